Context: an optimization exercise on an open-source flow, tuned for small area. The choices shown serve that exercise and are no tape-out recipe. Only simulation tests tie the RTL to the original design; equivalence was not proved. Runs are listed by start time; runs that overlapped did not see each other's results, and the first one shown may already differ from the original design. Some runs may be left out. An edit can pass the tests and still lose a function that they never use.

==> design.v <==
package irc_pkg;
    localparam int INT_W = 16;
    localparam int RNG_W = 16;
endpackage
module intensity_reflector_cluster_detect
(
    input  logic        clk,
    input  logic        rst_n,
    input  logic        cfg_we,
    input  logic [2:0]  cfg_index,
    input  logic [22:0] cfg_data,
    input  logic        beam_valid,
    output logic        beam_stall,
    input  logic [15:0] beam_intensity,
    input  logic [15:0] beam_range_mm,
    input  logic        beam_range_finite,
    input  logic        beam_last,
    output logic        result_valid,
    input  logic        result_stall,
    output logic [19:0] result_center_index_q8,
    output logic [11:0] result_peak_index,
    output logic [11:0] result_start_index,
    output logic [11:0] result_end_index,
    output logic [15:0] result_peak_intensity,
    output logic [15:0] result_center_range_mm
);
    localparam logic [2:0] S_IDLE  = 3'd0;
    localparam logic [2:0] S_CLR   = 3'd1;    
    localparam logic [2:0] S_ACC   = 3'd2;    
    localparam logic [2:0] S_ACPT  = 3'd3;    
    localparam logic [2:0] S_ACPTC = 3'd4;    
    localparam logic [2:0] S_MUL   = 3'd5;    
    localparam logic [2:0] S_DIV   = 3'd6;    
    localparam logic [2:0] S_PRES  = 3'd7;    
    logic [15:0] thr_q;
    logic [12:0] minp_q;
    logic [15:0] span_q;
    logic [22:0] wmin_q;
    logic [22:0] wmax_q;
    logic [17:0] step_q;
    logic [15:0] lo_q;
    logic [15:0] hi_q;
    always_ff @(posedge clk or negedge rst_n)
    begin
        if (!rst_n)
        begin
            thr_q  <= 16'd45;
            minp_q <= 13'd5;
            span_q <= 16'd30;
            wmin_q <= 23'd10000;
            wmax_q <= 23'd120000;
            step_q <= 18'd8727;
            lo_q   <= 16'd150;
            hi_q   <= 16'd12000;
        end
        else if (cfg_we)
        begin
            case (cfg_index)
                3'd0: thr_q  <= cfg_data[15:0];
                3'd1: minp_q <= cfg_data[12:0];
                3'd2: span_q <= cfg_data[15:0];
                3'd3: wmin_q <= cfg_data;
                3'd4: wmax_q <= cfg_data;
                3'd5: step_q <= cfg_data[17:0];
                3'd6: lo_q   <= cfg_data[15:0];
                default: hi_q <= cfg_data[15:0];
            endcase
        end
    end
    logic [2:0]  st;
    logic [7:0]  t;
    logic [12:0] e_q;        
    logic        in_cl;      
    logic        dj;         
    logic        lastf;      
    logic        any_add;    
    logic [83:0] ring;
    logic [27:0] ws;
    logic [28:0] rem;
    logic [15:0] near_q;
    logic [15:0] far_q;
    logic [15:0] peak_q;
    logic [11:0] start_q;
    logic        ij;         
    logic [12:0] e_inc;
    logic [11:0] idx;
    logic        in_window;
    logic        bright;
    logic        rng_ok;
    logic        join_b;
    logic        add_b;
    logic        close_b;
    assign e_inc     = e_q + 13'd1;
    assign idx       = e_inc[11:0];
    assign in_window = (e_q != 13'h0FFF);
    assign bright    = (beam_intensity >= thr_q);
    assign rng_ok    = beam_range_finite && (beam_range_mm >= lo_q) && (beam_range_mm <= hi_q);
    assign join_b    = in_window && bright;
    assign add_b     = join_b && rng_ok;
    assign close_b   = in_cl && (beam_last ? (dj || !join_b) : (!dj && in_window && !bright));
    logic [11:0] n_sz;       
    logic [12:0] size_v;
    logic [15:0] span_v;
    logic        sgn;
    logic [17:0] m_v;
    logic        nj;
    logic        accept;
    assign n_sz   = e_q[11:0] - start_q;
    assign size_v = {1'b0, n_sz} + 13'd1;
    assign span_v = far_q - near_q;
    assign sgn    = step_q[17];
    assign m_v    = step_q ^ {18{sgn}};
    assign nj     = n_sz[4'd11 - t[3:0]];
    assign accept = (size_v >= minp_q) && (ws != 28'd0) && (span_v <= span_q)
                    && (rem >= {6'd0, wmin_q}) && (rem <= {6'd0, wmax_q});
    logic        divm;
    logic        clr;
    logic        din;
    logic [28:0] tr;
    logic [28:0] bv;
    logic        cin;
    logic [29:0] sv;
    logic        fits;
    assign divm = (st == S_DIV);
    assign clr  = (t == 8'd0) || (divm && t == 8'd124);
    assign din  = divm && ((t < 8'd40) || (t >= 8'd124)) && ring[83];
    assign tr   = {rem[27:0] & {28{!clr}}, din};
    assign bv   = divm ? {1'b1, ~ws} : {11'd0, nj ? m_v : 18'd0};
    assign cin  = divm ? 1'b1 : (nj && sgn);
    assign sv   = {1'b0, tr} + {1'b0, bv} + {29'd0, cin};
    assign fits = sv[29];
    always_ff @(posedge clk)
    begin
        rem <= (divm && !fits) ? tr : sv[28:0];
    end
    logic [83:0] rot;
    logic [15:0] addend;
    logic [43:0] asum;
    logic        ring_en;
    logic        inj0;
    logic        inj40;
    logic [83:0] ring_d;
    logic [27:0] wrot;
    logic [27:0] wsum;
    logic        ws_en;
    logic [27:0] ws_d;
    assign rot    = {ring[82:0], ring[83]};
    assign addend = (t < 8'd48) ? ({4'd0, idx} & {16{ij}}) : (beam_range_mm & {16{ij}});
    assign asum   = rot[43:0] + {28'd0, addend};
    assign ring_en = (st == S_CLR) || (st == S_ACC) || divm;
    assign inj0   = (st == S_CLR) || (divm && ((t < 8'd40) || (t >= 8'd124)));
    assign inj40  = divm && (t >= 8'd40) && (t < 8'd48);
    always_comb
    begin
        ring_d = {rot[83:44], asum};
        if (inj0)
            ring_d[0] = divm && fits;
        if (inj40)
            ring_d[40] = fits;
    end
    assign wrot  = {ws[26:0], ws[27]};
    assign wsum  = wrot + {27'd0, ij};
    assign ws_en = (st == S_CLR) || ((st == S_ACC) && (t >= 8'd56));
    assign ws_d  = {wsum[27:1], wsum[0] && (st != S_CLR)};
    always_ff @(posedge clk)
    begin
        if (ring_en)
            ring <= ring_d;
        if (ws_en)
            ws <= ws_d;
    end
    logic [7:0] tn;
    logic       win_n;
    logic [3:0] jn;
    assign tn    = t + 8'd1;
    assign win_n = ((tn >= 8'd24) && (tn < 8'd40)) || (tn >= 8'd68);
    assign jn    = (tn < 8'd48) ? (4'd7 - tn[3:0]) : (4'd3 - tn[3:0]);
    always_ff @(posedge clk)
    begin
        ij <= (st == S_ACC) && (tn < 8'd84) && win_n && add_b && beam_intensity[jn];
    end
    always_ff @(posedge clk)
    begin
        if ((st == S_ACC) && (t == 8'd0) && add_b)
        begin
            if (!any_add || (beam_range_mm < near_q))
                near_q <= beam_range_mm;
            if (!any_add || (beam_range_mm > far_q))
                far_q <= beam_range_mm;
            if (!any_add || (beam_intensity > peak_q))
                peak_q <= beam_intensity;
        end
        if ((st == S_IDLE) && beam_valid && !dj && join_b && !in_cl)
            start_q <= idx;
    end
    logic go;        
    always_ff @(posedge clk or negedge rst_n)
    begin
        if (!rst_n)
        begin
            st      <= S_IDLE;
            t       <= 8'd0;
            e_q     <= 13'h1FFF;
            in_cl   <= 1'b0;
            dj      <= 1'b0;
            lastf   <= 1'b0;
            any_add <= 1'b0;
        end
        else
        begin
            t <= t + 8'd1;
            case (st)
                S_IDLE:
                begin
                    t <= 8'd0;
                    if (beam_valid)
                    begin
                        if (!dj && join_b)
                        begin
                            if (!in_cl)
                            begin
                                in_cl   <= 1'b1;
                                any_add <= 1'b0;
                                st      <= S_CLR;
                            end
                            else
                                st <= S_ACC;
                        end
                        else
                            st <= close_b ? S_ACPTC : S_ACPT;
                    end
                end
                S_CLR:
                begin
                    if (t == 8'd83)
                    begin
                        t  <= 8'd0;
                        st <= S_ACC;
                    end
                end
                S_ACC:
                begin
                    if (t == 8'd0 && add_b)
                        any_add <= 1'b1;
                    if (t == 8'd83)
                    begin
                        e_q <= e_inc;
                        dj  <= 1'b1;
                        st  <= S_IDLE;
                    end
                end
                S_ACPT:
                begin
                    dj <= 1'b0;
                    if (beam_last)
                        e_q <= 13'h1FFF;
                    else if (!dj && in_window)
                        e_q <= e_inc;
                    st <= S_IDLE;
                end
                S_ACPTC:
                begin
                    dj    <= 1'b0;
                    lastf <= beam_last;
                    t     <= 8'd0;
                    st    <= S_MUL;
                end
                S_MUL:
                begin
                    if (t == 8'd12)
                    begin
                        t <= 8'd0;
                        if (accept)
                            st <= S_DIV;
                        else
                        begin
                            e_q   <= lastf ? 13'h1FFF : e_inc;
                            in_cl <= 1'b0;
                            st    <= S_IDLE;
                        end
                    end
                end
                S_DIV:
                begin
                    if (t == 8'd167)
                        st <= S_PRES;
                end
                default:  
                begin
                    if (!result_stall)
                    begin
                        e_q   <= lastf ? 13'h1FFF : e_inc;
                        in_cl <= 1'b0;
                        st    <= S_IDLE;
                    end
                end
            endcase
        end
    end
    assign beam_stall   = !((st == S_ACPT) || (st == S_ACPTC));
    assign result_valid = (st == S_PRES);
    assign result_center_index_q8 = {ring[55:44], ring[83:76]};
    assign result_peak_index      = ring[55:44] + {11'd0, ring[83]};
    assign result_start_index     = start_q;
    assign result_end_index       = e_q[11:0];
    assign result_peak_intensity  = peak_q;
    assign result_center_range_mm = ring[15:0];
endmodule
==> run.sh <==
#!/bin/bash
# synth_recipe.tcl (not shown) runs the flow's synth.tcl, then flattens the netlist and writes it again
# the make line also repeats each setting of config.mk as NAME=value (left out here)
make -C /OpenROAD-flow-scripts/flow DESIGN_CONFIG=/design/flow/config.mk WORK_HOME=/design/flow/orfs CLKGATE_MAP_FILE= SYNTH_SCRIPT=/design/flow/synth_recipe.tcl finish
==> config.mk <==
export PLATFORM = sky130hd
export DESIGN_NAME = intensity_reflector_cluster_detect
export DESIGN_NICKNAME = intensity_reflector_cluster_detect
export VERILOG_FILES = /design/flow/design.v
export SDC_FILE = /design/flow/constraint.sdc
export NUM_CORES = 4
export LEC_CHECK = 0
export CAP_MARGIN = 20
export CORE_MARGIN = 2
export CORE_UTILIZATION = 40
export SLEW_MARGIN = 20
==> constraint.sdc <==
create_clock -name core_clock -period 9.0 [get_ports {clk}]
set_input_delay 1.8000 -clock core_clock [delete_from_list [all_inputs] [get_ports {clk}]]
set_output_delay 1.8000 -clock core_clock [all_outputs]
set_load 0.01 [all_outputs]
==> out/qor.txt, run 1 <==
Final setup viols: 0
Req. time, crit path: 9.46 ns
Total global routing overflow: 0
Buffers on Ports: 154
Seq/Total Area, Yosys: 42.47%
Post-synth design cell area: 23690 um^2
CP Launch Type: flip-flop
FP Rows: 89
Clock-pin slew on the worst setup and hold paths: 0.06 ns
DIE HEIGHT: 247.4 um
Yosys warns: 1
Flip-flop cell with the highest count after synthesis: edfxtp_1
CTS sink cnt: 371
Final hold violations: 0
FFs w/ async S/R, synth: 45.55%
First-pass iteration count of the detailed router: 6
Number of global-route vias before repair: 17520
Routed WL per cell: 18.96 um
CTS tree: done
Hold Crit Start: ring[73]
WHS: 0.4166 ns
Root Buffer: clkbuf_16
Worst-Margin Slew: 1.072 ns
Final TNS setup: 0 ns
Nets@finish: 2777
Worst hold stages: 0
Routed vias: 17480
RePlAce Congestion: 0.8823
Crit path DAT: 7.08 ns
Fin crit period: 6.615 ns
Area Growth Syn to Fin: 15.31%
Postcts setup bufs: 0
Htree depth: 2
Post-Route WL: 61840 um
Worst r2r src: e_q[0]
Slew Viols, Final: 0
Share of cells above drive strength 1: 10.66%
Syn_area_per_cell: 10.12 um^2
Max FO, Critical Path: 33
FMAX: 151.2 MHz
Hold worst-path end: ring[74]
Max_slew headroom: 28.53%
Initial Util: 40.29%
Largest net degree at the start of global routing: 84
DRC viols: 0
Drt via density: 5.360
Deepest clock path buffer count: 3
Die width: 247.4 um
Final Util: 46.46%
Dpl hpwl: 45910 um
Initial antenna violation count: 2
Post-route ant nets: 0
Reg2Reg Depth: 23
Fillcell total: 5473
GR Util All Layers: 20.24%
Period Utilization, post-route: 73.50%
Max_cap viols: 0
Final setup skew: 0.02892 ns
Crit-path max cell delay: 0.59 ns
Hold buffers post-CTS: 0
Unrepaired setup endpoints after global routing: false
Initial DRC count: 1291
Worst path cell trace: inv_1 > ha_1 > fa_1 > nor2b_1 > o21ai_1 > a21oi_1 > o21a_1 > or2_2 > xnor2_2 > mux4_2 > mux2i_1 > a22oi_4 > o22a_1 > fa_1 > nor2b_1 > o31a_1 > a21oi_1 > o31a_1 > o31ai_1 > a211o_1 > a221oi_4 > nand2_2 > mux2_2
Core region area: 58800 um^2
Die area: 61180 um^2
First-pass GRT wire length: 96610 um
Inserted Clock Buffers: 44
CP endpoint kind: flip-flop
Clk latency of the worst-skew pair: 0.58 ns
Status: finished clean
Post-cts sizing count: 0
EDFF count, synth: 172
Setup CP Type: reg -> reg
#FFs+latches synth: 371
HP Class: reg -> reg
Critical-path top delay cell: dfstp_2
Net Count, Synth: 2666
Cell variety after synth: 81
Cells after Synth: 2340
Register-to-register setup slack: 2.38 ns
Io pins: 155
Critical R2R Capture: rem[14]
==> critical path, delay by kind of cell, from the launching register on <==
family          cells  cell delay (ns)
mux                 3             1.13
simple gates        4             0.93
compound gates     11             2.54
xor+xnor            1             0.10
fa+ha+maj           3             1.08
buf+inv             1             0.10
flops               1             0.59
==> flip-flops by register name, summed over array words and instances (netlist names), 18 cells and up <==
register and flops:
wmax_q 23, ring 84, ws 28, step_q 18, rem 29, wmin_q 23
==> placed cells by master (no fill, tap or decap), types with 91 or more instances in the layout <==
cell             instances
a21oi_1                131
clkdlybuf4s50_1        153
dfrtp_1                117
edfxtp_1               172
ha_1                   256
inv_1                  218
nand2_1                191
nor2_1                 115
o21ai_0                134
xnor2_1                 91
==> cell families (layout without fill, tap and decap cells) <==
group	count (synthesis)	count (layout)	share of synthesized area (%)
other	0	2	0
adders and majority gates	261	261	13.94
xor gates and xnor gates	167	167	6.206
and+or+nand+nor	627	627	13.24
AOI/OAI and AO/OA	495	495	13.30
muxes	93	93	4.785
buffers and inverters	326	473	6.053
DFF	371	371	42.47
==> per-stage QoR <==
step,setup WS [ns],cells,cell area [um^2]
2_1_floorplan,3.586,2340,23690
3_3_place_gp,2.454,3176,25750
3_5_place_dp,2.408,3176,25750
4_1_cts,2.376,3258,27280
5_1_grt,1.919,3260,27310
6_report,2.385,3262,27310
==> area by class of cell <==
cell class | instances | area, um^2 | share of cell area (%)
antenna | 2 | 5.005 | 0.01832
clock buffer | 66 | 1374 | 5.030
clock inverter | 16 | 152.6 | 0.5588
inverter | 218 | 818.3 | 2.996
multi-input combinational | 1643 | 12240 | 44.82
sequential | 371 | 10060 | 36.83
tap | 773 | 967.2 | 3.541
timing repair buffer | 173 | 1697 | 6.211
==> how the worst max path moves through the flow <==
stage               depth (start not counted)  startpoint  endpoint
finish                                     23      e_q[0]   rem[14]
CTS                                        23      e_q[0]    rem[3]
floorplan                                  25      e_q[0]   rem[28]
global placement                           23      e_q[0]   rem[19]
detailed placement                         23      e_q[0]   rem[19]
global route                               23      e_q[0]   rem[19]
==> synthesized netlist by cell type, types with 9 or more instances <==
| cell | number | share of area, % |
|---|---|---|
| a211oi_1 | 12 | 0.38 |
| a21o_1 | 70 | 2.2 |
| a21oi_1 | 132 | 2.8 |
| and2_1 | 33 | 0.87 |
| and3_1 | 38 | 1.0 |
| and4_1 | 16 | 0.59 |
| buf_4 | 49 | 1.6 |
| clkbuf_1 | 50 | 0.79 |
| dfrtp_1 | 117 | 12 |
| dfstp_2 | 52 | 5.8 |
| dfxtp_1 | 30 | 2.5 |
| edfxtp_1 | 172 | 22 |
| ha_1 | 256 | 14 |
| inv_1 | 218 | 3.5 |
| mux2_2 | 81 | 3.9 |
| nand2_1 | 191 | 3.0 |
| nand2b_1 | 31 | 0.82 |
| nand3_1 | 60 | 1.3 |
| nand4_1 | 36 | 0.95 |
| nor2_1 | 115 | 1.8 |
| nor2b_1 | 35 | 0.92 |
| nor3_1 | 18 | 0.38 |
| nor4_1 | 16 | 0.42 |
| o21a_1 | 30 | 0.95 |
| o21ai_0 | 134 | 2.8 |
| o21ai_1 | 12 | 0.25 |
| o21bai_1 | 9 | 0.29 |
| o22ai_1 | 18 | 0.48 |
| xnor2_1 | 91 | 3.4 |
| xor2_1 | 75 | 2.8 |
==> metal layers <==
layer  global-route usage (%)  routed length [um]  vias to the layer above
met5                        0                  13                        -
met4                    6.428                1850                        2
met3                    4.293                3990                       99
met2                    32.30               27720                      429
met1                    27.44               28270                     8471
li1                         -                   -                     8482
Power of run 1 is not shown: the default activity estimate is doubtful for this run.
==> run 2, diff against run 1 <==
--- a/design.v
+++ b/design.v
@@ -24,6 +24,24 @@
     output logic [15:0] result_peak_intensity,
     output logic [15:0] result_center_range_mm
 );
+    function automatic logic cmp_ge(input logic [28:0] a, input logic [28:0] b, input logic c0);
+        logic c;
+        c = c0;
+        for (int i = 0; i < 29; i++)
+            c = (a[i] & ~b[i]) | (c & (a[i] | ~b[i]));
+        cmp_ge = c;
+    endfunction
+    function automatic logic [12:0] inc13(input logic [12:0] a);
+        logic [12:0] s;
+        logic        c;
+        c = 1'b1;
+        for (int i = 0; i < 13; i++)
+        begin
+            s[i] = a[i] ^ c;
+            c    = a[i] & c;
+        end
+        inc13 = s;
+    endfunction
     localparam logic [2:0] S_IDLE  = 3'd0;
     localparam logic [2:0] S_CLR   = 3'd1;    
     localparam logic [2:0] S_ACC   = 3'd2;    
@@ -90,29 +108,40 @@
     logic        join_b;
     logic        add_b;
     logic        close_b;
-    assign e_inc     = e_q + 13'd1;
+    assign e_inc     = inc13(e_q);
     assign idx       = e_inc[11:0];
     assign in_window = (e_q != 13'h0FFF);
-    assign bright    = (beam_intensity >= thr_q);
-    assign rng_ok    = beam_range_finite && (beam_range_mm >= lo_q) && (beam_range_mm <= hi_q);
+    assign bright    = cmp_ge({13'd0, beam_intensity}, {13'd0, thr_q}, 1'b1);
+    assign rng_ok    = beam_range_finite && cmp_ge({13'd0, beam_range_mm}, {13'd0, lo_q}, 1'b1)
+                       && cmp_ge({13'd0, hi_q}, {13'd0, beam_range_mm}, 1'b1);
     assign join_b    = in_window && bright;
     assign add_b     = join_b && rng_ok;
     assign close_b   = in_cl && (beam_last ? (dj || !join_b) : (!dj && in_window && !bright));
-    logic [11:0] n_sz;       
-    logic [12:0] size_v;
-    logic [15:0] span_v;
+    logic [13:0] sz_x;
+    logic [13:0] sz_y;
+    logic [13:0] sz_z;
+    logic [13:0] sz_s;
+    logic [14:0] sz_c;
+    logic        size_ok;
+    logic [15:0] sp_s;
+    logic [16:0] sp_c;
+    logic        span_ok;
     logic        sgn;
-    logic [17:0] m_v;
-    logic        nj;
+    logic        dpos;       
+    logic        dneg;       
     logic        accept;
-    assign n_sz   = e_q[11:0] - start_q;
-    assign size_v = {1'b0, n_sz} + 13'd1;
-    assign span_v = far_q - near_q;
+    assign sz_x = {1'b0, e_inc};
+    assign sz_y = {2'b11, ~start_q};
+    assign sz_z = ~{1'b0, minp_q};
+    assign sz_s = sz_x ^ sz_y ^ sz_z;
+    assign sz_c = {(sz_x & sz_y) | (sz_x & sz_z) | (sz_y & sz_z), 1'b1};
+    assign size_ok = sz_c[14] & cmp_ge({15'd0, sz_s}, {15'd0, ~sz_c[13:0]}, 1'b1);
+    assign sp_s = near_q ^ span_q ^ ~far_q;
+    assign sp_c = {(near_q & span_q) | (near_q & ~far_q) | (span_q & ~far_q), 1'b0};
+    assign span_ok = sp_c[16] | cmp_ge({13'd0, sp_s}, {13'd0, ~sp_c[15:0]}, 1'b1);
     assign sgn    = step_q[17];
-    assign m_v    = step_q ^ {18{sgn}};
-    assign nj     = n_sz[4'd11 - t[3:0]];
-    assign accept = (size_v >= minp_q) && (ws != 28'd0) && (span_v <= span_q)
-                    && (rem >= {6'd0, wmin_q}) && (rem <= {6'd0, wmax_q});
+    assign accept = size_ok && (ws != 28'd0) && span_ok
+                    && cmp_ge(rem, {6'd0, wmin_q}, 1'b1) && cmp_ge({6'd0, wmax_q}, rem, 1'b1);
     logic        divm;
     logic        clr;
     logic        din;
@@ -121,17 +150,26 @@
     logic        cin;
     logic [29:0] sv;
     logic        fits;
+    logic [15:0] e_dig;
+    logic [15:0] s_dig;
+    logic [3:0]  wj;
+    assign e_dig = {4'd0, e_q[11:0]};
+    assign s_dig = {4'd0, start_q};
+    assign wj    = (st == S_MUL) ? (4'd10 - t[3:0]) : 4'd11;
     assign divm = (st == S_DIV);
     assign clr  = (t == 8'd0) || (divm && t == 8'd124);
     assign din  = divm && ((t < 8'd40) || (t >= 8'd124)) && ring[83];
     assign tr   = {rem[27:0] & {28{!clr}}, din};
-    assign bv   = divm ? {1'b1, ~ws} : {11'd0, nj ? m_v : 18'd0};
-    assign cin  = divm ? 1'b1 : (nj && sgn);
+    assign bv   = divm ? {1'b1, ~ws}
+                       : ({{11{dneg}}, step_q ^ {18{sgn ^ dneg}}} & {29{dpos | dneg}});
+    assign cin  = divm ? 1'b1 : ((dpos && sgn) || (dneg && !sgn));
     assign sv   = {1'b0, tr} + {1'b0, bv} + {29'd0, cin};
     assign fits = sv[29];
     always_ff @(posedge clk)
     begin
-        rem <= (divm && !fits) ? tr : sv[28:0];
+        rem  <= (divm && !fits) ? tr : sv[28:0];
+        dpos <= e_dig[wj] && !s_dig[wj];
+        dneg <= !e_dig[wj] && s_dig[wj];
     end
     logic [83:0] rot;
     logic [15:0] addend;
@@ -183,11 +221,11 @@
     begin
         if ((st == S_ACC) && (t == 8'd0) && add_b)
         begin
-            if (!any_add || (beam_range_mm < near_q))
+            if (!any_add || cmp_ge({13'd0, near_q}, {13'd0, beam_range_mm}, 1'b0))
                 near_q <= beam_range_mm;
-            if (!any_add || (beam_range_mm > far_q))
+            if (!any_add || cmp_ge({13'd0, beam_range_mm}, {13'd0, far_q}, 1'b0))
                 far_q <= beam_range_mm;
-            if (!any_add || (beam_intensity > peak_q))
+            if (!any_add || cmp_ge({13'd0, beam_intensity}, {13'd0, peak_q}, 1'b0))
                 peak_q <= beam_intensity;
         end
         if ((st == S_IDLE) && beam_valid && !dj && join_b && !in_cl)
==> run 2 against run 1 <==
Still clean; global-route usage increased by 0.78 points; maximum frequency grew 3.5%; critical path depth down 3; utilization rose by 1.1 points; synthesized cell count is 16% lower; worst hold slack better by 0.0034 ns; flip-flop and latch count rose by 2; setup slack improved by 0.22 ns; die area down 9.4%; non-clock buffer count up 2; largest cell class unchanged.
==> out/qor.txt, run 2 <==
Cells after Synth: 1974
Fin crit period: 6.392 ns
First-pass iteration count of the detailed router: 5
Worst path cell trace: clkinv_1 > ha_1 > and4b_1 > a21oi_1 > buf_4 > nand2_1 > inv_1 > ha_1 > nor2b_1 > o21ai_0 > a21oi_1 > o21ai_0 > a311oi_1 > a31o_2 > a21oi_1 > o31ai_1 > a21o_1 > a211o_1 > buf_4 > mux2_2
Final setup skew: 0.04163 ns
Top cell type's share of synthesized area: 24.11%
Unrepaired setup endpoints after global routing: false
CP Launch Type: flip-flop
Crit path DAT: 6.84 ns
Nets@finish: 2252
Yosys warns: 1
Flip-flop cell with the highest count after synthesis: edfxtp_1
Buf/Inv on CP: 4
Number of global-route vias before repair: 15460
CTS sink cnt: 373
CP endpoint kind: flip-flop
HP Class: reg -> reg
Period Utilization, post-route: 71.02%
Routed vias: 15580
Area Growth Syn to Fin: 17.26%
Final hold violations: 0
Largest net degree at the start of global routing: 72
Seq/Total Area, Yosys: 47.15%
FP Rows: 84
CTS tree: done
Die width: 235.4 um
Max_slew headroom: 24.12%
Total global routing overflow: 0
Fillcell total: 4881
CP Launch Point: t[0]
Status: finished clean
Htree depth: 2
Initial DRC count: 1289
Area leader, netlist: edfxtp_1
EDFF count, synth: 172
Drt via density: 5.531
Clk latency of the worst-skew pair: 0.60 ns
Largest registers: ring x84, rem x29, ws x28
Net Count, Synth: 2135
Postcts setup bufs: 0
Final TNS setup: 0 ns
Share of cells above drive strength 1: 15.51%
Root Buffer: clkbuf_16
Req. time, crit path: 9.45 ns
Number of flip-flops under the largest register name: 84
Max FO, Critical Path: 28
DRC viols: 0
Hold buffers post-CTS: 0
DIE HEIGHT: 235.4 um
Top post-synthesis cells by area: edfxtp_1 24%, dfrtp_1 14%, mux2_2 7.3%
GR Util All Layers: 21.02%
Most common cell after layout, fill and taps aside: edfxtp_1
Most common cell in the netlist: edfxtp_1
Biggest register: ring
RePlAce Congestion: 0.8941
#FFs+latches synth: 373
Initial antenna violation count: 3
Routed WL per cell: 20.76 um
Cell variety after synth: 77
Worst r2r src: t[0]
Final setup viols: 0
Crit-path max cell delay: 0.93 ns
Inserted Clock Buffers: 44
FFs w/ async S/R, synth: 45.31%
First-pass GRT wire length: 90990 um
Post-route ant nets: 0
Setup CP Type: reg -> reg
Die area: 55420 um^2
Most frequent cells in the layout: 172 x edfxtp_1, 155 x nand2_1, 153 x clkdlybuf4s50_1, 149 x inv_1, 138 x mux2_2
Post-synth design cell area: 21420 um^2
Slew Viols, Final: 0
FMAX: 156.4 MHz
Critical-path top delay cell: dfrtp_1
Post-synth top cells: 172 x edfxtp_1, 155 x nand2_1, 149 x inv_1
Io pins: 155
Crit-path leading delay family: compound AO/OA/AOI/OAI gates
Syn_area_per_cell: 10.85 um^2
Deepest clock path buffer count: 3
Hold Crit Start: ring[71]
Dpl hpwl: 42370 um
Most used cell, CP: a21oi_1
Worst-Margin Slew: 1.131 ns
Post-Route WL: 58450 um
Initial Util: 40.60%
Buffers on Ports: 154
Post-cts sizing count: 0
Max_cap viols: 0
Core region area: 52760 um^2
Clock-pin slew on the worst setup and hold paths: 0.07 ns
run 2: cell type report:
type | count | area (um^2) | share of cell area [%]
diodes | 1 | 2.502 | 0.009963
clock buffers | 61 | 1344 | 5.350
clock inverters | 21 | 272.8 | 1.086
inverters | 150 | 563.0 | 2.242
multi-input cells | 1347 | 10260 | 40.84
flip-flops and latches | 373 | 10100 | 40.21
well taps | 688 | 860.8 | 3.427
repair buffers | 175 | 1715 | 6.830
run 2: cell families after synthesis:
logic type	after synthesis	share of synthesized area, %
AND/OR/NAND/NOR	511	11.89
AO/OA/AOI/OAI	382	11.87
flip-flops	373	47.15
buffers and inverters	254	5.304
adder cells (fa/ha/maj)	171	10.21
multiplexers	156	8.388
XOR/XNOR	127	5.193
run 2: path summary, 6_finish.rpt:
kind / depth (start not counted) / to / slack, ns
worst max-delay path: 20 / rem[9] / 2.61
worst min-delay path: 0 / ring[72] / 0.42
worst max register to register: 20 / rem[9] / 2.61
worst min register to register: 0 / ring[72] / 0.42
max in group asynchronous: 3 / wmax_q[13] / 5.99
min in group asynchronous: 1 / thr_q[1] / 1.21
run 2: layer usage:
metal | vias up | global-route usage [%] | wire length [um]
li1 | 7320 | - | -
met1 | 7763 | 28.82 | 26510
met2 | 390 | 33.56 | 26960
met3 | 103 | 3.318 | 2932
met4 | 0 | 7.991 | 2039
met5 | - | 0 | 0
run 2: per-stage QoR:
| stage | util [%] | hold slack [ns] | instances | setup WS, ns | area, um^2 |
|---|---|---|---|---|---|
| final | 47.60 | 0.4200 | 2816 | 2.608 | 25120 |
| after global routing | 47.60 | 0.4289 | 2815 | 2.115 | 25110 |
| after CTS | 47.56 | 0.4180 | 2814 | 2.707 | 25100 |
| after detailed placement | 44.50 | 0.4052 | 2732 | 2.442 | 23480 |
| after global placement | 44.46 | 0.4073 | 2730 | 2.561 | 23460 |
| after floorplan | - | 0.4003 | 1974 | 2.856 | 21420 |
Power of run 2 is not shown: the default activity estimate is doubtful for this run.
==> run 3, diff against run 2 <==
--- a/design.v
+++ b/design.v
@@ -31,16 +31,17 @@
             c = (a[i] & ~b[i]) | (c & (a[i] | ~b[i]));
         cmp_ge = c;
     endfunction
-    function automatic logic [12:0] inc13(input logic [12:0] a);
-        logic [12:0] s;
+    function automatic logic [29:0] rip_add(input logic [28:0] a, input logic [28:0] b, input logic c0);
+        logic [29:0] s;
         logic        c;
-        c = 1'b1;
-        for (int i = 0; i < 13; i++)
+        c = c0;
+        for (int i = 0; i < 29; i++)
         begin
-            s[i] = a[i] ^ c;
-            c    = a[i] & c;
+            s[i] = a[i] ^ b[i] ^ c;
+            c    = (a[i] & b[i]) | (a[i] & c) | (b[i] & c);
         end
-        inc13 = s;
+        s[29] = c;
+        rip_add = s;
     endfunction
     localparam logic [2:0] S_IDLE  = 3'd0;
     localparam logic [2:0] S_CLR   = 3'd1;    
@@ -86,7 +87,8 @@
         end
     end
     logic [2:0]  st;
-    logic [7:0]  t;
+    logic [7:0]  t;          
+    logic [1:0]  ph;         
     logic [12:0] e_q;        
     logic        in_cl;      
     logic        dj;         
@@ -100,6 +102,26 @@
     logic [15:0] peak_q;
     logic [11:0] start_q;
     logic        ij;         
+    logic        dpos;       
+    logic        dneg;       
+    logic divm;
+    logic w_iws;             
+    logic w_rws;             
+    logic d_div;             
+    logic d_shift;           
+    logic slow;              
+    logic stp;               
+    logic cy;                
+    assign divm    = (st == S_DIV);
+    assign w_iws   = cmp_ge({21'd0, t}, 29'd24, 1'b1) && !cmp_ge({21'd0, t}, 29'd40, 1'b1);
+    assign w_rws   = cmp_ge({21'd0, t}, 29'd68, 1'b1);
+    assign d_shift = !cmp_ge({21'd0, t}, 29'd28, 1'b1)
+                     || (cmp_ge({21'd0, t}, 29'd124, 1'b1) && !cmp_ge({21'd0, t}, 29'd152, 1'b1));
+    assign d_div   = (cmp_ge({21'd0, t}, 29'd28, 1'b1) && !cmp_ge({21'd0, t}, 29'd48, 1'b1))
+                     || cmp_ge({21'd0, t}, 29'd152, 1'b1);
+    assign slow    = ((st == S_ACC) && (w_iws || w_rws)) || (st == S_MUL) || (divm && d_div);
+    assign stp     = !slow || (ph == 2'd2);
+    assign cy      = (ph != 2'd0);
     logic [12:0] e_inc;
     logic [11:0] idx;
     logic        in_window;
@@ -108,7 +130,16 @@
     logic        join_b;
     logic        add_b;
     logic        close_b;
-    assign e_inc     = inc13(e_q);
+    always_comb
+    begin
+        logic c;
+        c = 1'b1;
+        for (int i = 0; i < 13; i++)
+        begin
+            e_inc[i] = e_q[i] ^ c;
+            c        = e_q[i] & c;
+        end
+    end
     assign idx       = e_inc[11:0];
     assign in_window = (e_q != 13'h0FFF);
     assign bright    = cmp_ge({13'd0, beam_intensity}, {13'd0, thr_q}, 1'b1);
@@ -127,8 +158,6 @@
     logic [16:0] sp_c;
     logic        span_ok;
     logic        sgn;
-    logic        dpos;       
-    logic        dneg;       
     logic        accept;
     assign sz_x = {1'b0, e_inc};
     assign sz_y = {2'b11, ~start_q};
@@ -142,66 +171,109 @@
     assign sgn    = step_q[17];
     assign accept = size_ok && (ws != 28'd0) && span_ok
                     && cmp_ge(rem, {6'd0, wmin_q}, 1'b1) && cmp_ge({6'd0, wmax_q}, rem, 1'b1);
-    logic        divm;
+    logic [15:0] e_dig;
+    logic [15:0] s_dig;
+    logic [3:0]  wj;
     logic        clr;
     logic        din;
     logic [28:0] tr;
     logic [28:0] bv;
     logic        cin;
-    logic [29:0] sv;
+    logic [29:0] sa;
+    logic [29:0] sb;
+    logic [29:0] sc;
+    logic [28:0] sv;
+    logic        ca_q;
+    logic        cb_q;
     logic        fits;
-    logic [15:0] e_dig;
-    logic [15:0] s_dig;
-    logic [3:0]  wj;
     assign e_dig = {4'd0, e_q[11:0]};
     assign s_dig = {4'd0, start_q};
     assign wj    = (st == S_MUL) ? (4'd10 - t[3:0]) : 4'd11;
-    assign divm = (st == S_DIV);
     assign clr  = (t == 8'd0) || (divm && t == 8'd124);
-    assign din  = divm && ((t < 8'd40) || (t >= 8'd124)) && ring[83];
+    assign din  = divm && (!cmp_ge({21'd0, t}, 29'd40, 1'b1) || cmp_ge({21'd0, t}, 29'd124, 1'b1))
+                  && ring[83];
     assign tr   = {rem[27:0] & {28{!clr}}, din};
     assign bv   = divm ? {1'b1, ~ws}
                        : ({{11{dneg}}, step_q ^ {18{sgn ^ dneg}}} & {29{dpos | dneg}});
     assign cin  = divm ? 1'b1 : ((dpos && sgn) || (dneg && !sgn));
-    assign sv   = {1'b0, tr} + {1'b0, bv} + {29'd0, cin};
-    assign fits = sv[29];
+    assign sa   = rip_add({19'd0, tr[9:0]}, {19'd0, bv[9:0]}, cin);
+    assign sb   = rip_add({19'd0, tr[19:10]}, {19'd0, bv[19:10]}, ca_q && cy);
+    assign sc   = rip_add({20'd0, tr[28:20]}, {20'd0, bv[28:20]}, cb_q && cy);
+    assign sv   = {sc[8:0], sb[9:0], sa[9:0]};
+    assign fits = sc[9];
     always_ff @(posedge clk)
     begin
-        rem  <= (divm && !fits) ? tr : sv[28:0];
-        dpos <= e_dig[wj] && !s_dig[wj];
-        dneg <= !e_dig[wj] && s_dig[wj];
+        ca_q <= sa[10];
+        cb_q <= sb[10];
+        if (stp)
+        begin
+            rem  <= ((divm && (d_shift || !fits))) ? tr : sv;
+            dpos <= e_dig[wj] && !s_dig[wj];
+            dneg <= !e_dig[wj] && s_dig[wj];
+        end
     end
     logic [83:0] rot;
     logic [15:0] addend;
+    logic [29:0] ra;
+    logic [29:0] rb;
+    logic [27:0] rc;
+    logic        rca_q;
+    logic        rcb_q;
     logic [43:0] asum;
     logic        ring_en;
     logic        inj0;
     logic        inj40;
+    logic        qbit;
     logic [83:0] ring_d;
     logic [27:0] wrot;
     logic [27:0] wsum;
     logic        ws_en;
     logic [27:0] ws_d;
     assign rot    = {ring[82:0], ring[83]};
-    assign addend = (t < 8'd48) ? ({4'd0, idx} & {16{ij}}) : (beam_range_mm & {16{ij}});
-    assign asum   = rot[43:0] + {28'd0, addend};
-    assign ring_en = (st == S_CLR) || (st == S_ACC) || divm;
-    assign inj0   = (st == S_CLR) || (divm && ((t < 8'd40) || (t >= 8'd124)));
-    assign inj40  = divm && (t >= 8'd40) && (t < 8'd48);
+    assign addend = w_iws ? ({4'd0, idx} & {16{ij}}) : (beam_range_mm & {16{ij}});
+    assign ra     = rip_add({21'd0, rot[7:0]}, {21'd0, addend[7:0]}, 1'b0);
+    assign rb     = rip_add({21'd0, rot[15:8]}, {21'd0, addend[15:8]}, rca_q && cy);
+    always_comb
+    begin
+        logic c;
+        c = rcb_q && cy;
+        for (int i = 0; i < 28; i++)
+        begin
+            rc[i] = rot[16 + i] ^ c;
+            c     = rot[16 + i] & c;
+        end
+    end
+    assign asum    = {rc, rb[7:0], ra[7:0]};
+    assign ring_en = ((st == S_CLR) || (st == S_ACC) || divm) && stp;
+    assign inj0    = (st == S_CLR) || (divm && !(cmp_ge({21'd0, t}, 29'd40, 1'b1)
+                                                 && !cmp_ge({21'd0, t}, 29'd124, 1'b1)));
+    assign inj40   = divm && cmp_ge({21'd0, t}, 29'd40, 1'b1) && !cmp_ge({21'd0, t}, 29'd48, 1'b1);
+    assign qbit    = divm && d_div && fits;
     always_comb
     begin
         ring_d = {rot[83:44], asum};
         if (inj0)
-            ring_d[0] = divm && fits;
+            ring_d[0] = qbit;
         if (inj40)
-            ring_d[40] = fits;
+            ring_d[40] = qbit;
     end
     assign wrot  = {ws[26:0], ws[27]};
-    assign wsum  = wrot + {27'd0, ij};
-    assign ws_en = (st == S_CLR) || ((st == S_ACC) && (t >= 8'd56));
+    assign ws_en = ((st == S_CLR) || ((st == S_ACC) && cmp_ge({21'd0, t}, 29'd56, 1'b1))) && stp;
+    always_comb
+    begin
+        logic c;
+        c = ij;
+        for (int i = 0; i < 28; i++)
+        begin
+            wsum[i] = wrot[i] ^ c;
+            c       = wrot[i] & c;
+        end
+    end
     assign ws_d  = {wsum[27:1], wsum[0] && (st != S_CLR)};
     always_ff @(posedge clk)
     begin
+        rca_q <= ra[8];
+        rcb_q <= rb[8];
         if (ring_en)
             ring <= ring_d;
         if (ws_en)
@@ -210,12 +282,23 @@
     logic [7:0] tn;
     logic       win_n;
     logic [3:0] jn;
-    assign tn    = t + 8'd1;
-    assign win_n = ((tn >= 8'd24) && (tn < 8'd40)) || (tn >= 8'd68);
-    assign jn    = (tn < 8'd48) ? (4'd7 - tn[3:0]) : (4'd3 - tn[3:0]);
+    always_comb
+    begin
+        logic c;
+        c = 1'b1;
+        for (int i = 0; i < 8; i++)
+        begin
+            tn[i] = t[i] ^ c;
+            c     = t[i] & c;
+        end
+    end
+    assign win_n = (cmp_ge({21'd0, tn}, 29'd24, 1'b1) && !cmp_ge({21'd0, tn}, 29'd40, 1'b1))
+                   || (cmp_ge({21'd0, tn}, 29'd68, 1'b1) && !cmp_ge({21'd0, tn}, 29'd84, 1'b1));
+    assign jn    = !cmp_ge({21'd0, tn}, 29'd48, 1'b1) ? (4'd7 - tn[3:0]) : (4'd3 - tn[3:0]);
     always_ff @(posedge clk)
     begin
-        ij <= (st == S_ACC) && (tn < 8'd84) && win_n && add_b && beam_intensity[jn];
+        if (stp)
+            ij <= (st == S_ACC) && win_n && add_b && beam_intensity[jn];
     end
     always_ff @(posedge clk)
     begin
@@ -231,35 +314,47 @@
         if ((st == S_IDLE) && beam_valid && !dj && join_b && !in_cl)
             start_q <= idx;
     end
-    logic go;        
+    always_ff @(posedge clk)
+    begin
+        ph <= (slow && ph != 2'd2) ? ph + 2'd1 : 2'd0;
+        if (stp)
+            t <= tn;
+        if ((st == S_IDLE) && beam_valid && !dj && join_b && !in_cl)
+            any_add <= 1'b0;
+        if ((st == S_ACC) && (t == 8'd0) && add_b)
+            any_add <= 1'b1;
+        if (st == S_ACPTC)
+            lastf <= beam_last;
+        case (st)
+            S_IDLE: t <= 8'd0;
+            S_CLR: if (t == 8'd83) t <= 8'd0;
+            S_ACPTC: t <= 8'd0;
+            S_MUL: if (t == 8'd12) t <= 8'd0;
+            default: ;
+        endcase
+    end
     always_ff @(posedge clk or negedge rst_n)
     begin
         if (!rst_n)
         begin
-            st      <= S_IDLE;
-            t       <= 8'd0;
-            e_q     <= 13'h1FFF;
-            in_cl   <= 1'b0;
-            dj      <= 1'b0;
-            lastf   <= 1'b0;
-            any_add <= 1'b0;
+            st    <= S_IDLE;
+            e_q   <= 13'h1FFF;
+            in_cl <= 1'b0;
+            dj    <= 1'b0;
         end
         else
         begin
-            t <= t + 8'd1;
             case (st)
                 S_IDLE:
                 begin
-                    t <= 8'd0;
                     if (beam_valid)
                     begin
                         if (!dj && join_b)
                         begin
                             if (!in_cl)
                             begin
-                                in_cl   <= 1'b1;
-                                any_add <= 1'b0;
-                                st      <= S_CLR;
+                                in_cl <= 1'b1;
+                                st    <= S_CLR;
                             end
                             else
                                 st <= S_ACC;
@@ -271,16 +366,11 @@
                 S_CLR:
                 begin
                     if (t == 8'd83)
-                    begin
-                        t  <= 8'd0;
                         st <= S_ACC;
-                    end
                 end
                 S_ACC:
                 begin
-                    if (t == 8'd0 && add_b)
-                        any_add <= 1'b1;
-                    if (t == 8'd83)
+                    if (t == 8'd83 && stp)
                     begin
                         e_q <= e_inc;
                         dj  <= 1'b1;
@@ -298,16 +388,13 @@
                 end
                 S_ACPTC:
                 begin
-                    dj    <= 1'b0;
-                    lastf <= beam_last;
-                    t     <= 8'd0;
-                    st    <= S_MUL;
+                    dj <= 1'b0;
+                    st <= S_MUL;
                 end
                 S_MUL:
                 begin
                     if (t == 8'd12)
                     begin
-                        t <= 8'd0;
                         if (accept)
                             st <= S_DIV;
                         else
@@ -320,7 +407,7 @@
                 end
                 S_DIV:
                 begin
-                    if (t == 8'd167)
+                    if (t == 8'd167 && stp)
                         st <= S_PRES;
                 end
                 default:  
@@ -337,8 +424,17 @@
     end
     assign beam_stall   = !((st == S_ACPT) || (st == S_ACPTC));
     assign result_valid = (st == S_PRES);
+    always_comb
+    begin
+        logic c;
+        c = ring[83];
+        for (int i = 0; i < 12; i++)
+        begin
+            result_peak_index[i] = ring[44 + i] ^ c;
+            c                    = ring[44 + i] & c;
+        end
+    end
     assign result_center_index_q8 = {ring[55:44], ring[83:76]};
-    assign result_peak_index      = ring[55:44] + {11'd0, ring[83]};
     assign result_start_index     = start_q;
     assign result_end_index       = e_q[11:0];
     assign result_peak_intensity  = peak_q;
==> run 3 against run 2 <==
Still clean; first-iteration DRC count fell by 16%; routed wire length fell by 6.4%; maximum frequency shrank 15%.
==> out/qor.txt, run 3 <==
Crit path DAT: 7.84 ns
FP Rows: 83
#FFs+latches synth: 379
Post-route ant nets: 0
CP endpoint kind: flip-flop
Buffers on Ports: 154
Final setup viols: 0
Largest registers: ring x84, rem x29, ws x28
Max_cap viols: 0
Most used routing layer: met2
DIE HEIGHT: 231.8 um
CTS tree: done
Slew Viols, Final: 0
Total global routing overflow: 0
Post-synthesis mux area share: 9.401%
Status: finished clean
Adder-Cell Fraction of Synth Area: 14.08%
First-pass iteration count of the detailed router: 5
Final TNS setup: 0 ns
RePlAce Congestion: 0.8718
Die area: 53710 um^2
Net Count, Synth: 1939
Io pins: 155
Met2 usage: 33.04%
Clk latency of the worst-skew pair: 0.59 ns
Drt via density: 5.466
Inserted Clock Buffers: 44
Number of global-route vias before repair: 14060
Simple-Gate Fraction of Synth Area: 8.894%
Most common cell after layout, fill and taps aside: edfxtp_1
Dpl hpwl: 39680 um
Cell variety after synth: 80
DRC viols: 0
Post-synth design cell area: 20750 um^2
M3 GR Usage: 4.224%
# diodes: 0
Final hold violations: 0
FFs w/ async S/R, synth: 41.95%
Setup CP Type: reg -> reg
GR Util All Layers: 20.61%
Req. time, crit path: 9.31 ns
Deepest clock path buffer count: 3
Area Growth Syn to Fin: 16.51%
Area leader, netlist: edfxtp_1
Most frequent cells in the layout: 205 x edfxtp_1, 153 x clkdlybuf4s50_1, 145 x inv_1, 137 x mux2_2, 121 x nand2_1
Post-synth top cells: 205 x edfxtp_1, 145 x inv_1, 137 x mux2_2
Routed vias: 13930
Yosys warns: 1
Most common cell in the netlist: edfxtp_1
Post-Route WL: 54690 um
Max FO, Critical Path: 23
Syn_area_per_cell: 12.10 um^2
Top post-synthesis cells by area: edfxtp_1 30%, dfrtp_1 13%, mux2_2 7.4%
Max_slew headroom: 28.59%
Nets@finish: 2058
Largest net degree at the start of global routing: 99
CP Launch Type: flip-flop
Period Utilization, post-route: 83.69%
HP Class: reg -> reg
Biggest register: ring
Largest family of logic cells by synthesized area: adder cells
Hold buffers post-CTS: 0
Die width: 231.8 um
Post-cts sizing count: 0
Final setup skew: 0.03002 ns
Top cell type's share of synthesized area: 29.67%
Xor and xnor area share after synthesis: 1.140%
Postcts setup bufs: 0
Clock-pin slew on the worst setup and hold paths: 0.06 ns
Share of cells above drive strength 1: 17.07%
Core region area: 51300 um^2
Worst-Margin Slew: 1.071 ns
Root Buffer: clkbuf_16
Share of the synthesized area in compound gates (AO/OA/AOI/OAI): 10.44%
Number of flip-flops under the largest register name: 84
M1 GR Usage: 27.93%
Htree depth: 2
FMAX: 132.8 MHz
Fin crit period: 7.532 ns
Routed WL per cell: 21.45 um
EDFF count, synth: 205
First-pass GRT wire length: 84050 um
Unrepaired setup endpoints after global routing: false
Flip-flop cell with the highest count after synthesis: edfxtp_1
Cells after Synth: 1715
Seq/Total Area, Yosys: 50.60%
Initial antenna violation count: 1
Initial Util: 40.45%
Initial DRC count: 1087
CTS sink cnt: 379
-- run 3: cell types whose count changed in the layout (fill, tap and decap cells not counted), moves of 15 or more --
cell      before  now
and3_1        23    7
dfxtp_1       32   15
edfxtp_1     172  205
fa_1          30   71
ha_1          66   88
maj3_1        68   32
nand2_1      155  121
nand3_1       47   18
nor2_1        90   74
nor3_1        27   12
o21ai_0       90   63
xnor2_1       80   22
xor2_1        46    4
-- run 3: through the flow --
stage	worst slack, ns	util [%]	area [um^2]	hold WS (ns)	std cells
4_1_cts	1.497	47.10	24160	0.4200	2549
2_1_floorplan	2.307	-	20750	0.3925	1715
6_report	1.468	47.12	24180	0.4208	2549
5_1_grt	1.029	47.12	24180	0.4352	2549
3_5_place_dp	1.527	44.46	22810	0.4074	2468
3_3_place_gp	1.788	44.44	22800	0.3993	2467
-- run 3: layout make-up --
cell class | instances | area (um^2)
clock buffer | 57 | 1201
sequential | 379 | 10500
timing repair buffer | 175 | 1704
fill | 4621 | 27130
tap | 680 | 850.8
multi-input combinational | 1086 | 9211
clock inverter | 24 | 152.6
inverter | 148 | 555.5
-- run 3: metal layers --
| layer | up-vias | wire, um |
|---|---|---|
| met3 | 74 | 3410 |
| met1 | 7025 | 24150 |
| li1 | 6424 | - |
| met5 | - | 0 |
| met2 | 411 | 25420 |
| met4 | 0 | 1705 |
-- run 3: critical path: stages, from the launching register on --
cell and delay, ns:
dfxtp_1 0.69, clkinv_1 0.46, ha_1 0.36, nand3b_1 0.12
nor3_1 0.08, a41oi_2 0.26, nand2_1 0.12, fa_1 0.47
fa_1 0.41, fa_1 0.42, fa_1 0.42, fa_1 0.40
fa_1 0.40, fa_1 0.40, fa_1 0.41, fa_1 0.41
a21oi_1 0.12, o21ai_0 0.14, nand2_1 0.78, mux2_2 0.42
-- run 3: cells by family (layout without fill, tap and decap cells) --
group,after synthesis,after routing
flip-flops,379,379
AND/OR/NAND/NOR,370,370
AO/OA/AOI/OAI,326,326
buffers and inverters,250,404
adder cells (fa/ha/maj),198,198
multiplexers,165,165
XOR/XNOR,27,27
-- run 3: final timing paths --
| kind | slack, ns | from | endpoint | depth (start not counted) |
|---|---|---|---|---|
| setup / recovery | 1.47 | t[0] | rem[3] | 19 |
| hold / removal | 0.42 | ring[66] | ring[67] | 0 |
| setup reg to reg | 1.47 | t[0] | rem[3] | 19 |
| hold reg to reg | 0.42 | ring[66] | ring[67] | 0 |
| max in group asynchronous | 6.20 | rst_n | minp_q[1] | 2 |
| min in group asynchronous | 1.35 | rst_n | lo_q[12] | 1 |
Power of run 3 is not shown: the default activity estimate is doubtful for this run.
==> run 4, diff against run 3 <==
--- a/design.v
+++ b/design.v
@@ -59,32 +59,25 @@
     logic [17:0] step_q;
     logic [15:0] lo_q;
     logic [15:0] hi_q;
-    always_ff @(posedge clk or negedge rst_n)
+    logic [7:0]  cfg_en;
+    always_comb
     begin
+        cfg_en = 8'd0;
+        if (cfg_we)
+            cfg_en[cfg_index] = 1'b1;
         if (!rst_n)
-        begin
-            thr_q  <= 16'd45;
-            minp_q <= 13'd5;
-            span_q <= 16'd30;
-            wmin_q <= 23'd10000;
-            wmax_q <= 23'd120000;
-            step_q <= 18'd8727;
-            lo_q   <= 16'd150;
-            hi_q   <= 16'd12000;
-        end
-        else if (cfg_we)
-        begin
-            case (cfg_index)
-                3'd0: thr_q  <= cfg_data[15:0];
-                3'd1: minp_q <= cfg_data[12:0];
-                3'd2: span_q <= cfg_data[15:0];
-                3'd3: wmin_q <= cfg_data;
-                3'd4: wmax_q <= cfg_data;
-                3'd5: step_q <= cfg_data[17:0];
-                3'd6: lo_q   <= cfg_data[15:0];
-                default: hi_q <= cfg_data[15:0];
-            endcase
-        end
+            cfg_en = 8'hFF;
+    end
+    always_ff @(posedge clk)
+    begin
+        if (cfg_en[0]) thr_q  <= rst_n ? cfg_data[15:0] : 16'd45;
+        if (cfg_en[1]) minp_q <= rst_n ? cfg_data[12:0] : 13'd5;
+        if (cfg_en[2]) span_q <= rst_n ? cfg_data[15:0] : 16'd30;
+        if (cfg_en[3]) wmin_q <= rst_n ? cfg_data : 23'd10000;
+        if (cfg_en[4]) wmax_q <= rst_n ? cfg_data : 23'd120000;
+        if (cfg_en[5]) step_q <= rst_n ? cfg_data[17:0] : 18'd8727;
+        if (cfg_en[6]) lo_q   <= rst_n ? cfg_data[15:0] : 16'd150;
+        if (cfg_en[7]) hi_q   <= rst_n ? cfg_data[15:0] : 16'd12000;
     end
     logic [2:0]  st;
     logic [7:0]  t;          
@@ -96,9 +89,10 @@
     logic        any_add;    
     logic [83:0] ring;
     logic [27:0] ws;
-    logic [28:0] rem;
+    logic [28:0] rem;        
     logic [15:0] near_q;
     logic [15:0] far_q;
+    logic        spok_q;     
     logic [15:0] peak_q;
     logic [11:0] start_q;
     logic        ij;         
@@ -169,7 +163,7 @@
     assign sp_c = {(near_q & span_q) | (near_q & ~far_q) | (span_q & ~far_q), 1'b0};
     assign span_ok = sp_c[16] | cmp_ge({13'd0, sp_s}, {13'd0, ~sp_c[15:0]}, 1'b1);
     assign sgn    = step_q[17];
-    assign accept = size_ok && (ws != 28'd0) && span_ok
+    assign accept = size_ok && (ws != 28'd0) && spok_q
                     && cmp_ge(rem, {6'd0, wmin_q}, 1'b1) && cmp_ge({6'd0, wmax_q}, rem, 1'b1);
     logic [15:0] e_dig;
     logic [15:0] s_dig;
@@ -201,13 +195,19 @@
     assign sc   = rip_add({20'd0, tr[28:20]}, {20'd0, bv[28:20]}, cb_q && cy);
     assign sv   = {sc[8:0], sb[9:0], sa[9:0]};
     assign fits = sc[9];
+    logic [28:0] rem_d;
+    logic        rem_en;
+    assign rem    = {far_q[12:0], near_q};
+    assign rem_d  = (divm && (d_shift || !fits)) ? tr : sv;
+    assign rem_en = stp && ((st == S_MUL) || divm);
     always_ff @(posedge clk)
     begin
         ca_q <= sa[10];
         cb_q <= sb[10];
+        if (st == S_ACPTC)
+            spok_q <= span_ok;
         if (stp)
         begin
-            rem  <= ((divm && (d_shift || !fits))) ? tr : sv;
             dpos <= e_dig[wj] && !s_dig[wj];
             dneg <= !e_dig[wj] && s_dig[wj];
         end
@@ -302,6 +302,11 @@
     end
     always_ff @(posedge clk)
     begin
+        if (rem_en)
+        begin
+            near_q       <= rem_d[15:0];
+            far_q[12:0]  <= rem_d[28:16];
+        end
         if ((st == S_ACC) && (t == 8'd0) && add_b)
         begin
             if (!any_add || cmp_ge({13'd0, near_q}, {13'd0, beam_range_mm}, 1'b0))
--- a/config.mk
+++ b/config.mk
@@ -8,4 +8,5 @@
 export CAP_MARGIN = 20
 export CORE_MARGIN = 2
 export CORE_UTILIZATION = 40
+export CTS_BUF_LIST = sky130_fd_sc_hd__clkbuf_4
 export SLEW_MARGIN = 20
==> run 4 against run 3 <==
Still clean on timing, DRC and antenna; worst hold slack got worse by 0.00084 ns; setup slack got worse by 0.076 ns; maximum frequency fell by 0.99%; non-clock buffer count rose by 2; final area fell by 4.8%; flip-flop and latch count fell by 28; clock skew rose by 0.039 ns; count of clock-buffer cells in the layout rose by 100; sequential share of layout area rose by 0.12 points; register-to-register slack got worse by 0.08 ns; utilization rose by 0.10 points.
==> out/qor.txt, run 4 <==
Status: finished clean
DRC viols: 0
Buffers on Ports: 154
FF/Latch Area: 10030 um^2
Period Utilization, post-route: 84.53%
Drt via density: 5.398
Most common cell in the netlist: edfxtp_1
Crit-path max cell delay: 0.75 ns
Biggest register: ring
Die area: 50970 um^2
Area Growth Syn to Fin: 17.03%
Routed WL per cell: 21.56 um
CTS tree: done
Post-route ant nets: 0
Number of flip-flops under the largest register name: 84
Area leader, netlist: edfxtp_1
EDFF count, synth: 289
Register-to-register setup slack: 1.39 ns
Top cell type's share of synthesized area: 44.12%
Slew Viols, Final: 0
CP Launch Type: flip-flop
Worst-Margin Slew: 1.029 ns
Top post-synthesis cells by area: edfxtp_1 44%, fa_1 7.2%, ha_1 5.9%
Most used cell, CP: fa_1
Die width: 225.8 um
Most frequent cells in the layout: 289 x edfxtp_1, 157 x clkbuf_4, 153 x clkdlybuf4s50_1, 139 x nand2_1, 116 x inv_1
Final setup skew: 0.06907 ns
Root Buffer: clkbuf_4
Final TNS setup: 0 ns
Nets@finish: 2051
Inserted Clock Buffers: 99
Postcts setup bufs: 0
HP Class: reg -> reg
Post-cts sizing count: 0
Htree depth: 3
Initial Util: 40.35%
Routed vias: 13890
Clk latency of the worst-skew pair: 0.89 ns
Cell variety after synth: 93
Post-Route WL: 55470 um
Final hold violations: 0
CP endpoint kind: flip-flop
Final setup viols: 0
Most common cell after layout, fill and taps aside: edfxtp_1
Flip-flop cell with the highest count after synthesis: edfxtp_1
Post-synth top cells: 289 x edfxtp_1, 139 x nand2_1, 116 x inv_1
Number of global-route vias before repair: 13690
Max_slew headroom: 31.37%
Multi-input combinational cell area: 8638 um^2
Hold buffers post-CTS: 0
Fin crit period: 7.607 ns
Share of cells above drive strength 1: 14.56%
Initial DRC count: 1053
Clock-pin slew on the worst setup and hold paths: 0.07 ns
Dpl hpwl: 41700 um
CTS sink cnt: 351
Buf/Inv on CP: 3
Core region area: 48750 um^2
Worst path cell trace: clkinv_1 > ha_1 > and3_1 > nand2_1 > a21boi_2 > buf_4 > nand2_1 > fa_1 > fa_1 > fa_1 > fa_1 > fa_1 > fa_1 > fa_1 > fa_1 > a21oi_1 > o31ai_1 > nand2_1 > buf_4 > a21oi_1 > a211oi_1 > a21oi_1 > mux2i_1
Unrepaired setup endpoints after global routing: false
FMAX: 131.5 MHz
Post-synth design cell area: 19670 um^2
Syn_area_per_cell: 11.97 um^2
First-pass GRT wire length: 82410 um
Final Util: 47.22%
Crit path DAT: 8.41 ns
Fillcell total: 4515
FP Rows: 81
Total global routing overflow: 0
Seq/Total Area, Yosys: 50.97%
Initial antenna violation count: 5
Cells after Synth: 1644
Crit-path leading delay family: adder cells
Largest registers: ring x84, ws x28
#FFs+latches synth: 351
First-pass iteration count of the detailed router: 8
FFs w/ async S/R, synth: 5.128%
Max_cap viols: 0
Setup CP Type: reg -> reg
Deepest clock path buffer count: 3
RePlAce Congestion: 0.9058
GR Util All Layers: 21.83%
Req. time, crit path: 9.80 ns
Yosys warns: 1
Critical-path top delay cell: dfxtp_1
Max FO, Critical Path: 37
Net Count, Synth: 1872
Io pins: 155
DIE HEIGHT: 225.8 um
Largest net degree at the start of global routing: 81
[run 4: layer usage]
layer  vias up  wire, um  global-route usage, %
li1       6390         -                      -
met1      6860     23890                  28.63
met2       534     25770                  35.10
met3       104      4227                  5.477
met4         0      1578                  7.733
met5         -         0                      0
[run 4: layout make-up]
class | instances | area share (%)
inverters | 131 | 2.136
clock inverters | 23 | 0.5598
clock buffers | 157 | 5.120
well taps | 664 | 3.609
diodes | 7 | 0.07609
flip-flops and latches | 351 | 43.55
repair buffers | 177 | 7.424
multi-input cells | 1063 | 37.52
[run 4: per-stage QoR]
| stage | setup WS, ns | hold WS [ns] | cells | instance area [um^2] |
|---|---|---|---|---|
| 6_report | 1.393 | 0.4200 | 2573 | 23020 |
| 5_1_grt | 0.8917 | 0.4278 | 2571 | 23020 |
| 4_1_cts | 1.460 | 0.4239 | 2566 | 23000 |
| 3_5_place_dp | 1.509 | 0.4045 | 2386 | 21690 |
| 3_3_place_gp | 1.793 | 0.4008 | 2386 | 21690 |
| 2_1_floorplan | 1.867 | 0.3925 | 1644 | 19670 |
[run 4: path summary, 6_finish.rpt]
check,cells after the start,end,startpoint
setup / recovery,23,far_q[10],t[0]
hold / removal,0,ring[59],ring[58]
setup reg to reg,23,far_q[10],t[0]
hold reg to reg,0,ring[59],ring[58]
max in group asynchronous,2,st[1],rst_n
min in group asynchronous,2,dj,rst_n
[run 4: cell families (layout without fill, tap and decap cells)]
| kind of cell | after synthesis | in the layout | synth area share, % |
|---|---|---|---|
| buffers and inverters | 230 | 488 | 5.534 |
| muxes | 62 | 62 | 3.753 |
| adders and majority gates | 225 | 225 | 16.36 |
| other | 0 | 7 | 0 |
| and+or+nand+nor | 405 | 405 | 10.39 |
| AOI/OAI and AO/OA | 342 | 342 | 11.71 |
| xor gates and xnor gates | 29 | 29 | 1.291 |
| DFF | 351 | 351 | 50.97 |
[run 4: worst register-to-register path, stage by stage (launching register included)]
cell and delay, ns:
dfxtp_1 0.75, clkinv_1 0.50, ha_1 0.35, and3_1 0.16
nand2_1 0.13, a21boi_2 0.21, buf_4 0.35, nand2_1 0.17
fa_1 0.49, fa_1 0.42, fa_1 0.40, fa_1 0.40
fa_1 0.41, fa_1 0.39, fa_1 0.39, fa_1 0.40
a21oi_1 0.13, o31ai_1 0.12, nand2_1 0.51, buf_4 0.35
a21oi_1 0.07, a211oi_1 0.24, a21oi_1 0.06, mux2i_1 0.13
Power of run 4 is not shown: the default activity estimate is doubtful for this run.
==> run 5, diff against run 4 <==
==> flow/run.sh (new file) <==
#!/bin/bash
# Own layout flow: the standard layout (standard.sh, unchanged synthesis
# and steps), with the port buffers made from the smallest buffer cell.
# Runs in the work folder; make's full output goes to flow_make.log there,
# and ORFS keeps each step's own log under orfs/logs.
set -uo pipefail
export BUFFER_PORTS_ARGS="-buffer_cell sky130_fd_sc_hd__buf_1"
bash standard.sh > flow_make.log 2>&1
==> standard.sh (new file) <==
#!/bin/bash
# synth_recipe.tcl (not shown) runs the flow's synth.tcl, then flattens the netlist and writes it again
# the make line also repeats each setting of config.mk as NAME=value (left out here)
make -C /OpenROAD-flow-scripts/flow DESIGN_CONFIG=/design/flow/config.mk WORK_HOME=/design/flow/orfs CLKGATE_MAP_FILE= SYNTH_SCRIPT=/design/flow/synth_recipe.tcl "${@:-finish}"
--- a/config.mk
+++ b/config.mk
@@ -8,5 +8,4 @@
 export CAP_MARGIN = 20
 export CORE_MARGIN = 2
 export CORE_UTILIZATION = 40
-export CTS_BUF_LIST = sky130_fd_sc_hd__clkbuf_4
 export SLEW_MARGIN = 20
removed: run.sh
==> run 5 against run 4 <==
Synthesized cell count unchanged; still clean on timing, DRC and antenna; utilization down 1.8 points; worst hold slack worse by 0.0044 ns; register-to-register slack worse by 0.05 ns; setup slack worse by 0.048 ns; largest cell class unchanged; critical path type unchanged; flip-flop and latch count unchanged; routed wire length down 2.4%; count of clock-buffer cells in the layout down 102; sequential share of layout area up 1.7 points.
==> out/qor.txt, run 5 <==
Status: finished clean
Top cell type's share of synthesized area: 44.12%
Cells after Synth: 1644
Slew Viols, Final: 0
Worst hold stages: 0
CP Launch Type: flip-flop
Critical R2R Capture: far_q[6]
Setup CP Type: reg -> reg
Initial DRC count: 1315
Seq/Total Area, Yosys: 50.97%
Fillcell total: 4454
Yosys warns: 1
Area leader, netlist: edfxtp_1
Worst r2r src: t[0]
HP Class: reg -> reg
Pre-CTS setup slack: 1.480 ns
Core region area: 48750 um^2
CP endpoint kind: flip-flop
Max_cap viols: 0
Number of flip-flops under the largest register name: 84
Hold worst-path end: ring[61]
Crit path DAT: 8.16 ns
DIE HEIGHT: 225.8 um
Final setup viols: 0
Final setup skew: 0.04330 ns
Cell variety after synth: 93
Most frequent cells in the layout: 289 x edfxtp_1, 153 x buf_1, 139 x nand2_1, 116 x inv_1, 102 x a21oi_1
Post-cts sizing count: 0
FMAX: 130.6 MHz
Unrepaired setup endpoints after global routing: false
Fin crit period: 7.656 ns
First-pass GRT wire length: 81450 um
Post-synth design cell area: 19670 um^2
Largest net degree at the start of global routing: 85
Most common cell in the netlist: edfxtp_1
Io pins: 155
Net Count, Synth: 1872
RePlAce Congestion: 0.9082
Register-to-register setup slack: 1.34 ns
Multi-input combinational cell area: 8633 um^2
Post-DP Area: 20730 um^2
Routed vias: 13550
Post-route ant nets: 0
Hold Crit Start: ring[60]
Total global routing overflow: 0
EDFF count, synth: 289
Biggest register: ring
Deepest clock path buffer count: 3
Initial Util: 40.35%
Routed WL per cell: 21.95 um
Non-Filler Cell Area, Final: 22150 um^2
Setup slack after layout: 1.344 ns
Final hold violations: 0
CTS tree: done
FP Rows: 81
Share of cells above drive strength 1: 9.667%
First-pass iteration count of the detailed router: 6
Buffers on Ports: 154
Post-synth top cells: 289 x edfxtp_1, 139 x nand2_1, 116 x inv_1
Die width: 225.8 um
Most common cell after layout, fill and taps aside: edfxtp_1
Postcts setup bufs: 0
Clk latency of the worst-skew pair: 0.59 ns
Top post-synthesis cells by area: edfxtp_1 44%, fa_1 7.2%, ha_1 5.9%
Nets@finish: 1994
Hold buffers post-CTS: 0
Dpl hpwl: 41250 um
DRC viols: 0
Post-Route WL: 54130 um
Max_slew headroom: 27.37%
Req. time, crit path: 9.51 ns
FF/Latch Area: 10030 um^2
Htree depth: 2
Worst-Margin Slew: 1.089 ns
Period Utilization, post-route: 85.06%
Flip-flop cell with the highest count after synthesis: edfxtp_1
Root Buffer: clkbuf_16
GR Util All Layers: 21.39%
Largest registers: ring x84, ws x28
#FFs+latches synth: 351
Die area: 50970 um^2
Reg2Reg Depth: 23
Initial antenna violation count: 2
Clock-pin slew on the worst setup and hold paths: 0.06 ns
Max FO, Critical Path: 37
FFs w/ async S/R, synth: 5.128%
Number of global-route vias before repair: 13330
Area Growth Syn to Fin: 12.57%
Inserted Clock Buffers: 42
CTS sink cnt: 351
Syn_area_per_cell: 11.97 um^2
Drt via density: 5.494
Final TNS setup: 0 ns
[run 5: kinds of logic after synthesis]
family,after synthesis,synth area share [%]
AOI/OAI and AO/OA,342,11.71
muxes,62,3.753
DFF,351,50.97
adders and majority gates,225,16.36
and+or+nand+nor,405,10.39
xor gates and xnor gates,29,1.291
buffers and inverters,230,5.534
[run 5: layer usage]
metal	wire (um)	vias up	global-route usage, %	part of all wire (%)
li1	-	6191	-	-
met1	24060	6762	29.86	44
met2	25020	513	34.07	46
met3	3616	83	3.643	6.7
met4	1437	0	6.516	2.7
met5	0	-	0	0
[run 5: worst max-delay path by stage]
stage               startpoint       end
floorplan                 t[0]  far_q[7]
CTS                       t[0]  far_q[9]
global route              t[0]  far_q[6]
finish                    t[0]  far_q[6]
global placement          t[0]  far_q[6]
detailed placement        t[0]  far_q[6]
[run 5: layout make-up]
type / count / area share (%)
clock buffer: 55 / 5.102
timing repair buffer: 177 / 3.486
tap: 664 / 3.752
multi-input combinational: 1063 / 38.99
clock inverter: 23 / 1.158
inverter: 131 / 2.220
sequential: 351 / 45.27
antenna: 2 / 0.02260
[run 5: stage by stage]
step                      std cells  hold slack [ns]  util [%]
after global routing           2464           0.4237     45.42
after global placement         2385           0.4034     42.52
final                          2466           0.4156     45.43
after floorplan                1644           0.3925         -
after CTS                      2463           0.4191     45.36
after detailed placement       2385           0.4045     42.52
[run 5: critical path: stages (launching register included)]
cell      delay, ns
dfxtp_1        0.73
clkinv_1       0.50
ha_1           0.34
and3_1         0.17
nand2_1        0.13
a21boi_2       0.22
buf_4          0.36
nand2_1        0.17
fa_1           0.47
fa_1           0.39
fa_1           0.40
fa_1           0.42
fa_1           0.41
fa_1           0.40
fa_1           0.42
fa_1           0.41
a21oi_1        0.12
o31ai_1        0.14
nand2_1        0.53
buf_4          0.35
a21oi_1        0.07
a211oi_1       0.21
a21oi_1        0.07
mux2i_1        0.14
Power of run 5 is not shown: the default activity estimate is doubtful for this run.
==> run 6, diff against run 5 <==
==> run.sh (new file) <==
#!/bin/bash
# synth_recipe.tcl (not shown) runs the flow's synth.tcl, then flattens the netlist and writes it again
# the make line also repeats each setting of config.mk as NAME=value (left out here)
make -C /OpenROAD-flow-scripts/flow DESIGN_CONFIG=/design/flow/config.mk WORK_HOME=/design/flow/orfs CLKGATE_MAP_FILE= SYNTH_SCRIPT=/design/flow/synth_recipe.tcl finish
--- a/config.mk
+++ b/config.mk
@@ -8,4 +8,7 @@
 export CAP_MARGIN = 20
 export CORE_MARGIN = 2
 export CORE_UTILIZATION = 40
+export CTS_BUF_LIST = sky130_fd_sc_hd__clkbuf_16
+export CTS_CLUSTER_DIAMETER = 100
+export CTS_CLUSTER_SIZE = 30
 export SLEW_MARGIN = 20
removed: flow/run.sh
removed: standard.sh
==> run 6 against run 5 <==
Cell count down 2.1%; utilization up 0.16 points; first-iteration DRC count down 16%; global-route usage down 0.35 points; count of clock-buffer cells in the layout down 38; maximum frequency up 0.34%; synthesized area unchanged; via count down 2.0%; highest routed layer unchanged; non-clock buffer count unchanged.
==> out/qor.txt, run 6 <==
Status: finished clean
CP Launch Type: flip-flop
Hold buffers post-CTS: 0
Nets@finish: 1969
Setup CP Type: reg -> reg
Post-Route WL: 54000 um
Clk latency of the worst-skew pair: 0.55 ns
Max_slew headroom: 20.64%
Seq/Total Area, Yosys: 50.97%
DRC viols: 0
Simple-Gate Fraction of Synth Area: 10.39%
Most frequent cells in the layout: 289 x edfxtp_1, 153 x clkdlybuf4s50_1, 139 x nand2_1, 122 x inv_1, 102 x a21oi_1
Net Count, Synth: 1872
Area Growth Syn to Fin: 12.98%
Most used routing layer: met2
Most common cell after layout, fill and taps aside: edfxtp_1
Core region area: 48750 um^2
Largest family of logic cells by synthesized area: adder cells
First-pass iteration count of the detailed router: 5
Initial DRC count: 1100
Largest registers: ring x84, ws x28
Worst-Margin Slew: 1.180 ns
Critical R2R Capture: far_q[6]
Most common cell in the netlist: edfxtp_1
Drt via density: 5.497
Max_cap viols: 0
Hold worst-path end: ring[71]
Postcts setup bufs: 0
Initial Util: 40.35%
Inserted Clock Buffers: 17
Slew Viols, Final: 0
Final setup viols: 0
Xor and xnor area share after synthesis: 1.291%
Post-synthesis mux area share: 3.753%
Area leader, netlist: edfxtp_1
#FFs+latches synth: 351
Post-Place Cells: 2386
Dpl hpwl: 41700 um
Root Buffer: clkbuf_16
Final TNS setup: 0 ns
Deepest clock path buffer count: 3
GR Util All Layers: 21.04%
FMAX: 131.1 MHz
Routed vias: 13280
Final hold violations: 0
Top cell type's share of synthesized area: 44.12%
Post-route ant nets: 0
Initial antenna violation count: 3
Number of global-route vias before repair: 12950
CTS tree: done
Routed WL per cell: 22.36 um
Biggest register: ring
Met2 usage: 34.86%
Post-cts sizing count: 0
Worst r2r src: t[0]
FP Rows: 81
Hold Crit Start: ring[70]
Share of cells above drive strength 1: 7.653%
Number of flip-flops under the largest register name: 84
Cells after Synth: 1644
Req. time, crit path: 9.48 ns
Htree depth: 1
Worst hold stages: 0
RePlAce Congestion: 0.9058
Unrepaired setup endpoints after global routing: false
FF/Latch Area: 10030 um^2
Buffers on Ports: 154
Adder-Cell Fraction of Synth Area: 16.36%
M1 GR Usage: 29.16%
Crit path DAT: 8.11 ns
Yosys warns: 1
Fillcell total: 4513
Post-synth design cell area: 19670 um^2
Syn_area_per_cell: 11.97 um^2
Flip-flop cell with the highest count after synthesis: edfxtp_1
CTS sink cnt: 351
Max FO, Critical Path: 37
Final setup skew: 0.03543 ns
Top post-synthesis cells by area: edfxtp_1 44%, fa_1 7.2%, ha_1 5.9%
Period Utilization, post-route: 84.78%
HP Class: reg -> reg
Io pins: 155
Fin crit period: 7.630 ns
EDFF count, synth: 289
Cell variety after synth: 93
# diodes: 0
Post-synth top cells: 289 x edfxtp_1, 139 x nand2_1, 116 x inv_1
Total global routing overflow: 0
DIE HEIGHT: 225.8 um
Largest net degree at the start of global routing: 81
M3 GR Usage: 2.888%
FFs w/ async S/R, synth: 5.128%
Share of the synthesized area in compound gates (AO/OA/AOI/OAI): 11.71%
First-pass GRT wire length: 80340 um
Multi-input combinational cell area: 8633 um^2
Die width: 225.8 um
Register-to-register setup slack: 1.37 ns
Reg2Reg Depth: 23
Die area: 50970 um^2
Clock-pin slew on the worst setup and hold paths: 0.12 ns
Non-filler cells, final: 2415
CP endpoint kind: flip-flop
-- run 6: cell counts after synthesis --
Identical to the previous run, type by type.
-- run 6: how the worst max path moves through the flow --
stage	start	endpoint	slack (ns)	cells past startpoint
final	t[0]	far_q[6]	1.37	23
after global placement	t[0]	far_q[7]	1.79	23
after detailed placement	t[0]	far_q[6]	1.51	23
after global routing	t[0]	far_q[12]	0.87	23
after floorplan	t[0]	far_q[7]	1.87	27
after CTS	t[0]	far_q[7]	1.45	23
-- run 6: final cells by class --
type                            count  area share, %
Clock buffer                       17          1.914
Clock inverter                     12         0.4898
Inverter                          131          2.212
Multi-Input combinational cell   1063          38.84
Sequential cell                   351          45.11
Tap cell                          664          3.738
Timing Repair Buffer              177          7.690
-- run 6: logic make-up after synthesis --
logic type / after synthesis
XOR/XNOR: 29
buffers and inverters: 230
AO/OA/AOI/OAI: 342
flip-flops: 351
multiplexers: 62
adder cells (fa/ha/maj): 225
AND/OR/NAND/NOR: 405
-- run 6: worst max-delay path, cell delays in order, from the launching register on --
cell	delay (ns)
dfxtp_1	0.77
clkinv_1	0.50
ha_1	0.35
and3_1	0.16
nand2_1	0.13
a21boi_2	0.20
buf_4	0.35
nand2_1	0.17
fa_1	0.50
fa_1	0.42
fa_1	0.40
fa_1	0.40
fa_1	0.41
fa_1	0.39
fa_1	0.39
fa_1	0.40
a21oi_1	0.13
o31ai_1	0.12
nand2_1	0.51
buf_4	0.35
a21oi_1	0.06
a211oi_1	0.23
a21oi_1	0.07
mux2i_1	0.14
-- run 6: layer usage --
metal / wire length (um) / part of all wire (%)
met1: 24090 / 45
met2: 25380 / 47
met3: 3153 / 5.8
met4: 1382 / 2.6
met5: 0 / 0
-- run 6: stage by stage --
stage	area [um^2]	setup slack [ns]	util, %	hold slack, ns
2_1_floorplan	19670	1.867	-	0.3925
3_3_place_gp	21690	1.793	44.50	0.4008
3_5_place_dp	21690	1.509	44.50	0.4045
4_1_cts	22230	1.453	45.59	0.4341
5_1_grt	22230	0.8743	45.59	0.4449
6_report	22230	1.370	45.59	0.4303
Power of run 6 is not shown: the default activity estimate is doubtful for this run.
==> run 7, diff against run 6 <==
==> flow/run.sh (new file) <==
#!/bin/bash
# Own layout flow: the standard layout (standard.sh, unchanged synthesis
# and steps), with the port buffers made from the smallest buffer cell.
# Runs in the work folder; make's full output goes to flow_make.log there,
# and ORFS keeps each step's own log under orfs/logs.
set -uo pipefail
export BUFFER_PORTS_ARGS="-buffer_cell sky130_fd_sc_hd__buf_1"
bash standard.sh > flow_make.log 2>&1
==> standard.sh (new file) <==
#!/bin/bash
# synth_recipe.tcl (not shown) runs the flow's synth.tcl, then flattens the netlist and writes it again
# the make line also repeats each setting of config.mk as NAME=value (left out here)
make -C /OpenROAD-flow-scripts/flow DESIGN_CONFIG=/design/flow/config.mk WORK_HOME=/design/flow/orfs CLKGATE_MAP_FILE= SYNTH_SCRIPT=/design/flow/synth_recipe.tcl "${@:-finish}"
--- a/config.mk
+++ b/config.mk
@@ -8,7 +8,7 @@
 export CAP_MARGIN = 20
 export CORE_MARGIN = 2
 export CORE_UTILIZATION = 40
-export CTS_BUF_LIST = sky130_fd_sc_hd__clkbuf_16
-export CTS_CLUSTER_DIAMETER = 100
-export CTS_CLUSTER_SIZE = 30
+export CTS_BUF_LIST = sky130_fd_sc_hd__clkbuf_8 sky130_fd_sc_hd__clkbuf_16
+export CTS_CLUSTER_DIAMETER = 60
+export CTS_CLUSTER_SIZE = 25
 export SLEW_MARGIN = 20
removed: run.sh
==> run 7 against run 6 <==
Synthesized area unchanged; count of clock-buffer cells in the layout increased by 20; largest cell class unchanged; critical path type unchanged; sequential share of layout area increased by 0.42 points; utilization decreased by 0.42 points; register-to-register slack got worse by 0.03 ns; die area unchanged; still clean on timing, DRC and antenna; routed wire length about the same.
==> out/qor.txt, run 7 <==
Status: finished clean
Htree depth: 2
Clock-pin slew on the worst setup and hold paths: 0.07 ns
Unrepaired setup endpoints after global routing: false
Die width: 225.8 um
Root Buffer: clkbuf_16
First-pass iteration count of the detailed router: 6
Final setup skew: 0.03545 ns
Core region area: 48750 um^2
Flip-flop cell with the highest count after synthesis: edfxtp_1
Worst path cell trace: clkinv_1 > ha_1 > and3_1 > nand2_1 > a21boi_2 > buf_4 > nand2_1 > fa_1 > fa_1 > fa_1 > fa_1 > fa_1 > fa_1 > fa_1 > fa_1 > a21oi_1 > o31ai_1 > nand2_1 > buf_4 > a21oi_1 > a211oi_1 > a21oi_1 > mux2i_1
Routed vias: 13500
Cells after Synth: 1644
Max_cap viols: 0
EDFF count, synth: 289
Most common cell in the netlist: edfxtp_1
Fin crit period: 7.655 ns
Buf/Inv on CP: 3
Most frequent cells in the layout: 289 x edfxtp_1, 153 x buf_1, 139 x nand2_1, 117 x inv_1, 102 x a21oi_1
Most used cell, CP: fa_1
Max_slew headroom: 26.80%
Syn_area_per_cell: 11.97 um^2
#FFs+latches synth: 351
Top post-synthesis cells by area: edfxtp_1 44%, fa_1 7.2%, ha_1 5.9%
Clk latency of the worst-skew pair: 0.58 ns
Inserted Clock Buffers: 36
Area leader, netlist: edfxtp_1
Crit path DAT: 8.15 ns
DRC viols: 0
Slew Viols, Final: 0
Postcts setup bufs: 0
Cell variety after synth: 93
Critical-path top delay cell: dfxtp_1
Deepest clock path buffer count: 3
Top cell type's share of synthesized area: 44.12%
Post-synth design cell area: 19670 um^2
Initial Util: 40.35%
CTS sink cnt: 351
Register-to-register setup slack: 1.35 ns
Worst r2r src: t[0]
Die area: 50970 um^2
Post-synth top cells: 289 x edfxtp_1, 139 x nand2_1, 116 x inv_1
Dpl hpwl: 41250 um
Final TNS setup: 0 ns
First-pass GRT wire length: 81450 um
Final setup viols: 0
Post-route ant nets: 0
Yosys warns: 1
Drt via density: 5.500
Worst-Margin Slew: 1.089 ns
Post-Route WL: 54050 um
Post-cts sizing count: 0
CP Launch Type: flip-flop
Seq/Total Area, Yosys: 50.97%
Period Utilization, post-route: 85.05%
CP endpoint kind: flip-flop
Routed WL per cell: 22.03 um
CTS tree: done
Hold Crit Start: ph[0]
DIE HEIGHT: 225.8 um
FFs w/ async S/R, synth: 5.128%
Net Count, Synth: 1872
Largest registers: ring x84, ws x28
FP Rows: 81
Largest net degree at the start of global routing: 85
Number of flip-flops under the largest register name: 84
Number of global-route vias before repair: 13240
Io pins: 155
Total global routing overflow: 0
Nets@finish: 1988
Area Growth Syn to Fin: 11.94%
Setup CP Type: reg -> reg
HP Class: reg -> reg
Final hold violations: 0
Initial DRC count: 1369
RePlAce Congestion: 0.9082
Hold buffers post-CTS: 0
FMAX: 130.6 MHz
Max FO, Critical Path: 37
CP Launch Point: t[0]
Biggest register: ring
Fillcell total: 4443
Crit-path max cell delay: 0.73 ns
GR Util All Layers: 21.38%
Crit-path leading delay family: adder cells
Most common cell after layout, fill and taps aside: edfxtp_1
Share of cells above drive strength 1: 9.843%
Buffers on Ports: 154
Initial antenna violation count: 0
Req. time, crit path: 9.49 ns
==> run 7: cell counts after synthesis <==
No cell type changed its count.
==> run 7: cells by family after synthesis <==
family | share of synthesized area (%)
AO/OA/AOI/OAI | 11.71
XOR/XNOR | 1.291
adder cells (fa/ha/maj) | 16.36
buffers and inverters | 5.534
flip-flops | 50.97
multiplexers | 3.753
AND/OR/NAND/NOR | 10.39
==> run 7: path summary, 6_finish.rpt <==
kind | to | depth (start not counted)
hold / removal | ph[0] | 1
setup / recovery | far_q[9] | 23
min in group asynchronous | dj | 2
max in group asynchronous | st[2] | 2
setup reg to reg | far_q[9] | 23
hold reg to reg | ph[0] | 1
==> run 7: worst register-to-register path: stages (launching register included) <==
cell,delay [ns]
dfxtp_1,0.73
clkinv_1,0.49
ha_1,0.34
and3_1,0.16
nand2_1,0.13
a21boi_2,0.21
buf_4,0.36
nand2_1,0.18
fa_1,0.47
fa_1,0.39
fa_1,0.40
fa_1,0.43
fa_1,0.42
fa_1,0.41
fa_1,0.41
fa_1,0.41
a21oi_1,0.13
o31ai_1,0.13
nand2_1,0.53
buf_4,0.36
a21oi_1,0.07
a211oi_1,0.22
a21oi_1,0.06
mux2i_1,0.15
==> run 7: through the flow <==
stage	setup slack, ns	area (um^2)	hold WS, ns	utilization [%]	instances
detailed placement	1.480	20730	0.4045	42.52	2385
global route	0.8669	22010	0.4282	45.16	2452
global placement	1.696	20730	0.4034	42.52	2385
floorplan	1.867	19670	0.3925	-	1644
CTS	1.420	21990	0.4202	45.10	2451
finish	1.345	22020	0.4144	45.17	2454
==> run 7: layout make-up <==
| class | instances | area [um^2] | share of cell area (%) |
|---|---|---|---|
| timing repair buffer | 177 | 772.0 | 3.506 |
| inverter | 131 | 491.7 | 2.233 |
| sequential | 351 | 10030 | 45.53 |
| clock buffer | 37 | 914.6 | 4.154 |
| tap | 664 | 830.8 | 3.773 |
| multi-input combinational | 1063 | 8633 | 39.21 |
| antenna | 2 | 5.005 | 0.02273 |
| clock inverter | 29 | 346.6 | 1.574 |
==> run 7: layer usage <==
metal	up-vias	global-route usage (%)	share of wire [%]
li1	6186	-	-
met1	6717	29.54	44
met2	499	34.12	46
met3	94	3.578	6.9
met4	0	7.199	3.1
met5	-	0	0
Power of run 7 is not shown: the default activity estimate is doubtful for this run.
==> run 8, diff against run 7 <==
--- a/config.mk
+++ b/config.mk
@@ -8,7 +8,7 @@
 export CAP_MARGIN = 20
 export CORE_MARGIN = 2
 export CORE_UTILIZATION = 40
-export CTS_BUF_LIST = sky130_fd_sc_hd__clkbuf_8 sky130_fd_sc_hd__clkbuf_16
-export CTS_CLUSTER_DIAMETER = 60
-export CTS_CLUSTER_SIZE = 25
+export CTS_BUF_LIST = sky130_fd_sc_hd__clkbuf_16
+export CTS_CLUSTER_DIAMETER = 80
+export CTS_CLUSTER_SIZE = 20
 export SLEW_MARGIN = 20
==> run 8 against run 7 <==
Via count fell by 0.36%; non-clock buffer count did not move; count of clock-buffer cells in the layout fell by 11; utilization fell by 0.88 points; clock skew rose by 0.013 ns; die area did not move.
==> out/qor.txt, run 8 <==
Root Buffer: clkbuf_16
Cells after Synth: 1644
Core region area: 48750 um^2
Initial Util: 40.35%
Area leader, netlist: edfxtp_1
Top cell type's share of synthesized area: 44.12%
Routed vias: 13450
Seq/Total Area, Yosys: 50.97%
Drt via density: 5.522
Io pins: 155
Max_slew headroom: 26.58%
Yosys warns: 1
FP Rows: 81
Die width: 225.8 um
CP endpoint kind: flip-flop
Post-Route WL: 53620 um
Final setup skew: 0.04806 ns
Initial antenna violation count: 0
FMAX: 131.2 MHz
Max_cap viols: 0
Clock-pin slew on the worst setup and hold paths: 0.09 ns
Number of flip-flops under the largest register name: 84
Worst-Margin Slew: 1.092 ns
Final TNS setup: 0 ns
Post-synth top cells: 289 x edfxtp_1, 139 x nand2_1, 116 x inv_1
Crit path DAT: 8.13 ns
CTS sink cnt: 351
HP Class: reg -> reg
Clk latency of the worst-skew pair: 0.60 ns
Htree depth: 1
Fin crit period: 7.624 ns
Post-synth design cell area: 19670 um^2
Top post-synthesis cells by area: edfxtp_1 44%, fa_1 7.2%, ha_1 5.9%
RePlAce Congestion: 0.9082
DIE HEIGHT: 225.8 um
Setup CP Type: reg -> reg
Unrepaired setup endpoints after global routing: false
First-pass iteration count of the detailed router: 8
Most common cell in the netlist: edfxtp_1
Die area: 50970 um^2
EDFF count, synth: 289
Dpl hpwl: 41250 um
CTS tree: done
Final setup viols: 0
Largest net degree at the start of global routing: 85
Net Count, Synth: 1872
#FFs+latches synth: 351
Post-cts sizing count: 0
Cell variety after synth: 93
Syn_area_per_cell: 11.97 um^2
Final hold violations: 0
Largest registers: ring x84, ws x28
Share of cells above drive strength 1: 8.475%
Inserted Clock Buffers: 26
Postcts setup bufs: 0
Period Utilization, post-route: 84.71%
Max FO, Critical Path: 37
Area Growth Syn to Fin: 9.764%
Hold buffers post-CTS: 0
Most common cell after layout, fill and taps aside: edfxtp_1
FFs w/ async S/R, synth: 5.128%
Nets@finish: 1978
CP Launch Type: flip-flop
Status: finished clean
Most frequent cells in the layout: 289 x edfxtp_1, 153 x buf_1, 139 x nand2_1, 123 x inv_1, 102 x a21oi_1
Post-route ant nets: 0
Deepest clock path buffer count: 3
Req. time, crit path: 9.50 ns
Flip-flop cell with the highest count after synthesis: edfxtp_1
Routed WL per cell: 22.02 um
GR Util All Layers: 21.05%
Total global routing overflow: 0
Number of global-route vias before repair: 13110
DRC viols: 0
Initial DRC count: 1272
Buffers on Ports: 154
Biggest register: ring
First-pass GRT wire length: 80750 um
Slew Viols, Final: 0
## run 8: changes by cell type in the layout (fill, tap and decap cells not counted), sizes merged
cell,before,now
inv,144,140
clkbuf,38,27
bufinv,2,0
clkinv,12,13
diode,2,1
clkinvlp,2,0
## run 8: through the flow
step	hold slack, ns	instance area (um^2)	utilization, %	setup WS [ns]	std cells
2_1_floorplan	0.3925	19670	-	1.867	1644
3_3_place_gp	0.4034	20730	42.52	1.696	2385
3_5_place_dp	0.4045	20730	42.52	1.480	2385
4_1_cts	0.4235	21560	44.23	1.405	2433
5_1_grt	0.4302	21590	44.29	0.8416	2434
6_report	0.4200	21590	44.29	1.376	2435
## run 8: cell families (layout without fill, tap and decap cells)
family	after synthesis	in the layout	synth area share [%]
simple gates	405	405	10.39
flops	351	351	50.97
compound gates	342	342	11.71
buf+inv	230	356	5.534
fa+ha+maj	225	225	16.36
mux	62	62	3.753
xor+xnor	29	29	1.291
other cells	0	1	0
## run 8: per-layer routing
layer | GRT usage [%] | vias to the layer above | part of all wire (%)
li1 | - | 6163 | -
met1 | 29.85 | 6698 | 44
met2 | 34.11 | 507 | 46
met3 | 2.602 | 79 | 6.7
met4 | 5.554 | 0 | 2.8
met5 | 0 | - | 0
## run 8: worst max-delay path: stages, from the launching register on
cell	delay (ns)
dfxtp_1	0.73
clkinv_1	0.48
ha_1	0.34
and3_1	0.17
nand2_1	0.13
a21boi_2	0.21
buf_4	0.36
nand2_1	0.17
fa_1	0.46
fa_1	0.39
fa_1	0.40
fa_1	0.42
fa_1	0.41
fa_1	0.40
fa_1	0.41
fa_1	0.41
a21oi_1	0.12
o31ai_1	0.13
nand2_1	0.52
buf_4	0.34
a21oi_1	0.06
a211oi_1	0.23
a21oi_1	0.06
mux2i_1	0.15
## run 8: area by class of cell
type / instances / area, um^2
fill: 4502 / 27160
sequential: 351 / 10030
multi-input combinational: 1063 / 8633
tap: 664 / 830.8
timing repair buffer: 177 / 772.0
clock buffer: 26 / 650.6
inverter: 131 / 491.7
clock inverter: 22 / 185.2
antenna: 1 / 2.502
## run 8: final timing paths
path,from,to,slack (ns),depth (start not counted)
max in group asynchronous,rst_n,st[2],7.13,2
worst max-delay path,t[0],far_q[11],1.38,23
worst max register to register,t[0],far_q[11],1.38,23
worst min register to register,ph[0],ph[0],0.42,1
min in group asynchronous,rst_n,dj,1.40,2
worst min-delay path,ph[0],ph[0],0.42,1
Power of run 8 is not shown: the default activity estimate is doubtful for this run.
==> run 9, diff against run 8 <==
--- a/config.mk
+++ b/config.mk
@@ -5,10 +5,10 @@
 export SDC_FILE = /design/flow/constraint.sdc
 export NUM_CORES = 4
 export LEC_CHECK = 0
-export CAP_MARGIN = 20
+export CAP_MARGIN = 0
 export CORE_MARGIN = 2
-export CORE_UTILIZATION = 40
+export CORE_UTILIZATION = 65
 export CTS_BUF_LIST = sky130_fd_sc_hd__clkbuf_16
 export CTS_CLUSTER_DIAMETER = 80
 export CTS_CLUSTER_SIZE = 20
-export SLEW_MARGIN = 20
+export SLEW_MARGIN = 0
==> run 9 against run 8 <==
Utilization increased by 26 points; synthesized cell count unchanged; setup slack got worse by 0.43 ns; sequential share of layout area increased by 1.3 points; worst hold slack improved by 0.00062 ns; first-iteration DRC count increased by 17%; critical path type unchanged; critical path depth increased by 1; via count grew 1.6%.
==> out/qor.txt, run 9 <==
Drt via density: 6.355
Die area: 31670 um^2
Top cell type's share of synthesized area: 44.12%
Fin crit period: 8.058 ns
First-pass iteration count of the detailed router: 6
Flip-flop cell with the highest count after synthesis: edfxtp_1
Setup CP Type: reg -> reg
Initial Util: 66.20%
Hold worst-path end: ph[0]
CP endpoint kind: flip-flop
Final setup viols: 0
Dpl hpwl: 38770 um
Area Growth Syn to Fin: 6.698%
Most common cell after layout, fill and taps aside: edfxtp_1
EDFF count, synth: 289
Wire length on met1: 20360 um
Max Used Layer: met4
Post-cts sizing count: 0
Routed vias: 13660
Simple-Gate Fraction of Synth Area: 10.39%
GR Util All Layers: 32.87%
HP Class: reg -> reg
Worst-Margin Slew: 1.067 ns
Most common cell in the netlist: edfxtp_1
Xor and xnor area share after synthesis: 1.291%
RePlAce Congestion: 0.9709
Hold Crit Start: ph[0]
DRC viols: 0
Routed WL per cell: 23.97 um
Worst r2r src: t[0]
Number of global-route vias before repair: 12930
WHS: 0.4207 ns
Share of cells above drive strength 1: 7.570%
#FFs+latches synth: 351
Max FO, Critical Path: 38
Biggest register: ring
Final Util: 70.63%
Syn_area_per_cell: 11.97 um^2
Area leader, netlist: edfxtp_1
Non-Filler Cell Area, Final: 20990 um^2
Post-synth design cell area: 19670 um^2
Crit path DAT: 8.52 ns
Slew Viols, Final: 0
Yosys warns: 1
Number of flip-flops under the largest register name: 84
Core region area: 29720 um^2
Largest family of logic cells by synthesized area: adder cells
Post-synthesis mux area share: 3.753%
Register-to-register setup slack: 0.94 ns
Clock-pin slew on the worst setup and hold paths: 0.09 ns
DIE HEIGHT: 178.0 um
Reg2Reg Depth: 24
Deepest clock path buffer count: 3
Status: finished clean
Hold buffers post-CTS: 0
Unrepaired setup endpoints after global routing: false
Root Buffer: clkbuf_16
Seq/Total Area, Yosys: 50.97%
Htree depth: 1
CTS tree: done
FP Rows: 63
Die width: 178.0 um
Post-route ant nets: 0
Largest registers: ring x84, ws x28
Initial antenna violation count: 4
Postcts setup bufs: 0
FMAX: 124.1 MHz
Max_cap viols: 0
Critical R2R Capture: near_q[9]
Final TNS setup: 0 ns
Post-DP Area: 20380 um^2
Post-synth top cells: 289 x edfxtp_1, 139 x nand2_1, 116 x inv_1
Post-Route WL: 51520 um
Clk latency of the worst-skew pair: 0.54 ns
Period Utilization, post-route: 89.54%
Max_slew headroom: 28.26%
Cells after Synth: 1644
CTS sink cnt: 351
Io pins: 155
Final hold violations: 0
Net Count, Synth: 1872
Inserted Clock Buffers: 21
Top post-synthesis cells by area: edfxtp_1 44%, fa_1 7.2%, ha_1 5.9%
Worst hold stages: 1
Metal2 WL: 24100 um
Most frequent cells in the layout: 289 x edfxtp_1, 153 x buf_1, 139 x nand2_1, 129 x inv_1, 102 x a21oi_1
CP Launch Type: flip-flop
Adder-Cell Fraction of Synth Area: 16.36%
Final setup skew: 0.01476 ns
Buffers on Ports: 154
Nets@finish: 1971
Met3 WL: 4623 um
Req. time, crit path: 9.47 ns
Largest net degree at the start of global routing: 85
Cell variety after synth: 93
Total global routing overflow: 0
First-pass GRT wire length: 76850 um
Initial DRC count: 1482
FFs w/ async S/R, synth: 5.128%
Share of the synthesized area in compound gates (AO/OA/AOI/OAI): 11.71%
## run 9: cell types whose count changed in the layout (fill, tap and decap cells not counted), moves of 2 or more
| cell | previous run | this run |
|---|---|---|
| inv_6 | 2 | 0 |
| clkbuf_16 | 26 | 22 |
| clkinv_8 | 5 | 0 |
| inv_8 | 3 | 0 |
| inv_1 | 123 | 129 |
| clkinv_1 | 5 | 3 |
## run 9: worst max-delay path by stage
stage                           end  slack (ns)  from
final                     near_q[9]        0.94  t[0]
after global routing      near_q[9]        0.44  t[0]
after CTS                 near_q[9]        1.08  t[0]
after detailed placement  near_q[9]        1.09  t[0]
after global placement     far_q[2]        1.41  t[0]
after floorplan            far_q[7]        1.87  t[0]
## run 9: worst max-delay path, stage by stage (launching register included)
cell	delay, ns
dfxtp_1	0.77
clkinv_1	0.49
ha_1	0.33
and3_1	0.17
nand2_1	0.12
a21boi_2	0.16
buf_4	0.34
nand2_1	0.14
fa_1	0.47
fa_1	0.39
fa_1	0.40
fa_1	0.40
fa_1	0.41
fa_1	0.42
fa_1	0.41
fa_1	0.40
fa_1	0.42
a21oi_1	0.13
o31ai_1	0.13
nand2_1	0.59
buf_4	0.33
a21oi_1	0.06
a211oi_1	0.25
a21oi_1	0.07
mux2i_1	0.14
## run 9: layout make-up
class | instances | area, um^2
flip-flops and latches | 351 | 10030
well taps | 390 | 488.0
clock inverters | 15 | 57.56
multi-input cells | 1063 | 8633
inverters | 131 | 491.7
repair buffers | 175 | 737.0
fillers | 2172 | 8728
diodes | 2 | 5.005
clock buffers | 22 | 550.5
## run 9: stage by stage
step,setup slack (ns),std cells
after floorplan,1.867,1644
after global placement,1.408,2110
after detailed placement,1.093,2110
after CTS,1.080,2147
after global routing,0.4417,2147
final,0.9416,2149
## run 9: metal layers
metal	up-vias	track usage (%)
li1	6130	-
met1	6669	44.40
met2	731	52.81
met3	127	5.805
met4	0	13.83
met5	-	0
## run 9: logic make-up (layout without fill, tap and decap cells)
group / after synthesis / count (layout)
AO/OA/AOI/OAI: 342 / 342
XOR/XNOR: 29 / 29
adder cells (fa/ha/maj): 225 / 225
buffers and inverters: 230 / 343
flip-flops: 351 / 351
multiplexers: 62 / 62
other: 0 / 2
AND/OR/NAND/NOR: 405 / 405
Power of run 9 is not shown: the default activity estimate is doubtful for this run.
==> run 10, diff against run 9 <==
--- a/design.v
+++ b/design.v
@@ -51,12 +51,15 @@
     localparam logic [2:0] S_MUL   = 3'd5;    
     localparam logic [2:0] S_DIV   = 3'd6;    
     localparam logic [2:0] S_PRES  = 3'd7;    
+    logic [15:0] thr_n;
     logic [15:0] thr_q;
     logic [12:0] minp_q;
     logic [15:0] span_q;
+    logic [22:0] wmin_n;
     logic [22:0] wmin_q;
     logic [22:0] wmax_q;
     logic [17:0] step_q;
+    logic [15:0] lo_n;
     logic [15:0] lo_q;
     logic [15:0] hi_q;
     logic [7:0]  cfg_en;
@@ -70,15 +73,18 @@
     end
     always_ff @(posedge clk)
     begin
-        if (cfg_en[0]) thr_q  <= rst_n ? cfg_data[15:0] : 16'd45;
+        if (cfg_en[0]) thr_n  <= rst_n ? ~cfg_data[15:0] : ~16'd45;
         if (cfg_en[1]) minp_q <= rst_n ? cfg_data[12:0] : 13'd5;
         if (cfg_en[2]) span_q <= rst_n ? cfg_data[15:0] : 16'd30;
-        if (cfg_en[3]) wmin_q <= rst_n ? cfg_data : 23'd10000;
+        if (cfg_en[3]) wmin_n <= rst_n ? ~cfg_data : ~23'd10000;
         if (cfg_en[4]) wmax_q <= rst_n ? cfg_data : 23'd120000;
         if (cfg_en[5]) step_q <= rst_n ? cfg_data[17:0] : 18'd8727;
-        if (cfg_en[6]) lo_q   <= rst_n ? cfg_data[15:0] : 16'd150;
+        if (cfg_en[6]) lo_n   <= rst_n ? ~cfg_data[15:0] : ~16'd150;
         if (cfg_en[7]) hi_q   <= rst_n ? cfg_data[15:0] : 16'd12000;
     end
+    assign thr_q  = ~thr_n;
+    assign wmin_q = ~wmin_n;
+    assign lo_q   = ~lo_n;
     logic [2:0]  st;
     logic [7:0]  t;          
     logic [1:0]  ph;         
@@ -225,12 +231,13 @@
     logic        inj40;
     logic        qbit;
     logic [83:0] ring_d;
-    logic [27:0] wrot;
-    logic [27:0] wsum;
+    logic        w_ws;       
+    logic        wc_q;       
+    logic        wsb;
     logic        ws_en;
     logic [27:0] ws_d;
     assign rot    = {ring[82:0], ring[83]};
-    assign addend = w_iws ? ({4'd0, idx} & {16{ij}}) : (beam_range_mm & {16{ij}});
+    assign addend = w_iws ? ({4'd0, idx} & {16{ij}}) : (beam_range_mm & {16{ij && w_rws}});
     assign ra     = rip_add({21'd0, rot[7:0]}, {21'd0, addend[7:0]}, 1'b0);
     assign rb     = rip_add({21'd0, rot[15:8]}, {21'd0, addend[15:8]}, rca_q && cy);
     always_comb
@@ -257,23 +264,15 @@
         if (inj40)
             ring_d[40] = qbit;
     end
-    assign wrot  = {ws[26:0], ws[27]};
-    assign ws_en = ((st == S_CLR) || ((st == S_ACC) && cmp_ge({21'd0, t}, 29'd56, 1'b1))) && stp;
-    always_comb
-    begin
-        logic c;
-        c = ij;
-        for (int i = 0; i < 28; i++)
-        begin
-            wsum[i] = wrot[i] ^ c;
-            c       = wrot[i] & c;
-        end
-    end
-    assign ws_d  = {wsum[27:1], wsum[0] && (st != S_CLR)};
+    assign w_ws  = cmp_ge({21'd0, t}, 29'd40, 1'b1) && !cmp_ge({21'd0, t}, 29'd68, 1'b1);
+    assign ws_en = ((st == S_CLR) || (st == S_ACC)) && w_ws && stp;
+    assign wsb   = (ws[0] ^ ij ^ wc_q) && (st != S_CLR);
+    assign ws_d  = {wsb, ws[27:1]};
     always_ff @(posedge clk)
     begin
         rca_q <= ra[8];
         rcb_q <= rb[8];
+        wc_q  <= (st == S_ACC) && w_ws && ((ws[0] & ij) | (ws[0] & wc_q) | (ij & wc_q));
         if (ring_en)
             ring <= ring_d;
         if (ws_en)
@@ -292,9 +291,10 @@
             c     = t[i] & c;
         end
     end
-    assign win_n = (cmp_ge({21'd0, tn}, 29'd24, 1'b1) && !cmp_ge({21'd0, tn}, 29'd40, 1'b1))
+    assign win_n = (cmp_ge({21'd0, tn}, 29'd24, 1'b1) && !cmp_ge({21'd0, tn}, 29'd56, 1'b1))
                    || (cmp_ge({21'd0, tn}, 29'd68, 1'b1) && !cmp_ge({21'd0, tn}, 29'd84, 1'b1));
-    assign jn    = !cmp_ge({21'd0, tn}, 29'd48, 1'b1) ? (4'd7 - tn[3:0]) : (4'd3 - tn[3:0]);
+    assign jn    = !cmp_ge({21'd0, tn}, 29'd40, 1'b1) ? (4'd7 - tn[3:0])
+                   : (!cmp_ge({21'd0, tn}, 29'd56, 1'b1) ? (tn[3:0] ^ 4'd8) : (4'd3 - tn[3:0]));
     always_ff @(posedge clk)
     begin
         if (stp)
==> run 10 against run 9 <==
First-iteration DRC count rose by 15%; synthesized area is 1.3% lower; setup slack better by 0.72 ns; non-clock buffer count increased by 1; critical endpoint is now far_q[0]; synthesized cell count rose by 1.1%; register-to-register slack better by 0.72 ns.
==> out/qor.txt, run 10 <==
Status: finished clean
FF/Latch Area: 10050 um^2
Cells after Synth: 1662
#FFs+latches synth: 352
Buf/Inv on CP: 2
Buffers on Ports: 154
First-pass iteration count of the detailed router: 8
FMAX: 136.3 MHz
Post-synth design cell area: 19410 um^2
Root Buffer: clkbuf_16
Max FO, Critical Path: 55
Share of cells above drive strength 1: 6.534%
First-pass GRT wire length: 77240 um
Fin crit period: 7.335 ns
CTS tree: done
Worst path cell trace: nand2b_1 > or2_1 > buf_4 > o32ai_1 > nand3b_1 > buf_4 > nand2_1 > fa_1 > fa_1 > fa_1 > fa_1 > fa_1 > fa_1 > fa_1 > fa_1 > nor2_1 > o21ai_0 > and2_2 > nand3_1 > o21ai_0 > nand2_1 > o21ai_0 > mux2_2
Syn_area_per_cell: 11.68 um^2
Top post-synthesis cells by area: edfxtp_1 45%, fa_1 7.4%, dfxtp_1 4.6%
Total global routing overflow: 0
Drt via density: 6.391
Deepest clock path buffer count: 3
Final hold violations: 0
Post-cts sizing count: 0
Area leader, netlist: edfxtp_1
Cell variety after synth: 86
Slew Viols, Final: 0
Period Utilization, post-route: 81.50%
Routed vias: 13750
Max_cap viols: 0
Hold buffers post-CTS: 0
RePlAce Congestion: 0.9658
Hold Crit Start: ring[67]
Worst hold stages: 0
Fillcell total: 2196
Number of global-route vias before repair: 13000
Max_slew headroom: 32.28%
Setup CP Type: reg -> reg
Net Count, Synth: 1864
Final TNS setup: 0 ns
GR Util All Layers: 33.13%
CP endpoint kind: flip-flop
Req. time, crit path: 9.44 ns
Multi-input combinational cell area: 8165 um^2
Top cell type's share of synthesized area: 44.72%
Htree depth: 1
Die width: 176.8 um
Critical R2R Capture: far_q[0]
Worst r2r src: st[0]
Largest registers: ring x84, ws x28
CTS sink cnt: 352
Postcts setup bufs: 0
Crit-path leading delay family: adder cells
Initial antenna violation count: 1
Final setup skew: 0.01850 ns
Flip-flop cell with the highest count after synthesis: edfxtp_1
Routed WL per cell: 23.89 um
Most common cell after layout, fill and taps aside: edfxtp_1
Most common cell in the netlist: edfxtp_1
CP Launch Point: st[0]
Nets@finish: 1946
Crit-path max cell delay: 0.67 ns
Worst path depth: 23
Yosys warns: 1
Initial DRC count: 1698
Critical-path top delay cell: dfrtp_1
Post-synth top cells: 289 x edfxtp_1, 153 x inv_1, 116 x nand2_1
Die area: 31250 um^2
Io pins: 155
Post-Route WL: 51380 um
Inserted Clock Buffers: 22
DRC viols: 0
Seq/Total Area, Yosys: 51.77%
FP Rows: 63
Largest net degree at the start of global routing: 85
Worst-Margin Slew: 1.016 ns
Most frequent cells in the layout: 289 x edfxtp_1, 167 x inv_1, 153 x buf_1, 116 x nand2_1, 93 x nor2_1
Post-route ant nets: 0
Area Growth Syn to Fin: 6.596%
Core region area: 29480 um^2
Initial Util: 65.83%
DIE HEIGHT: 176.8 um
Dpl hpwl: 38420 um
FFs w/ async S/R, synth: 5.114%
CP Launch Type: flip-flop
Register-to-register setup slack: 1.67 ns
Number of flip-flops under the largest register name: 84
Unrepaired setup endpoints after global routing: false
HP Class: reg -> reg
Most used cell, CP: fa_1
Crit path DAT: 7.78 ns
Biggest register: ring
EDFF count, synth: 289
Reg2Reg Depth: 23
Hold worst-path end: ring[68]
Clock-pin slew on the worst setup and hold paths: 0.09 ns
Final setup viols: 0
Clk latency of the worst-skew pair: 0.55 ns
-- run 10: final cells by class --
type | count | share of cell area [%]
antenna | 1 | 0.01210
clock buffer | 22 | 2.661
clock inverter | 18 | 0.5202
inverter | 155 | 2.813
multi-input combinational | 1037 | 39.47
sequential | 352 | 48.56
tap | 390 | 2.359
timing repair buffer | 176 | 3.599
-- run 10: worst max-delay path by stage --
stage	end	slack (ns)
final	far_q[0]	1.67
after floorplan	near_q[15]	2.53
after global placement	far_q[0]	1.93
after detailed placement	far_q[0]	1.79
after CTS	far_q[0]	1.78
after global routing	far_q[0]	1.28
-- run 10: worst reg2reg max path, stage by stage (launching register included) --
cell      delay (ns)
dfrtp_1         0.67
nand2b_1        0.24
or2_1           0.13
buf_4           0.34
o32ai_1         0.15
nand3b_1        0.19
buf_4           0.49
nand2_1         0.17
fa_1            0.48
fa_1            0.39
fa_1            0.39
fa_1            0.39
fa_1            0.41
fa_1            0.42
fa_1            0.39
fa_1            0.42
nor2_1          0.12
o21ai_0         0.11
and2_2          0.55
nand3_1         0.22
o21ai_0         0.10
nand2_1         0.11
o21ai_0         0.08
mux2_2          0.27
-- run 10: through the flow --
step | cells | hold WS (ns) | setup WS, ns | cell area [um^2] | utilization [%]
after global routing | 2151 | 0.4408 | 1.278 | 20690 | 70.17
after detailed placement | 2110 | 0.4065 | 1.789 | 20030 | 67.93
final | 2151 | 0.4270 | 1.665 | 20690 | 70.17
after CTS | 2150 | 0.4251 | 1.777 | 20680 | 70.16
after global placement | 2110 | 0.4050 | 1.926 | 20030 | 67.93
after floorplan | 1662 | 0.3925 | 2.532 | 19410 | -
-- run 10: metal layers --
layer  wire [um]  part of all wire (%)  up-vias  global-route usage (%)
li1            -                     -     6151                       -
met1       20870                    41     6726                   46.34
met2       23040                    45      728                   51.17
met3        4693                   9.1      143                   5.992
met4        2779                   5.4        0                   14.77
met5           0                     0        -                       0
-- run 10: cell families (layout without fill, tap and decap cells) --
logic type      after synthesis  after routing  share of synthesized area (%)
flops                       352            352                          51.77
fa+ha+maj                   172            172                          13.51
compound gates              371            371                          13.16
simple gates                400            400                          9.961
buf+inv                     273            371                          6.428
other cells                   0              1                              0
xor+xnor                     32             32                          1.444
mux                          62             62                          3.727
Power of run 10 is not shown: the default activity estimate is doubtful for this run.
==> run 11, diff against run 10 <==
--- a/config.mk
+++ b/config.mk
@@ -8,7 +8,7 @@
 export CAP_MARGIN = 0
 export CORE_MARGIN = 2
 export CORE_UTILIZATION = 65
-export CTS_BUF_LIST = sky130_fd_sc_hd__clkbuf_16
-export CTS_CLUSTER_DIAMETER = 80
-export CTS_CLUSTER_SIZE = 20
+export CTS_BUF_LIST = sky130_fd_sc_hd__clkbuf_8
+export CTS_CLUSTER_DIAMETER = 60
+export CTS_CLUSTER_SIZE = 16
 export SLEW_MARGIN = 0
==> run 11 against run 10 <==
Setup slack better by 0.034 ns; worst hold slack better by 0.00062 ns; critical endpoint unchanged; flip-flop and latch count is the same; maximum frequency is 0.47% higher; global-route usage down 0.26 points; highest routed layer unchanged.
==> out/qor.txt, run 11 <==
Final TNS setup: 0 ns
Seq/Total Area, Yosys: 51.77%
Most frequent cells in the layout: 289 x edfxtp_1, 160 x inv_1, 153 x buf_1, 116 x nand2_1, 93 x nor2_1
Worst path cell trace: nand2b_1 > or2_1 > buf_4 > o32ai_1 > nand3b_1 > buf_4 > nand2_1 > fa_1 > fa_1 > fa_1 > fa_1 > fa_1 > fa_1 > fa_1 > fa_1 > nor2_1 > o21ai_0 > and2_2 > nand3_1 > o21ai_0 > nand2_1 > o21ai_0 > mux2_2
Top post-synthesis cells by area: edfxtp_1 45%, fa_1 7.4%, dfxtp_1 4.6%
Register-to-register setup slack: 1.70 ns
Net Count, Synth: 1864
Post-synth design cell area: 19410 um^2
Buf/Inv on CP: 2
Nets@finish: 1955
Largest net degree at the start of global routing: 85
Clock-pin slew on the worst setup and hold paths: 0.10 ns
Req. time, crit path: 9.53 ns
Buffers on Ports: 154
FFs w/ async S/R, synth: 5.114%
Status: finished clean
Worst r2r src: st[0]
Io pins: 155
Syn_area_per_cell: 11.68 um^2
Initial Util: 65.83%
Area Growth Syn to Fin: 6.357%
Final hold violations: 0
FP Rows: 63
FMAX: 137.0 MHz
Share of the synthesized area in compound gates (AO/OA/AOI/OAI): 13.16%
Core region area: 29480 um^2
Initial antenna violation count: 1
Period Utilization, post-route: 81.12%
Max_cap viols: 0
Max FO, Critical Path: 55
RePlAce Congestion: 0.9658
Root Buffer: clkbuf_8
DIE HEIGHT: 176.8 um
Post-route ant nets: 0
Reg2Reg Depth: 23
Post-synth top cells: 289 x edfxtp_1, 153 x inv_1, 116 x nand2_1
First-pass iteration count of the detailed router: 8
Final setup viols: 0
Crit path DAT: 7.83 ns
Number of flip-flops under the largest register name: 84
Hold Crit Start: ph[0]
Crit-path leading delay family: adder cells
Hold buffers post-CTS: 0
Flip-flop cell with the highest count after synthesis: edfxtp_1
HP Class: reg -> reg
EDFF count, synth: 289
Setup CP Type: reg -> reg
Post-Route WL: 51010 um
Fin crit period: 7.301 ns
First-pass GRT wire length: 76760 um
Post-synthesis mux area share: 3.727%
GR Util All Layers: 32.87%
Adder-Cell Fraction of Synth Area: 13.51%
Clk latency of the worst-skew pair: 0.64 ns
Htree depth: 1
Top cell type's share of synthesized area: 44.72%
Dpl hpwl: 38420 um
Worst-Margin Slew: 1.016 ns
Final setup skew: 0.03493 ns
Crit-path max cell delay: 0.68 ns
CP endpoint kind: flip-flop
CTS tree: done
Most common cell after layout, fill and taps aside: edfxtp_1
Post-cts sizing count: 0
Critical-path top delay cell: dfrtp_1
Biggest register: ring
Critical R2R Capture: far_q[0]
#FFs+latches synth: 352
Die width: 176.8 um
Inserted Clock Buffers: 31
CTS sink cnt: 352
Area leader, netlist: edfxtp_1
Routed WL per cell: 23.57 um
Most common cell in the netlist: edfxtp_1
Share of cells above drive strength 1: 7.558%
Routed vias: 13780
Simple-Gate Fraction of Synth Area: 9.961%
Largest registers: ring x84, ws x28
DRC viols: 0
Postcts setup bufs: 0
Multi-input combinational cell area: 8165 um^2
Xor and xnor area share after synthesis: 1.444%
Total global routing overflow: 0
Most used cell, CP: fa_1
Yosys warns: 1
Slew Viols, Final: 0
Max_slew headroom: 32.29%
Cells after Synth: 1662
CP Launch Type: flip-flop
Cell variety after synth: 86
Initial DRC count: 1481
Largest family of logic cells by synthesized area: adder cells
Deepest clock path buffer count: 3
FF/Latch Area: 10050 um^2
Unrepaired setup endpoints after global routing: false
Number of global-route vias before repair: 12950
Die area: 31250 um^2
Hold worst-path end: ph[0]
Worst hold stages: 1
Drt via density: 6.369
Fillcell total: 2216
run 11: cell counts after synthesis:
No cell type changed its count.
run 11: final cells by class:
| class | instances | share of cell area, % |
|---|---|---|
| diodes | 1 | 0.01212 |
| clock buffers | 32 | 2.134 |
| inverters | 155 | 2.819 |
| flip-flops and latches | 352 | 48.67 |
| repair buffers | 176 | 3.607 |
| well taps | 390 | 2.364 |
| multi-input cells | 1037 | 39.56 |
| clock inverters | 21 | 0.8305 |
run 11: through the flow:
step | worst slack, ns | instance area (um^2) | cells | utilization, % | hold slack, ns
floorplan | 2.532 | 19410 | 1662 | - | 0.3925
global placement | 1.926 | 20030 | 2110 | 67.93 | 0.4050
detailed placement | 1.789 | 20030 | 2110 | 67.93 | 0.4065
CTS | 1.770 | 20640 | 2163 | 70.00 | 0.4269
global route | 1.303 | 20640 | 2164 | 70.01 | 0.4394
finish | 1.699 | 20640 | 2164 | 70.01 | 0.4276
run 11: worst max path at each step:
stage / startpoint / endpoint / cells after the start
6_report: st[0] / far_q[0] / 23
5_1_grt: st[0] / far_q[0] / 23
4_1_cts: st[0] / far_q[0] / 23
3_5_place_dp: st[0] / far_q[0] / 23
3_3_place_gp: st[0] / far_q[0] / 23
2_1_floorplan: st[0] / near_q[15] / 26
run 11: routing by layer:
layer | track usage (%) | wire [um] | share of wire, % | up-vias
met5 | 0 | 0 | 0 | -
met4 | 13.12 | 2383 | 4.7 | 0
met3 | 4.768 | 4785 | 9.4 | 117
met2 | 51.35 | 23030 | 45 | 764
met1 | 46.91 | 20810 | 41 | 6726
li1 | - | - | - | 6176
run 11: cell families (layout without fill, tap and decap cells):
| family | count (synthesis) | after routing |
|---|---|---|
| AOI/OAI and AO/OA | 371 | 371 |
| xor gates and xnor gates | 32 | 32 |
| adders and majority gates | 172 | 172 |
| buffers and inverters | 273 | 384 |
| DFF | 352 | 352 |
| muxes | 62 | 62 |
| other | 0 | 1 |
| and+or+nand+nor | 400 | 400 |
Power of run 11 is not shown: the default activity estimate is doubtful for this run.
==> run 12, diff against run 11 <==
--- a/design.v
+++ b/design.v
@@ -53,11 +53,10 @@
     localparam logic [2:0] S_PRES  = 3'd7;    
     logic [15:0] thr_n;
     logic [15:0] thr_q;
-    logic [12:0] minp_q;
+    logic [12:0] minp_n;
     logic [15:0] span_q;
     logic [22:0] wmin_n;
-    logic [22:0] wmin_q;
-    logic [22:0] wmax_q;
+    logic [22:0] wmax_n;
     logic [17:0] step_q;
     logic [15:0] lo_n;
     logic [15:0] lo_q;
@@ -74,16 +73,15 @@
     always_ff @(posedge clk)
     begin
         if (cfg_en[0]) thr_n  <= rst_n ? ~cfg_data[15:0] : ~16'd45;
-        if (cfg_en[1]) minp_q <= rst_n ? cfg_data[12:0] : 13'd5;
+        if (cfg_en[1]) minp_n <= rst_n ? ~cfg_data[12:0] : ~13'd5;
         if (cfg_en[2]) span_q <= rst_n ? cfg_data[15:0] : 16'd30;
         if (cfg_en[3]) wmin_n <= rst_n ? ~cfg_data : ~23'd10000;
-        if (cfg_en[4]) wmax_q <= rst_n ? cfg_data : 23'd120000;
+        if (cfg_en[4]) wmax_n <= rst_n ? ~cfg_data : ~23'd120000;
         if (cfg_en[5]) step_q <= rst_n ? cfg_data[17:0] : 18'd8727;
         if (cfg_en[6]) lo_n   <= rst_n ? ~cfg_data[15:0] : ~16'd150;
         if (cfg_en[7]) hi_q   <= rst_n ? cfg_data[15:0] : 16'd12000;
     end
     assign thr_q  = ~thr_n;
-    assign wmin_q = ~wmin_n;
     assign lo_q   = ~lo_n;
     logic [2:0]  st;
     logic [7:0]  t;          
@@ -98,10 +96,12 @@
     logic [28:0] rem;        
     logic [15:0] near_q;
     logic [15:0] far_q;
-    logic        spok_q;     
+    logic        spok;       
     logic [15:0] peak_q;
     logic [11:0] start_q;
     logic        ij;         
+    logic        rj;         
+    logic        sj;         
     logic        dpos;       
     logic        dneg;       
     logic divm;
@@ -148,70 +148,100 @@
     assign join_b    = in_window && bright;
     assign add_b     = join_b && rng_ok;
     assign close_b   = in_cl && (beam_last ? (dj || !join_b) : (!dj && in_window && !bright));
-    logic [13:0] sz_x;
-    logic [13:0] sz_y;
-    logic [13:0] sz_z;
-    logic [13:0] sz_s;
-    logic [14:0] sz_c;
-    logic        size_ok;
-    logic [15:0] sp_s;
-    logic [16:0] sp_c;
-    logic        span_ok;
     logic        sgn;
     logic        accept;
-    assign sz_x = {1'b0, e_inc};
-    assign sz_y = {2'b11, ~start_q};
-    assign sz_z = ~{1'b0, minp_q};
-    assign sz_s = sz_x ^ sz_y ^ sz_z;
-    assign sz_c = {(sz_x & sz_y) | (sz_x & sz_z) | (sz_y & sz_z), 1'b1};
-    assign size_ok = sz_c[14] & cmp_ge({15'd0, sz_s}, {15'd0, ~sz_c[13:0]}, 1'b1);
-    assign sp_s = near_q ^ span_q ^ ~far_q;
-    assign sp_c = {(near_q & span_q) | (near_q & ~far_q) | (span_q & ~far_q), 1'b0};
-    assign span_ok = sp_c[16] | cmp_ge({13'd0, sp_s}, {13'd0, ~sp_c[15:0]}, 1'b1);
+    logic        okf;        
     assign sgn    = step_q[17];
-    assign accept = size_ok && (ws != 28'd0) && spok_q
-                    && cmp_ge(rem, {6'd0, wmin_q}, 1'b1) && cmp_ge({6'd0, wmax_q}, rem, 1'b1);
+    assign accept = okf && (ws != 28'd0) && spok;
     logic [15:0] e_dig;
     logic [15:0] s_dig;
+    logic [7:0]  tq;
     logic [3:0]  wj;
+    logic        m_cnt;
+    logic        m_wid;
+    logic        c_size;
+    logic        c_min;
+    logic        c_max;
     logic        clr;
     logic        din;
-    logic [28:0] tr;
-    logic [28:0] bv;
+    logic [29:0] tr;
+    logic [29:0] bv;
     logic        cin;
     logic [29:0] sa;
     logic [29:0] sb;
     logic [29:0] sc;
-    logic [28:0] sv;
+    logic [29:0] sv;
     logic        ca_q;
     logic        cb_q;
     logic        fits;
+    assign m_cnt  = (st == S_MUL) && !cmp_ge({21'd0, t}, 29'd12, 1'b1);
+    assign c_size = (st == S_MUL) && (t == 8'd12);
+    assign m_wid  = (st == S_MUL) && cmp_ge({21'd0, t}, 29'd13, 1'b1) && !cmp_ge({21'd0, t}, 29'd25, 1'b1);
+    assign c_min  = (st == S_MUL) && (t == 8'd25);
+    assign c_max  = (st == S_MUL) && (t == 8'd26);
     assign e_dig = {4'd0, e_q[11:0]};
     assign s_dig = {4'd0, start_q};
-    assign wj    = (st == S_MUL) ? (4'd10 - t[3:0]) : 4'd11;
-    assign clr  = (t == 8'd0) || (divm && t == 8'd124);
+    assign tq    = (st == S_MUL) ? tn : 8'd0;
+    assign wj    = !cmp_ge({21'd0, tq}, 29'd12, 1'b1) ? (4'd11 - tq[3:0]) : (4'd8 - tq[3:0]);
+    assign clr  = (t == 8'd0) || ((st == S_MUL) && t == 8'd13) || (divm && t == 8'd124);
     assign din  = divm && (!cmp_ge({21'd0, t}, 29'd40, 1'b1) || cmp_ge({21'd0, t}, 29'd124, 1'b1))
                   && ring[83];
-    assign tr   = {rem[27:0] & {28{!clr}}, din};
-    assign bv   = divm ? {1'b1, ~ws}
-                       : ({{11{dneg}}, step_q ^ {18{sgn ^ dneg}}} & {29{dpos | dneg}});
-    assign cin  = divm ? 1'b1 : ((dpos && sgn) || (dneg && !sgn));
+    assign tr   = {rem & {29{!clr}}, din};
+    always_comb
+    begin
+        bv  = 30'd0;
+        cin = 1'b0;
+        if (divm)
+        begin
+            bv  = {2'b11, ~ws};
+            cin = 1'b1;
+        end
+        else if (m_cnt)
+        begin
+            bv  = {{29{dneg}}, dpos | dneg};
+            cin = (t == 8'd11);
+        end
+        else if (m_wid)
+        begin
+            bv  = {{12{dneg}}, step_q ^ {18{sgn ^ dneg}}} & {30{dpos | dneg}};
+            cin = (dpos && sgn) || (dneg && !sgn);
+        end
+        else if (c_size)
+        begin
+            bv  = {16'hFFFF, minp_n, 1'b1};
+            cin = 1'b1;
+        end
+        else if (c_min)
+        begin
+            bv  = {6'h3F, wmin_n, 1'b1};
+            cin = 1'b1;
+        end
+        else if (c_max)
+        begin
+            bv  = {6'h3F, wmax_n, 1'b1};
+            cin = 1'b0;
+        end
+    end
     assign sa   = rip_add({19'd0, tr[9:0]}, {19'd0, bv[9:0]}, cin);
     assign sb   = rip_add({19'd0, tr[19:10]}, {19'd0, bv[19:10]}, ca_q && cy);
-    assign sc   = rip_add({20'd0, tr[28:20]}, {20'd0, bv[28:20]}, cb_q && cy);
-    assign sv   = {sc[8:0], sb[9:0], sa[9:0]};
-    assign fits = sc[9];
+    assign sc   = rip_add({19'd0, tr[29:20]}, {19'd0, bv[29:20]}, cb_q && cy);
+    assign sv   = {sc[9:0], sb[9:0], sa[9:0]};
+    assign fits = sc[10];
     logic [28:0] rem_d;
     logic        rem_en;
     assign rem    = {far_q[12:0], near_q};
-    assign rem_d  = (divm && (d_shift || !fits)) ? tr : sv;
-    assign rem_en = stp && ((st == S_MUL) || divm);
+    assign rem_d  = (divm && (d_shift || !fits)) ? tr[28:0] : sv[28:0];
+    assign rem_en = stp && (m_cnt || m_wid || divm);
     always_ff @(posedge clk)
     begin
         ca_q <= sa[10];
         cb_q <= sb[10];
-        if (st == S_ACPTC)
-            spok_q <= span_ok;
+        if (stp && c_size)
+            okf <= fits;
+        if (stp && c_min)
+            okf <= okf && fits;
+        if (stp && c_max)
+            okf <= okf && !fits;
         if (stp)
         begin
             dpos <= e_dig[wj] && !s_dig[wj];
@@ -298,23 +328,80 @@
     always_ff @(posedge clk)
     begin
         if (stp)
+        begin
             ij <= (st == S_ACC) && win_n && add_b && beam_intensity[jn];
+            rj <= beam_range_mm[jn];
+            sj <= span_q[jn];
+        end
     end
+    logic w_cmp;
+    logic nd_q, nl_q;        
+    logic fd_q, fg_q;        
+    logic pd_q, pg_q;        
+    logic nb, fb, pb;
+    logic cmp_en;
+    logic sd_q;              
+    logic so_q;              
+    logic sm_q;              
+    assign w_cmp  = w_iws;
+    assign cmp_en = (st == S_ACC) && w_cmp && add_b && stp;
+    assign nb = !any_add ? rj : (nd_q ? (nl_q ? rj : near_q[15]) : (rj & near_q[15]));
+    assign fb = !any_add ? rj : (fd_q ? (fg_q ? rj : far_q[15]) : (rj | far_q[15]));
+    assign pb = !any_add ? ij : (pd_q ? (pg_q ? ij : peak_q[15]) : (ij | peak_q[15]));
     always_ff @(posedge clk)
     begin
+        if (stp)
+        begin
+            if (!w_cmp)
+            begin
+                nd_q <= 1'b0;
+                fd_q <= 1'b0;
+                pd_q <= 1'b0;
+            end
+            else
+            begin
+                if (!nd_q && (rj != near_q[15]))
+                begin
+                    nd_q <= 1'b1;
+                    nl_q <= !rj;
+                end
+                if (!fd_q && (rj != far_q[15]))
+                begin
+                    fd_q <= 1'b1;
+                    fg_q <= rj;
+                end
+                if (!pd_q && (ij != peak_q[15]))
+                begin
+                    pd_q <= 1'b1;
+                    pg_q <= ij;
+                end
+            end
+        end
         if (rem_en)
         begin
             near_q       <= rem_d[15:0];
             far_q[12:0]  <= rem_d[28:16];
         end
-        if ((st == S_ACC) && (t == 8'd0) && add_b)
+        if (cmp_en)
         begin
-            if (!any_add || cmp_ge({13'd0, near_q}, {13'd0, beam_range_mm}, 1'b0))
-                near_q <= beam_range_mm;
-            if (!any_add || cmp_ge({13'd0, beam_range_mm}, {13'd0, far_q}, 1'b0))
-                far_q <= beam_range_mm;
-            if (!any_add || cmp_ge({13'd0, beam_intensity}, {13'd0, peak_q}, 1'b0))
-                peak_q <= beam_intensity;
+            near_q <= {near_q[14:0], nb};
+            far_q  <= {far_q[14:0], fb};
+            peak_q <= {peak_q[14:0], pb};
+            if ((t == 8'd24) || !sd_q)
+            begin
+                if ((t == 8'd24) || !sm_q)
+                begin
+                    sd_q <= (nb || sj) && !fb || (nb && sj);
+                    so_q <= 1'b1;
+                    sm_q <= !nb && !sj && fb;
+                end
+                else
+                begin
+                    sd_q <= !((nb && sj) || ((nb ^ sj) && !fb));
+                    so_q <= 1'b0;
+                    sm_q <= !(nb && sj && !fb);
+                end
+            end
         end
         if ((st == S_IDLE) && beam_valid && !dj && join_b && !in_cl)
             start_q <= idx;
@@ -326,7 +413,7 @@
             t <= tn;
         if ((st == S_IDLE) && beam_valid && !dj && join_b && !in_cl)
             any_add <= 1'b0;
-        if ((st == S_ACC) && (t == 8'd0) && add_b)
+        if ((st == S_ACC) && (t == 8'd83) && add_b)
             any_add <= 1'b1;
         if (st == S_ACPTC)
             lastf <= beam_last;
@@ -334,7 +421,7 @@
             S_IDLE: t <= 8'd0;
             S_CLR: if (t == 8'd83) t <= 8'd0;
             S_ACPTC: t <= 8'd0;
-            S_MUL: if (t == 8'd12) t <= 8'd0;
+            S_MUL: if (t == 8'd27) t <= 8'd0;
             default: ;
         endcase
     end
@@ -398,7 +485,7 @@
                 end
                 S_MUL:
                 begin
-                    if (t == 8'd12)
+                    if (t == 8'd27)
                     begin
                         if (accept)
                             st <= S_DIV;
@@ -429,6 +516,7 @@
     end
     assign beam_stall   = !((st == S_ACPT) || (st == S_ACPTC));
     assign result_valid = (st == S_PRES);
+    assign spok         = sd_q ? so_q : !sm_q;
     always_comb
     begin
         logic c;
--- a/config.mk
+++ b/config.mk
@@ -8,7 +8,7 @@
 export CAP_MARGIN = 0
 export CORE_MARGIN = 2
 export CORE_UTILIZATION = 65
-export CTS_BUF_LIST = sky130_fd_sc_hd__clkbuf_8
-export CTS_CLUSTER_DIAMETER = 60
-export CTS_CLUSTER_SIZE = 16
+export CTS_BUF_LIST = sky130_fd_sc_hd__clkbuf_16
+export CTS_CLUSTER_DIAMETER = 80
+export CTS_CLUSTER_SIZE = 20
 export SLEW_MARGIN = 0
==> run 12 against run 11 <==
Setup slack worse by 0.33 ns; global-route usage down 4.5 points; still clean on timing, DRC and antenna; cell count down 12%; largest cell class unchanged; clock skew down 0.017 ns; highest routed layer unchanged; maximum frequency down 4.3%; flip-flop and latch count up 11; utilization up 0.61 points; worst hold slack worse by 0.0083 ns; via count down 16%; count of clock-buffer cells in the layout down 9; first-iteration DRC count down 19%; critical endpoint is now near_q[9]; routed wire length down 20%.
==> out/qor.txt, run 12 <==
#FFs+latches synth: 363
Area Growth Syn to Fin: 7.375%
Hold Crit Start: ph[0]
Req. time, crit path: 9.29 ns
CP Launch Point: st[2]
Initial antenna violation count: 0
Unrepaired setup endpoints after global routing: false
Buffers on Ports: 154
Drt via density: 6.048
Post-cts sizing count: 0
Post-route ant nets: 0
WHS: 0.4193 ns
Nets@finish: 1693
Fin crit period: 7.631 ns
Area leader, netlist: edfxtp_1
HP Class: reg -> reg
Pre-CTS setup slack: 1.469 ns
Slew Viols, Final: 0
DIE HEIGHT: 171.4 um
Inserted Clock Buffers: 22
Routed vias: 11520
Dpl hpwl: 30470 um
Deepest clock path buffer count: 3
Syn_area_per_cell: 12.91 um^2
Htree depth: 1
First-pass GRT wire length: 63180 um
Clk latency of the worst-skew pair: 0.54 ns
# diodes: 0
Post-Route WL: 40630 um
Register-to-register setup slack: 1.37 ns
Largest net degree at the start of global routing: 85
RePlAce Congestion: 0.9095
Clock-pin slew on the worst setup and hold paths: 0.09 ns
Post-synth top cells: 329 x edfxtp_1, 139 x nand2_1, 82 x nor2_1
Seq/Total Area, Yosys: 58.53%
Status: finished clean
Max_cap viols: 0
Top post-synthesis cells by area: edfxtp_1 54%, fa_1 4.9%, ha_1 4.9%
Final setup skew: 0.01768 ns
Worst-Margin Slew: 1.315 ns
Initial Util: 65.77%
CTS sink cnt: 363
Period Utilization, post-route: 84.78%
Number of flip-flops under the largest register name: 84
Non-filler cells, final: 1905
Io pins: 155
EDFF count, synth: 329
DRC viols: 0
Most frequent cells in the layout: 329 x edfxtp_1, 153 x buf_1, 139 x nand2_1, 95 x inv_1, 82 x nor2_1
Postcts setup bufs: 0
Cell variety after synth: 85
Initial DRC count: 1200
Die width: 171.4 um
Largest registers: ring x84, ws x28
Number of global-route vias before repair: 10990
Routed WL per cell: 21.33 um
Total global routing overflow: 0
Flip-flop cell with the highest count after synthesis: edfxtp_1
Post-Place Cells: 1865
Biggest register: ring
Hold buffers post-CTS: 0
First-pass iteration count of the detailed router: 6
CP Launch Type: flip-flop
Share of cells above drive strength 1: 7.924%
Core region area: 27710 um^2
FFs w/ async S/R, synth: 4.959%
CTS tree: done
Die area: 29390 um^2
Final hold violations: 0
Worst r2r src: st[2]
GR Util All Layers: 28.41%
Most common cell in the netlist: edfxtp_1
Setup CP Type: reg -> reg
Yosys warns: 1
FMAX: 131.1 MHz
Max FO, Critical Path: 27
Top cell type's share of synthesized area: 54.22%
Net Count, Synth: 1593
Final setup viols: 0
Cells after Synth: 1411
CP endpoint kind: flip-flop
Setup slack after layout: 1.369 ns
Most common cell after layout, fill and taps aside: edfxtp_1
Max_slew headroom: 12.31%
FP Rows: 61
Final TNS setup: 0 ns
Root Buffer: clkbuf_16
Crit path DAT: 7.92 ns
Post-synth design cell area: 18220 um^2
-- run 12: changes by cell type after synthesis, moves of 13 or more --
cell	delta
nand2_1	+23
edfxtp_1	+40
a22oi_1	+19
inv_1	-72
a21oi_1	-15
maj3_2	-13
mux2i_1	-29
clkbuf_1	-20
o211ai_1	-23
maj3_1	-16
dfxtp_1	-29
o2bb2ai_1	+25
nand3_1	-28
fa_1	-27
-- run 12: cell families (layout without fill, tap and decap cells) --
group / after synthesis / count (layout) / share of synthesized area, %
buffers and inverters: 185 / 301 / 5.053
and+or+nand+nor: 377 / 377 / 10.18
DFF: 363 / 363 / 58.53
AOI/OAI and AO/OA: 290 / 290 / 10.92
muxes: 42 / 42 / 3.488
adders and majority gates: 123 / 123 / 10.22
xor gates and xnor gates: 31 / 31 / 1.593
-- run 12: worst max-delay path, stage by stage, from the launching register on --
cell and delay, ns:
dfrtp_1 0.71, nand3b_1 0.50, nor3_1 0.51, nand2_1 0.10, nor2_1 0.10, buf_4 0.28, a221oi_1 0.15, o22a_1 0.23
fa_1 0.44, fa_1 0.41, fa_1 0.40, fa_1 0.39, fa_1 0.39, fa_1 0.39, fa_1 0.43, fa_1 0.39
fa_1 0.41, a21oi_1 0.18, nor2_1 0.11, a21o_1 0.51, a22o_1 0.32
-- run 12: final cells by class --
cell class / count / area, um^2
clock buffer: 23 / 575.6
clock inverter: 17 / 77.57
fill: 1994 / 8139
inverter: 82 / 307.8
multi-input combinational: 863 / 6699
sequential: 363 / 10670
tap: 378 / 473.0
timing repair buffer: 179 / 767.0
-- run 12: path summary, 6_finish.rpt --
path                              to  cells after the start
hold reg to reg                ph[0]                      1
setup / recovery           near_q[9]                     20
max in group asynchronous      st[1]                      2
min in group asynchronous         dj                      2
setup reg to reg           near_q[9]                     20
hold / removal                 ph[0]                      1
-- run 12: stage by stage --
| step | util (%) | instance area [um^2] |
|---|---|---|
| floorplan | - | 18220 |
| global placement | 68.27 | 18910 |
| detailed placement | 68.27 | 18910 |
| CTS | 70.62 | 19570 |
| global route | 70.62 | 19570 |
| finish | 70.62 | 19570 |
-- run 12: layer usage --
| metal | global-route usage (%) | share of wire [%] |
|---|---|---|
| met1 | 41.97 | 43 |
| met2 | 45.54 | 47 |
| met3 | 3.751 | 7.3 |
| met4 | 6.374 | 2.3 |
| met5 | 0 | 0 |
Power of run 12 is not shown: the default activity estimate is doubtful for this run.
==> run 13, diff against run 12 <==
--- a/config.mk
+++ b/config.mk
@@ -7,7 +7,7 @@
 export LEC_CHECK = 0
 export CAP_MARGIN = 0
 export CORE_MARGIN = 2
-export CORE_UTILIZATION = 65
+export CORE_UTILIZATION = 55
 export CTS_BUF_LIST = sky130_fd_sc_hd__clkbuf_16
 export CTS_CLUSTER_DIAMETER = 80
 export CTS_CLUSTER_SIZE = 20
==> run 13 against run 12 <==
Still clean; global-route usage down 3.3 points; via count down 0.44%; first-iteration DRC count down 13%; flip-flop and latch count unchanged; setup slack better by 0.054 ns; sequential share of layout area down 0.39 points; final area up 0.73%; maximum frequency up 0.71%; die area up 18%; non-clock buffer count up 2; critical path type unchanged; largest cell class unchanged.
==> out/qor.txt, run 13 <==
Final setup skew: 0.02172 ns
Slew Viols, Final: 0
First-pass iteration count of the detailed router: 5
Postcts setup bufs: 0
Yosys warns: 1
#FFs+latches synth: 363
Hold buffers post-CTS: 0
Crit path DAT: 7.88 ns
Largest registers: ring x84, ws x28
Unrepaired setup endpoints after global routing: false
Fillcell total: 2625
Multi-input combinational cell area: 6699 um^2
Initial Util: 55.86%
Most common cell after layout, fill and taps aside: edfxtp_1
Net Count, Synth: 1593
Share of cells above drive strength 1: 8.301%
Register-to-register setup slack: 1.42 ns
Setup slack after layout: 1.423 ns
FF/Latch Area: 10670 um^2
Final setup viols: 0
Max FO, Critical Path: 27
Number of flip-flops under the largest register name: 84
Most common cell in the netlist: edfxtp_1
Final TNS setup: 0 ns
Buffers on Ports: 154
Deepest clock path buffer count: 3
Largest net degree at the start of global routing: 85
CTS tree: done
Post-synth design cell area: 18220 um^2
Initial antenna violation count: 0
DRC viols: 0
Reg2Reg Depth: 20
Most frequent cells in the layout: 329 x edfxtp_1, 153 x buf_1, 139 x nand2_1, 92 x inv_1, 82 x nor2_1
Dpl hpwl: 31800 um
Flip-flop cell with the highest count after synthesis: edfxtp_1
EDFF count, synth: 329
FP Rows: 66
Htree depth: 1
Status: finished clean
Cells after Synth: 1411
Max_slew headroom: 21.00%
FFs w/ async S/R, synth: 4.959%
Worst r2r src: st[2]
Total global routing overflow: 0
Core region area: 32620 um^2
Req. time, crit path: 9.31 ns
Post-synth top cells: 329 x edfxtp_1, 139 x nand2_1, 82 x nor2_1
Max_cap viols: 0
Number of global-route vias before repair: 11180
RePlAce Congestion: 0.8807
Hold worst-path end: ring[65]
Setup CP Type: reg -> reg
Top post-synthesis cells by area: edfxtp_1 54%, fa_1 4.9%, ha_1 4.9%
Die width: 186.0 um
FMAX: 132.0 MHz
Hold Crit Start: ring[64]
CTS sink cnt: 363
DIE HEIGHT: 186.0 um
Clk latency of the worst-skew pair: 0.55 ns
Pre-CTS setup slack: 1.514 ns
Post-Route WL: 42790 um
Routed WL per cell: 21.70 um
Syn_area_per_cell: 12.91 um^2
HP Class: reg -> reg
Nets@finish: 1696
Top cell type's share of synthesized area: 54.22%
Area Growth Syn to Fin: 8.157%
Seq/Total Area, Yosys: 58.53%
CP Launch Type: flip-flop
Post-route ant nets: 0
GR Util All Layers: 25.07%
CP endpoint kind: flip-flop
Final hold violations: 0
Fin crit period: 7.577 ns
Io pins: 155
Routed vias: 11470
Area leader, netlist: edfxtp_1
Non-Filler Cell Area, Final: 19710 um^2
Critical R2R Capture: near_q[9]
Die area: 34600 um^2
First-pass GRT wire length: 65180 um
Clock-pin slew on the worst setup and hold paths: 0.09 ns
# diodes: 0
Worst-Margin Slew: 1.185 ns
Inserted Clock Buffers: 23
Post-cts sizing count: 0
Worst hold stages: 0
Initial DRC count: 1048
Root Buffer: clkbuf_16
Biggest register: ring
Post-DP Area: 19010 um^2
Drt via density: 5.817
Cell variety after synth: 85
Period Utilization, post-route: 84.19%
==> run 13: cell counts after synthesis <==
Identical to the previous run, type by type.
==> run 13: worst max path at each step <==
stage	startpoint	to	cells past startpoint
2_1_floorplan	t[6]	far_q[10]	23
3_3_place_gp	st[2]	far_q[3]	20
3_5_place_dp	st[2]	near_q[9]	20
4_1_cts	st[2]	near_q[9]	20
5_1_grt	st[2]	near_q[9]	20
6_report	st[2]	near_q[9]	20
==> run 13: metal layers <==
metal,vias to the layer above,wire length [um],part of all wire [%],track usage [%]
li1,5379,-,-,-
met4,0,1348,3.2,7.244
met5,-,0,0,0
met1,5603,18860,44,36.61
met3,59,2690,6.3,2.974
met2,430,19890,46,39.79
==> run 13: metrics by stage <==
stage	cells	util [%]	hold slack, ns
floorplan	1411	-	0.3925
global placement	1931	58.27	0.4014
finish	1972	60.42	0.4248
global route	1972	60.42	0.4337
CTS	1972	60.42	0.4269
detailed placement	1931	58.27	0.4045
==> run 13: final cells by class <==
type	instances	area share [%]
multi-input cells	863	33.99
clock buffers	23	2.920
well taps	442	2.806
inverters	82	1.562
repair buffers	181	3.968
clock inverters	18	0.6348
flip-flops and latches	363	54.12
==> run 13: logic make-up (layout without fill, tap and decap cells) <==
logic type	Yosys count	after routing	share of synthesized area, %
xor+xnor	31	31	1.593
flops	363	363	58.53
buf+inv	185	304	5.053
fa+ha+maj	123	123	10.22
compound gates	290	290	10.92
simple gates	377	377	10.18
mux	42	42	3.488
==> run 13: critical path, stage by stage, from the launching register on <==
cell      delay [ns]
dfrtp_1         0.71
nand3b_1        0.51
nor3_1          0.46
nand2_1         0.09
nor2_1          0.09
buf_4           0.29
a221oi_1        0.17
o22a_1          0.24
fa_1            0.43
fa_1            0.39
fa_1            0.41
fa_1            0.41
fa_1            0.40
fa_1            0.39
fa_1            0.39
fa_1            0.39
fa_1            0.40
a21oi_1         0.18
nor2_1          0.11
a21o_1          0.54
a22o_1          0.33
Power of run 13 is not shown: the default activity estimate is doubtful for this run.
==> run 14, diff against run 13 <==
--- a/config.mk
+++ b/config.mk
@@ -7,8 +7,8 @@
 export LEC_CHECK = 0
 export CAP_MARGIN = 0
 export CORE_MARGIN = 2
-export CORE_UTILIZATION = 55
+export CORE_UTILIZATION = 65
 export CTS_BUF_LIST = sky130_fd_sc_hd__clkbuf_16
-export CTS_CLUSTER_DIAMETER = 80
-export CTS_CLUSTER_SIZE = 20
+export CTS_CLUSTER_DIAMETER = 90
+export CTS_CLUSTER_SIZE = 25
 export SLEW_MARGIN = 0
==> run 14 against run 13 <==
Still clean; worst hold slack got worse by 0.0031 ns; first-iteration DRC count grew 15%; synthesized area unchanged; clock skew shrank 0.00064 ns.
==> out/qor.txt, run 14 <==
Status: finished clean
# diodes: 0
Simple-Gate Fraction of Synth Area: 10.18%
DRC viols: 0
Area leader, netlist: edfxtp_1
Max FO, Critical Path: 27
Final setup skew: 0.02107 ns
Req. time, crit path: 9.28 ns
FMAX: 130.8 MHz
Share of cells above drive strength 1: 7.702%
Postcts setup bufs: 0
Cell variety after synth: 85
Number of global-route vias before repair: 10960
Largest net degree at the start of global routing: 85
Xor and xnor area share after synthesis: 1.593%
Post-cts sizing count: 0
Worst-Margin Slew: 1.290 ns
Largest registers: ring x84, ws x28
FP Rows: 61
Clk latency of the worst-skew pair: 0.53 ns
Final setup viols: 0
#FFs+latches synth: 363
Top cell type's share of synthesized area: 54.22%
EDFF count, synth: 329
Die width: 171.4 um
CTS tree: done
Deepest clock path buffer count: 3
Seq/Total Area, Yosys: 58.53%
Buffers on Ports: 154
Top post-synthesis cells by area: edfxtp_1 54%, fa_1 4.9%, ha_1 4.9%
Initial Util: 65.77%
Max_cap viols: 0
Hold buffers post-CTS: 0
Inserted Clock Buffers: 18
FFs w/ async S/R, synth: 4.959%
DIE HEIGHT: 171.4 um
Max_slew headroom: 14.02%
Most frequent cells in the layout: 329 x edfxtp_1, 153 x buf_1, 139 x nand2_1, 91 x inv_1, 82 x nor2_1
First-pass iteration count of the detailed router: 5
GR Util All Layers: 28.40%
Initial DRC count: 1202
Most common cell in the netlist: edfxtp_1
Post-synthesis mux area share: 3.488%
Setup CP Type: reg -> reg
Routed WL per cell: 21.48 um
RePlAce Congestion: 0.9095
Routed vias: 11460
Crit path DAT: 7.93 ns
Fin crit period: 7.646 ns
Nets@finish: 1689
Post-synth top cells: 329 x edfxtp_1, 139 x nand2_1, 82 x nor2_1
Clock-pin slew on the worst setup and hold paths: 0.11 ns
Slew Viols, Final: 0
Largest family of logic cells by synthesized area: compound AO/OA/AOI/OAI gates
HP Class: reg -> reg
Post-Route WL: 40740 um
CP endpoint kind: flip-flop
Final hold violations: 0
Core region area: 27710 um^2
Post-synth design cell area: 18220 um^2
Dpl hpwl: 30470 um
Yosys warns: 1
Biggest register: ring
Io pins: 155
CP Launch Type: flip-flop
Share of the synthesized area in compound gates (AO/OA/AOI/OAI): 10.92%
Total global routing overflow: 0
Most common cell after layout, fill and taps aside: edfxtp_1
Area Growth Syn to Fin: 6.701%
FF/Latch Area: 10670 um^2
Net Count, Synth: 1593
Period Utilization, post-route: 84.95%
Post-route ant nets: 0
Flip-flop cell with the highest count after synthesis: edfxtp_1
Drt via density: 6.039
First-pass GRT wire length: 63170 um
Initial antenna violation count: 0
Root Buffer: clkbuf_16
Htree depth: 1
Syn_area_per_cell: 12.91 um^2
CTS sink cnt: 363
Adder-Cell Fraction of Synth Area: 10.22%
Final TNS setup: 0 ns
Number of flip-flops under the largest register name: 84
Multi-input combinational cell area: 6699 um^2
Fillcell total: 1994
Unrepaired setup endpoints after global routing: false
Cells after Synth: 1411
Die area: 29390 um^2
[run 14: per-stage QoR]
step	area (um^2)	hold WS [ns]	utilization, %	cells	setup slack (ns)
floorplan	18220	0.3925	-	1411	2.326
global placement	18910	0.4016	68.27	1865	1.577
detailed placement	18910	0.4052	68.27	1865	1.469
CTS	19440	0.4280	70.18	1897	1.439
global route	19440	0.4333	70.18	1897	0.8933
finish	19440	0.4217	70.18	1897	1.354
[run 14: cell families (layout without fill, tap and decap cells)]
logic type               Yosys count  in the layout
buffers and inverters            185            293
multiplexers                      42             42
flip-flops                       363            363
AND/OR/NAND/NOR                  377            377
AO/OA/AOI/OAI                    290            290
XOR/XNOR                          31             31
adder cells (fa/ha/maj)          123            123
[run 14: cell type report]
type | instances | share of cell area [%]
Multi-Input combinational cell | 863 | 34.45
Clock inverter | 13 | 0.2831
Inverter | 82 | 1.583
Clock buffer | 19 | 2.445
Tap cell | 378 | 2.432
Timing Repair Buffer | 179 | 3.945
Sequential cell | 363 | 54.86
[run 14: worst paths after layout]
kind                            startpoint        end  slack, ns  cells after the start
min in group asynchronous            rst_n         dj       1.40                      2
worst min register to register       ph[0]      ph[0]       0.42                      1
worst max-delay path                 st[2]  near_q[9]       1.35                     20
worst min-delay path                 ph[0]      ph[0]       0.42                      1
worst max register to register       st[2]  near_q[9]       1.35                     20
max in group asynchronous            rst_n      st[1]       7.13                      2
[run 14: per-layer routing]
layer | track usage [%] | share of wire (%) | vias to the layer above
met2 | 45.98 | 47 | 422
met4 | 5.306 | 1.6 | 0
li1 | - | - | 5364
met5 | 0 | 0 | -
met1 | 42.10 | 44 | 5623
met3 | 3.613 | 7.1 | 47
[run 14: worst max-delay path, stage by stage (launching register included)]
cell	delay, ns
dfrtp_1	0.72
nand3b_1	0.49
nor3_1	0.52
nand2_1	0.11
nor2_1	0.10
buf_4	0.28
a221oi_1	0.15
o22a_1	0.24
fa_1	0.44
fa_1	0.41
fa_1	0.40
fa_1	0.39
fa_1	0.39
fa_1	0.39
fa_1	0.43
fa_1	0.39
fa_1	0.41
a21oi_1	0.18
nor2_1	0.12
a21o_1	0.51
a22o_1	0.32
Power of run 14 is not shown: the default activity estimate is doubtful for this run.
==> run 15, diff against run 14 <==
--- a/config.mk
+++ b/config.mk
@@ -7,8 +7,8 @@
 export LEC_CHECK = 0
 export CAP_MARGIN = 0
 export CORE_MARGIN = 2
-export CORE_UTILIZATION = 65
+export CORE_UTILIZATION = 72
 export CTS_BUF_LIST = sky130_fd_sc_hd__clkbuf_16
-export CTS_CLUSTER_DIAMETER = 90
-export CTS_CLUSTER_SIZE = 25
+export CTS_CLUSTER_DIAMETER = 80
+export CTS_CLUSTER_SIZE = 20
 export SLEW_MARGIN = 0
==> run 15 against run 14 <==
Maximum frequency decreased by 0.50%; flip-flop and latch count unchanged; non-clock buffer count decreased by 1; final area increased by 0.23%; via count increased by 4.4%; register-to-register slack got worse by 0.04 ns; setup slack got worse by 0.039 ns.
==> out/qor.txt, run 15 <==
Postcts setup bufs: 0
Area Growth Syn to Fin: 6.949%
Buffers on Ports: 154
Clock-pin slew on the worst setup and hold paths: 0.09 ns
Final setup skew: 0.03348 ns
Share of cells above drive strength 1: 7.864%
Largest registers: ring x84, ws x28
Biggest register: ring
FFs w/ async S/R, synth: 4.959%
CTS tree: done
FP Rows: 58
Root Buffer: clkbuf_16
CTS sink cnt: 363
Max Used Layer: met4
Top cell type's share of synthesized area: 54.22%
Slew Viols, Final: 0
Deepest clock path buffer count: 3
Status: finished clean
Max FO, Critical Path: 25
Most frequent cells in the layout: 329 x edfxtp_1, 153 x buf_1, 139 x nand2_1, 96 x inv_1, 82 x nor2_1
Initial DRC count: 1505
Top post-synthesis cells by area: edfxtp_1 54%, fa_1 4.9%, ha_1 4.9%
DIE HEIGHT: 163.1 um
Crit-path max cell delay: 0.71 ns
FMAX: 130.1 MHz
Inserted Clock Buffers: 22
CP endpoint kind: flip-flop
Post-cts sizing count: 0
Net Count, Synth: 1593
Post-Route WL: 42750 um
Number of flip-flops under the largest register name: 84
Most used cell, CP: fa_1
Metal2 WL: 20150 um
EDFF count, synth: 329
Initial antenna violation count: 0
Post-route ant nets: 0
Final setup viols: 0
Core region area: 25040 um^2
Die width: 163.1 um
Routed WL per cell: 23.04 um
Htree depth: 1
Most common cell after layout, fill and taps aside: edfxtp_1
Req. time, crit path: 9.35 ns
Flip-flop cell with the highest count after synthesis: edfxtp_1
Seq/Total Area, Yosys: 58.53%
Critical-path top delay cell: dfrtp_1
Nets@finish: 1692
Yosys warns: 1
First-pass iteration count of the detailed router: 6
Setup CP Type: reg -> reg
Hold buffers post-CTS: 0
Buf/Inv on CP: 1
Unrepaired setup endpoints after global routing: false
Largest net degree at the start of global routing: 85
Worst-Margin Slew: 1.176 ns
CP Launch Point: st[2]
Initial Util: 72.78%
Fin crit period: 7.685 ns
Max_slew headroom: 21.62%
Most common cell in the netlist: edfxtp_1
HP Class: reg -> reg
Met3 WL: 3845 um
DRC viols: 0
Hold Crit Start: ph[0]
First-pass GRT wire length: 65320 um
Dpl hpwl: 31640 um
Worst path cell trace: nand3b_1 > nor3_1 > and2_1 > buf_4 > a221oi_1 > o22a_1 > fa_1 > fa_1 > fa_1 > fa_1 > fa_1 > fa_1 > fa_1 > fa_1 > fa_1 > a21oi_1 > nor2_1 > or2_1 > o2bb2ai_1
Final TNS setup: 0 ns
Post-synth top cells: 329 x edfxtp_1, 139 x nand2_1, 82 x nor2_1
GR Util All Layers: 32.74%
#FFs+latches synth: 363
Post-synth design cell area: 18220 um^2
Wire length on met1: 17170 um
Drt via density: 6.446
# diodes: 0
CP Launch Type: flip-flop
Number of global-route vias before repair: 11500
RePlAce Congestion: 0.9623
Total global routing overflow: 0
Clk latency of the worst-skew pair: 0.56 ns
Final hold violations: 0
Syn_area_per_cell: 12.91 um^2
Cell variety after synth: 85
Max_cap viols: 0
Worst r2r src: st[2]
Crit-path leading delay family: adder cells
Die area: 26600 um^2
Routed vias: 11960
Io pins: 155
Cells after Synth: 1411
Crit path DAT: 8.03 ns
Period Utilization, post-route: 85.39%
Area leader, netlist: edfxtp_1
-- run 15: per-layer routing --
metal  vias to the layer above  global-route usage, %
met1                      5862                  46.32
met4                         0                  10.78
met3                        94                  6.602
met5                         -                      0
met2                       648                  51.98
li1                       5360                      -
-- run 15: area by class of cell --
class | count | area, um^2
clock inverter | 18 | 92.59
fill | 1539 | 5548
multi-input combinational | 863 | 6699
tap | 330 | 412.9
sequential | 363 | 10670
clock buffer | 22 | 550.5
timing repair buffer | 178 | 759.5
inverter | 82 | 307.8
-- run 15: stage by stage --
step / area (um^2) / instances / hold WS (ns) / util, % / setup WS (ns)
after CTS: 19490 / 1856 / 0.4183 / 77.84 / 1.400
after global routing: 19490 / 1856 / 0.4330 / 77.84 / 0.9891
after detailed placement: 18850 / 1816 / 0.4059 / 75.27 / 1.422
after global placement: 18850 / 1816 / 0.4018 / 75.27 / 1.716
after floorplan: 18220 / 1411 / 0.3925 / - / 2.326
final: 19490 / 1856 / 0.4209 / 77.84 / 1.315
-- run 15: path summary, 6_finish.rpt --
path | endpoint | slack [ns] | cells after the start
setup / recovery | far_q[7] | 1.32 | 19
hold / removal | ph[0] | 0.42 | 1
setup reg to reg | far_q[7] | 1.32 | 19
hold reg to reg | ph[0] | 0.42 | 1
max in group asynchronous | st[2] | 7.27 | 1
min in group asynchronous | st[0] | 1.27 | 1
-- run 15: cells by family (layout without fill, tap and decap cells) --
kind of cell             after synthesis  in the layout  synth area share [%]
AND/OR/NAND/NOR                      377            377                 10.18
XOR/XNOR                              31             31                 1.593
adder cells (fa/ha/maj)              123            123                 10.22
flip-flops                           363            363                 58.53
buffers and inverters                185            300                 5.053
AO/OA/AOI/OAI                        290            290                 10.92
multiplexers                          42             42                 3.488
-- run 15: worst register-to-register path: stages (launching register included) --
cell and delay [ns]:
dfrtp_1 0.71, nand3b_1 0.50, nor3_1 0.45, and2_1 0.18, buf_4 0.27, a221oi_1 0.17, o22a_1 0.21, fa_1 0.43
fa_1 0.42, fa_1 0.42, fa_1 0.40, fa_1 0.41, fa_1 0.42, fa_1 0.39, fa_1 0.39, fa_1 0.40
a21oi_1 0.22, nor2_1 0.13, or2_1 0.61, o2bb2ai_1 0.38
Power of run 15 is not shown: the default activity estimate is doubtful for this run.
==> run 16, diff against run 15 <==
--- a/design.v
+++ b/design.v
@@ -61,25 +61,32 @@
     logic [15:0] lo_n;
     logic [15:0] lo_q;
     logic [15:0] hi_q;
-    logic [7:0]  cfg_en;
-    always_comb
+    always_ff @(posedge clk or negedge rst_n)
     begin
-        cfg_en = 8'd0;
-        if (cfg_we)
-            cfg_en[cfg_index] = 1'b1;
         if (!rst_n)
-            cfg_en = 8'hFF;
-    end
-    always_ff @(posedge clk)
-    begin
-        if (cfg_en[0]) thr_n  <= rst_n ? ~cfg_data[15:0] : ~16'd45;
-        if (cfg_en[1]) minp_n <= rst_n ? ~cfg_data[12:0] : ~13'd5;
-        if (cfg_en[2]) span_q <= rst_n ? cfg_data[15:0] : 16'd30;
-        if (cfg_en[3]) wmin_n <= rst_n ? ~cfg_data : ~23'd10000;
-        if (cfg_en[4]) wmax_n <= rst_n ? ~cfg_data : ~23'd120000;
-        if (cfg_en[5]) step_q <= rst_n ? cfg_data[17:0] : 18'd8727;
-        if (cfg_en[6]) lo_n   <= rst_n ? ~cfg_data[15:0] : ~16'd150;
-        if (cfg_en[7]) hi_q   <= rst_n ? cfg_data[15:0] : 16'd12000;
+        begin
+            thr_n  <= ~16'd45;
+            minp_n <= ~13'd5;
+            span_q <= 16'd30;
+            wmin_n <= ~23'd10000;
+            wmax_n <= ~23'd120000;
+            step_q <= 18'd8727;
+            lo_n   <= ~16'd150;
+            hi_q   <= 16'd12000;
+        end
+        else if (cfg_we)
+        begin
+            case (cfg_index)
+                3'd0: thr_n  <= ~cfg_data[15:0];
+                3'd1: minp_n <= ~cfg_data[12:0];
+                3'd2: span_q <= cfg_data[15:0];
+                3'd3: wmin_n <= ~cfg_data;
+                3'd4: wmax_n <= ~cfg_data;
+                3'd5: step_q <= cfg_data[17:0];
+                3'd6: lo_n   <= ~cfg_data[15:0];
+                default: hi_q <= cfg_data[15:0];
+            endcase
+        end
     end
     assign thr_q  = ~thr_n;
     assign lo_q   = ~lo_n;
--- a/config.mk
+++ b/config.mk
@@ -7,7 +7,7 @@
 export LEC_CHECK = 0
 export CAP_MARGIN = 0
 export CORE_MARGIN = 2
-export CORE_UTILIZATION = 72
+export CORE_UTILIZATION = 65
 export CTS_BUF_LIST = sky130_fd_sc_hd__clkbuf_16
 export CTS_CLUSTER_DIAMETER = 80
 export CTS_CLUSTER_SIZE = 20
==> run 16 against run 15 <==
Still clean on timing, DRC and antenna; via count increased by 6.1%; synthesized area increased by 2.9%; count of clock-buffer cells in the layout increased by 1; synthesized cell count increased by 12%; sequential share of layout area decreased by 4.3 points; register-to-register slack improved by 0.02 ns; maximum frequency increased by 0.20%; first-iteration DRC count decreased by 22%; setup slack improved by 0.015 ns; flip-flop and latch count unchanged; critical endpoint is now far_q[3].
==> out/qor.txt, run 16 <==
Fin crit period: 7.670 ns
Crit path DAT: 7.96 ns
Post-synth design cell area: 18750 um^2
Max_slew headroom: 22.44%
Syn_area_per_cell: 11.91 um^2
Worst path depth: 19
# diodes: 0
Number of flip-flops under the largest register name: 84
Hold buffers post-CTS: 0
Initial DRC count: 1181
#FFs+latches synth: 363
Area Growth Syn to Fin: 6.486%
Dpl hpwl: 31420 um
Biggest register: ring
Routed vias: 12700
FFs w/ async S/R, synth: 43.80%
Crit-path max cell delay: 0.87 ns
Final hold violations: 0
Setup CP Type: reg -> reg
Worst-Margin Slew: 1.158 ns
RePlAce Congestion: 0.9158
Buffers on Ports: 154
Flip-flop cell with the highest count after synthesis: edfxtp_1
Drt via density: 6.199
Area leader, netlist: edfxtp_1
Final TNS setup: 0 ns
Register-to-register setup slack: 1.33 ns
Die area: 30220 um^2
Clk latency of the worst-skew pair: 0.54 ns
Number of global-route vias before repair: 11930
Post-route ant nets: 0
Top cell type's share of synthesized area: 30.11%
Period Utilization, post-route: 85.22%
Crit-path leading delay family: adder cells
Slew Viols, Final: 0
FF/Latch Area: 10070 um^2
Initial antenna violation count: 0
Top post-synthesis cells by area: edfxtp_1 30%, dfstp_2 14%, dfrtp_1 8.0%
Root Buffer: clkbuf_16
Fillcell total: 2173
Worst r2r src: st[1]
Largest net degree at the start of global routing: 85
Net Count, Synth: 1754
Post-synth top cells: 188 x edfxtp_1, 163 x nand2_1, 109 x nor2_1
CTS tree: done
Cell variety after synth: 99
HP Class: reg -> reg
CP Launch Point: st[1]
Yosys warns: 1
Share of cells above drive strength 1: 15.14%
First-pass GRT wire length: 67590 um
Htree depth: 1
First-pass iteration count of the detailed router: 8
CP endpoint kind: flip-flop
Max_cap viols: 0
Initial Util: 65.69%
DRC viols: 0
Worst hold stages: 0
Die width: 173.9 um
Max FO, Critical Path: 27
Unrepaired setup endpoints after global routing: false
Most common cell after layout, fill and taps aside: edfxtp_1
Clock-pin slew on the worst setup and hold paths: 0.08 ns
Status: finished clean
Inserted Clock Buffers: 22
Most frequent cells in the layout: 188 x edfxtp_1, 163 x nand2_1, 153 x buf_1, 109 x nor2_1, 104 x a21oi_1
Cells after Synth: 1575
Critical R2R Capture: far_q[3]
Critical-path top delay cell: dfrtp_1
Post-Route WL: 43540 um
Final setup viols: 0
Core region area: 28550 um^2
Buf/Inv on CP: 1
Postcts setup bufs: 0
Deepest clock path buffer count: 3
Final setup skew: 0.02137 ns
Routed WL per cell: 21.26 um
Total global routing overflow: 0
Seq/Total Area, Yosys: 53.69%
Post-cts sizing count: 0
CTS sink cnt: 363
Most used cell, CP: fa_1
Hold Crit Start: ring[62]
FMAX: 130.4 MHz
FP Rows: 62
Reg2Reg Depth: 19
Nets@finish: 1827
Most common cell in the netlist: edfxtp_1
Hold worst-path end: ring[63]
CP Launch Type: flip-flop
Io pins: 155
Multi-input combinational cell area: 7824 um^2
Largest registers: ring x84, ws x28
Worst path cell trace: and3b_1 > and3_1 > and2_1 > or2_2 > nor2_1 > a221oi_1 > a22o_1 > fa_1 > fa_1 > fa_1 > fa_1 > fa_1 > fa_1 > fa_1 > fa_1 > fa_1 > inv_1 > fa_1 > a22o_1
DIE HEIGHT: 173.9 um
Req. time, crit path: 9.29 ns
EDFF count, synth: 188
GR Util All Layers: 28.70%
[run 16: changes by cell type in the layout (fill, tap and decap cells not counted), sizes merged, moves of 14 or more]
cell,delta
mux2,+43
nor2,+28
dfstp,+86
a21oi,+51
edfxtp,-141
o21ai,+19
inv,-34
nand2,+24
dfrtp,+55
a22o,+14
[run 16: how the worst max path moves through the flow]
stage	endpoint	slack (ns)
finish	far_q[3]	1.33
detailed placement	far_q[3]	1.44
CTS	far_q[3]	1.43
global route	far_q[3]	1.01
floorplan	far_q[3]	2.26
global placement	far_q[3]	1.55
[run 16: stage by stage]
stage	setup slack (ns)	cell area, um^2	std cells	utilization, %	hold slack (ns)
after floorplan	2.259	18750	1575	-	0.3925
after global placement	1.552	19310	2008	67.66	0.4033
after CTS	1.433	19970	2048	69.95	0.4243
after global routing	1.007	19970	2048	69.95	0.4320
after detailed placement	1.435	19310	2008	67.66	0.4045
final	1.330	19970	2048	69.95	0.4213
[run 16: cell type report]
type | instances | share of cell area [%]
tap | 384 | 2.406
sequential | 363 | 50.42
timing repair buffer | 177 | 3.778
inverter | 50 | 0.9399
multi-input combinational | 1034 | 39.18
clock inverter | 17 | 0.3885
clock buffer | 23 | 2.882
[run 16: kinds of logic (layout without fill, tap and decap cells)]
logic type                 count (synthesis)  in the layout  synth area share (%)
and+or+nand+nor                          412            412                 10.44
AOI/OAI and AO/OA                        387            387                 13.79
DFF                                      363            363                 53.69
buffers and inverters                    178            267                 4.904
adders and majority gates                118            118                 9.628
muxes                                     87             87                 6.072
xor gates and xnor gates                  30             30                 1.481
[run 16: per-layer routing]
metal  vias up  GRT usage (%)  share of wire (%)
li1       5878              -                  -
met1      6282          44.14                 46
met2       479          44.85                 46
met3        57          3.246                6.1
met4         0          5.882                2.1
met5         -              0                  0
Power of run 16 is not shown: the default activity estimate is doubtful for this run.

[re-timing with driven ports]
In the flow no input, the clock included, has a driving cell. The finished layouts below were timed again as built, in two steps. Step 1: set_driving_cell puts a clkbuf_16 on clk and a buf_2 on each other input, an assumption about the parent block. Step 2 times the ports against the registers' clock, not the clock port: input delays grow and output delays shrink by t, the midpoint of the rising clock arrivals with the driver on. Slacks: ideal ports / drivers / drivers and shift; pairs: ideal ports / drivers.
| run | t, ns | setup slack, ns | hold WS [ns] | worst setup path at the end | cell pins on the clock port's net |
|---|---|---|---|---|---|
| run 1 | 0.629 | 2.385 / 2.385 / 2.385 | 0.417 / 0.417 / 0.417 | register to register | 1 |
| run 2 | 0.641 | 2.608 / 2.608 / 2.439 | 0.420 / 0.420 / 0.420 | input to register | 1 |
| run 3 | 0.631 | 1.468 / 1.468 / 1.468 | 0.421 / 0.421 / 0.421 | register to register | 1 |
| run 4 | 0.900 | 1.393 / 1.393 / 1.393 | 0.420 / 0.420 / 0.420 | register to register | 1 |
| run 5 | 0.629 | 1.344 / 1.344 / 1.344 | 0.416 / 0.416 / 0.416 | register to register | 1 |
| run 6 | 0.585 | 1.370 / 1.370 / 1.370 | 0.430 / 0.430 / 0.430 | register to register | 1 |
| run 7 | 0.619 | 1.345 / 1.345 / 1.345 | 0.414 / 0.414 / 0.414 | register to register | 1 |
| run 8 | 0.629 | 1.376 / 1.376 / 1.376 | 0.420 / 0.420 / 0.420 | register to register | 1 |
| run 9 | 0.587 | 0.942 / 0.942 / 0.942 | 0.421 / 0.421 / 0.421 | register to register | 1 |
| run 10 | 0.597 | 1.665 / 1.665 / 1.665 | 0.427 / 0.427 / 0.427 | register to register | 1 |
| run 11 | 0.670 | 1.699 / 1.699 / 1.699 | 0.428 / 0.428 / 0.428 | register to register | 1 |
| run 12 | 0.583 | 1.369 / 1.369 / 1.369 | 0.419 / 0.419 / 0.419 | register to register | 1 |
| run 13 | 0.591 | 1.423 / 1.423 / 1.423 | 0.425 / 0.425 / 0.425 | register to register | 1 |
| run 14 | 0.573 | 1.354 / 1.354 / 1.354 | 0.422 / 0.422 / 0.422 | register to register | 1 |
| run 15 | 0.589 | 1.315 / 1.315 / 1.315 | 0.421 / 0.421 / 0.421 | register to register | 1 |
| run 16 | 0.581 | 1.330 / 1.330 / 1.330 | 0.421 / 0.421 / 0.421 | register to register | 1 |
After both steps setup and hold are still met in every run listed. The setup slack of run 2, which loses most, moves by 0.000 ns with the drivers and by -0.169 ns with both steps.
